This design comes from an exercise in tuning for small area, a short achievable clock period and few clock cycles per item on the open sky130 flow, not from production work. At most, simulation tests tie the RTL to the original design; equivalence was not proved. Runs are listed by start time; runs that overlapped did not see each other's results, and the first one shown may already differ from the original design. Some runs may be left out. An edit can pass the tests and still lose a function that they never use. No functional check of the RTL was part of runs 4 to 6, 9, 11, 12 and 16. No activity file was given, so power comes from the tool's default toggle rates.

==> design.v <==
module alu_seq #(
  parameter int XLEN = 64
) (
  input  logic            clk_i,
  input  logic            rst_n_i,
  input  logic            req_valid_i,
  output logic            req_ready_o,
  input  logic [3:0]      op_i,
  input  logic [XLEN-1:0] a_i,
  input  logic [XLEN-1:0] b_i,
  input  logic            cin_i,
  output logic            rsp_valid_o,
  input  logic            rsp_ready_i,
  output logic [XLEN-1:0] result_o,
  output logic            cflag_o,
  output logic            vflag_o,
  output logic            zflag_o
);
  localparam int SHW = $clog2(XLEN);
  localparam logic [3:0] OP_ADD  = 4'd0;
  localparam logic [3:0] OP_SUB  = 4'd1;
  localparam logic [3:0] OP_AND  = 4'd2;
  localparam logic [3:0] OP_XOR  = 4'd3;
  localparam logic [3:0] OP_SLL  = 4'd4;
  localparam logic [3:0] OP_SRL  = 4'd5;
  localparam logic [3:0] OP_SRA  = 4'd6;
  localparam logic [3:0] OP_SLTU = 4'd7;
  localparam logic [3:0] OP_SLT  = 4'd8;
  localparam logic [3:0] OP_MULU = 4'd9;
  localparam logic [3:0] OP_DIVU = 4'd10;
  localparam logic [3:0] OP_REMU = 4'd11;
  typedef enum logic [1:0] {IDLE, BUSY, DONE} state_t;
  typedef struct packed {
    logic [XLEN-1:0] res;
    logic            c;
    logic            v;
  } alu_out_t;
  state_t           state;
  state_t           state_next;
  logic             accept;
  logic             multi;
  logic             last_iter;
  logic [SHW-1:0]   cnt;
  logic [3:0]       op_q;
  logic [XLEN-1:0]  mcand;
  logic [XLEN-1:0]  mplier;
  logic [XLEN-1:0]  acc;
  logic [XLEN-1:0]  quo;
  logic [XLEN-1:0]  rem;
  logic [XLEN-1:0]  divisor;
  logic [XLEN-1:0]  acc_step;
  logic [XLEN:0]    rem_shift;
  logic [XLEN:0]    diff;
  logic [XLEN-1:0]  rem_step;
  logic [XLEN-1:0]  quo_step;
  logic [XLEN-1:0]  iter_res;
  alu_out_t         single;
  function automatic alu_out_t alu_fn(input logic [3:0]      op,
                                      input logic [XLEN-1:0] a,
                                      input logic [XLEN-1:0] b,
                                      input logic            cin);
    alu_out_t               o;
    logic [XLEN-1:0]        bb;
    logic                   ci;
    logic [XLEN:0]          sum;
    logic                   c;
    logic                   v;
    logic signed [XLEN-1:0] sa;
    logic [SHW-1:0]         shamt;
    bb    = (op == OP_ADD) ? b : ~b;
    ci    = (op == OP_ADD) ? cin : 1'b1;
    sum   = {1'b0, a} + {1'b0, bb} + {{XLEN{1'b0}}, ci};
    c     = sum[XLEN];
    v     = (a[XLEN-1] == bb[XLEN-1]) && (sum[XLEN-1] != a[XLEN-1]);
    sa    = a;
    shamt = b[SHW-1:0];
    o     = '0;
    case (op)
      OP_ADD, OP_SUB: begin
        o.res = sum[XLEN-1:0];
        o.c   = c;
        o.v   = v;
      end
      OP_AND: o.res = a & b;
      OP_XOR: o.res = a ^ b;
      OP_SLL: o.res = a << shamt;
      OP_SRL: o.res = a >> shamt;
      OP_SRA: o.res = sa >>> shamt;
      OP_SLTU: begin
        o.res = {{(XLEN-1){1'b0}}, ~c};
        o.c   = c;
        o.v   = v;
      end
      OP_SLT: begin
        o.res = {{(XLEN-1){1'b0}}, sum[XLEN-1] ^ v};
        o.c   = c;
        o.v   = v;
      end
      default: o = '0;
    endcase
    alu_fn = o;
  endfunction
  assign accept    = req_valid_i & req_ready_o;
  assign multi     = (op_i == OP_MULU) || (op_i == OP_DIVU) || (op_i == OP_REMU);
  assign last_iter = (state == BUSY) && (cnt == SHW'(XLEN - 1));
  assign single    = alu_fn(op_i, a_i, b_i, cin_i);
  always_comb begin
    acc_step  = mplier[0] ? (acc + mcand) : acc;
    rem_shift = {1'b0, rem[XLEN-1:0], quo[XLEN-1]};
    rem_shift = {rem, quo[XLEN-1]};
    diff      = rem_shift - {1'b0, divisor};
    rem_step  = diff[XLEN] ? rem_shift[XLEN-1:0] : diff[XLEN-1:0];
    quo_step  = {quo[XLEN-2:0], ~diff[XLEN]};
    case (op_q)
      OP_MULU: iter_res = acc_step;
      OP_DIVU: iter_res = quo_step;
      default: iter_res = rem_step;
    endcase
  end
  always_ff @(posedge clk_i or negedge rst_n_i) begin
    if (!rst_n_i) state <= IDLE;
    else          state <= state_next;
  end
  always_comb begin
    state_next = state;
    case (state)
      IDLE:    if (accept) state_next = multi ? BUSY : DONE;
      BUSY:    if (last_iter) state_next = DONE;
      DONE:    if (rsp_ready_i) state_next = IDLE;
      default: state_next = IDLE;
    endcase
  end
  always_comb begin
    req_ready_o = (state == IDLE);
    rsp_valid_o = (state == DONE);
  end
  always_ff @(posedge clk_i or negedge rst_n_i) begin
    if (!rst_n_i) begin
      cnt      <= '0;
      result_o <= '0;
      cflag_o  <= 1'b0;
      vflag_o  <= 1'b0;
      zflag_o  <= 1'b0;
    end else if (accept) begin
      cnt <= '0;
      if (!multi) begin
        result_o <= single.res;
        cflag_o  <= single.c;
        vflag_o  <= single.v;
        zflag_o  <= (single.res == '0);
      end
    end else if (state == BUSY) begin
      cnt <= cnt + SHW'(1);
      if (last_iter) begin
        result_o <= iter_res;
        cflag_o  <= 1'b0;
        vflag_o  <= 1'b0;
        zflag_o  <= (iter_res == '0);
      end
    end
  end
  always_ff @(posedge clk_i) begin
    if (accept) begin
      op_q    <= op_i;
      mcand   <= a_i;
      mplier  <= b_i;
      acc     <= '0;
      quo     <= a_i;
      rem     <= '0;
      divisor <= b_i;
    end else if (state == BUSY) begin
      mcand  <= mcand << 1;
      mplier <= mplier >> 1;
      acc    <= acc_step;
      quo    <= quo_step;
      rem    <= rem_step;
    end
  end
endmodule
==> run.sh <==
#!/bin/bash
# synth_recipe.tcl (not shown) runs the flow's synth.tcl, then flattens the netlist and writes it again
# the make line also repeats each setting of config.mk as NAME=value (left out here)
make -C /OpenROAD-flow-scripts/flow DESIGN_CONFIG=/design/flow/config.mk WORK_HOME=/design/flow/orfs CLKGATE_MAP_FILE= SYNTH_SCRIPT=/design/flow/synth_recipe.tcl finish
==> config.mk <==
export PLATFORM = sky130hd
export DESIGN_NAME = alu_seq
export DESIGN_NICKNAME = alu_seq
export VERILOG_FILES = /design/flow/design.v
export SDC_FILE = /design/flow/constraint.sdc
export NUM_CORES = 4
export LEC_CHECK = 0
export CAP_MARGIN = 20
export CORE_MARGIN = 2
export CORE_UTILIZATION = 40
export PLACE_DENSITY = 0.6
export SLEW_MARGIN = 20
==> constraint.sdc <==
create_clock -name core_clock -period 8.0 [get_ports {clk_i}]
set_input_delay 1.6000 -clock core_clock [delete_from_list [all_inputs] [get_ports {clk_i}]]
set_output_delay 1.6000 -clock core_clock [all_outputs]
set_load 0.01 [all_outputs]
==> qor.yml, run 1 <==
fin_crit_sh_pct: 91.9
hold_violations: 0
setup_viol: 0
antenna_found_initial: 38
core_area_sq_um: 116000
final_cell_mix: "nand2_1 (1066), buf_4 (415), a21oi_1 (380)"
cp.arrival_ns: 7.94
ctsResizeCount: 0
dr.pass1.iters: 6
ios: 206
slew_viol_final: 0
clk-insertion-delay-late_ns: 0.69
nets: 6308
switching_power_mw: 7.58
path_cells: "clkdlybuf4s50_1 > nor4_4 > buf_12 > buf_12 > xnor2_1 > ha_1 > a21oi_1 > o21a_1 > mux2i_1 > a222oi_1 > o211ai_1 > a221o_1 > a21oi_1 > and4_1 > nor4bb_1 > nand3_1 > or4_1 > nor4_1 > nand4_1 > o211ai_1"
final_cells: 7501
final_common_cell: "nand2_1"
grt_pass1_vias: 48200
synthFlopType: "edfxtp_1"
antenna_left: 0
placed_cells: 7375
p_int_mw: 7.87
io_buffers: 205
swShare_pct: 49.1
drc: 0
fin_tns_setup_ns: 0
clk_path_buf_depth: 3
async_reset_ff_share_pct: 16.2
max-cap-violations: 0
maxSlewHeadroom_pct: 12.0
initial_utilization_pct: 40.3
synth-edff-count: 260
die_w_microns: 346
post-layout-total-power_mw: 15.5
drtIter0Drc: 7733
numCtsBuffers: 56
synthCells: 5696
tightest_slew_ns: 1.31
root_buffer: "clkbuf_16"
finClkSkew_ns: 0.0467
drive_above_1_share_pct: 14.4
min_path_cells: 2
synth-seq-cells: 463
status: "timing/DRC/antenna clean"
p_leak_nw: 22.1
fin_crit_ns: 7.35
power_frac_comb_pct: 56.0
yosysWarnings: 1
path_clk_slew_ns: 0.06
worstSetupEndpointType: "flip-flop"
syn_area_sq_um: 46700
avgViaCountPerCell: 6.97
p_clk_share_pct: 17.2
postCtsSetupBuffers: 0
pwr-share-seq_pct: 26.9
die_h_microns: 346
hpwl_microns: 228000
clock_sinks: 463
crit_type: "in2reg"
grt-ovfl-total: 0
wirelength_microns: 294000
seq_area_frac_synth_pct: 26.2
die_area_sq_um: 119000
critPathMaxFanout: 33
slowest_delay_ns: 0.65
peakVddDrop_mv: 0.260
gp_routability_congestion: 1.09
cts_hold_buf: 0
post_drt_wl_per_cell_microns: 39.2
clock.fmax_mhz: 136
grt_pass1_wl_microns: 397000
grt_max_degree: 118
num_vias: 52300
std_cell_rows: 125
power_density_nw_per_um2: 286
synth_cell_type_count: 106
hold_class: "reg2reg"
required_ns: 8.59
start_kind: "input port"
area.growth.synth_to_final_pct: 15.9
syn_nets: 6093
grt_util_all_layers_pct: 47.4
htreeDepth: 2
rsz0062_at_grt: "false"
synth_area_per_cell_sq_um: 8.19
r2r.worst_path.cells: 18
cts_tree: "done"
cp_slowest_cell: "a222oi_1"
==> flip-flops by register name, summed over array words and instances (netlist names) <==
name      cells
acc          64
quo          64
cnt           6
vflag_o       1
cflag_o       1
op_q          4
mplier       64
mcand        64
divisor      64
state         2
rem          64
zflag_o       1
result_o     64
==> layer usage <==
metal | share of wire, % | routed length, microns | GRT usage, %
met1 | 38 | 112000 | 59.8
met2 | 40 | 119000 | 67.6
met3 | 12 | 34600 | 13.4
met4 | 9.8 | 28800 | 37.8
met5 | 0.027 | 80 | 0
==> critical path: cells and delay by family <==
| kind | cells | cell delay (ns) |
|---|---|---|
| XOR/XNOR | 1 | 0.11 |
| multiplexers | 1 | 0.08 |
| AND/OR/NAND/NOR | 7 | 2.43 |
| buffers and inverters | 3 | 1.04 |
| adder cells (fa/ha/maj) | 1 | 0.22 |
| AO/OA/AOI/OAI | 7 | 2.39 |
==> through the flow <==
stage          utilization (%)  cell area, sq um  setup WS, ns  hold WS, ns
3_3_place_gp              44.9             52100         0.246        0.462
5_1_grt                   46.6             54000         0.377        0.509
2_1_floorplan                -             46700         0.595        0.446
4_1_cts                   46.6             54000         0.909        0.484
6_report                  46.7             54100         0.646        0.484
3_5_place_dp              45.0             52100         0.241        0.475
==> path summary, 6_finish.rpt <==
path                                 startpoint                        to  slack, ns
max                                     op_i[1]       zflag_o$_DFFE_PN0P_       0.65
min                        rem[44]$_SDFFE_PP0P_      rem[44]$_SDFFE_PP0P_       0.48
max reg2reg                   quo[63]$_DFFE_PP_       zflag_o$_DFFE_PN0P_       1.33
min reg2reg                rem[44]$_SDFFE_PP0P_      rem[44]$_SDFFE_PP0P_       0.48
max in group asynchronous               rst_n_i  result_o[19]$_DFFE_PN0P_       6.54
min in group asynchronous               rst_n_i  result_o[33]$_DFFE_PN0P_       0.81
==> power by group through the flow <==
| stage | logic, mW | registers, mW | clock network [mW] |
|---|---|---|---|
| after floorplan | 5.09 | 3.97 | 0 |
| after global routing | 9.09 | 4.20 | 2.75 |
| final | 8.65 | 4.15 | 2.65 |
| after CTS | 8.36 | 4.12 | 2.66 |
| after global placement | 8.30 | 4.15 | 0 |
| after detailed placement | 8.33 | 4.16 | 0 |
==> layout make-up <==
type | count | area (sq um)
Antenna cell | 18 | 45.0
Clock buffer | 66 | 1490
Clock inverter | 40 | 364
Fill cell | 11500 | 61800
Inverter | 140 | 538
Multi-Input combinational cell | 4613 | 32000
Sequential cell | 463 | 12200
Tap cell | 1524 | 1910
Timing Repair Buffer | 637 | 5510
==> cells by family (layout without fill, tap and decap cells) <==
family                     count (synthesis)  in the layout  synth area share, %
and+or+nand+nor                         2016           2016                 19.0
DFF                                      463            463                 26.2
buffers and inverters                    620            883                 5.60
adders and majority gates                260            260                 7.04
muxes                                    439            439                 13.7
other                                      0             18                    0
AOI/OAI and AO/OA                       1683           1683                 24.4
xor gates and xnor gates                 215            215                 4.04
==> synth_stat cells, types with 37 or more instances <==
cell,n,area [sq um]
o22ai_1,46,288
xor2_1,63,552
nand2_1,1068,4010
nand3_1,115,576
o221ai_1,53,464
nor3_1,88,440
mux2_2,65,732
inv_1,135,507
ha_1,256,3200
clkbuf_1,317,1190
a21oi_1,381,1910
nand4_1,98,613
nor2_1,376,1410
dfxtp_1,128,2560
mux4_2,151,3400
edfxtp_1,260,7810
o21bai_1,41,308
xnor2_1,152,1330
a22oi_1,68,510
o21ai_0,375,1880
dfrtp_1,75,1880
buf_2,88,440
o211ai_1,60,450
a211oi_1,77,578
a21o_1,99,743
a221oi_1,61,534
a31oi_1,37,231
mux2i_1,219,2190
a22o_1,62,543
Testbench counts, summed over its fixed seeds: cycles 34,816, items 2,048.
==> run 2, diff against run 1 <==
==> design.v (replaced) <==
module alu_seq #(
  parameter int XLEN = 64
) (
  input  logic            clk_i,
  input  logic            rst_n_i,
  input  logic            req_valid_i,
  output logic            req_ready_o,
  input  logic [3:0]      op_i,
  input  logic [XLEN-1:0] a_i,
  input  logic [XLEN-1:0] b_i,
  input  logic            cin_i,
  output logic            rsp_valid_o,
  input  logic            rsp_ready_i,
  output logic [XLEN-1:0] result_o,
  output logic            cflag_o,
  output logic            vflag_o,
  output logic            zflag_o
);
  localparam int SHW = $clog2(XLEN);
  localparam logic [3:0] OP_ADD  = 4'd0;
  localparam logic [3:0] OP_SUB  = 4'd1;
  localparam logic [3:0] OP_AND  = 4'd2;
  localparam logic [3:0] OP_XOR  = 4'd3;
  localparam logic [3:0] OP_SLL  = 4'd4;
  localparam logic [3:0] OP_SRL  = 4'd5;
  localparam logic [3:0] OP_SRA  = 4'd6;
  localparam logic [3:0] OP_SLTU = 4'd7;
  localparam logic [3:0] OP_SLT  = 4'd8;
  localparam logic [3:0] OP_MULU = 4'd9;
  localparam logic [3:0] OP_DIVU = 4'd10;
  localparam logic [3:0] OP_REMU = 4'd11;
  localparam logic [1:0] PH_SINGLE = 2'd0;   
  localparam logic [1:0] PH_MSETUP = 2'd1;   
  localparam logic [1:0] PH_DSETUP = 2'd2;   
  localparam logic [1:0] PH_ITER   = 2'd3;   
  function automatic logic [SHW:0] nbits(input logic [XLEN-1:0] x);
    logic [XLEN-1:0]  nz [SHW+1];
    logic [SHW-1:0]   ix [SHW+1][XLEN];
    nz[0] = x;
    for (int j = 0; j < XLEN; j++) ix[0][j] = '0;
    for (int k = 1; k <= SHW; k++) begin
      nz[k] = '0;
      for (int j = 0; j < (XLEN >> k); j++) begin
        ix[k][j] = '0;
        nz[k][j] = nz[k-1][2*j+1] | nz[k-1][2*j];
        if (nz[k-1][2*j+1]) ix[k][j] = ix[k-1][2*j+1] | SHW'(1 << (k-1));
        else                ix[k][j] = ix[k-1][2*j];
      end
      for (int j = (XLEN >> k); j < XLEN; j++) ix[k][j] = '0;
    end
    nbits = nz[SHW][0] ? ({1'b0, ix[SHW][0]} + (SHW+1)'(1)) : '0;
  endfunction
  logic             ev;           
  logic [1:0]       ph;
  logic [SHW-1:0]   cnt;
  logic [XLEN-1:0]  x_q, y_q, p_q;
  logic [SHW:0]     na_q, nb_q;   
  logic             o_add, o_arith, o_and, o_xor, o_sll, o_srl, o_sra;
  logic             o_sltu, o_slt, o_mul, o_div, o_rem;
  logic             b_two, b_nz, b_neg, ci_q;
  logic             r0v, r1v;
  logic [XLEN-1:0]  r0_res, r1_res;
  logic             r0_c, r0_v, r1_c, r1_v;
  logic early;        
  logic e_last;       
  logic fire;         
  logic accept;
  logic take;
  assign early  = (nb_q == '0) || (na_q < nb_q);
  assign e_last = (ph == PH_SINGLE) ||
                  (ph == PH_ITER && cnt == '0) ||
                  (ph == PH_DSETUP && early);
  assign fire   = ev & e_last & ~r1v;
  assign req_ready_o = ~ev | (e_last & ~r1v);
  assign accept = req_valid_i & req_ready_o;
  assign take   = r0v & rsp_ready_i;
  logic [XLEN-1:0] bop;
  logic [XLEN:0]   sum_full;
  logic [XLEN-1:0] sum;
  logic            cout, ovf;
  assign bop      = ((b_two ? {y_q[XLEN-2:0], 1'b0} : y_q) & {XLEN{b_nz}}) ^ {XLEN{b_neg}};
  assign sum_full = {1'b0, x_q} + {1'b0, bop} + {{XLEN{1'b0}}, ci_q};
  assign sum      = sum_full[XLEN-1:0];
  assign cout     = sum_full[XLEN];
  assign ovf      = (x_q[XLEN-1] == bop[XLEN-1]) && (sum[XLEN-1] != x_q[XLEN-1]);
  logic            norm;
  logic [XLEN-1:0] sh_d;
  logic [SHW-1:0]  sh_s;
  logic            sh_left;
  logic [XLEN-1:0] sh_hi, sh_lo;
  logic [SHW-1:0]  sh_amt;
  logic [2*XLEN-1:0] sh_cat;
  logic [XLEN-1:0] sh_out;
  logic [SHW:0]    dalign;
  assign norm    = (ph == PH_DSETUP);
  assign dalign  = na_q - nb_q;
  assign sh_d    = norm ? y_q : x_q;
  assign sh_s    = norm ? dalign[SHW-1:0] : y_q[SHW-1:0];
  assign sh_left = norm | o_sll;
  assign sh_hi   = sh_left ? {1'b0, sh_d[XLEN-1:1]} : {XLEN{o_sra & sh_d[XLEN-1]}};
  assign sh_lo   = sh_left ? {sh_d[0], {(XLEN-1){1'b0}}} : sh_d;
  assign sh_amt  = sh_left ? ~sh_s : sh_s;
  assign sh_cat  = {sh_hi, sh_lo} >> sh_amt;
  assign sh_out  = sh_cat[XLEN-1:0];
  logic [XLEN-1:0] alu_res;
  logic            alu_c, alu_v;
  always_comb begin
    alu_res = '0;
    if (o_add)  alu_res = alu_res | sum;
    if (o_and)  alu_res = alu_res | (x_q & y_q);
    if (o_xor)  alu_res = alu_res | (x_q ^ y_q);
    if (o_sll | o_srl | o_sra) alu_res = alu_res | sh_out;
    if (o_sltu) alu_res = alu_res | {{(XLEN-1){1'b0}}, ~cout};
    if (o_slt)  alu_res = alu_res | {{(XLEN-1){1'b0}}, sum[XLEN-1] ^ ovf};
    alu_c = o_arith & cout;
    alu_v = o_arith & ovf;
  end
  logic            swap;
  logic [SHW:0]    nmin;
  logic [XLEN-1:0] mplier;
  logic [XLEN-1:0] x_nx, y_nx, p_nx;
  logic [1:0]      bd;        
  logic            bd_prev;
  assign swap   = na_q < nb_q;
  assign nmin   = swap ? na_q : nb_q;
  assign mplier = swap ? x_q : y_q;
  always_comb begin
    x_nx = x_q;
    y_nx = y_q;
    p_nx = p_q;
    bd      = 2'b00;
    bd_prev = 1'b0;
    case (ph)
      PH_MSETUP: begin
        x_nx = '0;
        y_nx = swap ? y_q : x_q;
        p_nx = mplier;
        bd      = mplier[1:0];
        bd_prev = 1'b0;
      end
      PH_DSETUP: begin
        y_nx = sh_out;
        p_nx = {XLEN{nb_q == '0}};
      end
      PH_ITER: begin
        if (o_mul) begin
          x_nx = sum;
          y_nx = {y_q[XLEN-3:0], 2'b00};
          p_nx = {2'b00, p_q[XLEN-1:2]};
          bd      = p_q[3:2];
          bd_prev = p_q[1];
        end else begin
          x_nx = cout ? sum : x_q;
          y_nx = {1'b0, y_q[XLEN-1:1]};
          p_nx = {p_q[XLEN-2:0], cout};
        end
      end
      default: ;
    endcase
  end
  logic [XLEN-1:0] e_res;
  logic            e_c, e_v;
  always_comb begin
    if (ph == PH_SINGLE) begin
      e_res = alu_res;
      e_c   = alu_c;
      e_v   = alu_v;
    end else begin
      e_res = o_div ? p_nx : x_nx;
      e_c   = 1'b0;
      e_v   = 1'b0;
    end
  end
  logic advance;    
  assign advance = ev & (~e_last | fire);
  always_ff @(posedge clk_i or negedge rst_n_i) begin
    if (!rst_n_i) begin
      ev <= 1'b0;
      ph <= PH_SINGLE;
    end else if (accept) begin
      ev <= 1'b1;
      ph <= (op_i == OP_MULU) ? PH_MSETUP :
            (op_i == OP_DIVU || op_i == OP_REMU) ? PH_DSETUP : PH_SINGLE;
    end else if (advance) begin
      if (e_last) ev <= 1'b0;
      else        ph <= PH_ITER;
    end
  end
  always_ff @(posedge clk_i) begin
    if (accept) begin
      x_q    <= a_i;
      y_q    <= b_i;
      na_q   <= nbits(a_i);
      nb_q   <= nbits(b_i);
      o_add   <= (op_i == OP_ADD) || (op_i == OP_SUB);
      o_arith <= (op_i == OP_ADD) || (op_i == OP_SUB) || (op_i == OP_SLTU) || (op_i == OP_SLT);
      o_and   <= (op_i == OP_AND);
      o_xor   <= (op_i == OP_XOR);
      o_sll   <= (op_i == OP_SLL);
      o_srl   <= (op_i == OP_SRL);
      o_sra   <= (op_i == OP_SRA);
      o_sltu  <= (op_i == OP_SLTU);
      o_slt   <= (op_i == OP_SLT);
      o_mul   <= (op_i == OP_MULU);
      o_div   <= (op_i == OP_DIVU);
      o_rem   <= (op_i == OP_REMU);
      b_two  <= 1'b0;
      b_nz   <= 1'b1;
      b_neg  <= (op_i != OP_ADD);
      ci_q   <= (op_i == OP_ADD) ? cin_i : 1'b1;
    end else if (advance && !e_last) begin
      x_q <= x_nx;
      y_q <= y_nx;
      p_q <= p_nx;
      if (o_mul) begin
        b_two <= (bd == 2'b01 && bd_prev) || (bd == 2'b10 && !bd_prev);
        b_nz  <= !((bd == 2'b11 && bd_prev) || (bd == 2'b00 && !bd_prev));
        b_neg <= bd[1] && !(bd[0] && bd_prev);
        ci_q  <= bd[1] && !(bd[0] && bd_prev);
      end
      if (ph == PH_MSETUP)      cnt <= SHW'(nmin >> 1);
      else if (ph == PH_DSETUP) cnt <= dalign[SHW-1:0];
      else                      cnt <= cnt - SHW'(1);
    end
  end
  always_ff @(posedge clk_i or negedge rst_n_i) begin
    if (!rst_n_i) begin
      r0v <= 1'b0;
      r1v <= 1'b0;
    end else begin
      if (!r0v || take) begin
        r0v <= r1v | fire;
        r1v <= 1'b0;
      end else if (fire) begin
        r1v <= 1'b1;
      end
    end
  end
  always_ff @(posedge clk_i) begin
    if (!r0v || take) begin
      r0_res <= r1v ? r1_res : e_res;
      r0_c   <= r1v ? r1_c   : e_c;
      r0_v   <= r1v ? r1_v   : e_v;
    end
    if (r0v && !take && fire) begin
      r1_res <= e_res;
      r1_c   <= e_c;
      r1_v   <= e_v;
    end
  end
  assign rsp_valid_o = r0v;
  assign result_o    = r0_res;
  assign cflag_o     = r0_c;
  assign vflag_o     = r0_v;
  assign zflag_o     = (r0_res == '0);
endmodule
==> run 2 against run 1 <==
  * Register-to-register slack better by 0.24 ns
  * Still clean
  * Worst setup slack gained 0.93 ns
  * Utilization shrank 1.4 points
==> qor.yml, run 2 <==
required_ns: 8.49  # was 8.59 ns
regToRegStartpoint: "b_two$_SDFFE_PP0P_"  # was quo[63]$_DFFE_PP_
regToRegSetupSlack_ns: 1.57  # was 1.33 ns
synthFlopType: "edfxtp_1"  # unchanged
die_h_microns: 328  # was 346 microns
gp_routability_congestion: 1.13  # was 1.09
rsz0062_at_grt: "false"  # unchanged
maxSlewHeadroom_pct: 9.95  # was 12.0%
core_area_sq_um: 104000  # was 116000 sq um
grt-ovfl-total: 0  # unchanged
status: "timing/DRC/antenna clean"  # unchanged
synth_area_leader_cell: "edfxtp_1"  # unchanged
synth-seq-cells: 364  # was 463
dr.pass1.iters: 9  # was 6
postCtsSetupBuffers: 0  # unchanged
hold_class: "reg2reg"  # unchanged
die_w_microns: 328  # was 346 microns
crit_start: "b_two$_SDFFE_PP0P_"  # was op_i[1]
crit_type: "reg2reg"  # was in2reg
slowest_delay_ns: 1.02  # was 0.65 ns
max-cap-violations: 0  # unchanged
hold_end: "r0_res[47]$_DFFE_PN_"  # was rem[44]$_SDFFE_PP0P_
drtIter0Drc: 8314  # was 7733
seq_area_frac_synth_pct: 26.0  # was 26.2%
std_cell_rows: 118  # was 125
syn_nets: 5415  # was 6093
fin_tns_setup_ns: 0  # unchanged
hpwl_microns: 208000  # was 228000 microns
final_cell_mix: "nand2_1 (555), nor2_1 (417), edfxtp_1 (357)"  # was nand2_1 (1066), buf_4 (415), a21oi_1 (380)
drc: 0  # unchanged
path_clk_slew_ns: 0.07  # was 0.06 ns
tightest_slew_ns: 1.34  # was 1.31 ns
grt_pass1_vias: 43800  # was 48.2k
grt_util_all_layers_pct: 48.5  # was 47.4%
io_buffers: 205  # unchanged
ios: 206  # unchanged
post_drt_wl_per_cell_microns: 41.2  # was 39.2 microns
numCtsBuffers: 46  # was 56
antenna_found_initial: 18  # was 38
cts_tree: "done"  # unchanged
yosys-top-cells-area: "edfxtp_1 (26%), mux2i_1 (8.2%), nand2_1 (5.0%)"  # was edfxtp_1 (17%), nand2_1 (8.6%), mux4_2 (7.3%)
cts_hold_buf: 0  # unchanged
synthCells: 5138  # was 5696
cp_num_buf_inv: 1  # was 3
die_area_sq_um: 107000  # was 119000 sq um
yosysWarnings: 5  # was 1
antenna_left: 0  # unchanged
clk-insertion-delay-late_ns: 0.69  # about the same
critPathMaxFanout: 30  # was 33
num_vias: 48600  # was 52.3k
cp.arrival_ns: 6.91  # was 7.94 ns
htreeDepth: 2  # unchanged
syn_area_sq_um: 41900  # was 46700 sq um
rr_endpoint: "r0_res[0]$_DFFE_PN_"  # was zflag_o$_DFFE_PN0P_
finClkSkew_ns: 0.0392  # was 0.0467 ns
critical_path.top_delay_family: "compound AO/OA/AOI/OAI gates"  # was simple AND/OR/NAND/NOR gates
drive_above_1_share_pct: 11.7  # was 14.4%
synth_cell_type_count: 118  # was 106
root_buffer: "clkbuf_16"  # unchanged
r2r.worst_path.cells: 13  # was 18
nFillCells: 10500  # was 11.5k
start_kind: "flip-flop"  # was input port
hold_start: "r1_res[47]$_DFFE_PP_"  # was rem[44]$_SDFFE_PP0P_
synthTopCellsByCount: "nand2_1 (562), nor2_1 (419), edfxtp_1 (357), a21oi_1 (349), mux2i_1 (344)"  # was nand2_1 (1068), a21oi_1 (381), nor2_1 (376), o21ai_0 (375), clkbuf_1 (317)
cp_slowest_cell: "a2111oi_0"  # was a222oi_1
async_reset_ff_share_pct: 1.37  # was 16.2%
avgViaCountPerCell: 7.43  # was 6.97
clock.fmax_mhz: 156  # was 136 MHz
nets: 5397  # was 6308
worstSetupEndpointType: "flip-flop"  # unchanged
grt_max_degree: 97  # was 118
grt_pass1_wl_microns: 364000  # was 397000 microns
hold_violations: 0  # unchanged
synth-edff-count: 357  # was 260
fin_crit_ns: 6.43  # was 7.35 ns
clock_sinks: 364  # was 463
synth_most_common_cell: "nand2_1"  # unchanged
wirelength_microns: 270000  # was 294000 microns
setup_viol: 0  # unchanged
synth_area_per_cell_sq_um: 8.15  # was 8.19 sq um
area.growth.synth_to_final_pct: 12.1  # was 15.9%
path_cells: "buf_4 > mux2_2 > nand2_1 > xnor2_1 > ha_1 > nand4_1 > nor4b_1 > nand3_2 > a2111oi_0 > o21ai_0 > a31oi_1 > and2_1 > a22o_1"  # was clkdlybuf4s50_1 > nor4_4 > buf_12 > buf_12 > xnor2_1 > ha_1 > a21oi_1 > o21a_1 > mux2i_1 > a222oi_1 > o211ai_1 > a221o_1 > a21oi_1 > and4_1 > nor4bb_1 > nand3_1 > or4_1 > nor4_1 > nand4_1 > o211ai_1
slew_viol_final: 0  # unchanged
ctsResizeCount: 0  # unchanged
clk_path_buf_depth: 3  # unchanged
final_common_cell: "nand2_1"  # unchanged
initial_utilization_pct: 40.4  # was 40.3%
fin_crit_sh_pct: 80.3  # was 91.9%
min_path_cells: 2  # unchanged
synth_top_area_share_pct: 25.6  # was 16.7%
-- run 2: cell types whose count changed in the layout (fill, tap and decap cells not counted), moves of 51 or more --
| cell | change |
|---|---|
| nand2_1 | -511 |
| buf_4 | -197 |
| mux4_2 | -130 |
| dfxtp_1 | -128 |
| mux2i_1 | +125 |
| nand3_1 | +125 |
| ha_1 | -120 |
| edfxtp_1 | +97 |
| mux2_2 | +92 |
| o21ai_0 | -85 |
| dfrtp_1 | -73 |
| a21o_1 | -60 |
| nor2_1 | +53 |
| nand4_1 | -51 |
-- run 2: worst max path at each step --
stage	to	slack, ns	cells past startpoint
3_5_place_dp	r0_res[0]$_DFFE_PN_	1.90	13
5_1_grt	r0_res[0]$_DFFE_PN_	1.32	13
4_1_cts	r0_res[0]$_DFFE_PN_	1.87	13
6_report	r0_res[0]$_DFFE_PN_	1.57	13
2_1_floorplan	r1_c$_DFFE_PP_	0.32	2
3_3_place_gp	r0_res[0]$_DFFE_PN_	1.90	13
-- run 2: tightest hold or removal path, delay by kind of cell (launching register included) --
family / cells / cell delay [ns]
and+or+nand+nor: 1 / 0.06
DFF: 1 / 0.32
AOI/OAI and AO/OA: 1 / 0.06
-- run 2: cell type report --
type	count	area, sq um	area share [%]
inverters	104	395	0.842
repair buffers	433	3880	8.26
well taps	1380	1730	3.68
diodes	11	27.5	0.0586
multi-input cells	4171	28500	60.7
flip-flops and latches	364	10900	23.2
clock buffers	61	1260	2.68
clock inverters	23	256	0.546
-- run 2: cell families after synthesis --
kind of cell	synth area share [%]
adders and majority gates	4.24
muxes	13.7
AOI/OAI and AO/OA	28.7
DFF	26.0
buffers and inverters	6.38
xor gates and xnor gates	2.93
and+or+nand+nor	18.0
-- run 2: through the flow --
step | instance area (sq um) | std cells | util, % | hold slack, ns | worst slack, ns
after global routing | 46900 | 6539 | 45.3 | 0.559 | 1.32
final | 46900 | 6547 | 45.3 | 0.528 | 1.57
after global placement | 45400 | 6450 | 43.8 | 0.509 | 1.90
after floorplan | 41900 | 5138 | - | 0.493 | 0.317
after CTS | 46900 | 6534 | 45.2 | 0.522 | 1.87
after detailed placement | 45400 | 6450 | 43.8 | 0.521 | 1.90
-- run 2: per-layer routing --
layer	vias to the layer above	wire, microns	track usage, %
li1	19700	-	-
met1	23600	99600	60.0
met2	4319	106000	67.5
met3	998	37500	18.4
met4	10	27000	37.2
met5	-	144	0
Testbench counts for the RTL of run 2, summed over its fixed seeds: cycles 8,920, items 2,048.
Power of run 2 is not shown: default switching activity piles up to over one toggle a cycle in this logic, so the estimate is an artifact.
==> run 3, diff against run 2 <==
--- a/config.mk
+++ b/config.mk
@@ -10,3 +10,4 @@
 export CORE_UTILIZATION = 40
 export PLACE_DENSITY = 0.6
+export SETUP_SLACK_MARGIN = 4
 export SLEW_MARGIN = 20
==> run 3 against run 2 <==
  * First-iteration DRC count increased by 17%
  * Worst setup slack improved by 1.7 ns
  * Clock-buffer cell count decreased by 1
  * Highest routed layer unchanged
  * Sequential cell count unchanged
  * Maximum frequency increased by 36%
  * Still clean on timing, DRC and antenna
  * Synthesized area unchanged
  * Global-route usage increased by 5.4 points
  * Utilization increased by 13 points
  * Non-clock buffer count increased by 575
  * Final cell count increased by 8.9%
  * Register-to-register slack improved by 1.7 ns
==> qor.yml, run 3 <==
grt_pass1_wl_microns: 402000  # was 364000 microns
num_vias: 53200  # was 48.6k
crit_start: "b_two$_SDFFE_PP0P_"  # unchanged
tightest_slew_ns: 1.31  # was 1.34 ns
fin_crit_sh_pct: 59.2  # was 80.3%
antenna_found_initial: 33  # was 18
drive_above_1_share_pct: 34.8  # was 11.7%
synthTopCellsByCount: "nand2_1 (562), nor2_1 (419), edfxtp_1 (357), a21oi_1 (349), mux2i_1 (344)"  # unchanged
seq_area_frac_synth_pct: 26.0  # unchanged
crit_type: "reg2reg"  # unchanged
rr_endpoint: "r0_res[26]$_DFFE_PN_"  # was r0_res[0]$_DFFE_PN_
path_clk_slew_ns: 0.06  # was 0.07 ns
slowest_delay_ns: 0.36  # was 1.02 ns
synth_most_common_cell: "nand2_1"  # unchanged
syn_nets: 5415  # unchanged
synthCells: 5138  # unchanged
area.growth.synth_to_final_pct: 43.1  # was 12.1%
die_w_microns: 328  # unchanged
cpMostUsedCell: "buf_12"
holdWs_ns: 0.527  # was 0.528 ns
synth_area_per_cell_sq_um: 8.15  # unchanged
synth_area_leader_cell: "edfxtp_1"  # unchanged
syn_area_sq_um: 41900  # unchanged
fin_tns_setup_ns: 0  # unchanged
core_area_sq_um: 104000  # unchanged
nets: 5977  # was 5397
avgViaCountPerCell: 7.47  # was 7.43
grt-ovfl-total: 0  # unchanged
rsz0062_at_grt: "true"  # was false
antenna_left: 0  # unchanged
grt_max_degree: 81  # was 97
critPathMaxFanout: 6  # was 30
cts_hold_buf: 0  # unchanged
grt_pass1_vias: 48000  # was 43.8k
drtIter0Drc: 9714  # was 8314
hold_violations: 0  # unchanged
hold_class: "reg2reg"  # unchanged
post_drt_wl_per_cell_microns: 43.3  # was 41.2 microns
min_path_cells: 2  # unchanged
clk-insertion-delay-late_ns: 0.70  # was 0.69 ns
worstSetupEndpointType: "flip-flop"  # unchanged
drc: 0  # unchanged
synth_cell_type_count: 118  # unchanged
required_ns: 8.41  # was 8.49 ns
clock_sinks: 364  # unchanged
clk_path_buf_depth: 3  # unchanged
fin_crit_ns: 4.74  # was 6.43 ns
hold_start: "r1_res[7]$_DFFE_PP_"  # was r1_res[47]$_DFFE_PP_
maxSlewHeadroom_pct: 12.9  # was 9.95%
status: "timing/DRC/antenna clean"  # unchanged
synth-seq-cells: 364  # unchanged
synth_top_area_share_pct: 25.6  # unchanged
r2r.worst_path.cells: 20  # was 13
die_area_sq_um: 107000  # unchanged
regToRegStartpoint: "b_two$_SDFFE_PP0P_"  # unchanged
numCtsBuffers: 47  # was 46
hold_end: "r0_res[7]$_DFFE_PN_"  # was r0_res[47]$_DFFE_PN_
multi_input_area_sq_um: 35000  # was 28500 sq um
synthFlopType: "edfxtp_1"  # unchanged
cp_slowest_cell: "dfxtp_4"  # was a2111oi_0
hpwl_microns: 216000  # was 208000 microns
initial_utilization_pct: 40.4  # unchanged
final_cell_mix: "buf_4 (558), nand2_1 (501), nor2_1 (377)"  # was nand2_1 (555), nor2_1 (417), edfxtp_1 (357)
std_cell_rows: 118  # unchanged
die_h_microns: 328  # unchanged
async_reset_ff_share_pct: 1.37  # unchanged
max-cap-violations: 0  # unchanged
path_cells: "buf_12 > buf_12 > nand3b_1 > xor2_1 > fa_2 > fa_2 > nand2b_4 > a21oi_4 > o211ai_1 > o2111ai_4 > and3_4 > o21ai_4 > buf_12 > buf_6 > buf_16 > buf_4 > a32oi_4 > o2111ai_2 > and2_4 > mux2_2"  # was buf_4 > mux2_2 > nand2_1 > xnor2_1 > ha_1 > nand4_1 > nor4b_1 > nand3_2 > a2111oi_0 > o21ai_0 > a31oi_1 > and2_1 > a22o_1
cts_tree: "done"  # unchanged
setup_viol: 0  # unchanged
gp_routability_congestion: 1.12  # was 1.13
htreeDepth: 2  # unchanged
yosysWarnings: 5  # unchanged
slew_viol_final: 0  # unchanged
yosys-top-cells-area: "edfxtp_1 (26%), mux2i_1 (8.2%), nand2_1 (5.0%)"  # unchanged
clock.fmax_mhz: 211  # was 156 MHz
wirelength_microns: 309000  # was 270000 microns
cp.arrival_ns: 5.15  # was 6.91 ns
finClkSkew_ns: 0.0483  # was 0.0392 ns
dr.pass1.iters: 10  # was 9
final_common_cell: "buf_4"  # was nand2_1
ios: 206  # unchanged
grt_util_all_layers_pct: 53.8  # was 48.5%
regToRegSetupSlack_ns: 3.26  # was 1.57 ns
synth-edff-count: 357  # unchanged
io_buffers: 205  # unchanged
nFillCells: 9390  # was 10.5k
cp_num_buf_inv: 6  # was 1
seqCellArea_sq_um: 10900  # about the same
root_buffer: "clkbuf_16"  # unchanged
start_kind: "flip-flop"  # unchanged
critical_path.top_delay_family: "compound AO/OA/AOI/OAI gates"  # unchanged
## run 3: cell counts after synthesis
Identical to the previous run, type by type.
## run 3: how the worst max path moves through the flow
stage | endpoint | slack [ns] | cells after the start
2_1_floorplan | r0_res[50]$_DFFE_PN_ | 3.76 | 18
3_3_place_gp | r0_res[36]$_DFFE_PN_ | 1.91 | 15
3_5_place_dp | r0_res[3]$_DFFE_PN_ | 1.96 | 15
4_1_cts | r0_res[5]$_DFFE_PN_ | 3.44 | 19
5_1_grt | r0_res[3]$_DFFE_PN_ | 3.21 | 20
6_report | r0_res[26]$_DFFE_PN_ | 3.26 | 20
## run 3: area by class of cell
type / instances / share of cell area, %
Multi-Input combinational cell: 4175 / 58.4
Sequential cell: 364 / 18.2
Timing Repair Buffer: 1008 / 17.2
Tap cell: 1380 / 2.88
Clock buffer: 60 / 2.11
Inverter: 104 / 0.710
Clock inverter: 23 / 0.441
Antenna cell: 18 / 0.0752
## run 3: logic make-up after synthesis
kind of cell | after synthesis | share of synthesized area (%)
AOI/OAI and AO/OA | 1714 | 28.7
xor gates and xnor gates | 137 | 2.93
adders and majority gates | 140 | 4.24
buffers and inverters | 603 | 6.38
DFF | 364 | 26.0
muxes | 526 | 13.7
and+or+nand+nor | 1654 | 18.0
## run 3: layer usage
layer / track usage, % / vias to the layer above / part of all wire (%)
met5: 0 / - / 0.22
met4: 47.4 / 28 / 12
met3: 23.6 / 1524 / 16
met2: 72.9 / 5069 / 38
met1: 64.1 / 25700 / 35
li1: - / 20900 / -
## run 3: through the flow
| step | util [%] | instances | area (sq um) | setup WS [ns] |
|---|---|---|---|---|
| after floorplan | - | 5138 | 42200 | 3.76 |
| after global placement | 44.2 | 6465 | 45800 | 1.91 |
| after detailed placement | 44.2 | 6466 | 45800 | 1.96 |
| after CTS | 52.9 | 6893 | 54800 | 3.44 |
| after global routing | 57.8 | 7118 | 59900 | 3.21 |
| final | 57.8 | 7132 | 59900 | 3.26 |
## run 3: tightest hold or removal path, stage by stage, from the launching register on
cell and delay, ns:
edfxtp_1 0.32, nand2_1 0.06, o41ai_2 0.05
## run 3: timing repair
action                     4_1_cts  5_1_grt
cloned                          19       17
pin swaps                      200      302
setup buffers                  325      204
setup endpoints to repair      575      399
gates resized for setup        880      663
Power of run 3 is left out for the same reason.
==> run 4, diff against run 3 <==
==> design.v (replaced) <==
module alu_seq #(
  parameter int XLEN = 64
) (
  input  logic            clk_i,
  input  logic            rst_n_i,
  input  logic            req_valid_i,
  output logic            req_ready_o,
  input  logic [3:0]      op_i,
  input  logic [XLEN-1:0] a_i,
  input  logic [XLEN-1:0] b_i,
  input  logic            cin_i,
  output logic            rsp_valid_o,
  input  logic            rsp_ready_i,
  output logic [XLEN-1:0] result_o,
  output logic            cflag_o,
  output logic            vflag_o,
  output logic            zflag_o
);
  localparam int SHW = $clog2(XLEN);
  localparam logic [3:0] OP_ADD  = 4'd0;
  localparam logic [3:0] OP_SUB  = 4'd1;
  localparam logic [3:0] OP_AND  = 4'd2;
  localparam logic [3:0] OP_XOR  = 4'd3;
  localparam logic [3:0] OP_SLL  = 4'd4;
  localparam logic [3:0] OP_SRL  = 4'd5;
  localparam logic [3:0] OP_SRA  = 4'd6;
  localparam logic [3:0] OP_SLTU = 4'd7;
  localparam logic [3:0] OP_SLT  = 4'd8;
  localparam logic [3:0] OP_MULU = 4'd9;
  localparam logic [3:0] OP_DIVU = 4'd10;
  localparam logic [3:0] OP_REMU = 4'd11;
  localparam logic [1:0] PH_SINGLE = 2'd0;   
  localparam logic [1:0] PH_MSETUP = 2'd1;   
  localparam logic [1:0] PH_DSETUP = 2'd2;   
  localparam logic [1:0] PH_ITER   = 2'd3;   
  function automatic logic [SHW:0] lead1(input logic [XLEN-1:0] x);
    logic [XLEN-1:0]  nz [SHW+1];
    logic [SHW-1:0]   ix [SHW+1][XLEN];
    nz[0] = x;
    for (int j = 0; j < XLEN; j++) ix[0][j] = '0;
    for (int k = 1; k <= SHW; k++) begin
      nz[k] = '0;
      for (int j = 0; j < XLEN; j++) ix[k][j] = '0;
      for (int j = 0; j < (XLEN >> k); j++) begin
        nz[k][j] = nz[k-1][2*j+1] | nz[k-1][2*j];
        if (nz[k-1][2*j+1]) ix[k][j] = ix[k-1][2*j+1] | SHW'(1 << (k-1));
        else                ix[k][j] = ix[k-1][2*j];
      end
    end
    lead1 = {nz[SHW][0], ix[SHW][0]};
  endfunction
  function automatic logic [2:0] booth(input logic m1, input logic m0, input logic prev);
    logic two, nz, neg;
    two = (!m1 && m0 && prev) || (m1 && !m0 && !prev);
    nz  = !((!m1 && !m0 && !prev) || (m1 && m0 && prev));
    neg = m1 && !(m0 && prev);
    booth = {two, nz, neg};
  endfunction
  logic             ev;           
  logic [1:0]       ph;
  logic [SHW-1:0]   cnt;
  logic [XLEN-1:0]  x_q, b_q, y_q, p_q;
  logic             ci_q;
  logic             nza_q, nzb_q;
  logic [SHW-1:0]   la_q, lb_q;   
  logic             o_add, o_arith, o_and, o_xor, o_sll, o_srl, o_sra;
  logic             o_sltu, o_slt, o_mul, o_div, o_rem;
  logic             r0v, r1v;
  logic [XLEN-1:0]  r0_res, r1_res;
  logic             r0_c, r0_v, r1_c, r1_v;
  logic a_lt_b;       
  logic early;        
  logic e_last;       
  logic fire;         
  logic accept;
  logic take;
  assign a_lt_b = la_q < lb_q;
  assign early  = !nzb_q || !nza_q || a_lt_b;
  assign e_last = (ph == PH_SINGLE) ||
                  (ph == PH_ITER && cnt == '0) ||
                  (ph == PH_DSETUP && early);
  assign fire   = ev & e_last & ~r1v;
  assign req_ready_o = ~ev | (e_last & ~r1v);
  assign accept = req_valid_i & req_ready_o;
  assign take   = r0v & rsp_ready_i;
  logic [XLEN:0]   sum_full;
  logic [XLEN-1:0] sum;
  logic            cout, ovf;
  assign sum_full = {1'b0, x_q} + {1'b0, b_q} + {{XLEN{1'b0}}, ci_q};
  assign sum      = sum_full[XLEN-1:0];
  assign cout     = sum_full[XLEN];
  assign ovf      = (x_q[XLEN-1] == b_q[XLEN-1]) && (sum[XLEN-1] != x_q[XLEN-1]);
  logic              norm;
  logic [XLEN-1:0]   sh_d;
  logic [SHW-1:0]    sh_s;
  logic              sh_left;
  logic [XLEN-1:0]   sh_hi, sh_lo;
  logic [SHW-1:0]    sh_amt;
  logic [2*XLEN-1:0] sh_cat;
  logic [XLEN-1:0]   sh_out;
  logic [SHW-1:0]    dalign;
  assign norm    = (ph == PH_DSETUP);
  assign dalign  = la_q - lb_q;
  assign sh_d    = norm ? b_q : x_q;
  assign sh_s    = norm ? dalign : b_q[SHW-1:0];
  assign sh_left = norm | o_sll;
  assign sh_hi   = sh_left ? {1'b0, sh_d[XLEN-1:1]} : {XLEN{o_sra & sh_d[XLEN-1]}};
  assign sh_lo   = sh_left ? {sh_d[0], {(XLEN-1){1'b0}}} : sh_d;
  assign sh_amt  = sh_left ? ~sh_s : sh_s;
  assign sh_cat  = {sh_hi, sh_lo} >> sh_amt;
  assign sh_out  = sh_cat[XLEN-1:0];
  logic            it_last;
  logic            s_sum, s_x;
  logic [XLEN-1:0] e_res;
  logic            e_c, e_v;
  assign it_last = (ph == PH_ITER);
  always_comb begin
    s_sum = ((ph == PH_SINGLE) & o_add) | (it_last & o_mul) | (it_last & o_rem & cout);
    s_x   = o_rem & (((ph == PH_DSETUP)) | (it_last & ~cout));
    e_res = (sum & {XLEN{s_sum}})
          | (x_q & {XLEN{s_x}})
          | ({p_q[XLEN-2:0], cout} & {XLEN{it_last & o_div}})
          | ({XLEN{(ph == PH_DSETUP) & o_div & ~nzb_q}})
          | (x_q & b_q & {XLEN{o_and}})
          | ((x_q ^ b_q) & {XLEN{o_xor}})
          | (sh_out & {XLEN{o_sll | o_srl | o_sra}})
          | {{(XLEN-1){1'b0}}, (o_sltu & ~cout) | (o_slt & (sum[XLEN-1] ^ ovf))};
    e_c   = o_arith & cout;
    e_v   = o_arith & ovf;
  end
  logic            swap;
  logic [XLEN-1:0] mplier, mcand;
  logic            nz_min;
  logic [SHW-1:0]  l_min;
  assign swap   = !nza_q || (nzb_q && a_lt_b);
  assign mplier = swap ? x_q : b_q;
  assign mcand  = swap ? b_q : x_q;
  assign nz_min = swap ? nza_q : nzb_q;
  assign l_min  = swap ? la_q : lb_q;
  logic [2:0]      bd;
  logic [XLEN-1:0] y_nx;
  logic [XLEN-1:0] b_booth;
  assign bd      = (ph == PH_MSETUP) ? booth(mplier[1], mplier[0], 1'b0)
                                     : booth(p_q[3], p_q[2], p_q[1]);
  assign y_nx    = (ph == PH_MSETUP) ? mcand : {y_q[XLEN-3:0], 2'b00};
  assign b_booth = ((bd[2] ? {y_nx[XLEN-2:0], 1'b0} : y_nx) & {XLEN{bd[1]}}) ^ {XLEN{bd[0]}};
  logic advance;    
  assign advance = ev & ~e_last;
  always_ff @(posedge clk_i or negedge rst_n_i) begin
    if (!rst_n_i) begin
      ev <= 1'b0;
      ph <= PH_SINGLE;
    end else if (accept) begin
      ev <= 1'b1;
      ph <= (op_i == OP_MULU) ? PH_MSETUP :
            (op_i == OP_DIVU || op_i == OP_REMU) ? PH_DSETUP : PH_SINGLE;
    end else if (fire) begin
      ev <= 1'b0;
    end else if (advance) begin
      ph <= PH_ITER;
    end
  end
  logic neg_i;
  assign neg_i = (op_i == OP_SUB) || (op_i == OP_SLTU) || (op_i == OP_SLT);
  always_ff @(posedge clk_i) begin
    if (accept) begin
      x_q    <= a_i;
      b_q    <= b_i ^ {XLEN{neg_i}};
      ci_q   <= (op_i == OP_ADD) ? cin_i : 1'b1;
      {nza_q, la_q} <= lead1(a_i);
      {nzb_q, lb_q} <= lead1(b_i);
      o_add   <= (op_i == OP_ADD) || (op_i == OP_SUB);
      o_arith <= (op_i == OP_ADD) || (op_i == OP_SUB) || (op_i == OP_SLTU) || (op_i == OP_SLT);
      o_and   <= (op_i == OP_AND);
      o_xor   <= (op_i == OP_XOR);
      o_sll   <= (op_i == OP_SLL);
      o_srl   <= (op_i == OP_SRL);
      o_sra   <= (op_i == OP_SRA);
      o_sltu  <= (op_i == OP_SLTU);
      o_slt   <= (op_i == OP_SLT);
      o_mul   <= (op_i == OP_MULU);
      o_div   <= (op_i == OP_DIVU);
      o_rem   <= (op_i == OP_REMU);
    end else if (advance) begin
      case (ph)
        PH_MSETUP: begin
          x_q  <= '0;
          y_q  <= y_nx;
          b_q  <= b_booth;
          ci_q <= bd[0];
          p_q  <= mplier;
          cnt  <= SHW'(({1'b0, l_min} + (SHW+1)'(nz_min)) >> 1);
        end
        PH_DSETUP: begin
          b_q  <= ~sh_out;
          ci_q <= 1'b1;
          p_q  <= '0;
          cnt  <= dalign;
        end
        default: begin
          cnt <= cnt - SHW'(1);
          if (o_mul) begin
            x_q  <= sum;
            y_q  <= y_nx;
            b_q  <= b_booth;
            ci_q <= bd[0];
            p_q  <= {2'b00, p_q[XLEN-1:2]};
          end else begin
            if (cout) x_q <= sum;
            b_q <= {1'b1, b_q[XLEN-1:1]};
            p_q <= {p_q[XLEN-2:0], cout};
          end
        end
      endcase
    end
  end
  always_ff @(posedge clk_i or negedge rst_n_i) begin
    if (!rst_n_i) begin
      r0v <= 1'b0;
      r1v <= 1'b0;
    end else begin
      if (!r0v || take) begin
        r0v <= r1v | fire;
        r1v <= 1'b0;
      end else if (fire) begin
        r1v <= 1'b1;
      end
    end
  end
  always_ff @(posedge clk_i) begin
    if (!r0v || take) begin
      r0_res <= r1v ? r1_res : e_res;
      r0_c   <= r1v ? r1_c   : e_c;
      r0_v   <= r1v ? r1_v   : e_v;
    end
    if (r0v && !take && fire) begin
      r1_res <= e_res;
      r1_c   <= e_c;
      r1_v   <= e_v;
    end
  end
  assign rsp_valid_o = r0v;
  assign result_o    = r0_res;
  assign cflag_o     = r0_c;
  assign vflag_o     = r0_v;
  assign zflag_o     = (r0_res == '0);
endmodule
==> run 4 against run 3 <==
  * Via count is 11% lower
  * Largest cell class unchanged
  * Clock-buffer cell count increased by 7
  * Still clean on timing, DRC and antenna
  * Worst setup slack better by 0.26 ns
  * First-iteration DRC count is 18% lower
  * Sequential cell count increased by 60
==> qor.yml, run 4 <==
required_ns: 8.42  # was 8.41 ns
dr.pass1.iters: 7  # was 10
grt_pass1_vias: 42400  # was 48.0k
std_cell_rows: 116  # was 118
rsz0062_at_grt: "true"  # unchanged
cp.arrival_ns: 4.90  # was 5.15 ns
grt_pass1_wl_microns: 354000  # was 402000 microns
synth_area_leader_cell: "edfxtp_1"  # unchanged
crit_type: "reg2reg"  # unchanged
root_buffer: "clkbuf_16"  # unchanged
clock_sinks: 424  # was 364
hold_start: "r1_res[8]$_DFFE_PP_"  # was r1_res[7]$_DFFE_PP_
regToRegSetupSlack_ns: 3.52  # was 3.26 ns
clk-insertion-delay-late_ns: 0.72  # was 0.70 ns
setup_viol: 0  # unchanged
gp_routability_congestion: 1.11  # was 1.12
rr_endpoint: "b_q[24]$_DFFE_PP_"  # was r0_res[26]$_DFFE_PN_
io_buffers: 205  # unchanged
nets: 5290  # was 5977
start_kind: "flip-flop"  # unchanged
synthFlopType: "edfxtp_1"  # unchanged
htreeDepth: 2  # unchanged
drtIter0Drc: 7957  # was 9714
fin_tns_setup_ns: 0  # unchanged
r2r.worst_path.cells: 15  # was 20
grt_util_all_layers_pct: 49.6  # was 53.8%
drive_above_1_share_pct: 31.6  # was 34.8%
slew_viol_final: 0  # unchanged
yosys-top-cells-area: "edfxtp_1 (31%), mux2i_1 (11%), a21oi_1 (5.3%)"  # was edfxtp_1 (26%), mux2i_1 (8.2%), nand2_1 (5.0%)
cts_tree: "done"  # unchanged
antenna_left: 0  # unchanged
synthCells: 4585  # was 5138
maxSlewHeadroom_pct: 7.92  # was 12.9%
hold_violations: 0  # unchanged
synth_top_area_share_pct: 31.4  # was 25.6%
synth_cell_type_count: 98  # was 118
wirelength_microns: 268000  # was 309000 microns
regToRegStartpoint: "lb_q[0]$_DFFE_PP_"  # was b_two$_SDFFE_PP0P_
status: "timing/DRC/antenna clean"  # unchanged
die_w_microns: 321  # was 328 microns
hold_end: "r0_res[8]$_DFFE_PN_"  # was r0_res[7]$_DFFE_PN_
grt_max_degree: 114  # was 81
initial_utilization_pct: 40.2  # was 40.4%
area.growth.synth_to_final_pct: 40.5  # was 43.1%
async_reset_ff_share_pct: 1.18  # was 1.37%
tightest_slew_ns: 1.38  # was 1.31 ns
ios: 206  # unchanged
antenna_found_initial: 19  # was 33
final_cell_mix: "edfxtp_1 (419), nand2_1 (418), buf_4 (404)"  # was buf_4 (558), nand2_1 (501), nor2_1 (377)
drc: 0  # unchanged
die_area_sq_um: 103000  # was 107000 sq um
fin_crit_sh_pct: 56.0  # was 59.2%
worstSetupEndpointType: "flip-flop"  # unchanged
die_h_microns: 321  # was 328 microns
cts_hold_buf: 0  # unchanged
clk_path_buf_depth: 3  # unchanged
fin_crit_ns: 4.48  # was 4.74 ns
syn_area_sq_um: 40100  # was 41900 sq um
synth_area_per_cell_sq_um: 8.74  # was 8.15 sq um
seq_area_frac_synth_pct: 31.7  # was 26.0%
core_area_sq_um: 99700  # was 104000 sq um
max-cap-violations: 0  # unchanged
post_drt_wl_per_cell_microns: 41.7  # was 43.3 microns
synth_most_common_cell: "nand2_1"  # unchanged
synth-seq-cells: 424  # was 364
numCtsBuffers: 54  # was 47
path_clk_slew_ns: 0.07  # was 0.06 ns
num_vias: 47200  # was 53.2k
final_common_cell: "edfxtp_1"  # was buf_4
clock.fmax_mhz: 223  # was 211 MHz
synth-edff-count: 419  # was 357
grt-ovfl-total: 0  # unchanged
synthTopCellsByCount: "nand2_1 (453), a21oi_1 (427), mux2i_1 (424), edfxtp_1 (419), nor2_1 (375)"  # was nand2_1 (562), nor2_1 (419), edfxtp_1 (357), a21oi_1 (349), mux2i_1 (344)
hpwl_microns: 187000  # was 216000 microns
syn_nets: 4801  # was 5415
avgViaCountPerCell: 7.34  # was 7.47
finClkSkew_ns: 0.0478  # was 0.0483 ns
hold_class: "reg2reg"  # unchanged
critPathMaxFanout: 6  # unchanged
yosysWarnings: 5  # unchanged
min_path_cells: 1  # was 2
## run 4: worst max-delay path by stage
stage / startpoint / depth (start not counted) / slack, ns / to
2_1_floorplan: rsp_ready_i / 2 / 3.78 / r1_c$_DFFE_PP_
3_3_place_gp: ph[0]$_DFFE_PN0P_ / 11 / 2.31 / b_q[39]$_DFFE_PP_
3_5_place_dp: ph[0]$_DFFE_PN0P_ / 12 / 2.28 / b_q[43]$_DFFE_PP_
4_1_cts: la_q[0]$_DFFE_PP_ / 11 / 3.51 / req_ready_o
5_1_grt: la_q[0]$_DFFE_PP_ / 11 / 3.48 / req_ready_o
6_report: lb_q[0]$_DFFE_PP_ / 15 / 3.52 / b_q[24]$_DFFE_PP_
## run 4: logic make-up after synthesis
kind of cell,share of synthesized area (%)
adders and majority gates,2.52
buffers and inverters,5.37
and+or+nand+nor,14.2
muxes,17.6
xor gates and xnor gates,3.18
DFF,31.7
AOI/OAI and AO/OA,25.5
## run 4: per-stage QoR
step                      utilization (%)  instances  hold slack [ns]  area [sq um]  worst slack, ns
after CTS                            52.7       6269            0.548         52600             3.51
after global placement               44.0       5856            0.517         43900             2.31
final                                56.5       6427            0.549         56300             3.52
after global routing                 56.5       6417            0.564         56300             3.48
after detailed placement             44.0       5856            0.526         43900             2.28
after floorplan                         -       4585            0.507         40300             3.78
## run 4: per-layer routing
metal  part of all wire, %  track usage (%)
met5                  0.20             1.04
met4                    10             38.3
met2                    39             68.4
met1                    36             60.8
met3                    15             20.5
## run 4: cell type report
type                            count  area (sq um)
Antenna cell                       13          32.5
Sequential cell                   424         12700
Multi-Input combinational cell   3640         30900
Inverter                          112           457
Fill cell                        8898         43400
Clock buffer                       67          1420
Tap cell                         1298          1620
Timing Repair Buffer              842          8830
Clock inverter                     31           384
## run 4: repair_timing
action / 4_1_cts / 5_1_grt
setup buffers: 289 / 139
gates resized for setup: 774 / 493
setup endpoints to repair: 509 / 298
gates cloned: 26 / 5
pin swaps: 183 / 244
## run 4: critical path, stage by stage, from the launching register on
cell       delay [ns]
edfxtp_1         0.45
ha_4             0.20
inv_2            0.05
fa_2             0.45
and2_4           0.20
buf_12           0.13
a21oi_4          0.26
clkbuf_16        0.26
mux2i_4          0.34
mux2_4           0.26
mux2i_4          0.09
buf_6            0.13
mux2_4           0.36
mux2_4           0.37
o211ai_1         0.48
o211ai_1         0.16
Power of run 4 is left out for the same reason.
==> run 5, diff against run 4 <==
--- a/design.v
+++ b/design.v
@@ -50,4 +50,26 @@
     lead1 = {nz[SHW][0], ix[SHW][0]};
   endfunction
+  function automatic logic [XLEN:0] pfx_add(input logic [XLEN-1:0] a,
+                                            input logic [XLEN-1:0] b,
+                                            input logic            c0);
+    logic [XLEN-1:0] p, g, pn, gn, h;
+    h = a ^ b;
+    g = a & b;
+    p = h;
+    g[0] = g[0] | (p[0] & c0);
+    for (int k = 1; k < XLEN; k = k * 2) begin
+      gn = g;
+      pn = p;
+      for (int i = 0; i < XLEN; i++) begin
+        if ((i & k) != 0) begin
+          gn[i] = g[i] | (p[i] & g[(i & ~(k-1)) - 1]);
+          pn[i] = p[i] & p[(i & ~(k-1)) - 1];
+        end
+      end
+      g = gn;
+      p = pn;
+    end
+    pfx_add = {g[XLEN-1], h ^ {g[XLEN-2:0], c0}};
+  endfunction
   function automatic logic [2:0] booth(input logic m1, input logic m0, input logic prev);
     logic two, nz, neg;
@@ -66,7 +88,7 @@
   logic             o_add, o_arith, o_and, o_xor, o_sll, o_srl, o_sra;
   logic             o_sltu, o_slt, o_mul, o_div, o_rem;
-  logic             r0v, r1v;
-  logic [XLEN-1:0]  r0_res, r1_res;
-  logic             r0_c, r0_v, r1_c, r1_v;
+  logic             r0v;
+  logic [XLEN-1:0]  r0_res;
+  logic             r0_c, r0_v;
   logic a_lt_b;       
   logic early;        
@@ -80,6 +102,6 @@
                   (ph == PH_ITER && cnt == '0) ||
                   (ph == PH_DSETUP && early);
-  assign fire   = ev & e_last & ~r1v;
-  assign req_ready_o = ~ev | (e_last & ~r1v);
+  assign fire   = ev & e_last & (~r0v | rsp_ready_i);
+  assign req_ready_o = ~ev | (e_last & (~r0v | rsp_ready_i));
   assign accept = req_valid_i & req_ready_o;
   assign take   = r0v & rsp_ready_i;
@@ -87,5 +109,5 @@
   logic [XLEN-1:0] sum;
   logic            cout, ovf;
-  assign sum_full = {1'b0, x_q} + {1'b0, b_q} + {{XLEN{1'b0}}, ci_q};
+  assign sum_full = pfx_add(x_q, b_q, ci_q);
   assign sum      = sum_full[XLEN-1:0];
   assign cout     = sum_full[XLEN];
@@ -216,26 +238,12 @@
   end
   always_ff @(posedge clk_i or negedge rst_n_i) begin
-    if (!rst_n_i) begin
-      r0v <= 1'b0;
-      r1v <= 1'b0;
-    end else begin
-      if (!r0v || take) begin
-        r0v <= r1v | fire;
-        r1v <= 1'b0;
-      end else if (fire) begin
-        r1v <= 1'b1;
-      end
-    end
+    if (!rst_n_i)          r0v <= 1'b0;
+    else if (!r0v || take) r0v <= fire;
   end
   always_ff @(posedge clk_i) begin
-    if (!r0v || take) begin
-      r0_res <= r1v ? r1_res : e_res;
-      r0_c   <= r1v ? r1_c   : e_c;
-      r0_v   <= r1v ? r1_v   : e_v;
-    end
-    if (r0v && !take && fire) begin
-      r1_res <= e_res;
-      r1_c   <= e_c;
-      r1_v   <= e_v;
+    if (fire) begin
+      r0_res <= e_res;
+      r0_c   <= e_c;
+      r0_v   <= e_v;
     end
   end
==> run 5 against run 4 <==
  * Maximum frequency increased by 1.2%
  * Final cell count decreased by 11%
  * Synthesized area decreased by 12%
  * Sequential share of layout area decreased by 0.068 points
  * Critical path type unchanged
  * Utilization decreased by 1.8 points
  * Register-to-register slack improved by 0.05 ns
  * Clock skew decreased by 0.013 ns
  * Non-clock buffer count decreased by 162
  * Global-route usage increased by 0.92 points
  * Still clean
  * Wire length decreased by 11%
  * Highest routed layer unchanged
==> qor.yml, run 5 <==
cts_tree: "done"  # unchanged
fin_tns_setup_ns: 0  # unchanged
gp_routability_congestion: 1.13  # was 1.11
async_reset_ff_share_pct: 1.12  # was 1.18%
htreeDepth: 2  # unchanged
path_clk_slew_ns: 0.06  # was 0.07 ns
antenna_left: 0  # unchanged
yosys-top-cells-area: "edfxtp_1 (30%), mux2i_1 (9.1%), nand2_1 (4.9%)"  # was edfxtp_1 (31%), mux2i_1 (11%), a21oi_1 (5.3%)
critPathMaxFanout: 5  # was 6
root_buffer: "clkbuf_16"  # unchanged
path_cells: "inv_1 > ha_2 > inv_2 > fa_2 > buf_4 > xor2_1 > buf_6 > mux2i_4 > buf_12 > buf_12 > buf_12 > buf_4 > mux2i_2 > mux2_4 > buf_4 > mux2i_4 > mux2i_4 > o21ai_1 > a221o_1 > a221o_1"  # was ha_4 > inv_2 > fa_2 > and2_4 > buf_12 > a21oi_4 > clkbuf_16 > mux2i_4 > mux2_4 > mux2i_4 > buf_6 > mux2_4 > mux2_4 > o211ai_1 > o211ai_1
syn_area_sq_um: 35300  # was 40100 sq um
clock.fmax_mhz: 226  # was 223 MHz
slew_viol_final: 0  # unchanged
cp_slowest_cell: "edfxtp_1"  # was o211ai_1
required_ns: 8.42  # about the same
core_area_sq_um: 87000  # was 99700 sq um
initial_utilization_pct: 40.5  # was 40.2%
synth_top_area_share_pct: 30.1  # was 31.4%
std_cell_rows: 108  # was 116
fin_crit_sh_pct: 55.3  # was 56.0%
synth_most_common_cell: "nand2_1"  # unchanged
synthFlopType: "edfxtp_1"  # unchanged
die_w_microns: 301  # was 321 microns
tightest_slew_ns: 1.39  # was 1.38 ns
finClkSkew_ns: 0.0344  # was 0.0478 ns
grt_max_degree: 127  # was 114
ios: 206  # unchanged
synth-edff-count: 353  # was 419
setup_viol: 0  # unchanged
final_core_util_pct: 54.7  # was 56.5%
die_area_sq_um: 90500  # was 103000 sq um
numCtsBuffers: 48  # was 54
drtIter0Drc: 6809  # was 7957
nets: 4728  # was 5290
fin_crit_ns: 4.43  # was 4.48 ns
slowest_delay_ns: 0.40  # was 0.48 ns
final_cell_mix: "nand2_1 (428), edfxtp_1 (353), buf_4 (346)"  # was edfxtp_1 (419), nand2_1 (418), buf_4 (404)
synthCells: 4117  # was 4585
hpwl_microns: 168000  # was 187000 microns
die_h_microns: 301  # was 321 microns
synth_area_leader_cell: "edfxtp_1"  # unchanged
io_buffers: 205  # unchanged
hold_class: "reg2reg"  # unchanged
drc: 0  # unchanged
worstSetupEndpointType: "flip-flop"  # unchanged
synthTopCellsByCount: "nand2_1 (462), nor2_1 (354), edfxtp_1 (353), a21oi_1 (326), mux2i_1 (322)"  # was nand2_1 (453), a21oi_1 (427), mux2i_1 (424), edfxtp_1 (419), nor2_1 (375)
final_common_cell: "nand2_1"  # was edfxtp_1
start_kind: "flip-flop"  # unchanged
synth_cell_type_count: 89  # was 98
grt_pass1_wl_microns: 319000  # was 354000 microns
antenna_found_initial: 15  # was 19
wirelength_microns: 238000  # was 268000 microns
yosysWarnings: 5  # unchanged
avgViaCountPerCell: 7.47  # was 7.34
clk-insertion-delay-late_ns: 0.68  # was 0.72 ns
grt_pass1_vias: 38200  # was 42.4k
crit_type: "reg2reg"  # unchanged
hold_violations: 0  # unchanged
synth-seq-cells: 357  # was 424
clock_sinks: 357  # was 424
drive_above_1_share_pct: 26.0  # was 31.6%
syn_nets: 4338  # was 4801
dr.pass1.iters: 10  # was 7
rsz0062_at_grt: "true"  # unchanged
status: "timing/DRC/antenna clean"  # unchanged
seq_area_frac_synth_pct: 30.4  # was 31.7%
synth_area_per_cell_sq_um: 8.56  # was 8.74 sq um
num_vias: 42700  # was 47.2k
max-cap-violations: 0  # unchanged
area.growth.synth_to_final_pct: 34.9  # was 40.5%
grt-ovfl-total: 0  # unchanged
grt_util_all_layers_pct: 50.5  # was 49.6%
maxSlewHeadroom_pct: 7.12  # was 7.92%
clk_path_buf_depth: 3  # unchanged
post_drt_wl_per_cell_microns: 41.7  # about the same
cp.arrival_ns: 4.84  # was 4.90 ns
run 5: cell type report:
type / instances / area, sq um
clock inverter: 33 / 325
clock buffer: 56 / 1250
sequential: 357 / 10700
timing repair buffer: 680 / 6780
multi-input combinational: 3319 / 26600
antenna: 14 / 35.0
inverter: 101 / 407
fill: 8073 / 39500
tap: 1155 / 1450
run 5: logic make-up after synthesis:
kind of cell	share of synthesized area, %
AOI/OAI and AO/OA	29.3
xor gates and xnor gates	3.40
adders and majority gates	3.15
buffers and inverters	5.26
DFF	30.4
muxes	14.0
and+or+nand+nor	14.5
run 5: path summary, 6_finish.rpt:
path / start / to / slack (ns) / cells after the start
setup / recovery: la_q[0]$_DFFE_PP_ / r0_res[37]$_DFFE_PP_ / 3.57 / 20
hold / removal: r0v$_DFFE_PN0P_ / r0v$_DFFE_PN0P_ / 0.54 / 2
setup reg to reg: la_q[0]$_DFFE_PP_ / r0_res[37]$_DFFE_PP_ / 3.57 / 20
hold reg to reg: r0v$_DFFE_PN0P_ / r0v$_DFFE_PN0P_ / 0.54 / 2
max in group asynchronous: rst_n_i / ph[1]$_DFFE_PN0P_ / 6.69 / 1
min in group asynchronous: rst_n_i / ev$_DFFE_PN0P_ / 1.13 / 1
run 5: per-layer routing:
metal	vias to the layer above	global-route usage (%)	part of all wire [%]
met5	-	2.59	0.17
met4	14	43.7	12
met3	1218	19.9	14
met2	3891	70.3	39
met1	20700	60.1	34
li1	16900	-	-
run 5: repair_timing:
item / 4_1_cts / 5_1_grt
setup buffers: 128 / 155
pin swaps: 49 / 148
cloned: 20 / 3
gates resized for setup: 368 / 496
hold buffers: 0 / 0
setup endpoints to repair: 330 / 314
run 5: per-stage QoR:
stage	area, sq um	instances	setup slack [ns]	hold slack, ns
floorplan	35400	4117	3.55	0.512
global placement	39000	5306	1.93	0.514
detailed placement	39000	5306	2.61	0.512
CTS	43700	5543	3.67	0.537
global route	47500	5703	3.53	0.566
finish	47600	5715	3.57	0.540
run 5: critical path, delay by kind of cell (launching register included):
family                   cells  cell delay [ns]
buffers and inverters        9             1.05
AO/OA/AOI/OAI                3             0.82
adder cells (fa/ha/maj)      2             0.56
multiplexers                 5             1.16
flip-flops                   1             0.40
XOR/XNOR                     1             0.14
Power of run 5 is left out for the same reason.
==> run 6, diff against run 5 <==
--- a/design.v
+++ b/design.v
@@ -86,4 +86,10 @@
   logic             nza_q, nzb_q;
   logic [SHW-1:0]   la_q, lb_q;   
+  logic             a_lt_b;       
+  logic             early;        
+  logic             swap;         
+  logic [SHW-1:0]   dal_q;        
+  logic [SHW-1:0]   sh_amt;       
+  logic             sh_left, sh_sra, o_dv;
   logic             o_add, o_arith, o_and, o_xor, o_sll, o_srl, o_sra;
   logic             o_sltu, o_slt, o_mul, o_div, o_rem;
@@ -91,12 +97,8 @@
   logic [XLEN-1:0]  r0_res;
   logic             r0_c, r0_v;
-  logic a_lt_b;       
-  logic early;        
   logic e_last;       
   logic fire;         
   logic accept;
   logic take;
-  assign a_lt_b = la_q < lb_q;
-  assign early  = !nzb_q || !nza_q || a_lt_b;
   assign e_last = (ph == PH_SINGLE) ||
                   (ph == PH_ITER && cnt == '0) ||
@@ -113,21 +115,11 @@
   assign cout     = sum_full[XLEN];
   assign ovf      = (x_q[XLEN-1] == b_q[XLEN-1]) && (sum[XLEN-1] != x_q[XLEN-1]);
-  logic              norm;
   logic [XLEN-1:0]   sh_d;
-  logic [SHW-1:0]    sh_s;
-  logic              sh_left;
   logic [XLEN-1:0]   sh_hi, sh_lo;
-  logic [SHW-1:0]    sh_amt;
   logic [2*XLEN-1:0] sh_cat;
   logic [XLEN-1:0]   sh_out;
-  logic [SHW-1:0]    dalign;
-  assign norm    = (ph == PH_DSETUP);
-  assign dalign  = la_q - lb_q;
-  assign sh_d    = norm ? b_q : x_q;
-  assign sh_s    = norm ? dalign : b_q[SHW-1:0];
-  assign sh_left = norm | o_sll;
-  assign sh_hi   = sh_left ? {1'b0, sh_d[XLEN-1:1]} : {XLEN{o_sra & sh_d[XLEN-1]}};
+  assign sh_d    = o_dv ? b_q : x_q;
+  assign sh_hi   = sh_left ? {1'b0, sh_d[XLEN-1:1]} : {XLEN{sh_sra & sh_d[XLEN-1]}};
   assign sh_lo   = sh_left ? {sh_d[0], {(XLEN-1){1'b0}}} : sh_d;
-  assign sh_amt  = sh_left ? ~sh_s : sh_s;
   assign sh_cat  = {sh_hi, sh_lo} >> sh_amt;
   assign sh_out  = sh_cat[XLEN-1:0];
@@ -151,9 +143,7 @@
     e_v   = o_arith & ovf;
   end
-  logic            swap;
   logic [XLEN-1:0] mplier, mcand;
   logic            nz_min;
   logic [SHW-1:0]  l_min;
-  assign swap   = !nza_q || (nzb_q && a_lt_b);
   assign mplier = swap ? x_q : b_q;
   assign mcand  = swap ? b_q : x_q;
@@ -183,6 +173,14 @@
     end
   end
-  logic neg_i;
+  logic neg_i, dv_i;
+  logic nza_i, nzb_i;
+  logic [SHW-1:0] la_i, lb_i, dal_i;
+  logic lt_i;
   assign neg_i = (op_i == OP_SUB) || (op_i == OP_SLTU) || (op_i == OP_SLT);
+  assign dv_i  = (op_i == OP_DIVU) || (op_i == OP_REMU);
+  assign {nza_i, la_i} = lead1(a_i);
+  assign {nzb_i, lb_i} = lead1(b_i);
+  assign dal_i = la_i - lb_i;
+  assign lt_i  = la_i < lb_i;
   always_ff @(posedge clk_i) begin
     if (accept) begin
@@ -190,6 +188,16 @@
       b_q    <= b_i ^ {XLEN{neg_i}};
       ci_q   <= (op_i == OP_ADD) ? cin_i : 1'b1;
-      {nza_q, la_q} <= lead1(a_i);
-      {nzb_q, lb_q} <= lead1(b_i);
+      nza_q   <= nza_i;
+      nzb_q   <= nzb_i;
+      la_q    <= la_i;
+      lb_q    <= lb_i;
+      dal_q   <= dal_i;
+      a_lt_b  <= lt_i;
+      early   <= !nzb_i || !nza_i || lt_i;
+      swap    <= !nza_i || (nzb_i && lt_i);
+      sh_amt  <= dv_i ? ~dal_i : (op_i == OP_SLL) ? ~b_i[SHW-1:0] : b_i[SHW-1:0];
+      sh_left <= dv_i || (op_i == OP_SLL);
+      sh_sra  <= (op_i == OP_SRA);
+      o_dv    <= dv_i;
       o_add   <= (op_i == OP_ADD) || (op_i == OP_SUB);
       o_arith <= (op_i == OP_ADD) || (op_i == OP_SUB) || (op_i == OP_SLTU) || (op_i == OP_SLT);
@@ -218,5 +226,5 @@
           ci_q <= 1'b1;
           p_q  <= '0;
-          cnt  <= dalign;
+          cnt  <= dal_q;
         end
         default: begin
==> run 6 against run 5 <==
  * Still clean
  * Utilization decreased by 5.7 points
  * First-iteration DRC count decreased by 13%
  * Die area increased by 7.4%
  * Worst setup slack improved by 0.22 ns
  * Register-to-register slack improved by 0.33 ns
  * Non-clock buffer count decreased by 190
  * Sequential cell count increased by 16
  * Via count decreased by 7.3%
  * Design area decreased by 3.7%
  * Highest routed layer unchanged
==> qor.yml, run 6 <==
std_cell_rows: 112  # was 108
rsz0062_at_grt: "true"  # unchanged
cts_tree: "done"  # unchanged
syn_area_sq_um: 37900  # was 35300 sq um
htreeDepth: 2  # unchanged
finish.instance_area_sq_um: 45800  # was 47600 sq um
clock.fmax_mhz: 238  # was 226 MHz
synth-seq-cells: 373  # was 357
status: "timing/DRC/antenna clean"  # unchanged
gp_routability_congestion: 1.11  # was 1.13
hold_end: "cnt[1]$_DFFE_PP_"  # was r0v$_DFFE_PN0P_
synth_most_common_cell: "nor2_1"  # was nand2_1
cp_slowest_cell: "o21ai_1"  # was edfxtp_1
final_cells: 5525  # was 5715
seq_area_frac_synth_pct: 29.5  # was 30.4%
nets: 4440  # was 4728
syn_nets: 4270  # was 4338
initial_utilization_pct: 40.5  # about the same
final_cell_mix: "nor2_1 (379), edfxtp_1 (369), mux2i_1 (290)"  # was nand2_1 (428), edfxtp_1 (353), buf_4 (346)
grt_pass1_wl_microns: 282000  # was 319000 microns
ios: 206  # unchanged
fin_crit_ns: 4.20  # was 4.43 ns
async_reset_ff_share_pct: 1.07  # was 1.12%
required_ns: 8.45  # was 8.42 ns
synth_area_leader_cell: "edfxtp_1"  # unchanged
maxSlewHeadroom_pct: 23.2  # was 7.12%
grt_max_degree: 94  # was 127
max-cap-violations: 0  # unchanged
setup_viol: 0  # unchanged
regToRegSetupSlack_ns: 3.90  # was 3.57 ns
min_path_cells: 2  # unchanged
hpwl_microns: 149000  # was 168000 microns
hold_violations: 0  # unchanged
synth_area_per_cell_sq_um: 9.36  # was 8.56 sq um
numCtsBuffers: 49  # was 48
drc: 0  # unchanged
num_vias: 39600  # was 42.7k
cpMostUsedCell: "nor2_1"
slowest_delay_ns: 0.48  # was 0.40 ns
synthFlopType: "edfxtp_1"  # unchanged
clk-insertion-delay-late_ns: 0.71  # was 0.68 ns
synthTopCellsByCount: "nor2_1 (400), edfxtp_1 (369), mux2i_1 (321), nand2_1 (276), a21oi_1 (256)"  # was nand2_1 (462), nor2_1 (354), edfxtp_1 (353), a21oi_1 (326), mux2i_1 (322)
fin_crit_sh_pct: 52.6  # was 55.3%
die_area_sq_um: 97200  # was 90500 sq um
avgViaCountPerCell: 7.17  # was 7.47
hold_start: "dal_q[1]$_DFFE_PP_"  # was r0v$_DFFE_PN0P_
root_buffer: "clkbuf_16"  # unchanged
cp.arrival_ns: 4.65  # was 4.84 ns
core_area_sq_um: 93600  # was 87000 sq um
antenna_left: 0  # unchanged
yosys-top-cells-area: "edfxtp_1 (29%), mux4_2 (8.5%), mux2i_1 (8.5%)"  # was edfxtp_1 (30%), mux2i_1 (9.1%), nand2_1 (4.9%)
tightest_slew_ns: 1.15  # was 1.39 ns
slew_viol_final: 0  # unchanged
nFillCells: 8932  # was 8073
wirelength_microns: 204000  # was 238000 microns
dr.pass1.iters: 12  # was 10
finClkSkew_ns: 0.0879  # was 0.0344 ns
grt-ovfl-total: 0  # unchanged
rr_endpoint: "r0_res[12]$_DFFE_PP_"  # was r0_res[37]$_DFFE_PP_
fin_tns_setup_ns: 0  # unchanged
r2r.worst_path.cells: 12  # was 20
synth-edff-count: 369  # was 353
synth_top_area_share_pct: 29.2  # was 30.1%
area.growth.synth_to_final_pct: 20.8  # was 34.9%
grt_pass1_vias: 36300  # was 38.2k
path_cells: "clkdlybuf4s15_1 > nor4_4 > nand4_1 > buf_4 > a21oi_1 > nor2_1 > o21ai_1 > ha_1 > inv_1 > nor2_1 > nor2_2 > o21bai_1 > a21oi_2 > or2_2"  # was inv_1 > ha_2 > inv_2 > fa_2 > buf_4 > xor2_1 > buf_6 > mux2i_4 > buf_12 > buf_12 > buf_12 > buf_4 > mux2i_2 > mux2_4 > buf_4 > mux2i_4 > mux2i_4 > o21ai_1 > a221o_1 > a221o_1
clk_path_buf_depth: 3  # unchanged
yosysWarnings: 5  # unchanged
post_drt_wl_per_cell_microns: 36.9  # was 41.7 microns
synthCells: 4049  # was 4117
die_h_microns: 312  # was 301 microns
path_clk_slew_ns: 0.06  # about the same
setup_slack_ns: 3.80  # was 3.57 ns
place_area_sq_um: 41300  # was 39000 sq um
clock_sinks: 373  # was 357
final_common_cell: "nor2_1"  # was nand2_1
drive_above_1_share_pct: 22.3  # was 26.0%
die_w_microns: 312  # was 301 microns
synth_cell_type_count: 93  # was 89
placed_cells: 5288  # was 5306
drtIter0Drc: 5946  # was 6809
grt_util_all_layers_pct: 40.1  # was 50.5%
start_kind: "input port"  # was flip-flop
dp_slack_ns: 2.29  # was 2.61 ns
regToRegStartpoint: "o_dv$_DFFE_PP_"  # was la_q[0]$_DFFE_PP_
cts_hold_buf: 0  # unchanged
worstSetupEndpointType: "flip-flop"  # unchanged
crit_type: "in2reg"  # was reg2reg
hold_class: "reg2reg"  # unchanged
critPathMaxFanout: 4  # was 5
antenna_found_initial: 16  # was 15
io_buffers: 205  # unchanged
==> run 6: cell count changes after synthesis, moves of 39 or more <==
cell       delta
nand2_1     -186
inv_1        +39
a2bb2oi_1    -52
a21oi_1      -70
xnor2_1      +40
buf_2        -53
a221oi_1     +39
o21ai_0      +54
nor2_1       +46
a31oi_1      -66
mux4_2      +110
==> run 6: routing by layer <==
| layer | global-route usage, % | routed length, microns | vias to the layer above |
|---|---|---|---|
| li1 | - | - | 16200 |
| met1 | 51.5 | 76700 | 19600 |
| met2 | 56.7 | 82400 | 3072 |
| met3 | 12.7 | 25500 | 768 |
| met4 | 28.9 | 19300 | 6 |
| met5 | 0 | 42 | - |
==> run 6: metrics by stage <==
| step | utilization, % | hold slack [ns] |
|---|---|---|
| after floorplan | - | 0.504 |
| after global placement | 44.1 | 0.508 |
| after detailed placement | 44.1 | 0.501 |
| after CTS | 47.6 | 0.533 |
| after global routing | 48.9 | 0.578 |
| final | 48.9 | 0.537 |
==> run 6: cell type report <==
cell class	count	area [sq um]	share of cell area, %
tap	1254	1570	3.43
inverter	140	557	1.22
clock buffer	64	1320	2.89
multi-input combinational	3165	26300	57.5
clock inverter	28	274	0.598
timing repair buffer	490	4550	9.94
sequential	373	11200	24.4
antenna	11	27.5	0.0601
==> run 6: critical path: cells and delay by family <==
kind | cells | cell delay, ns
buffers and inverters | 3 | 0.60
and+or+nand+nor | 6 | 1.22
AOI/OAI and AO/OA | 4 | 0.85
adders and majority gates | 1 | 0.36
==> run 6: worst max-delay path by stage <==
| stage | from | to | slack [ns] | cells after the start |
|---|---|---|---|---|
| after floorplan | x_q[0]$_DFFE_PP_ | x_q[0]$_DFFE_PP_ | 3.58 | 11 |
| after global placement | b_i[39] | swap$_DFFE_PP_ | 2.36 | 20 |
| after global routing | b_i[55] | swap$_DFFE_PP_ | 3.68 | 20 |
| after detailed placement | a_i[11] | early$_DFFE_PP_ | 2.29 | 17 |
| final | a_i[39] | early$_DFFE_PP_ | 3.80 | 14 |
| after CTS | a_i[57] | sh_amt[5]$_DFFE_PP_ | 3.72 | 14 |
==> run 6: repair_timing <==
item,in CTS,in global routing
endpoints found under the setup margin,239,266
pin swaps,58,81
setup buffers,75,54
gates resized for setup,361,282
cloned,2,3
==> run 6: cell families (layout without fill, tap and decap cells) <==
logic type	after synthesis	after routing	synth area share, %
buf+inv	511	722	6.16
simple gates	1016	1016	12.0
compound gates	1289	1289	23.7
xor+xnor	192	192	4.44
mux	584	584	21.3
flops	373	373	29.5
other cells	0	11	0
fa+ha+maj	84	84	2.93
Power of run 6 is not shown: the default activity estimate is doubtful for this run.
==> run 7, diff against run 6 <==
--- a/design.v
+++ b/design.v
@@ -90,5 +90,6 @@
   logic             swap;         
   logic [SHW-1:0]   dal_q;        
-  logic [SHW-1:0]   sh_amt;       
+  logic [SHW-1:0]   sh_rot;       
+  logic [SHW-1:0]   sh_s;         
   logic             sh_left, sh_sra, o_dv;
   logic             o_add, o_arith, o_and, o_xor, o_sll, o_srl, o_sra;
@@ -116,12 +117,17 @@
   assign ovf      = (x_q[XLEN-1] == b_q[XLEN-1]) && (sum[XLEN-1] != x_q[XLEN-1]);
   logic [XLEN-1:0]   sh_d;
-  logic [XLEN-1:0]   sh_hi, sh_lo;
   logic [2*XLEN-1:0] sh_cat;
+  logic [XLEN-1:0]   sh_rotd;
+  logic [XLEN-1:0]   sh_ge;      
+  logic [XLEN-1:0]   sh_keep;
   logic [XLEN-1:0]   sh_out;
   assign sh_d    = o_dv ? b_q : x_q;
-  assign sh_hi   = sh_left ? {1'b0, sh_d[XLEN-1:1]} : {XLEN{sh_sra & sh_d[XLEN-1]}};
-  assign sh_lo   = sh_left ? {sh_d[0], {(XLEN-1){1'b0}}} : sh_d;
-  assign sh_cat  = {sh_hi, sh_lo} >> sh_amt;
-  assign sh_out  = sh_cat[XLEN-1:0];
+  assign sh_cat  = {sh_d, sh_d} >> sh_rot;
+  assign sh_rotd = sh_cat[XLEN-1:0];
+  always_comb begin
+    for (int i = 0; i < XLEN; i++) sh_ge[i] = (SHW+1)'(i) >= {1'b0, sh_s};
+    for (int i = 0; i < XLEN; i++) sh_keep[i] = sh_left ? sh_ge[i] : sh_ge[XLEN-1-i];
+  end
+  assign sh_out  = (sh_rotd & sh_keep) | ({XLEN{sh_sra & sh_d[XLEN-1]}} & ~sh_keep);
   logic            it_last;
   logic            s_sum, s_x;
@@ -182,4 +188,6 @@
   assign {nzb_i, lb_i} = lead1(b_i);
   assign dal_i = la_i - lb_i;
+  logic [SHW-1:0] s_i;
+  assign s_i   = dv_i ? dal_i : b_i[SHW-1:0];
   assign lt_i  = la_i < lb_i;
   always_ff @(posedge clk_i) begin
@@ -196,5 +204,6 @@
       early   <= !nzb_i || !nza_i || lt_i;
       swap    <= !nza_i || (nzb_i && lt_i);
-      sh_amt  <= dv_i ? ~dal_i : (op_i == OP_SLL) ? ~b_i[SHW-1:0] : b_i[SHW-1:0];
+      sh_s    <= s_i;
+      sh_rot  <= dv_i ? (lb_i - la_i) : (op_i == OP_SLL) ? (SHW'(0) - b_i[SHW-1:0]) : b_i[SHW-1:0];
       sh_left <= dv_i || (op_i == OP_SLL);
       sh_sra  <= (op_i == OP_SRA);
--- a/config.mk
+++ b/config.mk
@@ -10,4 +10,4 @@
 export CORE_UTILIZATION = 40
 export PLACE_DENSITY = 0.6
-export SETUP_SLACK_MARGIN = 4
+export SETUP_SLACK_MARGIN = 3
 export SLEW_MARGIN = 20
==> run 7 against run 6 <==
  * Synthesized area fell by 3.5%
  * Hold slack lost 0.027 ns
  * Worst setup slack worse by 1.0 ns
  * Sequential share of layout area grew 2.3 points
  * Largest cell class unchanged
  * Highest routed layer unchanged
==> qor.yml, run 7 <==
status: "timing/DRC/antenna clean"  # unchanged
post_drt_wl_per_cell_microns: 41.5  # was 36.9 microns
grt_pass1_wl_microns: 293000  # was 282000 microns
rr_endpoint: "r0_res[24]$_DFFE_PP_"  # was r0_res[12]$_DFFE_PP_
path_clk_slew_ns: 0.06  # about the same
nets: 4245  # was 4440
maxSlewHeadroom_pct: 15.2  # was 23.2%
io_buffers: 205  # unchanged
regToRegSetupSlack_ns: 2.80  # was 3.90 ns
cts_tree: "done"  # unchanged
worstSetupEndpointType: "flip-flop"  # unchanged
crit_type: "reg2reg"  # was in2reg
critical_path.top_delay_family: "compound AO/OA/AOI/OAI gates"  # was simple AND/OR/NAND/NOR gates
std_cell_rows: 110  # was 112
clock.fmax_mhz: 192  # was 238 MHz
yosysWarnings: 5  # unchanged
num_vias: 38200  # was 39.6k
wirelength_microns: 218000  # was 204000 microns
cp_num_buf_inv: 1  # was 3
cp_slowest_cell: "a221oi_1"  # was o21ai_1
cts_hold_buf: 0  # unchanged
clock_sinks: 378  # was 373
synth_cell_type_count: 79  # was 93
antenna_left: 0  # unchanged
slowest_delay_ns: 0.86  # was 0.48 ns
fin_tns_setup_ns: 0  # unchanged
seq_area_frac_synth_pct: 31.0  # was 29.5%
core_area_sq_um: 90300  # was 93600 sq um
fin_crit_ns: 5.20  # was 4.20 ns
synth_area_per_cell_sq_um: 9.39  # was 9.36 sq um
grt_util_all_layers_pct: 45.4  # was 40.1%
htreeDepth: 2  # unchanged
synth-seq-cells: 378  # was 373
rsz0062_at_grt: "true"  # unchanged
clk-insertion-delay-late_ns: 0.69  # was 0.71 ns
hold_class: "reg2reg"  # unchanged
dr.pass1.iters: 8  # was 12
synth-edff-count: 374  # was 369
drtIter0Drc: 6445  # was 5946
drc: 0  # unchanged
grt_pass1_vias: 34900  # was 36.3k
area.growth.synth_to_final_pct: 15.8  # was 20.8%
path_cells: "buf_6 > mux4_1 > mux2_2 > mux2i_1 > o21ai_0 > a221oi_1 > o22ai_1 > a221oi_1 > nand2_1"  # was clkdlybuf4s15_1 > nor4_4 > nand4_1 > buf_4 > a21oi_1 > nor2_1 > o21ai_1 > ha_1 > inv_1 > nor2_1 > nor2_2 > o21bai_1 > a21oi_2 > or2_2
r2r.worst_path.cells: 9  # was 12
final_cell_mix: "nor2_1 (443), edfxtp_1 (374), mux2i_1 (340)"  # was nor2_1 (379), edfxtp_1 (369), mux2i_1 (290)
synthTopCellsByCount: "nor2_1 (449), edfxtp_1 (374), mux2i_1 (340), nand2_1 (322), a21oi_1 (259)"  # was nor2_1 (400), edfxtp_1 (369), mux2i_1 (321), nand2_1 (276), a21oi_1 (256)
critPathMaxFanout: 47  # was 4
syn_nets: 4126  # was 4270
hold_violations: 0  # unchanged
numCtsBuffers: 48  # was 49
die_area_sq_um: 93900  # was 97200 sq um
setup_viol: 0  # unchanged
hold_start: "r0v$_DFFE_PN0P_"  # was dal_q[1]$_DFFE_PP_
synthFlopType: "edfxtp_1"  # unchanged
start_kind: "flip-flop"  # was input port
async_reset_ff_share_pct: 1.06  # was 1.07%
die_h_microns: 306  # was 312 microns
yosys-top-cells-area: "edfxtp_1 (31%), mux4_2 (9.7%), mux2i_1 (9.3%)"  # was edfxtp_1 (29%), mux4_2 (8.5%), mux2i_1 (8.5%)
avgViaCountPerCell: 7.26  # was 7.17
slew_viol_final: 0  # unchanged
initial_utilization_pct: 40.5  # about the same
synth_most_common_cell: "nor2_1"  # unchanged
required_ns: 8.41  # was 8.45 ns
final_common_cell: "nor2_1"  # unchanged
gp_routability_congestion: 1.09  # was 1.11
antenna_found_initial: 28  # was 16
cpMostUsedCell: "a221oi_1"  # was nor2_1
drive_above_1_share_pct: 13.6  # was 22.3%
finClkSkew_ns: 0.0683  # was 0.0879 ns
grt-ovfl-total: 0  # unchanged
max-cap-violations: 0  # unchanged
min_path_cells: 1  # was 2
die_w_microns: 306  # was 312 microns
regToRegStartpoint: "sh_rot[0]$_DFFE_PP_"  # was o_dv$_DFFE_PP_
syn_area_sq_um: 36600  # was 37900 sq um
ios: 206  # unchanged
synth_top_area_share_pct: 30.7  # was 29.2%
cp.arrival_ns: 5.62  # was 4.65 ns
hold_end: "r0v$_DFFE_PN0P_"  # was cnt[1]$_DFFE_PP_
tightest_slew_ns: 1.26  # was 1.15 ns
fin_crit_sh_pct: 65.0  # was 52.6%
hpwl_microns: 163000  # was 149000 microns
root_buffer: "clkbuf_16"  # unchanged
clk_path_buf_depth: 3  # unchanged
synth_area_leader_cell: "edfxtp_1"  # unchanged
synthCells: 3898  # was 4049
grt_max_degree: 93  # was 94
-- run 7: cell count changes in the layout (fill, tap and decap cells not counted), moves of 28 or more --
| cell | before | now |
|---|---|---|
| dlygate4sd2_1 | 31 | 0 |
| nor2_1 | 379 | 443 |
| mux2_2 | 98 | 61 |
| buf_4 | 240 | 175 |
| nand2_1 | 264 | 319 |
| mux2i_1 | 290 | 340 |
| dlymetal6s2s_1 | 43 | 8 |
| clkbuf_2 | 29 | 0 |
| a21oi_1 | 230 | 258 |
| clkdlybuf4s50_1 | 82 | 197 |
-- run 7: cell families (layout without fill, tap and decap cells) --
logic type               after synthesis  count (layout)  synth area share, %
AO/OA/AOI/OAI                       1120            1120                 20.9
XOR/XNOR                             201             201                 4.81
adder cells (fa/ha/maj)               91              91                 3.30
buffers and inverters                464             622                 5.26
flip-flops                           378             378                 31.0
multiplexers                         575             575                 22.1
other                                  0              33                    0
AND/OR/NAND/NOR                     1069            1069                 12.7
-- run 7: how the worst max path moves through the flow --
| stage | from | endpoint | depth (start not counted) |
|---|---|---|---|
| 3_5_place_dp | a_i[63] | swap$_DFFE_PP_ | 15 |
| 3_3_place_gp | a_i[63] | swap$_DFFE_PP_ | 15 |
| 2_1_floorplan | x_q[0]$_DFFE_PP_ | x_q[0]$_DFFE_PP_ | 12 |
| 5_1_grt | a_i[46] | sh_rot[5]$_DFFE_PP_ | 19 |
| 6_report | sh_rot[0]$_DFFE_PP_ | r0_res[24]$_DFFE_PP_ | 9 |
| 4_1_cts | b_i[51] | swap$_DFFE_PP_ | 17 |
-- run 7: timing repair --
action,in CTS,in global routing
endpoints found under the setup margin,122,119
pin swaps,2,9
gates resized for setup,22,42
gates cloned,0,0
setup buffers,9,8
-- run 7: final cells by class --
type	count	area (sq um)
fill	8714	47900
multi-input combinational	3056	23700
sequential	378	11300
timing repair buffer	390	3560
tap	1176	1470
clock buffer	56	1230
inverter	143	544
clock inverter	33	408
antenna	33	82.6
-- run 7: layer usage --
metal  GRT usage (%)  vias to the layer above  routed length (microns)
met5          0.0517                        -                      130
met4            39.0                       20                    23200
met3            15.3                      861                    27100
met2            64.8                     3235                    90500
met1            54.6                    18800                    77500
li1                -                    15300                        -
-- run 7: metrics by stage --
step / instance area [sq um] / hold slack, ns / instances / setup slack, ns / util [%]
floorplan: 36600 / 0.504 / 3898 / 3.34 / -
global placement: 40200 / 0.491 / 5125 / 1.66 / 44.5
detailed placement: 40200 / 0.496 / 5125 / 1.53 / 44.5
CTS: 42000 / 0.514 / 5223 / 2.97 / 46.5
global route: 42300 / 0.557 / 5234 / 2.94 / 46.8
finish: 42400 / 0.510 / 5265 / 2.80 / 46.9
Testbench counts for the RTL of run 7, summed over its fixed seeds: cycles 8,920, items 2,048.
Power of run 7 is not shown: the default activity estimate is doubtful for this run.
==> run 8, diff against run 7 <==
--- a/config.mk
+++ b/config.mk
@@ -8,6 +8,6 @@
 export CAP_MARGIN = 20
 export CORE_MARGIN = 2
-export CORE_UTILIZATION = 40
-export PLACE_DENSITY = 0.6
-export SETUP_SLACK_MARGIN = 3
+export CORE_UTILIZATION = 60
+export PLACE_DENSITY = 0.7
+export SETUP_SLACK_MARGIN = 4
 export SLEW_MARGIN = 20
==> run 8 against run 7 <==
  * The flow now stops in global routing (5_1_grt)
  * Synthesized cell count unchanged
  * Synthesized area unchanged
==> qor.yml, run 8 <==
yosysWarnings: 5  # unchanged
haltStage: "global routing (5_1_grt)"
synth_top_area_share_pct: 30.7  # unchanged
root_buffer: "clkbuf_16"  # unchanged
synth_area_leader_cell: "edfxtp_1"  # unchanged
synth_most_common_cell: "nor2_1"  # unchanged
antenna_found_initial: 44
grt-ovfl-total: 2
htreeDepth: 2  # unchanged
stop_error: "[ERROR GRT-0232] Routing congestion too high. Check the congestion heatmap in the GUI."
synth_cell_type_count: 79  # unchanged
async_reset_ff_share_pct: 1.06  # unchanged
synth_area_per_cell_sq_um: 9.39  # unchanged
synthTopCellsByCount: "nor2_1 (449), edfxtp_1 (374), mux2i_1 (340), nand2_1 (322), a21oi_1 (259)"  # unchanged
hpwl_microns: 144000  # was 163000 microns
yosys-top-cells-area: "edfxtp_1 (31%), mux4_2 (9.7%), mux2i_1 (9.3%)"  # unchanged
ios: 206  # unchanged
worst-ep-kind: "register data pin"
die_w_microns: 251  # was 306 microns
syn_nets: 4126  # unchanged
std_cell_rows: 90  # was 110
status: "stopped before the end"  # was timing/DRC/antenna clean
synth-edff-count: 374  # unchanged
synthCells: 3898  # unchanged
seq_area_frac_synth_pct: 31.0  # unchanged
repair-timing-grt-worst-ep: "sh_rot[5]$_DFFE_PP_/D"
die_h_microns: 251  # was 306 microns
initial_utilization_pct: 60.6  # was 40.5%
grt_max_degree: 89
io_buffers: 205  # unchanged
synth-seq-cells: 378  # unchanged
numCtsBuffers: 45  # was 48
place_area_sq_um: 39500  # was 40200 sq um
clock_sinks: 378  # unchanged
clk_path_buf_depth: 3  # unchanged
syn_area_sq_um: 36600  # unchanged
gp_routability_congestion: 1.24  # was 1.09
synthFlopType: "edfxtp_1"  # unchanged
grt_util_all_layers_pct: 75.9
==> run 8: cell counts after synthesis <==
Identical to the previous run, type by type.
==> run 8: per-stage QoR <==
step	std cells	utilization (%)	setup WS [ns]	hold WS (ns)
4_1_cts	4874	70.9	3.58	0.533
3_5_place_dp	4677	65.4	1.85	0.497
3_3_place_gp	4677	65.4	1.89	0.481
2_1_floorplan	3898	-	3.37	0.504
==> run 8: worst min-delay path by stage <==
stage	start	to	depth (start not counted)
after floorplan	dal_q[1]$_DFFE_PP_	cnt[1]$_DFFE_PP_	2
after global placement	r0v$_DFFE_PN0P_	r0v$_DFFE_PN0P_	1
after detailed placement	r0v$_DFFE_PN0P_	r0v$_DFFE_PN0P_	1
after CTS	r0v$_DFFE_PN0P_	r0v$_DFFE_PN0P_	1
==> run 8: cell families after synthesis <==
kind of cell	after synthesis	synth area share, %
buf+inv	464	5.26
mux	575	22.1
simple gates	1069	12.7
fa+ha+maj	91	3.30
compound gates	1120	20.9
flops	378	31.0
xor+xnor	201	4.81
==> run 8: routing by layer <==
layer  overflow  global-route usage [%]
met1          0                    77.7
met2          2                    89.7
met4          0                    72.1
met3          0                    62.7
met5          0                    38.8
==> run 8: repair_timing <==
action | in CTS
pin swaps | 88
resized for setup | 351
hold buffers | 0
endpoints found under the setup margin | 245
gates cloned | 4
setup buffers | 114
==> run 9, diff against run 8 <==
--- a/design.v
+++ b/design.v
@@ -34,19 +34,21 @@
   localparam logic [1:0] PH_DSETUP = 2'd2;   
   localparam logic [1:0] PH_ITER   = 2'd3;   
-  function automatic logic [SHW:0] lead1(input logic [XLEN-1:0] x);
-    logic [XLEN-1:0]  nz [SHW+1];
-    logic [SHW-1:0]   ix [SHW+1][XLEN];
-    nz[0] = x;
-    for (int j = 0; j < XLEN; j++) ix[0][j] = '0;
-    for (int k = 1; k <= SHW; k++) begin
-      nz[k] = '0;
-      for (int j = 0; j < XLEN; j++) ix[k][j] = '0;
-      for (int j = 0; j < (XLEN >> k); j++) begin
-        nz[k][j] = nz[k-1][2*j+1] | nz[k-1][2*j];
-        if (nz[k-1][2*j+1]) ix[k][j] = ix[k-1][2*j+1] | SHW'(1 << (k-1));
-        else                ix[k][j] = ix[k-1][2*j];
-      end
-    end
-    lead1 = {nz[SHW][0], ix[SHW][0]};
+  function automatic logic [6:0] lead1(input logic [63:0] x);
+    logic [15:0] n1;
+    logic [1:0]  i1 [16];
+    logic [3:0]  n2;
+    logic [3:0]  i2 [4];
+    logic [1:0]  p;
+    for (int j = 0; j < 16; j++) begin
+      n1[j] = |x[4*j +: 4];
+      i1[j] = {x[4*j+3] | x[4*j+2], x[4*j+3] | (~x[4*j+2] & x[4*j+1])};
+    end
+    for (int g = 0; g < 4; g++) begin
+      n2[g] = |n1[4*g +: 4];
+      p     = {n1[4*g+3] | n1[4*g+2], n1[4*g+3] | (~n1[4*g+2] & n1[4*g+1])};
+      i2[g] = {p, i1[4*g + int'(p)]};
+    end
+    p     = {n2[3] | n2[2], n2[3] | (~n2[2] & n2[1])};
+    lead1 = {|n2, p, i2[p]};
   endfunction
   function automatic logic [XLEN:0] pfx_add(input logic [XLEN-1:0] a,
@@ -89,5 +91,4 @@
   logic             early;        
   logic             swap;         
-  logic [SHW-1:0]   dal_q;        
   logic [SHW-1:0]   sh_rot;       
   logic [SHW-1:0]   sh_s;         
@@ -98,4 +99,7 @@
   logic [XLEN-1:0]  r0_res;
   logic             r0_c, r0_v;
+  assign a_lt_b = la_q < lb_q;
+  assign early  = !nzb_q || !nza_q || a_lt_b;
+  assign swap   = !nza_q || (nzb_q && a_lt_b);
   logic e_last;       
   logic fire;         
@@ -181,14 +185,11 @@
   logic neg_i, dv_i;
   logic nza_i, nzb_i;
-  logic [SHW-1:0] la_i, lb_i, dal_i;
-  logic lt_i;
+  logic [SHW-1:0] la_i, lb_i;
   assign neg_i = (op_i == OP_SUB) || (op_i == OP_SLTU) || (op_i == OP_SLT);
   assign dv_i  = (op_i == OP_DIVU) || (op_i == OP_REMU);
   assign {nza_i, la_i} = lead1(a_i);
   assign {nzb_i, lb_i} = lead1(b_i);
-  assign dal_i = la_i - lb_i;
   logic [SHW-1:0] s_i;
-  assign s_i   = dv_i ? dal_i : b_i[SHW-1:0];
-  assign lt_i  = la_i < lb_i;
+  assign s_i   = dv_i ? '0 : b_i[SHW-1:0];
   always_ff @(posedge clk_i) begin
     if (accept) begin
@@ -200,8 +201,4 @@
       la_q    <= la_i;
       lb_q    <= lb_i;
-      dal_q   <= dal_i;
-      a_lt_b  <= lt_i;
-      early   <= !nzb_i || !nza_i || lt_i;
-      swap    <= !nza_i || (nzb_i && lt_i);
       sh_s    <= s_i;
       sh_rot  <= dv_i ? (lb_i - la_i) : (op_i == OP_SLL) ? (SHW'(0) - b_i[SHW-1:0]) : b_i[SHW-1:0];
@@ -235,5 +232,5 @@
           ci_q <= 1'b1;
           p_q  <= '0;
-          cnt  <= dal_q;
+          cnt  <= la_q - lb_q;
         end
         default: begin
==> run 9 against run 8 <==
  * The run now finishes clean
  * Synthesized cell count down 7.8%
  * Synthesized area down 3.6%
==> qor.yml, run 9 <==
status: "timing/DRC/antenna clean"  # was stopped before the end
post_drt_wl_per_cell_microns: 38.3
synth_area_per_cell_sq_um: 9.81  # was 9.39 sq um
synth_xor_area_share_pct: 3.18  # was 4.81%
final_cells: 4610
die_area_sq_um: 60700
slowest_delay_ns: 0.49
syn_area_sq_um: 35300  # was 36600 sq um
path_cells: "inv_2 > ha_4 > inv_2 > fa_2 > a211oi_2 > o21bai_1 > a21oi_2 > buf_6 > o21ai_4 > a21oi_2 > nand2b_4 > buf_6"
holdWs_ns: 0.605
synth_most_common_cell: "edfxtp_1"  # was nor2_1
avgViaCountPerCell: 8.30
synth-edff-count: 367  # was 374
slew_viol_final: 0
max-cap-violations: 0
worstSetupEndpointType: "output port"
critical_path.top_delay_family: "compound AO/OA/AOI/OAI gates"
seqCellArea_sq_um: 11100
setup_slack_ns: 3.36
cp.arrival_ns: 3.04
synthTopCellsByCount: "edfxtp_1 (367), nand2_1 (332), nor2_1 (325), mux2i_1 (323), clkbuf_1 (225)"  # was nor2_1 (449), edfxtp_1 (374), mux2i_1 (340), nand2_1 (322), a21oi_1 (259)
clock_sinks: 371  # was 378
synthMuxAreaShare_pct: 25.2  # was 22.1%
synth_cell_type_count: 75  # was 79
seq_area_frac_synth_pct: 31.5  # was 31.0%
antenna_found_initial: 3
cp_slowest_cell: "edfxtp_1"
synth-adder-area-share_pct: 3.42  # was 3.30%
finClkSkew_ns: 0.0285
synth-simple-area-share_pct: 12.3  # was 12.7%
synth_area_leader_cell: "edfxtp_1"  # unchanged
cp_num_buf_inv: 4
initial_utilization_pct: 60.9  # was 60.6%
root_buffer: "clkbuf_16"  # unchanged
tightest_slew_ns: 1.26
yosysWarnings: 5  # unchanged
die_w_microns: 246  # was 251 microns
cts_tree: "done"
final_common_cell: "edfxtp_1"
multi_input_area_sq_um: 24000
clk_path_buf_depth: 3  # unchanged
synthFlopType: "edfxtp_1"  # unchanged
std_cell_rows: 88  # was 90
crit_type: "reg2out"
area.growth.synth_to_final_pct: 19.9
clock.fmax_mhz: 215
wirelength_microns: 177000
hold_violations: 0
drc: 0
drive_above_1_share_pct: 23.0
required_ns: 6.40
grt_pass1_vias: 36000
async_reset_ff_share_pct: 1.08  # was 1.06%
syn_nets: 3822  # was 4126
antenna_left: 0
synth_top_area_share_pct: 31.3  # was 30.7%
fin_crit_sh_pct: 58.0
critPathMaxFanout: 2
grt_util_all_layers_pct: 55.8
maxSlewHeadroom_pct: 15.0
nets: 4035
synth_compound_area_share_pct: 20.2  # was 20.9%
setup_viol: 0
grt-ovfl-total: 0
yosys-top-cells-area: "edfxtp_1 (31%), mux4_2 (12%), mux2i_1 (9.2%)"  # was edfxtp_1 (31%), mux4_2 (9.7%), mux2i_1 (9.3%)
final_cell_mix: "edfxtp_1 (367), nand2_1 (324), mux2i_1 (318)"
synth-seq-cells: 371  # was 378
core_area_sq_um: 57900
cts_hold_buf: 0  # unchanged
drtIter0Drc: 7583
rsz0062_at_grt: "true"
grt_max_degree: 97
fin_tns_setup_ns: 0
hpwl_microns: 118000  # was 144000 microns
dr.pass1.iters: 21
num_vias: 38300
path_clk_slew_ns: 0.06
placed_cells: 4368  # was 4677
htreeDepth: 2  # unchanged
gp_routability_congestion: 1.10  # was 1.24
numCtsBuffers: 45  # unchanged
synth_comb_area_leader: "multiplexers"  # unchanged
nFillCells: 3973
io_buffers: 205  # unchanged
grt_pass1_wl_microns: 246000
fin_crit_ns: 4.64
ios: 206  # unchanged
synthCells: 3594  # was 3898
hold_class: "reg2reg"
dp_slack_ns: 2.19  # was 1.85 ns
start_kind: "flip-flop"
clk-insertion-delay-late_ns: 0.62
die_h_microns: 246  # was 251 microns
-- run 9: path summary, 6_finish.rpt --
kind	slack (ns)	endpoint	cells after the start	from
setup / recovery	3.36	req_ready_o	12	la_q[0]$_DFFE_PP_
max in group asynchronous	6.56	r0v$_DFFE_PN0P_	1	rst_n_i
hold / removal	0.61	r0_c$_DFFE_PP_	1	o_arith$_DFFE_PP_
min in group asynchronous	1.22	ev$_DFFE_PN0P_	1	rst_n_i
hold reg to reg	0.61	r0_c$_DFFE_PP_	1	o_arith$_DFFE_PP_
setup reg to reg	3.65	b_q[62]$_DFFE_PP_	16	la_q[0]$_DFFE_PP_
-- run 9: kinds of logic (layout without fill, tap and decap cells) --
group | count (synthesis) | in the layout
AOI/OAI and AO/OA | 1022 | 1023
DFF | 371 | 371
other | 0 | 5
muxes | 642 | 642
adders and majority gates | 91 | 91
xor gates and xnor gates | 128 | 128
and+or+nand+nor | 957 | 958
buffers and inverters | 383 | 627
-- run 9: per-stage QoR --
stage               util (%)  instance area (sq um)
floorplan                  -                  35500
global placement        66.1                  38300
detailed placement      66.1                  38300
CTS                     71.1                  41200
global route            73.0                  42300
finish                  73.0                  42300
-- run 9: worst reg2reg max path, stage by stage (launching register included) --
cell and delay (ns):
edfxtp_1 0.46, inv_2 0.08, ha_4 0.16, inv_2 0.06, fa_2 0.20, a211oi_2 0.08, buf_4 0.15, buf_4 0.13
o21ai_0 0.55, nand2_2 0.28, a31oi_1 0.43, mux2i_4 0.17, buf_4 0.23, clkbuf_16 0.23, o21ai_0 0.48, mux2i_1 0.26
a32oi_1 0.11
-- run 9: layout make-up --
class	count	share of cell area, %
clock buffer	53	2.73
timing repair buffer	464	10.4
inverter	83	0.775
antenna	5	0.0296
clock inverter	27	0.630
multi-input combinational	2842	56.9
tap	765	2.26
sequential	371	26.3
-- run 9: timing repair --
action                                  CTS  global route
resized for setup                       350           167
setup buffers                            81            58
pin swaps                                80            64
cloned                                    8             9
endpoints found under the setup margin  618           291
-- run 9: per-layer routing --
metal  track usage [%]  vias to the layer above  wire length, microns
li1                  -                    14700                     -
met1              60.9                    17900                 52300
met2              81.5                     4130                 72600
met3              24.3                     1475                 28400
met4              50.4                       10                 22800
met5              4.41                        -                   514
Power of run 9 is not shown: the default activity estimate is doubtful for this run.
==> run 10, diff against run 9 <==
==> design.v: back to that of run 7 <==
--- a/config.mk
+++ b/config.mk
@@ -8,6 +8,6 @@
 export CAP_MARGIN = 20
 export CORE_MARGIN = 2
-export CORE_UTILIZATION = 60
-export PLACE_DENSITY = 0.7
+export CORE_UTILIZATION = 40
+export PLACE_DENSITY = 0.6
 export SETUP_SLACK_MARGIN = 4
 export SLEW_MARGIN = 20
==> run 10 against run 9 <==
  * Clock-buffer cell count shrank 3
  * Register-to-register slack gained 0.13 ns
  * Sequential cell count grew 7
  * Critical path type is now in2reg
  * Largest cell class unchanged
==> qor.yml, run 10 <==
critical_path.top_delay_family: "compound AO/OA/AOI/OAI gates"  # unchanged
synth_most_common_cell: "nor2_1"  # was edfxtp_1
crit_type: "in2reg"  # was reg2out
initial_utilization_pct: 40.5  # was 60.9%
ios: 206  # unchanged
min_path_cells: 1  # unchanged
critPathMaxFanout: 6  # was 2
start_kind: "input port"  # was flip-flop
slew_viol_final: 0  # unchanged
hold_violations: 0  # unchanged
numCtsBuffers: 46  # was 45
cts_hold_buf: 0  # unchanged
grt_max_degree: 75  # was 97
fin_crit_ns: 4.29  # was 4.64 ns
cp_num_buf_inv: 2  # was 4
area.growth.synth_to_final_pct: 23.2  # was 19.9%
synth_area_leader_cell: "edfxtp_1"  # unchanged
std_cell_rows: 110  # was 88
drtIter0Drc: 6681  # was 7583
antenna_left: 0  # unchanged
maxUsedRoutingLayer: "met5"  # unchanged
async_reset_ff_share_pct: 1.06  # was 1.08%
cts_tree: "done"  # unchanged
rsz0062_at_grt: "true"  # unchanged
synth-seq-cells: 378  # was 371
grt_util_all_layers_pct: 45.7  # was 55.8%
die_w_microns: 306  # was 246 microns
post_drt_wl_per_cell_microns: 40.8  # was 38.3 microns
clk_path_buf_depth: 3  # unchanged
grt-ovfl-total: 0  # unchanged
syn_area_sq_um: 36600  # was 35300 sq um
path_clk_slew_ns: 0.06  # about the same
clk-insertion-delay-late_ns: 0.64  # was 0.62 ns
drc: 0  # unchanged
hold_start: "r0v$_DFFE_PN0P_"  # was o_arith$_DFFE_PP_
wl_met2_microns: 89300  # was 72600 microns
avgViaCountPerCell: 7.28  # was 8.30
finClkSkew_ns: 0.0601  # was 0.0285 ns
rr_endpoint: "r0_res[18]$_DFFE_PP_"  # was b_q[62]$_DFFE_PP_
cp_slowest_cell: "o21ai_0"  # was edfxtp_1
hold_class: "reg2reg"  # unchanged
nets: 4382  # was 4035
grt_pass1_vias: 36100  # was 36.0k
synthFlopType: "edfxtp_1"  # unchanged
synthCells: 3898  # was 3594
clock.fmax_mhz: 233  # was 215 MHz
die_area_sq_um: 93900  # was 60700 sq um
gp_routability_congestion: 1.08  # was 1.10
io_buffers: 205  # unchanged
maxSlewHeadroom_pct: 5.56  # was 15.0%
antenna_found_initial: 29  # was 3
required_ns: 8.33  # was 6.40 ns
worstSetupEndpointType: "flip-flop"  # was output port
htreeDepth: 2  # unchanged
synth_area_per_cell_sq_um: 9.39  # was 9.81 sq um
max-cap-violations: 0  # unchanged
yosys-top-cells-area: "edfxtp_1 (31%), mux4_2 (9.7%), mux2i_1 (9.3%)"  # was edfxtp_1 (31%), mux4_2 (12%), mux2i_1 (9.2%)
slowest_delay_ns: 0.57  # was 0.49 ns
core_area_sq_um: 90300  # was 57900 sq um
yosysWarnings: 5  # unchanged
crit_start: "a_i[54]"  # was la_q[0]$_DFFE_PP_
drive_above_1_share_pct: 22.7  # was 23.0%
hold_end: "r0v$_DFFE_PN0P_"  # was r0_c$_DFFE_PP_
num_vias: 39200  # was 38.3k
status: "timing/DRC/antenna clean"  # unchanged
synth-edff-count: 374  # was 367
root_buffer: "clkbuf_16"  # unchanged
dr.pass1.iters: 8  # was 21
cpMostUsedCell: "nand2_1"
setup_viol: 0  # unchanged
synthTopCellsByCount: "nor2_1 (449), edfxtp_1 (374), mux2i_1 (340), nand2_1 (322), a21oi_1 (259)"  # was edfxtp_1 (367), nand2_1 (332), nor2_1 (325), mux2i_1 (323), clkbuf_1 (225)
final_common_cell: "nor2_1"  # was edfxtp_1
final_cell_mix: "nor2_1 (418), edfxtp_1 (374), mux2i_1 (325)"  # was edfxtp_1 (367), nand2_1 (324), mux2i_1 (318)
grt_pass1_wl_microns: 298000  # was 246000 microns
place_area_sq_um: 40300  # was 38300 sq um
regToRegSetupSlack_ns: 3.78  # was 3.65 ns
clock_sinks: 378  # was 371
die_h_microns: 306  # was 246 microns
synth_cell_type_count: 79  # was 75
finish.instance_area_sq_um: 45100  # was 42300 sq um
wl_met1_microns: 76100  # was 52300 microns
fin_tns_setup_ns: 0  # unchanged
regToRegStartpoint: "sh_rot[0]$_DFFE_PP_"  # was la_q[0]$_DFFE_PP_
r2r.worst_path.cells: 10  # was 16
fin_crit_sh_pct: 53.6  # was 58.0%
syn_nets: 4126  # was 3822
wirelength_microns: 220000  # was 177000 microns
hpwl_microns: 155000  # was 118000 microns
path_cells: "clkdlybuf4s15_1 > nor4_4 > buf_4 > nand2_1 > o21ai_0 > nand2_1 > a41o_4 > ha_4 > o21ai_2 > nand2b_1 > a21o_1 > a21oi_2 > xnor2_1 > nor2_1 > a21oi_1"  # was inv_2 > ha_4 > inv_2 > fa_2 > a211oi_2 > o21bai_1 > a21oi_2 > buf_6 > o21ai_4 > a21oi_2 > nand2b_4 > buf_6
synth_top_area_share_pct: 30.7  # was 31.3%
seq_area_frac_synth_pct: 31.0  # was 31.5%
cp.arrival_ns: 4.62  # was 3.04 ns
tightest_slew_ns: 1.42  # was 1.26 ns
wl_met3_microns: 30500  # was 28400 microns
-- run 10: what timing repair did --
item / 4_1_cts / 5_1_grt
setup buffers: 110 / 41
endpoints found under the hold margin: 0 / 0
cloned: 11 / 5
pin swaps: 78 / 96
gates resized for setup: 344 / 319
setup endpoints to repair: 286 / 204
-- run 10: worst max path at each step --
stage          slack (ns)  cells after the start                  end
2_1_floorplan        3.37                     12     x_q[0]$_DFFE_PP_
3_3_place_gp         1.89                     18  sh_rot[5]$_DFFE_PP_
3_5_place_dp         1.86                     16  sh_rot[5]$_DFFE_PP_
4_1_cts              3.58                     21  sh_rot[5]$_DFFE_PP_
5_1_grt              3.58                     20  sh_rot[5]$_DFFE_PP_
6_report             3.71                     15  sh_rot[5]$_DFFE_PP_
-- run 10: cell type report --
| type | count | area [sq um] |
|---|---|---|
| fillers | 8405 | 45200 |
| multi-input cells | 3059 | 25100 |
| flip-flops and latches | 378 | 11300 |
| repair buffers | 526 | 5030 |
| well taps | 1176 | 1470 |
| clock buffers | 50 | 1170 |
| inverters | 143 | 563 |
| clock inverters | 35 | 399 |
| diodes | 22 | 55.1 |
-- run 10: cells by family (layout without fill, tap and decap cells) --
group,Yosys count,after routing,share of synthesized area [%]
and+or+nand+nor,1069,1069,12.7
other,0,22,0
adders and majority gates,91,91,3.30
AOI/OAI and AO/OA,1120,1123,20.9
DFF,378,378,31.0
muxes,575,575,22.1
buffers and inverters,464,754,5.26
xor gates and xnor gates,201,201,4.81
-- run 10: per-layer routing --
metal / up-vias / global-route usage (%)
li1: 15600 / -
met1: 19200 / 54.2
met2: 3363 / 64.5
met3: 1001 / 18.9
met4: 20 / 37.3
met5: - / 0
-- run 10: through the flow --
| step | worst slack, ns | hold WS [ns] | cells | utilization (%) |
|---|---|---|---|---|
| after CTS | 3.58 | 0.539 | 5318 | 48.5 |
| after global placement | 1.89 | 0.502 | 5112 | 44.6 |
| after global routing | 3.58 | 0.570 | 5369 | 49.9 |
| after floorplan | 3.37 | 0.504 | 3898 | - |
| final | 3.71 | 0.530 | 5389 | 49.9 |
| after detailed placement | 1.86 | 0.497 | 5112 | 44.6 |
Testbench counts for the RTL of run 10, summed over its fixed seeds: cycles 8,920, items 2,048.
Power of run 10 is not shown: the default activity estimate is doubtful for this run.
==> run 11, diff against run 10 <==
--- a/design.v
+++ b/design.v
@@ -30,23 +30,26 @@
   localparam logic [3:0] OP_DIVU = 4'd10;
   localparam logic [3:0] OP_REMU = 4'd11;
-  localparam logic [1:0] PH_SINGLE = 2'd0;   
-  localparam logic [1:0] PH_MSETUP = 2'd1;   
-  localparam logic [1:0] PH_DSETUP = 2'd2;   
-  localparam logic [1:0] PH_ITER   = 2'd3;   
-  function automatic logic [SHW:0] lead1(input logic [XLEN-1:0] x);
-    logic [XLEN-1:0]  nz [SHW+1];
-    logic [SHW-1:0]   ix [SHW+1][XLEN];
-    nz[0] = x;
-    for (int j = 0; j < XLEN; j++) ix[0][j] = '0;
-    for (int k = 1; k <= SHW; k++) begin
-      nz[k] = '0;
-      for (int j = 0; j < XLEN; j++) ix[k][j] = '0;
-      for (int j = 0; j < (XLEN >> k); j++) begin
-        nz[k][j] = nz[k-1][2*j+1] | nz[k-1][2*j];
-        if (nz[k-1][2*j+1]) ix[k][j] = ix[k-1][2*j+1] | SHW'(1 << (k-1));
-        else                ix[k][j] = ix[k-1][2*j];
-      end
-    end
-    lead1 = {nz[SHW][0], ix[SHW][0]};
+  localparam logic [2:0] PH_SINGLE = 3'd0;   
+  localparam logic [2:0] PH_MSETUP = 3'd1;   
+  localparam logic [2:0] PH_DSETUP = 3'd2;   
+  localparam logic [2:0] PH_ITER   = 3'd3;   
+  localparam logic [2:0] PH_FIN    = 3'd4;   
+  function automatic logic [6:0] lead1(input logic [63:0] x);
+    logic [15:0] n1;
+    logic [1:0]  i1 [16];
+    logic [3:0]  n2;
+    logic [3:0]  i2 [4];
+    logic [1:0]  p;
+    for (int j = 0; j < 16; j++) begin
+      n1[j] = |x[4*j +: 4];
+      i1[j] = {x[4*j+3] | x[4*j+2], x[4*j+3] | (~x[4*j+2] & x[4*j+1])};
+    end
+    for (int g = 0; g < 4; g++) begin
+      n2[g] = |n1[4*g +: 4];
+      p     = {n1[4*g+3] | n1[4*g+2], n1[4*g+3] | (~n1[4*g+2] & n1[4*g+1])};
+      i2[g] = {p, i1[4*g + int'(p)]};
+    end
+    p     = {n2[3] | n2[2], n2[3] | (~n2[2] & n2[1])};
+    lead1 = {|n2, p, i2[p]};
   endfunction
   function automatic logic [XLEN:0] pfx_add(input logic [XLEN-1:0] a,
@@ -72,4 +75,26 @@
     pfx_add = {g[XLEN-1], h ^ {g[XLEN-2:0], c0}};
   endfunction
+  function automatic logic [6:0] pfx_add6(input logic [5:0] a,
+                                          input logic [5:0] b,
+                                          input logic       c0);
+    logic [5:0] p, g, pn, gn, h;
+    h = a ^ b;
+    g = a & b;
+    p = h;
+    g[0] = g[0] | (p[0] & c0);
+    for (int k = 1; k < 6; k = k * 2) begin
+      gn = g;
+      pn = p;
+      for (int i = 0; i < 6; i++) begin
+        if ((i & k) != 0) begin
+          gn[i] = g[i] | (p[i] & g[(i & ~(k-1)) - 1]);
+          pn[i] = p[i] & p[(i & ~(k-1)) - 1];
+        end
+      end
+      g = gn;
+      p = pn;
+    end
+    pfx_add6 = {g[5], h ^ {g[4:0], c0}};
+  endfunction
   function automatic logic [2:0] booth(input logic m1, input logic m0, input logic prev);
     logic two, nz, neg;
@@ -80,5 +105,5 @@
   endfunction
   logic             ev;           
-  logic [1:0]       ph;
+  logic [2:0]       ph;
   logic [SHW-1:0]   cnt;
   logic [XLEN-1:0]  x_q, b_q, y_q, p_q;
@@ -86,8 +111,6 @@
   logic             nza_q, nzb_q;
   logic [SHW-1:0]   la_q, lb_q;   
-  logic             a_lt_b;       
   logic             early;        
   logic             swap;         
-  logic [SHW-1:0]   dal_q;        
   logic [SHW-1:0]   sh_rot;       
   logic [SHW-1:0]   sh_s;         
@@ -102,6 +125,6 @@
   logic accept;
   logic take;
-  assign e_last = (ph == PH_SINGLE) ||
-                  (ph == PH_ITER && cnt == '0) ||
+  assign e_last = (ph == PH_SINGLE) || (ph == PH_FIN) ||
+                  (ph == PH_ITER && cnt == '0 && !o_rem) ||
                   (ph == PH_DSETUP && early);
   assign fire   = ev & e_last & (~r0v | rsp_ready_i);
@@ -136,6 +159,6 @@
   assign it_last = (ph == PH_ITER);
   always_comb begin
-    s_sum = ((ph == PH_SINGLE) & o_add) | (it_last & o_mul) | (it_last & o_rem & cout);
-    s_x   = o_rem & (((ph == PH_DSETUP)) | (it_last & ~cout));
+    s_sum = ((ph == PH_SINGLE) & o_add) | (it_last & o_mul);
+    s_x   = o_rem & ((ph == PH_DSETUP) | (ph == PH_FIN));
     e_res = (sum & {XLEN{s_sum}})
           | (x_q & {XLEN{s_x}})
@@ -176,19 +199,29 @@
       ev <= 1'b0;
     end else if (advance) begin
-      ph <= PH_ITER;
+      ph <= (ph == PH_ITER && cnt == '0) ? PH_FIN : PH_ITER;
     end
   end
   logic neg_i, dv_i;
   logic nza_i, nzb_i;
-  logic [SHW-1:0] la_i, lb_i, dal_i;
-  logic lt_i;
+  logic [SHW-1:0] la_i, lb_i;
   assign neg_i = (op_i == OP_SUB) || (op_i == OP_SLTU) || (op_i == OP_SLT);
   assign dv_i  = (op_i == OP_DIVU) || (op_i == OP_REMU);
+  logic [XLEN-1:0] tha_i;
+  logic lt_i;
+  always_comb begin
+    tha_i = a_i;
+    for (int k = 1; k < XLEN; k = k * 2)
+      for (int i = 0; i < XLEN; i++)
+        if (((XLEN-1-i) & k) != 0) tha_i[i] = tha_i[i] | tha_i[((i | (k-1)) + 1)];
+  end
+  assign lt_i = |(b_i & ~tha_i);
   assign {nza_i, la_i} = lead1(a_i);
   assign {nzb_i, lb_i} = lead1(b_i);
-  assign dal_i = la_i - lb_i;
+  logic [SHW:0]   rot_dv_full;
+  logic [SHW-1:0] rot_dv_i;
   logic [SHW-1:0] s_i;
-  assign s_i   = dv_i ? dal_i : b_i[SHW-1:0];
-  assign lt_i  = la_i < lb_i;
+  assign rot_dv_full = pfx_add6(lb_i, ~la_i, 1'b1);
+  assign rot_dv_i    = rot_dv_full[SHW-1:0];
+  assign s_i   = dv_i ? '0 : b_i[SHW-1:0];
   always_ff @(posedge clk_i) begin
     if (accept) begin
@@ -200,13 +233,11 @@
       la_q    <= la_i;
       lb_q    <= lb_i;
-      dal_q   <= dal_i;
-      a_lt_b  <= lt_i;
-      early   <= !nzb_i || !nza_i || lt_i;
-      swap    <= !nza_i || (nzb_i && lt_i);
       sh_s    <= s_i;
-      sh_rot  <= dv_i ? (lb_i - la_i) : (op_i == OP_SLL) ? (SHW'(0) - b_i[SHW-1:0]) : b_i[SHW-1:0];
+      sh_rot  <= dv_i ? rot_dv_i : (op_i == OP_SLL) ? (SHW'(0) - b_i[SHW-1:0]) : b_i[SHW-1:0];
       sh_left <= dv_i || (op_i == OP_SLL);
       sh_sra  <= (op_i == OP_SRA);
       o_dv    <= dv_i;
+      early   <= !nzb_i || !nza_i || lt_i;
+      swap    <= !nza_i || (nzb_i && lt_i);
       o_add   <= (op_i == OP_ADD) || (op_i == OP_SUB);
       o_arith <= (op_i == OP_ADD) || (op_i == OP_SUB) || (op_i == OP_SLTU) || (op_i == OP_SLT);
@@ -235,5 +266,5 @@
           ci_q <= 1'b1;
           p_q  <= '0;
-          cnt  <= dal_q;
+          cnt  <= la_q - lb_q;
         end
         default: begin
--- a/config.mk
+++ b/config.mk
@@ -8,5 +8,5 @@
 export CAP_MARGIN = 20
 export CORE_MARGIN = 2
-export CORE_UTILIZATION = 40
+export CORE_UTILIZATION = 45
 export PLACE_DENSITY = 0.6
 export SETUP_SLACK_MARGIN = 4
==> run 11 against run 10 <==
  * Synthesized cell count fell by 1.2%
  * Sequential cell count down 4
  * Still clean on timing, DRC and antenna
  * Synthesized area is 2.5% lower
  * Clock-buffer cell count is 12 higher
  * Non-clock buffer count decreased by 138
  * Worst setup slack got worse by 0.39 ns
  * Critical path type is now reg2reg
  * Highest routed layer unchanged
  * Final cell count down 5.8%
  * Clock skew shrank 0.0073 ns
==> qor.yml, run 11 <==
initial_utilization_pct: 45.3  # was 40.5%
nets: 4203  # was 4382
post_drt_wl_per_cell_microns: 39.1  # was 40.8 microns
tightest_slew_ns: 1.30  # was 1.42 ns
clk-insertion-delay-late_ns: 0.65  # was 0.64 ns
worstSetupEndpointType: "flip-flop"  # unchanged
cts_hold_buf: 0  # unchanged
status: "timing/DRC/antenna clean"  # unchanged
fin_crit_sh_pct: 58.6  # was 53.6%
met1_usage_pct: 59.1  # was 54.2%
die_area_sq_um: 81600  # was 93900 sq um
std_cell_rows: 103  # was 110
maxSlewHeadroom_pct: 12.8  # was 5.56%
regToRegSetupSlack_ns: 3.32  # was 3.78 ns
drtIter0Drc: 6622  # was 6681
num_vias: 37500  # was 39.2k
syn_area_sq_um: 35700  # was 36600 sq um
cp.arrival_ns: 5.01  # was 4.62 ns
rsz0062_at_grt: "true"  # unchanged
yosysWarnings: 5  # unchanged
avgViaCountPerCell: 7.39  # was 7.28
drc: 0  # unchanged
drive_above_1_share_pct: 18.0  # was 22.7%
synth_area_leader_cell: "edfxtp_1"  # unchanged
synth-edff-count: 369  # was 374
synth_area_per_cell_sq_um: 9.27  # was 9.39 sq um
multi_input_area_sq_um: 24000  # was 25100 sq um
wirelength_microns: 198000  # was 220000 microns
crit_type: "reg2reg"  # was in2reg
nFillCells: 7168  # was 8405
clock.fmax_mhz: 213  # was 233 MHz
syn_nets: 4073  # was 4126
start_kind: "flip-flop"  # was input port
synth_top_area_share_pct: 31.0  # was 30.7%
die_h_microns: 286  # was 306 microns
antenna_found_initial: 22  # was 29
hold_violations: 0  # unchanged
required_ns: 8.32  # was 8.33 ns
grt-ovfl-total: 0  # unchanged
grt_max_degree: 102  # was 75
hold_class: "reg2reg"  # unchanged
dr.pass1.iters: 9  # was 8
seq_area_frac_synth_pct: 31.4  # was 31.0%
path_clk_slew_ns: 0.06  # about the same
synthTopCellsByCount: "nor2_1 (414), edfxtp_1 (369), nand2_1 (357), mux2i_1 (280), a21oi_1 (276)"  # was nor2_1 (449), edfxtp_1 (374), mux2i_1 (340), nand2_1 (322), a21oi_1 (259)
clk_path_buf_depth: 3  # unchanged
grt_pass1_wl_microns: 269000  # was 298000 microns
fin_crit_ns: 4.68  # was 4.29 ns
grt_pass1_vias: 34100  # was 36.1k
clock_sinks: 374  # was 378
root_buffer: "clkbuf_16"  # unchanged
synthCells: 3850  # was 3898
yosys-top-cells-area: "edfxtp_1 (31%), mux4_2 (10%), mux2i_1 (7.9%)"  # was edfxtp_1 (31%), mux4_2 (9.7%), mux2i_1 (9.3%)
seqCellArea_sq_um: 11200  # was 11300 sq um
grt.busiest_layer: "met2"  # unchanged
async_reset_ff_share_pct: 1.34  # was 1.06%
io_buffers: 205  # unchanged
synth-seq-cells: 374  # was 378
synth_cell_type_count: 90  # was 79
fin_tns_setup_ns: 0  # unchanged
htreeDepth: 2  # unchanged
gp_routability_congestion: 1.07  # was 1.08
critPathMaxFanout: 8  # was 6
final_common_cell: "nor2_1"  # unchanged
cts_tree: "done"  # unchanged
synthFlopType: "edfxtp_1"  # unchanged
setup_viol: 0  # unchanged
numCtsBuffers: 49  # was 46
final_cell_mix: "nor2_1 (396), edfxtp_1 (369), nand2_1 (348)"  # was nor2_1 (418), edfxtp_1 (374), mux2i_1 (325)
hpwl_microns: 146000  # was 155000 microns
finClkSkew_ns: 0.0528  # was 0.0601 ns
grt_util_all_layers_pct: 46.5  # was 45.7%
die_w_microns: 286  # was 306 microns
slew_viol_final: 0  # unchanged
synth_most_common_cell: "nor2_1"  # unchanged
ios: 206  # unchanged
antenna_left: 0  # unchanged
grtUsageMet3_pct: 17.6  # was 18.9%
area.growth.synth_to_final_pct: 19.9  # was 23.2%
grtUsageMet2_pct: 64.8  # was 64.5%
core_area_sq_um: 78700  # was 90300 sq um
max-cap-violations: 0  # unchanged
==> run 11: cell types whose count changed in the layout (fill, tap and decap cells not counted), sizes merged, moves of 25 or more <==
cell,previous run,this run
o21ai,229,259
nand2,322,358
dlymetal6s2s,38,8
buf,329,182
clkdlybuf4s50,86,141
mux2i,340,280
a22o,49,19
xnor2,94,119
nor2,449,415
xor2,107,72
==> run 11: critical path, stage by stage (launching register included) <==
cell and delay, ns:
edfxtp_1 0.61, ha_1 0.57, nand2_1 0.16, nor3_4 0.32
nand3_1 0.26, a2111o_1 0.42, buf_6 0.16, a2111o_1 0.49
a2111o_1 0.44, nand3b_4 0.14, a21oi_4 0.13, a31oi_4 0.20
buf_12 0.17, buf_12 0.16, buf_16 0.15
==> run 11: final cells by class <==
type,instances,area share [%]
Multi-Input combinational cell,3021,56.1
Sequential cell,374,26.2
Timing Repair Buffer,388,9.09
Tap cell,1050,3.07
Clock buffer,62,3.03
Inverter,143,1.36
Clock inverter,29,1.06
Timing Repair inverter,3,0.0556
Antenna cell,4,0.0234
==> run 11: cell families after synthesis <==
logic type	synth area share [%]
buffers and inverters	5.21
xor gates and xnor gates	4.69
AOI/OAI and AO/OA	22.0
DFF	31.4
adders and majority gates	3.25
and+or+nand+nor	13.4
muxes	20.0
==> run 11: worst paths after layout <==
| path | from | cells past startpoint | end |
|---|---|---|---|
| max | x_q[24]$_DFFE_PP_ | 14 | x_q[37]$_DFFE_PP_ |
| min reg2reg | y_q[11]$_DFFE_PP_ | 2 | y_q[13]$_DFFE_PP_ |
| max in group asynchronous | rst_n_i | 1 | ph[1]$_DFFE_PN0P_ |
| max reg2reg | x_q[24]$_DFFE_PP_ | 14 | x_q[37]$_DFFE_PP_ |
| min | y_q[11]$_DFFE_PP_ | 2 | y_q[13]$_DFFE_PP_ |
| min in group asynchronous | rst_n_i | 1 | r0v$_DFFE_PN0P_ |
==> run 11: repair_timing <==
action / 4_1_cts / 5_1_grt
pin swaps: 57 / 64
hold endpoints to repair: 0 / 0
cloned: 8 / 8
endpoints found under the setup margin: 335 / 238
resized for setup: 275 / 130
setup buffers: 48 / 41
==> run 11: stage by stage <==
step	setup slack (ns)	util (%)	area, sq um	instances	hold WS, ns
3_3_place_gp	1.94	49.1	38600	4873	0.538
5_1_grt	3.27	54.3	42800	5071	0.572
2_1_floorplan	3.02	-	35800	3850	0.514
3_5_place_dp	1.86	49.1	38600	4874	0.541
6_report	3.32	54.3	42800	5074	0.547
4_1_cts	3.34	53.1	41800	5021	0.541
==> run 11: layer usage <==
metal | vias to the layer above | share of wire, % | routed length [microns]
met3 | 789 | 15 | 30300
li1 | 15100 | - | -
met5 | - | 0.16 | 325
met1 | 18200 | 35 | 70300
met4 | 26 | 9.1 | 18000
met2 | 3321 | 40 | 79300
Power of run 11 is not shown: the default activity estimate is doubtful for this run.
==> run 12, diff against run 11 <==
--- a/design.v
+++ b/design.v
@@ -35,4 +35,5 @@
   localparam logic [2:0] PH_ITER   = 3'd3;   
   localparam logic [2:0] PH_FIN    = 3'd4;   
+  localparam logic [2:0] PH_DPRE   = 3'd5;   
   function automatic logic [6:0] lead1(input logic [63:0] x);
     logic [15:0] n1;
@@ -75,26 +76,4 @@
     pfx_add = {g[XLEN-1], h ^ {g[XLEN-2:0], c0}};
   endfunction
-  function automatic logic [6:0] pfx_add6(input logic [5:0] a,
-                                          input logic [5:0] b,
-                                          input logic       c0);
-    logic [5:0] p, g, pn, gn, h;
-    h = a ^ b;
-    g = a & b;
-    p = h;
-    g[0] = g[0] | (p[0] & c0);
-    for (int k = 1; k < 6; k = k * 2) begin
-      gn = g;
-      pn = p;
-      for (int i = 0; i < 6; i++) begin
-        if ((i & k) != 0) begin
-          gn[i] = g[i] | (p[i] & g[(i & ~(k-1)) - 1]);
-          pn[i] = p[i] & p[(i & ~(k-1)) - 1];
-        end
-      end
-      g = gn;
-      p = pn;
-    end
-    pfx_add6 = {g[5], h ^ {g[4:0], c0}};
-  endfunction
   function automatic logic [2:0] booth(input logic m1, input logic m0, input logic prev);
     logic two, nz, neg;
@@ -107,4 +86,5 @@
   logic [2:0]       ph;
   logic [SHW-1:0]   cnt;
+  logic             cz;           
   logic [XLEN-1:0]  x_q, b_q, y_q, p_q;
   logic             ci_q;
@@ -126,6 +106,6 @@
   logic take;
   assign e_last = (ph == PH_SINGLE) || (ph == PH_FIN) ||
-                  (ph == PH_ITER && cnt == '0 && !o_rem) ||
-                  (ph == PH_DSETUP && early);
+                  (ph == PH_ITER && cz && !o_rem) ||
+                  (ph == PH_DPRE && early);
   assign fire   = ev & e_last & (~r0v | rsp_ready_i);
   assign req_ready_o = ~ev | (e_last & (~r0v | rsp_ready_i));
@@ -160,9 +140,9 @@
   always_comb begin
     s_sum = ((ph == PH_SINGLE) & o_add) | (it_last & o_mul);
-    s_x   = o_rem & ((ph == PH_DSETUP) | (ph == PH_FIN));
+    s_x   = o_rem & ((ph == PH_DPRE) | (ph == PH_FIN));
     e_res = (sum & {XLEN{s_sum}})
           | (x_q & {XLEN{s_x}})
           | ({p_q[XLEN-2:0], cout} & {XLEN{it_last & o_div}})
-          | ({XLEN{(ph == PH_DSETUP) & o_div & ~nzb_q}})
+          | ({XLEN{(ph == PH_DPRE) & o_div & ~nzb_q}})
           | (x_q & b_q & {XLEN{o_and}})
           | ((x_q ^ b_q) & {XLEN{o_xor}})
@@ -179,4 +159,7 @@
   assign nz_min = swap ? nza_q : nzb_q;
   assign l_min  = swap ? la_q : lb_q;
+  logic [SHW-1:0]  mcnt, dcnt;
+  assign mcnt = SHW'(({1'b0, l_min} + (SHW+1)'(nz_min)) >> 1);
+  assign dcnt = la_q - lb_q;
   logic [2:0]      bd;
   logic [XLEN-1:0] y_nx;
@@ -195,9 +178,9 @@
       ev <= 1'b1;
       ph <= (op_i == OP_MULU) ? PH_MSETUP :
-            (op_i == OP_DIVU || op_i == OP_REMU) ? PH_DSETUP : PH_SINGLE;
+            (op_i == OP_DIVU || op_i == OP_REMU) ? PH_DPRE : PH_SINGLE;
     end else if (fire) begin
       ev <= 1'b0;
     end else if (advance) begin
-      ph <= (ph == PH_ITER && cnt == '0) ? PH_FIN : PH_ITER;
+      ph <= (ph == PH_DPRE) ? PH_DSETUP : (ph == PH_ITER && cz) ? PH_FIN : PH_ITER;
     end
   end
@@ -218,9 +201,5 @@
   assign {nza_i, la_i} = lead1(a_i);
   assign {nzb_i, lb_i} = lead1(b_i);
-  logic [SHW:0]   rot_dv_full;
-  logic [SHW-1:0] rot_dv_i;
   logic [SHW-1:0] s_i;
-  assign rot_dv_full = pfx_add6(lb_i, ~la_i, 1'b1);
-  assign rot_dv_i    = rot_dv_full[SHW-1:0];
   assign s_i   = dv_i ? '0 : b_i[SHW-1:0];
   always_ff @(posedge clk_i) begin
@@ -234,5 +213,5 @@
       lb_q    <= lb_i;
       sh_s    <= s_i;
-      sh_rot  <= dv_i ? rot_dv_i : (op_i == OP_SLL) ? (SHW'(0) - b_i[SHW-1:0]) : b_i[SHW-1:0];
+      sh_rot  <= (op_i == OP_SLL) ? (SHW'(0) - b_i[SHW-1:0]) : b_i[SHW-1:0];
       sh_left <= dv_i || (op_i == OP_SLL);
       sh_sra  <= (op_i == OP_SRA);
@@ -260,5 +239,11 @@
           ci_q <= bd[0];
           p_q  <= mplier;
-          cnt  <= SHW'(({1'b0, l_min} + (SHW+1)'(nz_min)) >> 1);
+          cnt  <= mcnt;
+          cz   <= (mcnt == '0);
+        end
+        PH_DPRE: begin
+          sh_rot <= lb_q - la_q;
+          cnt    <= dcnt;
+          cz     <= (dcnt == '0);
         end
         PH_DSETUP: begin
@@ -266,8 +251,8 @@
           ci_q <= 1'b1;
           p_q  <= '0;
-          cnt  <= la_q - lb_q;
         end
         default: begin
           cnt <= cnt - SHW'(1);
+          cz  <= (cnt == SHW'(1));
           if (o_mul) begin
             x_q  <= sum;
==> run 12 against run 11 <==
  * Still clean on timing, DRC and antenna
  * Clock-buffer cell count grew 2
  * Design area grew 3.7%
  * Utilization decreased by 0.41 points
  * First-iteration DRC count is 13% higher
  * Final cell count up 1.5%
==> qor.yml, run 12 <==
fin_crit_ns: 4.32  # was 4.68 ns
synth-edff-count: 370  # was 369
core_area_sq_um: 82200  # was 78700 sq um
grt_pass1_vias: 35700  # was 34.1k
drc: 0  # unchanged
worstSetupEndpointType: "flip-flop"  # unchanged
synth_area_per_cell_sq_um: 9.62  # was 9.27 sq um
finClkSkew_ns: 0.0448  # was 0.0528 ns
grt_pass1_wl_microns: 297000  # was 269000 microns
clock.fmax_mhz: 232  # was 213 MHz
nFillCells: 7478  # was 7168
slowest_delay_ns: 0.67  # was 0.61 ns
multi_input_area_sq_um: 25300  # was 24000 sq um
start_kind: "flip-flop"  # unchanged
synth-simple-area-share_pct: 11.5  # was 13.4%
final_cell_mix: "mux2i_1 (385), edfxtp_1 (370), nor2_1 (326)"  # was nor2_1 (396), edfxtp_1 (369), nand2_1 (348)
holdWs_ns: 0.556  # was 0.547 ns
io_buffers: 205  # unchanged
required_ns: 8.15  # was 8.32 ns
fin_tns_setup_ns: 0  # unchanged
synth-adder-area-share_pct: 3.09  # was 3.25%
root_buffer: "clkbuf_16"  # unchanged
slew_viol_final: 0  # unchanged
ios: 206  # unchanged
die_w_microns: 292  # was 286 microns
synth_xor_area_share_pct: 3.27  # was 4.69%
synth_cell_type_count: 83  # was 90
grt-ovfl-total: 0  # unchanged
hpwl_microns: 160000  # was 146000 microns
nets: 4257  # was 4203
critPathMaxFanout: 18  # was 8
path_cells: "buf_12 > buf_16 > mux4_2 > mux4_2 > mux2i_1 > a21oi_2 > mux2i_1 > nand2_1 > o211ai_1 > nand4_1"  # was ha_1 > nand2_1 > nor3_4 > nand3_1 > a2111o_1 > buf_6 > a2111o_1 > a2111o_1 > nand3b_4 > a21oi_4 > a31oi_4 > buf_12 > buf_12 > buf_16
fin_crit_sh_pct: 54.0  # was 58.6%
synth_top_area_share_pct: 29.7  # was 31.0%
max-cap-violations: 0  # unchanged
synth_most_common_cell: "mux2i_1"  # was nor2_1
area.growth.synth_to_final_pct: 18.4  # was 19.9%
synth-seq-cells: 375  # was 374
cp_slowest_cell: "mux4_2"  # was edfxtp_1
cp.arrival_ns: 4.47  # was 5.01 ns
status: "timing/DRC/antenna clean"  # unchanged
maxSlewHeadroom_pct: 13.9  # was 12.8%
die_area_sq_um: 85500  # was 81600 sq um
avgViaCountPerCell: 7.65  # was 7.39
grt_max_degree: 107  # was 102
wirelength_microns: 218000  # was 198000 microns
syn_nets: 4118  # was 4073
crit_type: "reg2reg"  # unchanged
rsz0062_at_grt: "true"  # unchanged
drive_above_1_share_pct: 18.3  # was 18.0%
setup_viol: 0  # unchanged
final_common_cell: "mux2i_1"  # was nor2_1
hold_start: "y_q[5]$_DFFE_PP_"  # was y_q[11]$_DFFE_PP_
hold_violations: 0  # unchanged
antenna_left: 0  # unchanged
async_reset_ff_share_pct: 1.33  # was 1.34%
yosysWarnings: 5  # unchanged
drtIter0Drc: 7471  # was 6622
synthMuxAreaShare_pct: 26.1  # was 20.0%
antenna_found_initial: 21  # was 22
crit_start: "sh_rot[0]$_DFFE_PP_"  # was x_q[24]$_DFFE_PP_
seq_area_frac_synth_pct: 30.0  # was 31.4%
initial_utilization_pct: 45.5  # was 45.3%
tightest_slew_ns: 1.27  # was 1.30 ns
synthFlopType: "edfxtp_1"  # unchanged
regToRegStartpoint: "sh_rot[0]$_DFFE_PP_"  # was x_q[24]$_DFFE_PP_
gp_routability_congestion: 1.13  # was 1.07
synth_compound_area_share_pct: 20.8  # was 22.0%
num_vias: 39400  # was 37.5k
clock_sinks: 375  # was 374
post_drt_wl_per_cell_microns: 42.4  # was 39.1 microns
seqCellArea_sq_um: 11200  # about the same
htreeDepth: 2  # unchanged
syn_area_sq_um: 37400  # was 35700 sq um
synthTopCellsByCount: "mux2i_1 (395), edfxtp_1 (370), nor2_1 (342), nand2_1 (311), a21oi_1 (290)"  # was nor2_1 (414), edfxtp_1 (369), nand2_1 (357), mux2i_1 (280), a21oi_1 (276)
numCtsBuffers: 47  # was 49
yosys-top-cells-area: "edfxtp_1 (30%), mux4_2 (14%), mux2i_1 (11%)"  # was edfxtp_1 (31%), mux4_2 (10%), mux2i_1 (7.9%)
synthCells: 3894  # was 3850
path_clk_slew_ns: 0.06  # about the same
synth_comb_area_leader: "multiplexers"  # was compound AO/OA/AOI/OAI gates
cts_tree: "done"  # unchanged
die_h_microns: 292  # was 286 microns
dr.pass1.iters: 8  # was 9
synth_area_leader_cell: "edfxtp_1"  # unchanged
grt_util_all_layers_pct: 49.6  # was 46.5%
hold_class: "reg2reg"  # unchanged
clk-insertion-delay-late_ns: 0.64  # was 0.65 ns
clk_path_buf_depth: 3  # unchanged
std_cell_rows: 105  # was 103
==> run 12: cell types whose count changed in the layout (fill, tap and decap cells not counted), sizes merged, moves of 45 or more <==
cell,before,now
mux4,161,230
nor2,415,342
clkdlybuf4s50,141,197
mux2i,280,395
a22oi,14,64
a221o,106,49
nand2,358,311
a221oi,72,121
xnor2,119,74
==> run 12: worst paths after layout <==
path	end	slack, ns	cells after the start
max in group asynchronous	ph[2]$_DFFE_PN0P_	6.54	1
min reg2reg	y_q[7]$_DFFE_PP_	0.56	2
min in group asynchronous	ev$_DFFE_PN0P_	1.22	1
max reg2reg	r0_res[24]$_DFFE_PP_	3.68	10
max	r0_res[24]$_DFFE_PP_	3.68	10
min	y_q[7]$_DFFE_PP_	0.56	2
==> run 12: metrics by stage <==
| step | cells | setup WS (ns) | instance area, sq um | util (%) |
|---|---|---|---|---|
| 6_report | 5149 | 3.68 | 44300 | 53.9 |
| 5_1_grt | 5137 | 3.73 | 44300 | 53.9 |
| 4_1_cts | 5054 | 4.00 | 43100 | 52.4 |
| 3_5_place_dp | 4920 | 2.57 | 40400 | 49.2 |
| 3_3_place_gp | 4920 | 2.39 | 40400 | 49.2 |
| 2_1_floorplan | 3894 | 3.94 | 37600 | - |
==> run 12: cell families after synthesis <==
family,after synthesis
XOR/XNOR,140
flip-flops,375
AO/OA/AOI/OAI,1160
buffers and inverters,491
adder cells (fa/ha/maj),87
AND/OR/NAND/NOR,962
multiplexers,679
==> run 12: cell type report <==
type / count / area share [%]
inverter: 153 / 1.35
timing repair buffer: 428 / 9.72
antenna: 13 / 0.0734
clock inverter: 18 / 0.547
tap: 1070 / 3.02
clock buffer: 64 / 2.86
sequential: 375 / 25.3
multi-input combinational: 3028 / 57.1
==> run 12: per-layer routing <==
| metal | vias to the layer above | routed length [microns] | global-route usage [%] |
|---|---|---|---|
| met2 | 3687 | 86900 | 69.2 |
| met1 | 19300 | 76100 | 61.6 |
| met4 | 18 | 20300 | 34.4 |
| met3 | 832 | 35000 | 21.4 |
| met5 | - | 148 | 0 |
| li1 | 15500 | - | - |
==> run 12: critical path: cells and delay by family, from the launching register on <==
family	cells	cell delay [ns]
mux	4	1.91
buf+inv	2	0.37
compound gates	2	0.46
flops	1	0.38
simple gates	2	0.70
==> run 12: repair_timing <==
item / in CTS / in global routing
setup endpoints to repair: 245 / 185
hold buffers: 0 / 0
gates resized for setup: 116 / 98
setup buffers: 42 / 79
gates cloned: 10 / 2
pin swaps: 13 / 12
hold endpoints to repair: 0 / 0
Power of run 12 is not shown: the default activity estimate is doubtful for this run.
==> run 13, diff against run 12 <==
--- a/design.v
+++ b/design.v
@@ -203,8 +203,29 @@
   logic [SHW-1:0] s_i;
   assign s_i   = dv_i ? '0 : b_i[SHW-1:0];
+  logic            x_ld_a, x_ld_s, x_hold;
+  logic            b_ld_i, b_ld_booth, b_ld_norm, b_ld_shr, b_hold;
+  logic [XLEN-1:0] x_d, b_d;
+  always_comb begin
+    x_ld_a     = accept;
+    x_ld_s     = advance & (ph == PH_ITER) & (o_mul | cout);
+    x_hold     = ~accept & ~(advance & (ph == PH_MSETUP)) & ~x_ld_s;
+    x_d        = (a_i & {XLEN{x_ld_a}}) | (sum & {XLEN{x_ld_s}}) | (x_q & {XLEN{x_hold}});
+    b_ld_i     = accept;
+    b_ld_booth = advance & ((ph == PH_MSETUP) | ((ph == PH_ITER) & o_mul));
+    b_ld_norm  = advance & (ph == PH_DSETUP);
+    b_ld_shr   = advance & (ph == PH_ITER) & ~o_mul;
+    b_hold     = ~b_ld_i & ~b_ld_booth & ~b_ld_norm & ~b_ld_shr;
+    b_d        = ((b_i ^ {XLEN{neg_i}}) & {XLEN{b_ld_i}})
+               | (b_booth & {XLEN{b_ld_booth}})
+               | (~sh_out & {XLEN{b_ld_norm}})
+               | ({1'b1, b_q[XLEN-1:1]} & {XLEN{b_ld_shr}})
+               | (b_q & {XLEN{b_hold}});
+  end
+  always_ff @(posedge clk_i) begin
+    x_q <= x_d;
+    b_q <= b_d;
+  end
   always_ff @(posedge clk_i) begin
     if (accept) begin
-      x_q    <= a_i;
-      b_q    <= b_i ^ {XLEN{neg_i}};
       ci_q   <= (op_i == OP_ADD) ? cin_i : 1'b1;
       nza_q   <= nza_i;
@@ -234,7 +255,5 @@
       case (ph)
         PH_MSETUP: begin
-          x_q  <= '0;
           y_q  <= y_nx;
-          b_q  <= b_booth;
           ci_q <= bd[0];
           p_q  <= mplier;
@@ -248,5 +267,4 @@
         end
         PH_DSETUP: begin
-          b_q  <= ~sh_out;
           ci_q <= 1'b1;
           p_q  <= '0;
@@ -256,12 +274,8 @@
           cz  <= (cnt == SHW'(1));
           if (o_mul) begin
-            x_q  <= sum;
             y_q  <= y_nx;
-            b_q  <= b_booth;
             ci_q <= bd[0];
             p_q  <= {2'b00, p_q[XLEN-1:2]};
           end else begin
-            if (cout) x_q <= sum;
-            b_q <= {1'b1, b_q[XLEN-1:1]};
             p_q <= {p_q[XLEN-2:0], cout};
           end
==> run 13 against run 12 <==
  * Still clean on timing, DRC and antenna
  * Maximum frequency grew 5.5%
  * Die area shrank 11%
  * Final cell count shrank 8.3%
  * Largest cell class unchanged
==> qor.yml, run 13 <==
status: "timing/DRC/antenna clean"  # unchanged
rsz0062_at_grt: "true"  # unchanged
fin_crit_ns: 4.09  # was 4.32 ns
clock_sinks: 375  # unchanged
finClkSkew_ns: 0.0364  # was 0.0448 ns
seq_area_frac_synth_pct: 29.9  # was 30.0%
dr.pass1.iters: 8  # unchanged
finish.instance_area_sq_um: 38500  # was 44300 sq um
antenna_found_initial: 32  # was 21
avgViaCountPerCell: 7.30  # was 7.65
final_cells: 4724  # was 5149
io_buffers: 205  # unchanged
syn_nets: 3884  # was 4118
fin_crit_sh_pct: 51.1  # was 54.0%
synth_most_common_cell: "nor2_1"  # was mux2i_1
die_h_microns: 276  # was 292 microns
cts_tree: "done"  # unchanged
gp_routability_congestion: 1.08  # was 1.13
cp.arrival_ns: 2.49  # was 4.47 ns
worstSetupEndpointType: "output port"  # was flip-flop
grt_max_degree: 69  # was 107
std_cell_rows: 99  # was 105
yosys-top-cells-area: "edfxtp_1 (22%), mux2i_1 (8.9%), mux4_2 (8.1%)"  # was edfxtp_1 (30%), mux4_2 (14%), mux2i_1 (11%)
clock.fmax_mhz: 244  # was 232 MHz
dp_slack_ns: 2.96  # was 2.57 ns
htreeDepth: 2  # unchanged
synth_cell_type_count: 88  # was 83
synthCells: 3660  # was 3894
required_ns: 6.40  # was 8.15 ns
cp_slowest_cell: "clkdlybuf4s50_1"  # was mux4_2
initial_utilization_pct: 45.6  # was 45.5%
placed_cells: 4598  # was 4920
clk_path_buf_depth: 3  # unchanged
max-cap-violations: 0  # unchanged
nets: 3934  # was 4257
grt_util_all_layers_pct: 42.7  # was 49.6%
setup_slack_ns: 3.91  # was 3.68 ns
grt_pass1_vias: 31900  # was 35.7k
nFillCells: 6921  # was 7478
slew_viol_final: 0  # unchanged
yosysWarnings: 5  # unchanged
drc: 0  # unchanged
fin_tns_setup_ns: 0  # unchanged
synth_top_area_share_pct: 21.8  # was 29.7%
die_area_sq_um: 76300  # was 85500 sq um
ios: 206  # unchanged
post_drt_wl_per_cell_microns: 35.9  # was 42.4 microns
synthTopCellsByCount: "nor2_1 (392), mux2i_1 (296), edfxtp_1 (242), nand2_1 (238), a21oi_1 (223)"  # was mux2i_1 (395), edfxtp_1 (370), nor2_1 (342), nand2_1 (311), a21oi_1 (290)
grt-ovfl-total: 0  # unchanged
root_buffer: "clkbuf_16"  # unchanged
drive_above_1_share_pct: 13.1  # was 18.3%
critPathMaxFanout: 3  # was 18
die_w_microns: 276  # was 292 microns
synth_area_leader_cell: "edfxtp_1"  # unchanged
maxSlewHeadroom_pct: 19.3  # was 13.9%
grt_pass1_wl_microns: 237000  # was 297000 microns
tightest_slew_ns: 1.21  # was 1.27 ns
crit_type: "in2out"  # was reg2reg
numCtsBuffers: 47  # unchanged
slowest_delay_ns: 0.45  # was 0.67 ns
synth-seq-cells: 375  # unchanged
cts_hold_buf: 0  # unchanged
syn_area_sq_um: 33300  # was 37400 sq um
start_kind: "input port"  # was flip-flop
synth_area_per_cell_sq_um: 9.11  # was 9.62 sq um
synth-edff-count: 242  # was 370
hold_class: "reg2reg"  # unchanged
synthFlopType: "edfxtp_1"  # unchanged
antenna_left: 0  # unchanged
place_area_sq_um: 36100  # was 40400 sq um
async_reset_ff_share_pct: 1.33  # unchanged
core_area_sq_um: 73200  # was 82200 sq um
final_cell_mix: "nor2_1 (381), mux2i_1 (291), edfxtp_1 (242)"  # was mux2i_1 (385), edfxtp_1 (370), nor2_1 (326)
num_vias: 34500  # was 39.4k
hold_violations: 0  # unchanged
drtIter0Drc: 5406  # was 7471
area.growth.synth_to_final_pct: 15.4  # was 18.4%
path_cells: "clkdlybuf4s50_1 > nand2b_4 > nand2_4 > nand2_2 > buf_6"  # was buf_12 > buf_16 > mux4_2 > mux4_2 > mux2i_1 > a21oi_2 > mux2i_1 > nand2_1 > o211ai_1 > nand4_1
final_common_cell: "nor2_1"  # was mux2i_1
setup_viol: 0  # unchanged
path_clk_slew_ns: 0.06  # about the same
clk-insertion-delay-late_ns: 0.65  # was 0.64 ns
wirelength_microns: 170000  # was 218000 microns
hpwl_microns: 126000  # was 160000 microns
## run 13: cell types whose count changed in the layout (fill, tap and decap cells not counted), moves of 66 or more
| cell | delta |
|---|---|
| nand2_1 | -75 |
| mux2i_1 | -94 |
| a221o_1 | +72 |
| mux4_2 | -108 |
| buf_4 | -114 |
| edfxtp_1 | -128 |
| xnor2_1 | +66 |
| dfxtp_1 | +123 |
## run 13: through the flow
stage	hold WS, ns	util (%)
3_5_place_dp	0.531	49.3
4_1_cts	0.536	52.2
3_3_place_gp	0.525	49.3
2_1_floorplan	0.490	-
6_report	0.538	52.6
5_1_grt	0.558	52.6
## run 13: layer usage
metal | track usage [%] | vias up | wire, microns | part of all wire, %
li1 | - | 14300 | - | -
met1 | 53.7 | 16800 | 61700 | 36
met4 | 25.2 | 24 | 12400 | 7.3
met2 | 61.1 | 2787 | 69000 | 41
met3 | 17.8 | 602 | 26400 | 16
met5 | 0 | - | 193 | 0.11
## run 13: cell type report
cell class              instances  area, sq um  share of cell area, %
diodes                         17         42.5                  0.111
clock buffers                  60         1320                   3.42
clock inverters                27          307                  0.796
inverters                     157          593                   1.54
multi-input cells            2843        22300                   57.8
flip-flops and latches        375         9970                   25.9
well taps                     959         1200                   3.12
repair buffers                286         2820                   7.32
## run 13: timing repair
| item | CTS | global route |
|---|---|---|
| pin swaps | 8 | 12 |
| endpoints found under the setup margin | 217 | 166 |
| gates cloned | 4 | 1 |
| setup buffers | 12 | 5 |
| resized for setup | 78 | 54 |
## run 13: critical path, delay by kind of cell
family | cells | cell delay (ns)
AND/OR/NAND/NOR | 3 | 0.33
buffers and inverters | 2 | 0.56
## run 13: final timing paths
| check | from | endpoint | slack [ns] | cells past startpoint |
|---|---|---|---|---|
| max in group asynchronous | rst_n_i | ph[2]$_DFFE_PN0P_ | 6.28 | 1 |
| max reg2reg | o_dv$_DFFE_PP_ | r0_res[57]$_DFFE_PP_ | 4.02 | 10 |
| min reg2reg | ev$_DFFE_PN0P_ | ev$_DFFE_PN0P_ | 0.54 | 2 |
| min in group asynchronous | rst_n_i | r0v$_DFFE_PN0P_ | 1.32 | 1 |
| min | ev$_DFFE_PN0P_ | ev$_DFFE_PN0P_ | 0.54 | 2 |
| max | rsp_ready_i | req_ready_o | 3.91 | 5 |
## run 13: kinds of logic after synthesis
| group | share of synthesized area (%) |
|---|---|
| compound gates | 23.5 |
| simple gates | 12.2 |
| mux | 20.4 |
| buf+inv | 5.26 |
| flops | 29.9 |
| xor+xnor | 5.23 |
| fa+ha+maj | 3.47 |
Testbench counts for the RTL of run 13, summed over its fixed seeds: cycles 9,195, items 2,048.
Power of run 13 is not shown: the default activity estimate is doubtful for this run.
==> run 14, diff against run 13 <==
==> flow/run.sh (new file) <==
#!/bin/bash
# Own flow: the standard layout (standard synthesis, floorplan, power grid,
# placement, CTS, routing), unchanged except that the port buffers the placer
# inserts on every input and output are sky130_fd_sc_hd__buf_2 cells instead
# of the default delay-buffer cells.
set -euo pipefail
export BUFFER_PORTS_ARGS="-buffer_cell sky130_fd_sc_hd__buf_2"
bash standard.sh > standard_flow.log 2>&1
==> standard.sh (new file) <==
#!/bin/bash
# synth_recipe.tcl (not shown) runs the flow's synth.tcl, then flattens the netlist and writes it again
# the make line also repeats each setting of config.mk as NAME=value (left out here)
make -C /OpenROAD-flow-scripts/flow DESIGN_CONFIG=/design/flow/config.mk WORK_HOME=/design/flow/orfs CLKGATE_MAP_FILE= SYNTH_SCRIPT=/design/flow/synth_recipe.tcl "${@:-finish}"
removed: run.sh
==> run 14 against run 13 <==
  * Design area down 3.3%
  * Via count down 0.41%
  * Register-to-register slack got worse by 0.11 ns
  * Global-route usage is 0.41 points higher
  * Synthesized cell count did not move
  * Critical endpoint is now r0_res[48]$_DFFE_PP_
  * Critical path depth is 3 higher
  * Wire length increased by 1.3%
  * Sequential share of layout area grew 0.88 points
  * Hold slack improved by 0.0026 ns
  * Synthesized area unchanged
==> qor.yml, run 14 <==
hold_end: "x_q[0]$_DFF_P_"  # was ev$_DFFE_PN0P_
setup_viol: 0  # unchanged
min_path_cells: 1  # was 2
slowest_delay_ns: 0.68  # was 0.45 ns
slew_viol_final: 0  # unchanged
nets: 3933  # was 3934
maxSlewHeadroom_pct: 20.0  # was 19.3%
rsz0062_at_grt: "false"  # was true
grt_util_all_layers_pct: 43.1  # was 42.7%
synth-simple-area-share_pct: 12.2  # unchanged
die_h_microns: 276  # unchanged
clk_path_buf_depth: 3  # unchanged
synth_area_per_cell_sq_um: 9.11  # unchanged
gp_routability_congestion: 1.06  # was 1.08
numCtsBuffers: 48  # was 47
nFillCells: 6978  # was 6921
dr.pass1.iters: 9  # was 8
path_clk_slew_ns: 0.06  # about the same
io_buffers: 205  # unchanged
htreeDepth: 2  # unchanged
async_reset_ff_share_pct: 1.33  # unchanged
drtIter0Drc: 5499  # was 5406
drc: 0  # unchanged
synth_area_leader_cell: "edfxtp_1"  # unchanged
hpwl_microns: 128000  # was 126000 microns
yosys-top-cells-area: "edfxtp_1 (22%), mux2i_1 (8.9%), mux4_2 (8.1%)"  # unchanged
tightest_slew_ns: 1.20  # was 1.21 ns
syn_area_sq_um: 33300  # unchanged
crit_start: "o_dv$_DFFE_PP_"  # was rsp_ready_i
regToRegSetupSlack_ns: 3.91  # was 4.02 ns
grt-ovfl-total: 0  # unchanged
antenna_left: 0  # unchanged
grt_pass1_vias: 31500  # was 31.9k
synth-adder-area-share_pct: 3.47  # unchanged
die_area_sq_um: 76300  # unchanged
required_ns: 8.25  # was 6.40 ns
synth_comb_area_leader: "compound AO/OA/AOI/OAI gates"  # unchanged
synth-seq-cells: 375  # unchanged
hold_violations: 0  # unchanged
grt_pass1_wl_microns: 239000  # was 237000 microns
synthTopCellsByCount: "nor2_1 (392), mux2i_1 (296), edfxtp_1 (242), nand2_1 (238), a21oi_1 (223)"  # unchanged
synthMuxAreaShare_pct: 20.4  # unchanged
synth_cell_type_count: 88  # unchanged
std_cell_rows: 99  # unchanged
syn_nets: 3884  # unchanged
synth-edff-count: 242  # unchanged
cp_slowest_cell: "mux4_2"  # was clkdlybuf4s50_1
finClkSkew_ns: 0.0306  # was 0.0364 ns
status: "timing/DRC/antenna clean"  # unchanged
start_kind: "flip-flop"  # was input port
seqCellArea_sq_um: 9970  # unchanged
cpMostUsedCell: "mux2i_1"
crit_type: "reg2reg"  # was in2out
fin_tns_setup_ns: 0  # unchanged
synth_top_area_share_pct: 21.8  # unchanged
cts_tree: "done"  # unchanged
synth_most_common_cell: "nor2_1"  # unchanged
avgViaCountPerCell: 7.27  # was 7.30
grt_max_degree: 85  # was 69
core_area_sq_um: 73200  # unchanged
critical_path.top_delay_family: "multiplexers"  # was buffers and inverters
yosysWarnings: 5  # unchanged
critPathMaxFanout: 35  # was 3
ios: 206  # unchanged
fin_crit_sh_pct: 51.1  # about the same
synthFlopType: "edfxtp_1"  # unchanged
hold_class: "reg2reg"  # unchanged
r2r.worst_path.cells: 8  # was 10
fin_crit_ns: 4.09  # about the same
path_cells: "buf_12 > mux4_2 > mux2_2 > mux2i_1 > mux4_2 > mux2i_1 > mux2i_1 > o221ai_1"  # was clkdlybuf4s50_1 > nand2b_4 > nand2_4 > nand2_2 > buf_6
clk-insertion-delay-late_ns: 0.62  # was 0.65 ns
root_buffer: "clkbuf_16"  # unchanged
clock.fmax_mhz: 245  # was 244 MHz
multi_input_area_sq_um: 22100  # was 22300 sq um
rr_endpoint: "r0_res[48]$_DFFE_PP_"  # was r0_res[57]$_DFFE_PP_
synthCells: 3660  # unchanged
antenna_found_initial: 27  # was 32
max-cap-violations: 0  # unchanged
area.growth.synth_to_final_pct: 11.7  # was 15.4%
post_drt_wl_per_cell_microns: 36.4  # was 35.9 microns
die_w_microns: 276  # unchanged
cp_num_buf_inv: 1  # was 2
final_cell_mix: "nor2_1 (383), mux2i_1 (293), edfxtp_1 (242)"  # was nor2_1 (381), mux2i_1 (291), edfxtp_1 (242)
clock_sinks: 375  # unchanged
synth_xor_area_share_pct: 5.23  # unchanged
cp.arrival_ns: 4.34  # was 2.49 ns
final_common_cell: "nor2_1"  # unchanged
worstSetupEndpointType: "flip-flop"  # was output port
synth_compound_area_share_pct: 23.5  # unchanged
wirelength_microns: 172000  # was 170000 microns
regToRegStartpoint: "o_dv$_DFFE_PP_"  # unchanged
seq_area_frac_synth_pct: 29.9  # unchanged
hold_start: "x_q[0]$_DFF_P_"  # was ev$_DFFE_PN0P_
initial_utilization_pct: 45.6  # unchanged
num_vias: 34300  # was 34.5k
drive_above_1_share_pct: 17.9  # was 13.1%
## run 14: cell counts after synthesis
Identical to the previous run, type by type.
## run 14: stage by stage
| step | area, sq um | instances | worst slack (ns) | hold slack, ns | util, % |
|---|---|---|---|---|---|
| 5_1_grt | 37200 | 4718 | 3.96 | 0.549 | 50.9 |
| 6_report | 37200 | 4721 | 3.91 | 0.541 | 50.9 |
| 3_3_place_gp | 35100 | 4603 | 2.91 | 0.514 | 47.9 |
| 2_1_floorplan | 33400 | 3660 | 4.07 | 0.490 | - |
| 3_5_place_dp | 35100 | 4603 | 2.88 | 0.511 | 47.9 |
| 4_1_cts | 37000 | 4702 | 4.00 | 0.534 | 50.5 |
## run 14: timing repair
item | 4_1_cts | 5_1_grt
endpoints found under the setup margin | 191 | 98
cloned | 1 | 1
setup buffers | 8 | 4
pin swaps | 5 | 9
gates resized for setup | 41 | 41
hold buffers | 0 | 0
## run 14: how the worst max path moves through the flow
stage / end / slack [ns] / cells after the start
finish: r0_res[48]$_DFFE_PP_ / 3.91 / 8
global route: x_q[46]$_DFF_P_ / 3.96 / 15
CTS: r0_res[30]$_DFFE_PP_ / 4.00 / 13
detailed placement: x_q[46]$_DFF_P_ / 2.88 / 12
global placement: x_q[31]$_DFF_P_ / 2.91 / 12
floorplan: swap$_DFFE_PP_ / 4.07 / 10
## run 14: cells by family (layout without fill, tap and decap cells)
logic type	Yosys count	count (layout)
AOI/OAI and AO/OA	1115	1116
and+or+nand+nor	919	920
muxes	518	518
buffers and inverters	447	534
DFF	375	375
xor gates and xnor gates	199	199
adders and majority gates	87	87
other	0	13
## run 14: layout make-up
cell class | instances | area share [%]
sequential | 375 | 26.8
timing repair buffer | 287 | 4.65
inverter | 157 | 1.62
tap | 959 | 3.22
clock inverter | 27 | 0.857
antenna | 13 | 0.0874
clock buffer | 63 | 3.51
multi-input combinational | 2840 | 59.3
## run 14: routing by layer
layer	vias to the layer above	part of all wire, %	GRT usage [%]
li1	14200	-	-
met1	16900	38	55.6
met2	2629	40	61.4
met3	574	14	15.9
met4	14	7.6	25.9
met5	-	0.059	0
Power of run 14 is not shown: the default activity estimate is doubtful for this run.
==> run 15, diff against run 14 <==
--- a/config.mk
+++ b/config.mk
@@ -8,6 +8,6 @@
 export CAP_MARGIN = 20
 export CORE_MARGIN = 2
-export CORE_UTILIZATION = 45
-export PLACE_DENSITY = 0.6
+export CORE_UTILIZATION = 50
+export PLACE_DENSITY = 0.65
 export SETUP_SLACK_MARGIN = 4
 export SLEW_MARGIN = 20
==> run 15 against run 14 <==
  * Synthesized cell count unchanged
  * Sequential share of layout area about the same
  * Non-clock buffer count shrank 5
  * Maximum frequency decreased by 0.50%
  * First-iteration DRC count rose by 0.36%
  * Sequential cell count did not move
  * Worst setup slack worse by 0.021 ns
  * Design area about the same
  * Final cell count fell by 2.0%
  * Utilization rose by 5.6 points
  * Register-to-register slack worse by 0.02 ns
  * Synthesized area unchanged
  * Critical path type unchanged
==> qor.yml, run 15 <==
gp_routability_congestion: 1.06  # about the same
grt_pass1_wl_microns: 232000  # was 239000 microns
setup_viol: 0  # unchanged
post_drt_wl_per_cell_microns: 36.2  # was 36.4 microns
avgViaCountPerCell: 7.41  # was 7.27
synth_area_per_cell_sq_um: 9.11  # unchanged
antenna_left: 0  # unchanged
initial_utilization_pct: 50.6  # was 45.6%
htreeDepth: 2  # unchanged
die_area_sq_um: 68800  # was 76300 sq um
clock_sinks: 375  # unchanged
grt_max_degree: 66  # was 85
dr.pass1.iters: 7  # was 9
crit_type: "reg2reg"  # unchanged
slew_viol_final: 0  # unchanged
numCtsBuffers: 49  # was 48
yosysWarnings: 5  # unchanged
final_cell_mix: "nor2_1 (384), mux2i_1 (292), edfxtp_1 (242)"  # was nor2_1 (383), mux2i_1 (293), edfxtp_1 (242)
synthCells: 3660  # unchanged
syn_nets: 3884  # unchanged
crit_start: "b_q[34]$_DFF_P_"  # was o_dv$_DFFE_PP_
ios: 206  # unchanged
clk_path_buf_depth: 3  # unchanged
hpwl_microns: 125000  # was 128000 microns
nFillCells: 6053  # was 6978
die_w_microns: 262  # was 276 microns
r2r.worst_path.cells: 9  # was 8
cts_hold_buf: 0  # unchanged
cts_tree: "done"  # unchanged
fin_crit_sh_pct: 51.4  # was 51.1%
synthFlopType: "edfxtp_1"  # unchanged
core_area_sq_um: 65900  # was 73200 sq um
fin_tns_setup_ns: 0  # unchanged
finClkSkew_ns: 0.0415  # was 0.0306 ns
path_clk_slew_ns: 0.06  # about the same
synth_most_common_cell: "nor2_1"  # unchanged
drtIter0Drc: 5519  # was 5499
seq_area_frac_synth_pct: 29.9  # unchanged
die_h_microns: 262  # was 276 microns
grt-ovfl-total: 0  # unchanged
std_cell_rows: 94  # was 99
num_vias: 34300  # about the same
status: "timing/DRC/antenna clean"  # unchanged
hold_violations: 0  # unchanged
start_kind: "flip-flop"  # unchanged
required_ns: 8.35  # was 8.25 ns
antenna_found_initial: 26  # was 27
hold_class: "reg2reg"  # unchanged
cp.arrival_ns: 4.46  # was 4.34 ns
synth_top_area_share_pct: 21.8  # unchanged
io_buffers: 205  # unchanged
critPathMaxFanout: 7  # was 35
root_buffer: "clkbuf_16"  # unchanged
yosys-top-cells-area: "edfxtp_1 (22%), mux2i_1 (8.9%), mux4_2 (8.1%)"  # unchanged
async_reset_ff_share_pct: 1.33  # unchanged
worstSetupEndpoint: "r0_res[60]$_DFFE_PP_"  # was r0_res[48]$_DFFE_PP_
clock.fmax_mhz: 243  # was 245 MHz
clk-insertion-delay-late_ns: 0.63  # was 0.62 ns
worstSetupEndpointType: "flip-flop"  # unchanged
wirelength_microns: 168000  # was 172000 microns
max-cap-violations: 0  # unchanged
synthTopCellsByCount: "nor2_1 (392), mux2i_1 (296), edfxtp_1 (242), nand2_1 (238), a21oi_1 (223)"  # unchanged
drc: 0  # unchanged
nets: 3930  # was 3933
rsz0062_at_grt: "false"  # unchanged
fin_crit_ns: 4.11  # was 4.09 ns
regToRegStartpoint: "b_q[34]$_DFF_P_"  # was o_dv$_DFFE_PP_
syn_area_sq_um: 33300  # unchanged
synth-seq-cells: 375  # unchanged
area.growth.synth_to_final_pct: 11.5  # was 11.7%
synth-edff-count: 242  # unchanged
maxSlewHeadroom_pct: 9.02  # was 20.0%
tightest_slew_ns: 1.36  # was 1.20 ns
synth_area_leader_cell: "edfxtp_1"  # unchanged
grt_util_all_layers_pct: 46.3  # was 43.1%
drive_above_1_share_pct: 18.1  # was 17.9%
synth_cell_type_count: 88  # unchanged
final_common_cell: "nor2_1"  # unchanged
rr_endpoint: "r0_res[60]$_DFFE_PP_"  # was r0_res[48]$_DFFE_PP_
regToRegSetupSlack_ns: 3.89  # was 3.91 ns
grt_pass1_vias: 31300  # was 31.5k
==> run 15: cell types whose count changed in the layout (fill, tap and decap cells not counted), moves of 3 or more <==
cell and change:
buf_4 -6, clkbuf_1 -9, clkbuf_16 +5, clkinv_2 +11
diode_2 +3, nor2_2 -4
==> run 15: area by class of cell <==
cell class,instances,area [sq um],share of cell area (%)
Inverter,157,597,1.60
Timing Repair Buffer,282,1700,4.56
Clock buffer,60,1410,3.80
Antenna cell,16,40.0,0.108
Tap cell,864,1080,2.91
Multi-Input combinational cell,2841,22100,59.4
Clock inverter,32,312,0.838
Sequential cell,375,9970,26.8
==> run 15: timing repair <==
item,CTS,global route
gates cloned,1,2
gates resized for setup,43,38
setup buffers,7,3
endpoints found under the setup margin,213,94
pin swaps,6,9
==> run 15: per-layer routing <==
layer | vias to the layer above | part of all wire (%) | global-route usage (%) | wire length (microns)
li1 | 14300 | - | - | -
met4 | 16 | 7.0 | 26.0 | 11800
met5 | - | 0.15 | 0 | 253
met3 | 597 | 16 | 18.1 | 26100
met2 | 2899 | 41 | 66.4 | 69000
met1 | 16500 | 36 | 59.3 | 60600
==> run 15: stage by stage <==
stage                     instances  area (sq um)  worst slack, ns  hold WS (ns)  util [%]
after floorplan                3660         33400             4.07         0.490         -
after global routing           4617         37200             4.00         0.571      56.4
final                          4627         37200             3.89         0.548      56.5
after CTS                      4606         36900             4.01         0.530      56.1
after global placement         4506         35000             2.97         0.527      53.1
after detailed placement       4506         35000             2.92         0.505      53.1
==> run 15: worst min path at each step <==
stage	startpoint	to	slack (ns)	cells past startpoint
final	x_q[0]$_DFF_P_	x_q[0]$_DFF_P_	0.55	1
after global routing	x_q[0]$_DFF_P_	x_q[0]$_DFF_P_	0.57	1
after CTS	r0v$_DFFE_PN0P_	r0v$_DFFE_PN0P_	0.53	2
after detailed placement	r0v$_DFFE_PN0P_	r0v$_DFFE_PN0P_	0.51	2
after global placement	ev$_DFFE_PN0P_	ev$_DFFE_PN0P_	0.53	2
after floorplan	x_q[34]$_DFF_P_	x_q[34]$_DFF_P_	0.49	2
==> run 15: logic make-up after synthesis <==
logic type,synth area share [%]
AOI/OAI and AO/OA,23.5
xor gates and xnor gates,5.23
adders and majority gates,3.47
buffers and inverters,5.26
DFF,29.9
muxes,20.4
and+or+nand+nor,12.2
==> run 15: critical path, stage by stage, from the launching register on <==
cell and delay [ns]:
dfxtp_1 0.42, ha_1 0.45, nand4_1 0.56, nor4b_1 0.73
o21ai_2 0.22, nand2_1 0.17, a31oi_1 0.11, xnor2_1 0.64
nand2_1 0.13, nand3_1 0.40
Power of run 15 is not shown: the default activity estimate is doubtful for this run.
==> run 16, diff against run 15 <==
--- a/design.v
+++ b/design.v
@@ -289,9 +289,7 @@
   end
   always_ff @(posedge clk_i) begin
-    if (fire) begin
-      r0_res <= e_res;
-      r0_c   <= e_c;
-      r0_v   <= e_v;
-    end
+    r0_res <= (e_res & {XLEN{fire}}) | (r0_res & {XLEN{~fire}});
+    r0_c   <= (e_c & fire) | (r0_c & ~fire);
+    r0_v   <= (e_v & fire) | (r0_v & ~fire);
   end
   assign rsp_valid_o = r0v;
--- a/config.mk
+++ b/config.mk
@@ -8,6 +8,6 @@
 export CAP_MARGIN = 20
 export CORE_MARGIN = 2
-export CORE_UTILIZATION = 50
-export PLACE_DENSITY = 0.65
+export CORE_UTILIZATION = 45
+export PLACE_DENSITY = 0.6
 export SETUP_SLACK_MARGIN = 4
 export SLEW_MARGIN = 20
==> run 16 against run 15 <==
  * Non-clock buffer count rose by 52
  * Final cell count is 3.9% higher
  * Critical path type unchanged
  * Maximum frequency shrank 2.4%
  * Worst setup slack lost 0.10 ns
  * First-iteration DRC count is 14% higher
  * Synthesized area is 0.18% lower
  * Die area rose by 11%
  * Register-to-register slack worse by 0.10 ns
  * Global-route usage increased by 3.2 points
  * Largest cell class unchanged
  * Sequential share of layout area decreased by 0.25 points
==> qor.yml, run 16 <==
hold_violations: 0  # unchanged
hold_end: "b_q[55]$_DFF_P_"  # was x_q[0]$_DFF_P_
clk_path_buf_depth: 3  # unchanged
seq_area_frac_synth_pct: 29.9  # about the same
htreeDepth: 2  # unchanged
synth_most_common_cell: "nor2_1"  # unchanged
grt_pass1_vias: 32400  # was 31.3k
status: "timing/DRC/antenna clean"  # unchanged
antenna_left: 0  # unchanged
initial_utilization_pct: 45.5  # was 50.6%
grt_pass1_wl_microns: 262000  # was 232000 microns
io_buffers: 205  # unchanged
clock_sinks: 375  # unchanged
cp_num_buf_inv: 1  # was 0
syn_nets: 3921  # was 3884
num_vias: 36100  # was 34.3k
ios: 206  # unchanged
path_clk_slew_ns: 0.07  # was 0.06 ns
cts_tree: "done"  # unchanged
nFillCells: 6984  # was 6053
grt.busiest_layer: "met2"  # unchanged
final_common_cell: "nor2_1"  # unchanged
grt_max_degree: 124  # was 66
clock.fmax_mhz: 237  # was 243 MHz
nets: 4016  # was 3930
synth_top_area_share_pct: 21.8  # about the same
cp.arrival_ns: 4.46  # about the same
path_depth: 7  # was 9
numCtsBuffers: 48  # was 49
cp_slowest_cell: "a211oi_1"  # was nor4b_1
wirelength_microns: 193000  # was 168000 microns
synth-edff-count: 242  # unchanged
fin_tns_setup_ns: 0  # unchanged
seqCellArea_sq_um: 9990  # was 9970 sq um
drc: 0  # unchanged
slew_viol_final: 0  # unchanged
root_buffer: "clkbuf_16"  # unchanged
clk-insertion-delay-late_ns: 0.64  # was 0.63 ns
regToRegStartpoint: "sh_s[5]$_SDFFCE_PP0P_"  # was b_q[34]$_DFF_P_
grt_util_all_layers_pct: 49.5  # was 46.3%
max-cap-violations: 0  # unchanged
required_ns: 8.25  # was 8.35 ns
post_drt_wl_per_cell_microns: 40.2  # was 36.2 microns
min_path_cells: 2  # was 1
cts_hold_buf: 0  # unchanged
hold_class: "reg2reg"  # unchanged
synth_cell_type_count: 82  # was 88
core_area_sq_um: 73100  # was 65900 sq um
hpwl_microns: 142000  # was 125000 microns
setup_slack_ns: 3.79  # was 3.89 ns
tightest_slew_ns: 1.38  # was 1.36 ns
fin_crit_ns: 4.21  # was 4.11 ns
slowest_delay_ns: 0.97  # was 0.73 ns
critPathMaxFanout: 50  # was 7
cpMostUsedCell: "o211ai_1"  # was nand2_1
setup_viol: 0  # unchanged
yosysWarnings: 5  # unchanged
synthCells: 3697  # was 3660
die_h_microns: 276  # was 262 microns
r2r.worst_path.cells: 7  # was 9
path_cells: "buf_4 > nand2_1 > o21ai_0 > a211oi_1 > o211ai_1 > o211ai_1 > o211ai_1"  # was ha_1 > nand4_1 > nor4b_1 > o21ai_2 > nand2_1 > a31oi_1 > xnor2_1 > nand2_1 > nand3_1
crit_type: "reg2reg"  # unchanged
worstSetupEndpointType: "flip-flop"  # unchanged
multi_input_area_sq_um: 22100  # about the same
grtUsageMet2_pct: 70.9  # was 66.4%
syn_area_sq_um: 33300  # about the same
die_w_microns: 276  # was 262 microns
std_cell_rows: 99  # was 94
synthFlopType: "edfxtp_1"  # unchanged
rsz0062_at_grt: "true"  # was false
start_kind: "flip-flop"  # unchanged
maxSlewHeadroom_pct: 7.71  # was 9.02%
dr.pass1.iters: 30  # was 7
area.growth.synth_to_final_pct: 13.0  # was 11.5%
die_area_sq_um: 76200  # was 68800 sq um
finClkSkew_ns: 0.0402  # was 0.0415 ns
yosys-top-cells-area: "edfxtp_1 (22%), mux2i_1 (9.1%), mux4_2 (8.1%)"  # was edfxtp_1 (22%), mux2i_1 (8.9%), mux4_2 (8.1%)
met1_usage_pct: 57.8  # was 59.3%
grt-ovfl-total: 0  # unchanged
synthTopCellsByCount: "nor2_1 (399), mux2i_1 (302), o21ai_0 (270), edfxtp_1 (242), a21oi_1 (233)"  # was nor2_1 (392), mux2i_1 (296), edfxtp_1 (242), nand2_1 (238), a21oi_1 (223)
hold_start: "b_q[56]$_DFF_P_"  # was x_q[0]$_DFF_P_
synth_area_leader_cell: "edfxtp_1"  # unchanged
gp_routability_congestion: 1.16  # was 1.06
critical_path.top_delay_family: "compound AO/OA/AOI/OAI gates"  # was simple AND/OR/NAND/NOR gates
drive_above_1_share_pct: 18.4  # was 18.1%
async_reset_ff_share_pct: 1.33  # unchanged
dp_slack_ns: 2.96  # was 2.92 ns
grtUsageMet3_pct: 20.1  # was 18.1%
final_cell_mix: "nor2_1 (392), mux2i_1 (291), o21ai_0 (261)"  # was nor2_1 (384), mux2i_1 (292), edfxtp_1 (242)
avgViaCountPerCell: 7.51  # was 7.41
drtIter0Drc: 6303  # was 5519
fin_crit_sh_pct: 52.6  # was 51.4%
synth-seq-cells: 375  # unchanged
antenna_found_initial: 16  # was 26
synth_area_per_cell_sq_um: 9.00  # was 9.11 sq um
regToRegSetupSlack_ns: 3.79  # was 3.89 ns
run 16: cell count changes in the layout (fill, tap and decap cells not counted), sizes merged, moves of 20 or more:
cell / before / now
a221oi: 78 / 98
o21ai: 233 / 274
buf: 282 / 333
mux2: 102 / 68
a21o: 59 / 25
a222oi: 35 / 15
a22o: 35 / 6
o311ai: 3 / 23
run 16: per-layer routing:
layer,vias up,wire (microns)
met5,-,191
met4,18,21700
met3,942,28200
met2,3315,77200
met1,17300,66000
li1,14500,-
run 16: worst min-delay path: cells and delay by family, from the launching register on:
kind,cells,cell delay [ns]
DFF,1,0.33
and+or+nand+nor,2,0.11
run 16: kinds of logic (layout without fill, tap and decap cells):
| kind of cell | Yosys count | count (layout) | share of synthesized area [%] |
|---|---|---|---|
| compound gates | 1172 | 1173 | 24.4 |
| mux | 490 | 490 | 19.5 |
| flops | 375 | 375 | 29.9 |
| xor+xnor | 201 | 201 | 5.29 |
| simple gates | 916 | 917 | 12.2 |
| fa+ha+maj | 87 | 87 | 3.47 |
| other cells | 0 | 16 | 0 |
| buf+inv | 456 | 588 | 5.21 |
run 16: stage by stage:
step / cell area, sq um / hold slack, ns / utilization (%) / cells
2_1_floorplan: 33300 / 0.496 / - / 3697
3_3_place_gp: 35300 / 0.469 / 48.3 / 4666
3_5_place_dp: 35400 / 0.477 / 48.4 / 4667
4_1_cts: 37200 / 0.477 / 50.9 / 4773
5_1_grt: 37600 / 0.521 / 51.4 / 4792
6_report: 37600 / 0.486 / 51.5 / 4806
run 16: final cells by class:
class                      count  area share, %
antenna                       16          0.106
clock buffer                  63           3.48
clock inverter                26          0.466
inverter                     164           1.70
multi-input combinational   2868           58.8
sequential                   375           26.5
tap                          959           3.19
timing repair buffer         334           5.67
timing repair inverter         1         0.0233
run 16: how the worst max path moves through the flow:
stage	start	end	slack, ns
finish	sh_s[5]$_SDFFCE_PP0P_	flip-flop	3.79
global route	b_q[0]$_DFF_P_	x_q[36]$_DFF_P_	3.94
CTS	x_q[1]$_DFF_P_	x_q[36]$_DFF_P_	3.97
detailed placement	a_i[44]	swap$_DFFE_PP_	2.96
global placement	b_i[18]	early$_DFFE_PP_	2.68
floorplan	rsp_ready_i	flip-flop	4.06
run 16: what timing repair did:
item,4_1_cts,5_1_grt
resized for setup,44,58
setup endpoints to repair,204,116
setup buffers,13,15
cloned,4,0
pin swaps,8,9
Power of run 16 is not shown: the default activity estimate is doubtful for this run.

static timing again, ports no longer ideal:
The flow's constraints put no driver on any port. The routed layouts listed below were extracted and timed again, unchanged, in two steps.
Step 1 sets driving cells, clkbuf_16 on the clock port and buf_2 on the other inputs (assumed; they add their load-dependent delay and slew).
Step 2 times the ports against the registers' clock, not the clock port: input delays grow and output delays shrink by t, the midpoint of the rising clock arrivals with the driver on.
Three values: ideal ports, drivers, drivers and shift; two values: the first two.
run | t, ns | setup slack, ns | worst data-port slew with drivers (ns) | pins driven straight from the clock port
run 1 | 0.752 | 0.646 / 0.706 / -0.046 | 0.08 | 1
run 2 | 0.746 | 1.575 / 1.575 / 1.575 | 0.09 | 1
run 3 | 0.760 | 3.261 / 3.261 / 3.261 | 0.10 | 1
run 4 | 0.774 | 3.522 / 3.472 / 3.262 | 0.06 | 1
run 5 | 0.744 | 3.574 / 3.514 / 3.197 | 0.07 | 1
run 6 | 0.736 | 3.796 / 3.847 / 3.112 | 0.07 | 1
run 7 | 0.734 | 2.796 / 2.796 / 2.379 | 0.13 | 1
run 9 | 0.679 | 3.357 / 3.287 / 3.114 | 0.07 | 1
run 10 | 0.686 | 3.711 / 3.760 / 3.074 | 0.15 | 1
run 11 | 0.693 | 3.316 / 3.316 / 2.701 | 0.06 | 1
run 12 | 0.701 | 3.683 / 3.683 / 3.375 | 0.09 | 1
run 13 | 0.701 | 3.910 / 3.886 / 3.301 | 0.16 | 1
run 14 | 0.671 | 3.912 / 3.912 / 3.350 | 0.18 | 1
run 15 | 0.682 | 3.891 / 3.891 / 3.338 | 0.16 | 1
run 16 | 0.697 | 3.789 / 3.789 / 3.206 | 0.11 | 1
With both steps, setup timing fails in run 1, where it was met with ideal ports. For run 1, which loses most, drivers alone change the setup slack by +0.060 ns; drivers and shift together by -0.692 ns.
